Source: an optimization exercise on an open RTL-to-GDS flow (aim: small area and a short achievable clock period). Production flows keep margins and buffers that such runs may drop. RTL that was checked went through simulation tests only; none was proved equivalent to the original. Order is by start time. A run may have started before the one above it ended, and the first run may already hold edits. Not every run is shown, and edits may drop behaviour that the tests do not exercise. Function not checked in run 4: the RTL went through the layout flow alone. No activity file was given, so power comes from the tool's default toggle rates.

<file path="design/flow/run.sh">
#!/bin/bash
# synth_recipe.tcl (not shown) runs the flow's synth.tcl, then flattens the netlist and writes it again
# the make line also repeats each setting of config.mk as NAME=value (left out here)
make -C /OpenROAD-flow-scripts/flow DESIGN_CONFIG=/design/flow/config.mk WORK_HOME=/design/flow/orfs CLKGATE_MAP_FILE= SYNTH_SCRIPT=/design/flow/synth_recipe.tcl finish
</file>
<file path="design/flow/config.mk">
export PLATFORM = sky130hd
export DESIGN_NAME = decode_stage
export DESIGN_NICKNAME = decode_stage
export VERILOG_FILES = /design/flow/design.v
export SDC_FILE = /design/flow/constraint.sdc
export NUM_CORES = 4
export LEC_CHECK = 0
export CAP_MARGIN = 20
export CORE_MARGIN = 2
export CORE_UTILIZATION = 40
export SLEW_MARGIN = 20
</file>
<file path="design/flow/constraint.sdc">
create_clock -name core_clock -period 6.0 [get_ports {clk}]
set_input_delay 1.2000 -clock core_clock [delete_from_list [all_inputs] [get_ports {clk}]]
set_output_delay 1.2000 -clock core_clock [all_outputs]
set_load 0.01 [all_outputs]
</file>
<file path="design/flow/design.v">
package decode_pkg;
  localparam logic [6:0] OP_LUI    = 7'b0110111;
  localparam logic [6:0] OP_AUIPC  = 7'b0010111;
  localparam logic [6:0] OP_JAL    = 7'b1101111;
  localparam logic [6:0] OP_JALR   = 7'b1100111;
  localparam logic [6:0] OP_BRANCH = 7'b1100011;
  localparam logic [6:0] OP_LOAD   = 7'b0000011;
  localparam logic [6:0] OP_STORE  = 7'b0100011;
  localparam logic [6:0] OP_IMM    = 7'b0010011;
  localparam logic [6:0] OP_OP     = 7'b0110011;
  localparam logic [3:0] ALU_ADD  = 4'd0;
  localparam logic [3:0] ALU_SUB  = 4'd1;
  localparam logic [3:0] ALU_AND  = 4'd2;
  localparam logic [3:0] ALU_OR   = 4'd3;
  localparam logic [3:0] ALU_XOR  = 4'd4;
  localparam logic [3:0] ALU_SLL  = 4'd5;
  localparam logic [3:0] ALU_SRL  = 4'd6;
  localparam logic [3:0] ALU_SRA  = 4'd7;
  localparam logic [3:0] ALU_SLT  = 4'd8;
  localparam logic [3:0] ALU_SLTU = 4'd9;
  localparam logic [1:0] JUMP_NONE = 2'b00;
  localparam logic [1:0] JUMP_JAL  = 2'b01;
  localparam logic [1:0] JUMP_JALR = 2'b10;
  typedef struct packed {
    logic [3:0] alu_ctrl;
    logic       mul_en;
    logic       branch;
    logic       mem_read;
    logic       mem_to_reg;
    logic       mem_write;
    logic       alu_src;
    logic       reg_write;
    logic       illegal;
    logic [1:0] jump;
  } ctrl_t;
  function automatic logic [3:0] alu_from_funct3(input logic [2:0] funct3, input logic alt);
    case (funct3)
      3'b000:  alu_from_funct3 = alt ? ALU_SUB : ALU_ADD;
      3'b001:  alu_from_funct3 = ALU_SLL;
      3'b010:  alu_from_funct3 = ALU_SLT;
      3'b011:  alu_from_funct3 = ALU_SLTU;
      3'b100:  alu_from_funct3 = ALU_XOR;
      3'b101:  alu_from_funct3 = alt ? ALU_SRA : ALU_SRL;
      3'b110:  alu_from_funct3 = ALU_OR;
      default: alu_from_funct3 = ALU_AND;
    endcase
  endfunction
endpackage
module regfile_bypass #(
  parameter int XLEN  = 32,
  parameter int NREGS = 32
) (
  input  logic            clk,
  input  logic            rst,
  input  logic [4:0]      rs1,
  input  logic [4:0]      rs2,
  output logic [XLEN-1:0] rs1_data,
  output logic [XLEN-1:0] rs2_data,
  input  logic            wb_en,
  input  logic [4:0]      wb_rd,
  input  logic [XLEN-1:0] wb_data
);
  localparam int AW = $clog2(NREGS);
  logic [XLEN-1:0] regs [NREGS];
  function automatic logic in_range(input logic [4:0] idx);
    in_range = {1'b0, idx} < 6'(NREGS);
  endfunction
  assign rs1_data = (rs1 == 5'd0 || !in_range(rs1)) ? '0 :
                    (wb_en && wb_rd == rs1)          ? wb_data : regs[rs1[AW-1:0]];
  assign rs2_data = (rs2 == 5'd0 || !in_range(rs2)) ? '0 :
                    (wb_en && wb_rd == rs2)          ? wb_data : regs[rs2[AW-1:0]];
  always_ff @(posedge clk or negedge rst) begin
    if (!rst) begin
      for (int i = 0; i < NREGS; i++) regs[i] <= '0;
    end else if (wb_en && wb_rd != 5'd0 && in_range(wb_rd)) begin
      regs[wb_rd[AW-1:0]] <= wb_data;
    end
  end
endmodule
module decode_stage #(
  parameter int XLEN  = 32,
  parameter int NREGS = 32
) (
  input  logic            clk,
  input  logic            rst,
  input  logic            in_valid,
  output logic            in_ready,
  input  logic [31:0]     in_instr,
  input  logic [XLEN-1:0] in_pc,
  input  logic            flush,
  input  logic            wb_en,
  input  logic [4:0]      wb_rd,
  input  logic [XLEN-1:0] wb_data,
  output logic            out_valid,
  input  logic            out_ready,
  output logic [XLEN-1:0] out_pc,
  output logic [XLEN-1:0] out_rs1_data,
  output logic [XLEN-1:0] out_rs2_data,
  output logic [XLEN-1:0] out_imm,
  output logic [4:0]      out_rs1,
  output logic [4:0]      out_rs2,
  output logic [4:0]      out_rd,
  output logic [3:0]      out_alu_ctrl,
  output logic            out_mul_en,
  output logic            out_branch,
  output logic            out_mem_read,
  output logic            out_mem_to_reg,
  output logic            out_mem_write,
  output logic            out_alu_src,
  output logic            out_reg_write,
  output logic            out_illegal,
  output logic [1:0]      out_jump
);
  logic [6:0]      opcode, funct7;
  logic [2:0]      funct3;
  logic            use_rs1, use_rs2, use_rd, known, bad_idx;
  logic [4:0]      dec_rs1, dec_rs2, dec_rd;
  logic [31:0]     imm32;
  logic [XLEN-1:0] dec_imm, rs1_data, rs2_data;
  decode_pkg::ctrl_t           ctrl, out_ctrl;
  logic            load, hazard;
  assign opcode = in_instr[6:0];
  assign funct3 = in_instr[14:12];
  assign funct7 = in_instr[31:25];
  always_comb begin
    ctrl    = '0;
    imm32   = '0;
    use_rs1 = 1'b0;
    use_rs2 = 1'b0;
    use_rd  = 1'b0;
    known   = 1'b1;
    case (opcode)
      decode_pkg::OP_LUI, decode_pkg::OP_AUIPC: begin
        imm32 = {in_instr[31:12], 12'b0};
        use_rd = 1'b1; ctrl.alu_src = 1'b1; ctrl.reg_write = 1'b1;
      end
      decode_pkg::OP_JAL: begin
        imm32 = {{12{in_instr[31]}}, in_instr[19:12], in_instr[20], in_instr[30:21], 1'b0};
        use_rd = 1'b1; ctrl.alu_src = 1'b1; ctrl.reg_write = 1'b1; ctrl.jump = decode_pkg::JUMP_JAL;
      end
      decode_pkg::OP_JALR: begin
        imm32 = {{20{in_instr[31]}}, in_instr[31:20]};
        use_rs1 = 1'b1; use_rd = 1'b1;
        ctrl.alu_src = 1'b1; ctrl.reg_write = 1'b1; ctrl.jump = decode_pkg::JUMP_JALR;
      end
      decode_pkg::OP_BRANCH: begin
        imm32 = {{20{in_instr[31]}}, in_instr[7], in_instr[30:25], in_instr[11:8], 1'b0};
        use_rs1 = 1'b1; use_rs2 = 1'b1; ctrl.branch = 1'b1; ctrl.alu_ctrl = decode_pkg::ALU_SUB;
      end
      decode_pkg::OP_LOAD: begin
        imm32 = {{20{in_instr[31]}}, in_instr[31:20]};
        use_rs1 = 1'b1; use_rd = 1'b1; ctrl.alu_src = 1'b1;
        ctrl.mem_read = 1'b1; ctrl.mem_to_reg = 1'b1; ctrl.reg_write = 1'b1;
      end
      decode_pkg::OP_STORE: begin
        imm32 = {{20{in_instr[31]}}, in_instr[31:25], in_instr[11:7]};
        use_rs1 = 1'b1; use_rs2 = 1'b1; ctrl.alu_src = 1'b1; ctrl.mem_write = 1'b1;
      end
      decode_pkg::OP_IMM: begin
        imm32 = {{20{in_instr[31]}}, in_instr[31:20]};
        use_rs1 = 1'b1; use_rd = 1'b1; ctrl.alu_src = 1'b1; ctrl.reg_write = 1'b1;
        ctrl.alu_ctrl = decode_pkg::alu_from_funct3(funct3, funct3 == 3'b101 && funct7[5]);
      end
      decode_pkg::OP_OP: begin
        use_rs1 = 1'b1; use_rs2 = 1'b1; use_rd = 1'b1; ctrl.reg_write = 1'b1;
        if (funct7 == 7'b0000001) begin
          ctrl.mul_en   = 1'b1;
          ctrl.alu_ctrl = {1'b0, funct3};
        end else if (funct7 == 7'b0000000 || funct7 == 7'b0100000) begin
          ctrl.alu_ctrl = decode_pkg::alu_from_funct3(funct3, funct7[5]);
        end else begin
          known = 1'b0;
        end
      end
      default: known = 1'b0;
    endcase
    bad_idx = (use_rs1 && {1'b0, in_instr[19:15]} >= 6'(NREGS)) ||
              (use_rs2 && {1'b0, in_instr[24:20]} >= 6'(NREGS)) ||
              (use_rd  && {1'b0, in_instr[11:7]}  >= 6'(NREGS));
    if (!known || bad_idx) begin
      ctrl.illegal    = 1'b1;
      ctrl.reg_write  = 1'b0;
      ctrl.mem_read   = 1'b0;
      ctrl.mem_to_reg = 1'b0;
      ctrl.mem_write  = 1'b0;
      ctrl.branch     = 1'b0;
      ctrl.mul_en     = 1'b0;
      ctrl.jump       = decode_pkg::JUMP_NONE;
    end
  end
  assign dec_rs1 = use_rs1 ? in_instr[19:15] : 5'd0;
  assign dec_rs2 = use_rs2 ? in_instr[24:20] : 5'd0;
  assign dec_rd  = use_rd  ? in_instr[11:7]  : 5'd0;
  assign dec_imm = XLEN'($signed(imm32));
  regfile_bypass #(.XLEN(XLEN), .NREGS(NREGS)) u_regfile (
    .clk      (clk),
    .rst      (rst),
    .rs1      (dec_rs1),
    .rs2      (dec_rs2),
    .rs1_data (rs1_data),
    .rs2_data (rs2_data),
    .wb_en    (wb_en),
    .wb_rd    (wb_rd),
    .wb_data  (wb_data)
  );
  assign load     = !out_valid || out_ready;
  assign hazard   = out_valid && out_ctrl.mem_read && out_rd != 5'd0 &&
                    (dec_rs1 == out_rd || dec_rs2 == out_rd);
  assign in_ready = load && !hazard && !flush;
  always_ff @(posedge clk or negedge rst) begin
    if (!rst) begin
      out_valid    <= 1'b0;
      out_pc       <= '0;
      out_rs1_data <= '0;
      out_rs2_data <= '0;
      out_imm      <= '0;
      out_rs1      <= '0;
      out_rs2      <= '0;
      out_rd       <= '0;
      out_ctrl     <= '0;
    end else if (flush || (load && hazard)) begin
      out_valid <= 1'b0;
    end else if (load) begin
      out_valid <= in_valid;
      if (in_valid) begin
        out_pc       <= in_pc;
        out_rs1_data <= rs1_data;
        out_rs2_data <= rs2_data;
        out_imm      <= dec_imm;
        out_rs1      <= dec_rs1;
        out_rs2      <= dec_rs2;
        out_rd       <= dec_rd;
        out_ctrl     <= ctrl;
      end
    end else begin
      if (wb_en && wb_rd != 5'd0 && wb_rd == out_rs1) out_rs1_data <= wb_data;
      if (wb_en && wb_rd != 5'd0 && wb_rd == out_rs2) out_rs2_data <= wb_data;
    end
  end
  assign out_alu_ctrl   = out_ctrl.alu_ctrl;
  assign out_mul_en     = out_ctrl.mul_en;
  assign out_branch     = out_ctrl.branch;
  assign out_mem_read   = out_ctrl.mem_read;
  assign out_mem_to_reg = out_ctrl.mem_to_reg;
  assign out_mem_write  = out_ctrl.mem_write;
  assign out_alu_src    = out_ctrl.alu_src;
  assign out_reg_write  = out_ctrl.reg_write;
  assign out_illegal    = out_ctrl.illegal;
  assign out_jump       = out_ctrl.jump;
endmodule
</file>
==> results of run 1 <==
synthesized netlist by cell type (26+ instances only):
master,instances
o21ai_0,62
nand4_1,165
a32oi_1,63
a22oi_1,268
nor3_1,116
and3_1,70
buf_4,28
buf_1,54
a31oi_1,76
mux2_2,1050
a22o_1,121
a221oi_1,82
mux2i_1,81
o31ai_1,35
nand3_1,472
buf_2,206
nor4_1,53
a21oi_1,67
nand2_1,345
dfrtp_1,1171
nor2_1,132
a222oi_1,48
clkbuf_1,268
o21ai_1,26
o22ai_1,28
cell type report:
| cell class | instances | area (sq um) |
|---|---|---|
| Inverter | 23 | 86.3 |
| Sequential cell | 1171 | 29300 |
| Tap cell | 2030 | 2540 |
| Timing Repair Buffer | 724 | 6710 |
| Clock inverter | 55 | 870 |
| Antenna cell | 48 | 120 |
| Multi-Input combinational cell | 3773 | 30200 |
| Clock buffer | 195 | 4030 |
| Fill cell | 14000 | 78200 |
state kept, by name, indices dropped and copies added, names as in the netlist:
| signal | cells |
|---|---|
| out_ctrl | 13 |
| out_imm | 32 |
| out_pc | 32 |
| out_rd | 5 |
| out_rs1 | 5 |
| out_rs1_data | 32 |
| out_rs2 | 5 |
| out_rs2_data | 32 |
| out_valid | 1 |
| u_regfile.regs | 1014 |
worst register-to-register path: stages, from the launching register on:
cell	delay (ps)
dfrtp_1	580
or4_1	610
o211ai_1	340
a221oi_2	60
nand4_1	230
and4_4	410
buf_4	550
nor2_1	460
o41ai_1	460
placed cells by master (no fill, tap or decap), drive strengths merged, types with 136 or more instances in the layout:
cell type and instances:
nand4 165, buf 485, nand2 346, nand3 473, clkbuf 195, nor2 136, mux2 1050, dfrtp 1171
clkdlybuf4s50 239, a22oi 268
cells by family after synthesis:
logic type	after synthesis
buffers and inverters	587
multiplexers	1135
AO/OA/AOI/OAI	1078
XOR/XNOR	14
flip-flops	1171
AND/OR/NAND/NOR	1546
power by group through the flow:
stage / sequential, mW / combinational (mW) / clock (mW)
6_report: 11.1 / 3.46 / 9.30
5_1_grt: 11.1 / 3.58 / 9.62
4_1_cts: 10.9 / 3.35 / 9.30
3_5_place_dp: 11.0 / 3.33 / 0
3_3_place_gp: 11.0 / 3.26 / 0
2_1_floorplan: 10.2 / 1.94 / 0
metal layers:
layer | GRT usage [%] | vias to the layer above
met2 | 68.2 | 6462
met4 | 40.7 | 42
li1 | - | 21900
met5 | 0.493 | -
met3 | 26.2 | 2175
met1 | 64.3 | 31300
path summary, 6_finish.rpt:
path                                        from                     end  cells past startpoint
setup / recovery                     in_instr[3]                in_ready                      7
hold / removal             u_regfile.regs[0][24]   u_regfile.regs[0][24]                      0
setup reg to reg                       out_rd[1]        out_rs1_data[27]                      8
hold reg to reg            u_regfile.regs[0][24]   u_regfile.regs[0][24]                      0
max in group asynchronous                    rst  u_regfile.regs[16][14]                      2
min in group asynchronous                    rst  u_regfile.regs[21][10]                      1
==> flow_metrics.env, run 1 <==
export IMPL_hold_class="register to register"
export IMPL_max_stage_delay_ps=810
export IMPL_fmax_ghz=0.185
export IMPL_hold_viol_final=0
export IMPL_ant_nets=0
export IMPL_cp_data_required_time_ps=4800
export IMPL_gp_congestion=1.08
export IMPL_synth_seq_cells=1171
export IMPL_final_area_sq_um=73800
export IMPL_wl_met3_um=64400
export IMPL_clk_pin_slew_worst_paths_ps=60
export IMPL_p_int_mw=16.4
export IMPL_finalMaxSlewViolations=0
export IMPL_finalPower_mw=23.8
export IMPL_gr_total_overflow=0
export IMPL_crit_buf_inv=2
export IMPL_cts_buffers=140
export IMPL_via_count=61900
export IMPL_setup_slack_ps=592
export IMPL_post_dp_cell_area_sq_um=68900
export IMPL_fin_crit_sh_pct=90.1
export IMPL_p_comb_share_pct=14.5
export IMPL_synth_yosys_seq_area_share_pct=47.8
export IMPL_drv_cap=0
export IMPL_tns_ps=0
export IMPL_place_ws_ps=325
export IMPL_netlist_instances=5531
export IMPL_die_h_um=396
export IMPL_fp_dieW_um=396
export IMPL_synth_compound_area_share_pct=13.7
export IMPL_postLayoutCoreUtil_pct=48.6
export IMPL_post_dp_hpwl_um=277000
export IMPL_synthesis_nets=5638
export IMPL_switchingPower_mw=7.39
export IMPL_antenna_found_initial=65
export IMPL_crit_path_frequent_cell="clkdlybuf4s50_1"
export IMPL_synth_area_per_cell_sq_um=11.1
export IMPL_fin_skew_ps=39.0
export IMPL_drive_gt1_share_pct=32.6
export IMPL_die_area_sq_um=157000
export IMPL_cts_repair_resized=0
export IMPL_r2r_setup_slack_ps=2210
export IMPL_h_tree_depth=4
export IMPL_grt_max_degree=148
export IMPL_final_net_count=5940
export IMPL_async_flop_share_pct=100
export IMPL_wire_per_inst_um=52.2
export IMPL_yosys_area_share_simple_pct=13.3
export IMPL_clockBufferDepth=3
export IMPL_synth_cell_types=104
export IMPL_grt_setup_unrepaired="false"
export IMPL_p_seq_share_pct=46.5
export IMPL_drtIter0Drc=12500
export IMPL_wirelength_um=419000
export IMPL_setup_viol=0
export IMPL_critPathTopFamily="simple AND/OR/NAND/NOR gates"
export IMPL_grt_pass1_wl_um=548000
export IMPL_cts_root_buffer="clkbuf_16"
export IMPL_synthXorXnorAreaFrac_pct=0.200
export IMPL_yosysWarnings=3
export IMPL_via_per_inst=7.72
export IMPL_dp_cells=7720
export IMPL_synthAdderAreaFrac_pct=0
export IMPL_rows=143
export IMPL_p_leak_nw=31.0
export IMPL_synthMuxAreaShare_pct=20.7
export IMPL_area_growth_syn_to_layout_pct=20.4
export IMPL_endpoint_kind="primary output"
export IMPL_grt_pass1_vias=56700
export IMPL_clkLatencyLatePin_ps=810
export IMPL_routed_top_layer="met5"
export IMPL_cp_slowest_cell="and3b_1"
export IMPL_cts_tree="built"
export IMPL_synth_flop_cell="dfrtp_1"
export IMPL_core_area_sq_um=152000
export IMPL_p_sw_share_pct=31.0
export IMPL_cp_start_kind="input port"
export IMPL_yosysTopAreaCell="dfrtp_1"
export IMPL_wl_met2_um=159000
export IMPL_power_density_nw_per_um2=323
export IMPL_min_period_ps=5410
export IMPL_io_pins=266
export IMPL_start_util_pct=40.3
export IMPL_wl_met1_um=153000
export IMPL_worst_pin_slew_ps=1400
export IMPL_grt_total_usage_pct=52.2
export IMPL_post_cts_buffers=0
export IMPL_clkPwrFrac_pct=39.0
export IMPL_dr_pass1_iters=12
export IMPL_postCtsHoldBufs=0
export IMPL_instances_no_fill=8019
export IMPL_io_buffers=265
export IMPL_clock_sinks=1171
export IMPL_vdd_drop_max_mv=0.298
export IMPL_syn_cell_area_sq_um=61300
export IMPL_status="timing/DRC/antenna clean"
export IMPL_hold_slack_ps=378
export IMPL_synth_edf_count=0
export IMPL_critPathMaxFanout=11
export IMPL_yosys_top_cells_area="dfrtp_1, mux2_2, nand3_1, a22oi_1, nand2_1"
export IMPL_arrival_ps=4210
export IMPL_relSlewSlack_pct=6.19
export IMPL_synth_comb_area_leader="multiplexers"
export IMPL_crit_chain="clkdlybuf4s50_1, and3b_1, o2111ai_1, a22oi_1, nand4_1, and3_1, clkdlybuf4s50_1"
export IMPL_drc_errors=0
export IMPL_synth_top_area_share_pct=47.8
export IMPL_worstSetupPathType="input port to primary output"
==> run 2: changes to the inputs <==
==> design/flow/design.v (replaced) <==
package decode_pkg;
  localparam logic [6:0] OP_LUI    = 7'b0110111;
  localparam logic [6:0] OP_AUIPC  = 7'b0010111;
  localparam logic [6:0] OP_JAL    = 7'b1101111;
  localparam logic [6:0] OP_JALR   = 7'b1100111;
  localparam logic [6:0] OP_BRANCH = 7'b1100011;
  localparam logic [6:0] OP_LOAD   = 7'b0000011;
  localparam logic [6:0] OP_STORE  = 7'b0100011;
  localparam logic [6:0] OP_IMM    = 7'b0010011;
  localparam logic [6:0] OP_OP     = 7'b0110011;
  localparam logic [3:0] ALU_ADD  = 4'd0;
  localparam logic [3:0] ALU_SUB  = 4'd1;
  localparam logic [3:0] ALU_AND  = 4'd2;
  localparam logic [3:0] ALU_OR   = 4'd3;
  localparam logic [3:0] ALU_XOR  = 4'd4;
  localparam logic [3:0] ALU_SLL  = 4'd5;
  localparam logic [3:0] ALU_SRL  = 4'd6;
  localparam logic [3:0] ALU_SRA  = 4'd7;
  localparam logic [3:0] ALU_SLT  = 4'd8;
  localparam logic [3:0] ALU_SLTU = 4'd9;
  localparam logic [1:0] JUMP_NONE = 2'b00;
  localparam logic [1:0] JUMP_JAL  = 2'b01;
  localparam logic [1:0] JUMP_JALR = 2'b10;
  typedef struct packed {
    logic [3:0] alu_ctrl;
    logic       mul_en;
    logic       branch;
    logic       mem_read;
    logic       mem_to_reg;
    logic       mem_write;
    logic       alu_src;
    logic       reg_write;
    logic       illegal;
    logic [1:0] jump;
  } ctrl_t;
  function automatic logic [3:0] alu_from_funct3(input logic [2:0] funct3, input logic alt);
    case (funct3)
      3'b000:  alu_from_funct3 = alt ? ALU_SUB : ALU_ADD;
      3'b001:  alu_from_funct3 = ALU_SLL;
      3'b010:  alu_from_funct3 = ALU_SLT;
      3'b011:  alu_from_funct3 = ALU_SLTU;
      3'b100:  alu_from_funct3 = ALU_XOR;
      3'b101:  alu_from_funct3 = alt ? ALU_SRA : ALU_SRL;
      3'b110:  alu_from_funct3 = ALU_OR;
      default: alu_from_funct3 = ALU_AND;
    endcase
  endfunction
endpackage
module regfile_bypass #(
  parameter int XLEN  = 32,
  parameter int NREGS = 32
) (
  input  logic            clk,
  input  logic            rst,
  input  logic [4:0]      rs1,
  input  logic            rs1_use,
  input  logic [4:0]      rs2,
  input  logic            rs2_use,
  output logic [XLEN-1:0] rs1_data,
  output logic [XLEN-1:0] rs2_data,
  input  logic            wb_en,
  input  logic [4:0]      wb_rd,
  input  logic [XLEN-1:0] wb_data
);
  logic [XLEN-1:0]  regs [1:NREGS-1];
  logic [NREGS-1:1] vld;
  logic [NREGS-1:1] sel1, sel2;
  genvar i;
  generate
    for (i = 1; i < NREGS; i++) begin : g_reg
      always_ff @(posedge clk) begin
        if (wb_en && wb_rd == 5'(i)) regs[i] <= wb_data;
      end
      always_ff @(posedge clk or negedge rst) begin
        if (!rst) vld[i] <= 1'b0;
        else if (wb_en && wb_rd == 5'(i)) vld[i] <= 1'b1;
      end
    end
    for (i = 1; i < NREGS; i++) begin : g_sel
      assign sel1[i] = rs1_use && vld[i] && rs1 == 5'(i);
      assign sel2[i] = rs2_use && vld[i] && rs2 == 5'(i);
    end
  endgenerate
  localparam int NG = (NREGS - 1) / 3;
  logic [XLEN-1:0] t1 [NG], t2 [NG];
  genvar g, b;
  generate
    for (g = 0; g < NG; g++) begin : g_grp
      for (b = 0; b < XLEN; b++) begin : g_bit
        rf_aoi3 u1 (.a0(regs[3*g+1][b]), .s0(sel1[3*g+1]), .a1(regs[3*g+2][b]), .s1(sel1[3*g+2]),
                    .a2(regs[3*g+3][b]), .s2(sel1[3*g+3]), .y(t1[g][b]));
        rf_aoi3 u2 (.a0(regs[3*g+1][b]), .s0(sel2[3*g+1]), .a1(regs[3*g+2][b]), .s1(sel2[3*g+2]),
                    .a2(regs[3*g+3][b]), .s2(sel2[3*g+3]), .y(t2[g][b]));
      end
    end
  endgenerate
  always_comb begin
    rs1_data = '0;
    rs2_data = '0;
    for (int k = 3*NG + 1; k < NREGS; k++) begin
      rs1_data = rs1_data | ({XLEN{sel1[k]}} & regs[k]);
      rs2_data = rs2_data | ({XLEN{sel2[k]}} & regs[k]);
    end
    for (int k = 0; k < NG; k++) begin
      rs1_data = rs1_data | ~t1[k];
      rs2_data = rs2_data | ~t2[k];
    end
  end
endmodule
module rf_aoi3 (
  input  logic a0, s0, a1, s1, a2, s2,
  output logic y
);
  assign y = ~(a0 & s0 | a1 & s1 | a2 & s2);
endmodule
module decode_stage #(
  parameter int XLEN  = 32,
  parameter int NREGS = 32
) (
  input  logic            clk,
  input  logic            rst,
  input  logic            in_valid,
  output logic            in_ready,
  input  logic [31:0]     in_instr,
  input  logic [XLEN-1:0] in_pc,
  input  logic            flush,
  input  logic            wb_en,
  input  logic [4:0]      wb_rd,
  input  logic [XLEN-1:0] wb_data,
  output logic            out_valid,
  input  logic            out_ready,
  output logic [XLEN-1:0] out_pc,
  output logic [XLEN-1:0] out_rs1_data,
  output logic [XLEN-1:0] out_rs2_data,
  output logic [XLEN-1:0] out_imm,
  output logic [4:0]      out_rs1,
  output logic [4:0]      out_rs2,
  output logic [4:0]      out_rd,
  output logic [3:0]      out_alu_ctrl,
  output logic            out_mul_en,
  output logic            out_branch,
  output logic            out_mem_read,
  output logic            out_mem_to_reg,
  output logic            out_mem_write,
  output logic            out_alu_src,
  output logic            out_reg_write,
  output logic            out_illegal,
  output logic [1:0]      out_jump
);
  localparam logic [3:0] C_UNK   = 4'd0;
  localparam logic [3:0] C_LUI   = 4'd1;
  localparam logic [3:0] C_AUIPC = 4'd2;
  localparam logic [3:0] C_JAL   = 4'd3;
  localparam logic [3:0] C_JALR  = 4'd4;
  localparam logic [3:0] C_BR    = 4'd5;
  localparam logic [3:0] C_LD    = 4'd6;
  localparam logic [3:0] C_ST    = 4'd7;
  localparam logic [3:0] C_IMM   = 4'd8;
  localparam logic [3:0] C_OPN   = 4'd9;    
  localparam logic [3:0] C_OPM   = 4'd10;   
  localparam logic [3:0] C_OPX   = 4'd11;   
  logic [6:0]  opcode, funct7;
  logic [3:0]  cls_in;
  logic        use1_in, use2_in, hazard, load, hz_in;
  assign opcode = in_instr[6:0];
  assign funct7 = in_instr[31:25];
  always_comb begin
    case (opcode)
      decode_pkg::OP_LUI:    cls_in = C_LUI;
      decode_pkg::OP_AUIPC:  cls_in = C_AUIPC;
      decode_pkg::OP_JAL:    cls_in = C_JAL;
      decode_pkg::OP_JALR:   cls_in = C_JALR;
      decode_pkg::OP_BRANCH: cls_in = C_BR;
      decode_pkg::OP_LOAD:   cls_in = C_LD;
      decode_pkg::OP_STORE:  cls_in = C_ST;
      decode_pkg::OP_IMM:    cls_in = C_IMM;
      decode_pkg::OP_OP: begin
        if (funct7 == 7'b0000001)
          cls_in = C_OPM;
        else if (funct7 == 7'b0000000 || funct7 == 7'b0100000) cls_in = C_OPN;
        else cls_in = C_OPX;
      end
      default: cls_in = C_UNK;
    endcase
  end
  assign use1_in = opcode == decode_pkg::OP_JALR || opcode == decode_pkg::OP_BRANCH ||
                   opcode == decode_pkg::OP_LOAD || opcode == decode_pkg::OP_STORE ||
                   opcode == decode_pkg::OP_IMM  || opcode == decode_pkg::OP_OP;
  assign use2_in = opcode == decode_pkg::OP_BRANCH || opcode == decode_pkg::OP_STORE ||
                   opcode == decode_pkg::OP_OP;
  logic        hz_q;
  logic [24:0] ir_q;      
  logic [3:0]  cls_q;
  logic [4:0]  rd_q;
  assign rd_q   = ir_q[4:0];
  assign hazard = hz_q && ((use1_in && in_instr[19:15] == rd_q) ||
                           (use2_in && in_instr[24:20] == rd_q));
  assign load     = !out_valid || out_ready;
  assign in_ready = load && !hazard && !flush;
  assign hz_in    = opcode == decode_pkg::OP_LOAD && in_instr[11:7] != 5'd0;
  always_ff @(posedge clk or negedge rst) begin
    if (!rst) begin
      out_valid <= 1'b0;
      hz_q      <= 1'b0;
    end else if (flush || (load && hazard)) begin
      out_valid <= 1'b0;
      hz_q      <= 1'b0;
    end else if (load) begin
      out_valid <= in_valid;
      hz_q      <= in_valid && hz_in;
    end
  end
  always_ff @(posedge clk) begin
    if (load) begin
      out_pc <= in_pc;
      ir_q   <= in_instr[31:7];
      cls_q  <= cls_in;
    end
  end
  logic use1_q, use2_q, userd_q;
  logic [2:0] f3_q;
  logic [6:0] f7_q;
  assign f3_q = ir_q[7:5];
  assign f7_q = ir_q[24:18];
  always_comb begin
    use1_q  = 1'b0;
    use2_q  = 1'b0;
    userd_q = 1'b0;
    case (cls_q)
      C_LUI, C_AUIPC, C_JAL: userd_q = 1'b1;
      C_JALR, C_LD, C_IMM:   begin use1_q = 1'b1; userd_q = 1'b1; end
      C_BR, C_ST:            begin use1_q = 1'b1; use2_q = 1'b1; end
      C_OPN, C_OPM, C_OPX:   begin use1_q = 1'b1; use2_q = 1'b1; userd_q = 1'b1; end
      default: ;
    endcase
  end
  assign out_rs1 = use1_q  ? ir_q[12:8]  : 5'd0;
  assign out_rs2 = use2_q  ? ir_q[17:13] : 5'd0;
  assign out_rd  = userd_q ? ir_q[4:0]   : 5'd0;
  logic [31:0] imm32;
  always_comb begin
    case (cls_q)
      C_LUI, C_AUIPC: imm32 = {ir_q[24:5], 12'b0};
      C_JAL:          imm32 = {{12{ir_q[24]}}, ir_q[12:5], ir_q[13], ir_q[23:14], 1'b0};
      C_JALR, C_LD, C_IMM:
                      imm32 = {{20{ir_q[24]}}, ir_q[24:13]};
      C_BR:           imm32 = {{20{ir_q[24]}}, ir_q[0], ir_q[23:18], ir_q[4:1], 1'b0};
      C_ST:           imm32 = {{20{ir_q[24]}}, ir_q[24:18], ir_q[4:0]};
      default:        imm32 = 32'd0;
    endcase
  end
  assign out_imm = XLEN'($signed(imm32));
  always_comb begin
    out_alu_ctrl   = decode_pkg::ALU_ADD;
    out_mul_en     = 1'b0;
    out_branch     = 1'b0;
    out_mem_read   = 1'b0;
    out_mem_write  = 1'b0;
    out_alu_src    = 1'b0;
    out_reg_write  = 1'b0;
    out_illegal    = 1'b0;
    out_jump       = decode_pkg::JUMP_NONE;
    case (cls_q)
      C_LUI, C_AUIPC: begin out_alu_src = 1'b1; out_reg_write = 1'b1; end
      C_JAL:  begin out_alu_src = 1'b1; out_reg_write = 1'b1; out_jump = decode_pkg::JUMP_JAL; end
      C_JALR: begin out_alu_src = 1'b1; out_reg_write = 1'b1; out_jump = decode_pkg::JUMP_JALR; end
      C_BR:   begin out_branch = 1'b1; out_alu_ctrl = decode_pkg::ALU_SUB; end
      C_LD:   begin out_alu_src = 1'b1; out_mem_read = 1'b1; out_reg_write = 1'b1; end
      C_ST:   begin out_alu_src = 1'b1; out_mem_write = 1'b1; end
      C_IMM:  begin
        out_alu_src = 1'b1; out_reg_write = 1'b1;
        out_alu_ctrl = decode_pkg::alu_from_funct3(f3_q, f3_q == 3'b101 && f7_q[5]);
      end
      C_OPN:  begin
        out_reg_write = 1'b1;
        out_alu_ctrl = decode_pkg::alu_from_funct3(f3_q, f7_q[5]);
      end
      C_OPM:  begin out_reg_write = 1'b1; out_mul_en = 1'b1; out_alu_ctrl = {1'b0, f3_q}; end
      default: out_illegal = 1'b1;    
    endcase
  end
  assign out_mem_to_reg = out_mem_read;
  regfile_bypass #(.XLEN(XLEN), .NREGS(NREGS)) u_regfile (
    .clk      (clk),
    .rst      (rst),
    .rs1      (ir_q[12:8]),
    .rs1_use  (use1_q),
    .rs2      (ir_q[17:13]),
    .rs2_use  (use2_q),
    .rs1_data (out_rs1_data),
    .rs2_data (out_rs2_data),
    .wb_en    (wb_en),
    .wb_rd    (wb_rd),
    .wb_data  (wb_data)
  );
endmodule
--- a/design/flow/config.mk
+++ b/design/flow/config.mk
@@ -10,2 +10,4 @@
 export CORE_UTILIZATION = 40
 export SLEW_MARGIN = 20
+export SYNTH_HIERARCHICAL = 1
+export SYNTH_MINIMUM_KEEP_SIZE = 0
==> run 2 against run 1 <==
Effect of this change: sequential cell count decreased by 82; sequential share of layout area increased by 23 points; clock power decreased by 25%; cell area decreased by 29%; critical path depth increased by 1.
==> flow_metrics.env, run 2 <==
export IMPL_async_flop_share_pct=3.03
export IMPL_mostFrequentLayoutCells="edfxtp_1, a222oi_1, clkdlybuf4s50_1"
export IMPL_fp_dieW_um=332
export IMPL_drtIter0Drc=9670
export IMPL_power_density_nw_per_um2=310
export IMPL_grt_setup_unrepaired="false"
export IMPL_largest_registers="u_regfile.regs: 992 flops, out_pc: 32 flops, u_regfile.vld: 31 flops"
export IMPL_synth_flop_cell="edfxtp_1"
export IMPL_p_int_mw=12.7
export IMPL_grt_pass1_wl_um=239000
export IMPL_finalMaxSlewViolations=0
export IMPL_hold_slack_ps=485
export IMPL_multiInputGateArea_sq_um=10600
export IMPL_largest_reg_flops=992
export IMPL_io_pins=266
export IMPL_fmax_ghz=0.178
export IMPL_area_growth_syn_to_layout_pct=21.1
export IMPL_gp_congestion=0.940
export IMPL_synth_seq_cells=1089
export IMPL_wl_met1_um=60600
export IMPL_core_area_sq_um=107000
export IMPL_yosysWarnings=12
export IMPL_io_buffers=265
export IMPL_setup_viol=0
export IMPL_relSlewSlack_pct=12.9
export IMPL_netlist_instances=2362
export IMPL_synth_edf_count=1053
export IMPL_seq_area_sq_um=32500
export IMPL_die_area_sq_um=110000
export IMPL_worst_pin_slew_ps=1310
export IMPL_final_net_count=2947
export IMPL_post_dp_hpwl_um=107000
export IMPL_crit_chain="nand2_1, nor3_1, and3_1, buf_4, a222oi_1, nand4_1, a2111o_1, clkdlybuf4s50_1"
export IMPL_synth_cell_types=60
export IMPL_grt_total_usage_pct=30.4
export IMPL_hold_path_depth=1
export IMPL_yosys_top_cells_area="edfxtp_1, a222oi_1, dfrtp_1, nand4_1, a2111o_1"
export IMPL_p_sw_share_pct=21.2
export IMPL_min_to="u_regfile.vld[13]"
export IMPL_rows=120
export IMPL_cts_repair_resized=0
export IMPL_cts_buffers=112
export IMPL_cp_start_kind="register"
export IMPL_start_util_pct=40.2
export IMPL_syn_cell_area_sq_um=43000
export IMPL_via_per_inst=7.61
export IMPL_clockBufferDepth=3
export IMPL_post_cts_buffers=0
export IMPL_drv_cap=0
export IMPL_grt_pass1_vias=32300
export IMPL_cts_tree="built"
export IMPL_drc_errors=0
export IMPL_min_period_ps=5620
export IMPL_tns_ps=0
export IMPL_synth_yosys_seq_area_share_pct=75.6
export IMPL_hold_class="register to register"
export IMPL_cp_data_required_time_ps=4800
export IMPL_rr_worst_depth=6
export IMPL_largest_register="u_regfile.regs"
export IMPL_fillers=8840
export IMPL_drive_gt1_share_pct=13.1
export IMPL_antenna_found_initial=3
export IMPL_hp_start="u_regfile.vld[13]"
export IMPL_max_stage_delay_ps=880
export IMPL_grt_max_degree=41
export IMPL_hold_viol_final=0
export IMPL_endpoint_kind="primary output"
export IMPL_yosysTopAreaCell="edfxtp_1"
export IMPL_p_leak_nw=17.4
export IMPL_rr_endpoint="use2_q"
export IMPL_clkPwrFrac_pct=43.0
export IMPL_cts_root_buffer="clkbuf_16"
export IMPL_wl_met3_um=30400
export IMPL_critPathMaxFanout=10
export IMPL_rr_startpoint="out_valid"
export IMPL_routed_top_layer="met5"
export IMPL_switchingPower_mw=3.43
export IMPL_yosysMostFrequentCell="edfxtp_1"
export IMPL_clk_pin_slew_worst_paths_ps=60
export IMPL_status="timing/DRC/antenna clean"
export IMPL_fin_skew_ps=9.07
export IMPL_worstSetupPathType="register to primary output"
export IMPL_r2r_setup_slack_ps=3500
export IMPL_p_seq_share_pct=53.4
export IMPL_clock_sinks=1089
export IMPL_wire_per_inst_um=40.4
export IMPL_synthesis_nets=2469
export IMPL_ant_nets=0
export IMPL_p_comb_share_pct=3.7
export IMPL_die_h_um=332
export IMPL_arrival_ps=4420
export IMPL_gr_total_overflow=0
export IMPL_synth_area_per_cell_sq_um=18.2
export IMPL_layout_commonest_cell="edfxtp_1"
export IMPL_synth_top_area_share_pct=73.5
export IMPL_dr_pass1_iters=14
export IMPL_postCtsHoldBufs=0
export IMPL_wirelength_um=175000
export IMPL_h_tree_depth=3
export IMPL_fin_crit_sh_pct=93.7
export IMPL_via_count=33000
export IMPL_vdd_drop_max_mv=0.270
export IMPL_synth_commonest_cells="edfxtp_1, a222oi_1, nand4_1"
export IMPL_cp_slowest_cell="and3_1"
export IMPL_wl_met2_um=75400
export IMPL_clkLatencyLatePin_ps=690
-- run 2: changes by cell type in the layout (fill, tap and decap cells not counted), moves of 72 or more --
cell | previous run | this run
dfrtp_1 | 1171 | 33
edfxtp_1 | 0 | 1053
mux2_2 | 1050 | 0
a222oi_1 | 48 | 640
nand3_1 | 469 | 3
buf_4 | 400 | 115
a22oi_1 | 268 | 5
nand2_1 | 335 | 88
a22o_1 | 121 | 5
nor3_1 | 99 | 15
a221oi_1 | 82 | 1
mux2i_1 | 81 | 1
nor2_1 | 110 | 30
a31oi_1 | 75 | 3
-- run 2: worst max-delay path: cells and delay by family, from the launching register on --
family                 cells  cell delay [ps]
AND/OR/NAND/NOR            4             1840
buffers and inverters      2              980
AO/OA/AOI/OAI              2              470
flip-flops                 1              440
-- run 2: metrics by stage --
| stage | power (mW) | setup slack [ps] | std cells | utilization (%) | instance area (sq um) |
|---|---|---|---|---|---|
| after floorplan | 8.93 | 2500 | 2362 | - | 43000 |
| after global placement | 9.34 | 1310 | 4127 | 45.3 | 48400 |
| after detailed placement | 9.36 | 1310 | 4128 | 45.3 | 48500 |
| after CTS | 16.2 | 575 | 4332 | 48.7 | 52100 |
| after global routing | 16.5 | 452 | 4333 | 48.7 | 52100 |
| final | 16.2 | 379 | 4334 | 48.7 | 52100 |
-- run 2: logic make-up (layout without fill, tap and decap cells) --
family                 Yosys count  count (layout)  synth area share, %
flip-flops                    1089            1089                 75.6
AO/OA/AOI/OAI                  784             784                 17.9
AND/OR/NAND/NOR                449             449                 5.80
buffers and inverters           28             596                0.465
XOR/XNOR                        11              11                0.224
multiplexers                     1               1               0.0233
other                            0               1                    0
-- run 2: cell type report --
type | count | area share (%)
diodes | 1 | 0.00480
clock buffers | 130 | 5.59
clock inverters | 74 | 1.39
inverters | 6 | 0.0432
multi-input cells | 1245 | 20.3
flip-flops and latches | 1089 | 62.4
well taps | 1403 | 3.37
repair buffers | 386 | 6.87
-- run 2: routing by layer --
layer,GRT usage (%),vias to the layer above
li1,-,12500
met1,39.3,16400
met2,45.0,3522
met3,12.0,565
met4,13.8,4
met5,0.391,-
-- run 2: power by group through the flow --
stage	combinational (mW)	clock, mW	sequential (mW)
floorplan	0.187	0	8.74
global placement	0.574	0	8.77
detailed placement	0.584	0	8.78
CTS	0.588	6.97	8.62
global route	0.623	7.26	8.63
finish	0.591	6.94	8.62
-- run 2: Yosys stat by module (local to each module, per instance), excerpt --
module,cells inside,times used
decode_stage,259,1
rf_aoi3,1,640
-- run 2: worst max-delay path by stage --
stage / start / to / slack, ps / cells past startpoint
2_1_floorplan: wb_rd[1] / u_regfile.regs[12][0] / 2500 / 3
3_3_place_gp: ir_q[16] / out_rs2_data[29] / 1310 / 7
3_5_place_dp: ir_q[9] / out_rs1_data[3] / 1310 / 8
4_1_cts: ir_q[9] / out_rs1_data[3] / 580 / 8
5_1_grt: ir_q[16] / out_rs2_data[29] / 450 / 7
6_report: use1_q / out_rs1_data[2] / 380 / 8
==> run 3: changes to the inputs <==
==> design/flow/flow/run.sh (new file) <==
#!/bin/bash
# The standard layout (standard.sh, unchanged synthesis) with two extra make settings:
#  - port buffers are plain buf_2 cells instead of the delay buffer buffer_ports picks on its own;
#  - the resizer may change a cell's footprint (sky130hd's config restricts it to the same one).
# make's full output goes to flow_make.log here; each ORFS step logs under orfs/logs/.
set -uo pipefail
bash standard.sh \
  MATCH_CELL_FOOTPRINT=0 \
  "BUFFER_PORTS_ARGS=-buffer_cell sky130_fd_sc_hd__buf_2" \
  finish > flow_make.log 2>&1
status=$?
tail -20 flow_make.log
exit $status
==> design/flow/standard.sh (new file) <==
#!/bin/bash
# synth_recipe.tcl (not shown) runs the flow's synth.tcl, then flattens the netlist and writes it again
# the make line also repeats each setting of config.mk as NAME=value (left out here)
make -C /OpenROAD-flow-scripts/flow DESIGN_CONFIG=/design/flow/config.mk WORK_HOME=/design/flow/orfs CLKGATE_MAP_FILE= SYNTH_SCRIPT=/design/flow/synth_recipe.tcl "${@:-finish}"
--- a/design/flow/config.mk
+++ b/design/flow/config.mk
@@ -9,4 +9,5 @@
 export CORE_MARGIN = 2
 export CORE_UTILIZATION = 40
+export SETUP_SLACK_MARGIN = 1.5
 export SLEW_MARGIN = 20
 export SYNTH_HIERARCHICAL = 1
removed: design/flow/run.sh
==> run 3 against run 2 <==
Effect of this change: sequential share of layout area shrank 1.8 points; clock power shrank 3.3%; final cell count grew 4.1%; non-clock buffer count grew 164; register-to-register slack gained 240 ps; sequential power grew 0.5%; via count grew 5.7%; synthesized cell count is the same; power shrank 1.3%; clock skew grew 4.8 ps; critical endpoint is now out_rs1_data[4].
==> flow_metrics.env, run 3 <==
export IMPL_synth_cell_types=60
export IMPL_grt_setup_unrepaired="true"
export IMPL_critPathMaxFanout=32
export IMPL_critPathTopFamily="simple AND/OR/NAND/NOR gates"
export IMPL_relSlewSlack_pct=20.1
export IMPL_largest_reg_flops=992
export IMPL_drv_cap=0
export IMPL_synth_area_per_cell_sq_um=18.2
export IMPL_max_stage_delay_ps=740
export IMPL_post_dp_cell_area_sq_um=47000
export IMPL_synth_flop_cell="edfxtp_1"
export IMPL_drive_gt1_share_pct=27.5
export IMPL_synth_yosys_seq_area_share_pct=75.6
export IMPL_fin_crit_sh_pct=79.6
export IMPL_yosysWarnings=12
export IMPL_area_growth_syn_to_layout_pct=24.7
export IMPL_via_count=34900
export IMPL_drc_errors=0
export IMPL_drtIter0Drc=11300
export IMPL_antenna_found_initial=18
export IMPL_mostFrequentLayoutCells="edfxtp_1, a222oi_1, buf_2"
export IMPL_postCtsHoldBufs=0
export IMPL_start_util_pct=40.2
export IMPL_grt_pass1_vias=32900
export IMPL_cp_data_required_time_ps=4800
export IMPL_synth_seq_cells=1089
export IMPL_rr_endpoint="use2_q"
export IMPL_clk_pin_slew_worst_paths_ps=60
export IMPL_worstSetupPathType="register to primary output"
export IMPL_fin_skew_ps=13.9
export IMPL_cts_root_buffer="clkbuf_16"
export IMPL_io_pins=266
export IMPL_rows=120
export IMPL_arrival_ps=3570
export IMPL_hp_start="u_regfile.vld[1]"
export IMPL_largest_registers="u_regfile.regs: 992 flops, out_pc: 32 flops, u_regfile.vld: 31 flops"
export IMPL_cts_buffers=112
export IMPL_layout_commonest_cell="edfxtp_1"
export IMPL_p_int_mw=12.4
export IMPL_gr_total_overflow=0
export IMPL_hold_class="register to register"
export IMPL_final_net_count=3117
export IMPL_worst_pin_slew_ps=1200
export IMPL_synth_edf_count=1053
export IMPL_ant_nets=0
export IMPL_fmax_ghz=0.210
export IMPL_endpoint_kind="primary output"
export IMPL_hold_viol_final=0
export IMPL_post_dp_hpwl_um=107000
export IMPL_h_tree_depth=3
export IMPL_grt_pass1_wl_um=250000
export IMPL_hold_path_depth=1
export IMPL_clkPwrFrac_pct=42.1
export IMPL_p_seq_share_pct=54.3
export IMPL_r2r_setup_slack_ps=3740
export IMPL_core_area_sq_um=107000
export IMPL_die_area_sq_um=110000
export IMPL_fp_dieW_um=332
export IMPL_setup_viol=0
export IMPL_syn_cell_area_sq_um=43000
export IMPL_p_comb_share_pct=3.6
export IMPL_power_density_nw_per_um2=297
export IMPL_clkLatencyLatePin_ps=690
export IMPL_finalMaxSlewViolations=0
export IMPL_wire_per_inst_um=42.6
export IMPL_gp_congestion=0.927
export IMPL_fillers=8712
export IMPL_tns_ps=0
export IMPL_largest_register="u_regfile.regs"
export IMPL_status="timing/DRC/antenna clean"
export IMPL_dr_pass1_iters=12
export IMPL_p_sw_share_pct=22.2
export IMPL_grt_total_usage_pct=32.0
export IMPL_rr_startpoint="out_valid"
export IMPL_netlist_instances=2362
export IMPL_min_period_ps=4770
export IMPL_yosys_top_cells_area="edfxtp_1, a222oi_1, dfrtp_1, nand4_1, a2111o_1"
export IMPL_async_flop_share_pct=3.03
export IMPL_io_buffers=265
export IMPL_rr_worst_depth=5
export IMPL_synth_commonest_cells="edfxtp_1, a222oi_1, nand4_1"
export IMPL_cp_start_kind="register"
export IMPL_multiInputGateArea_sq_um=11100
export IMPL_via_per_inst=7.72
export IMPL_crit_buf_inv=2
export IMPL_grt_max_degree=40
export IMPL_min_to="u_regfile.vld[1]"
export IMPL_synthesis_nets=2469
export IMPL_clockBufferDepth=3
export IMPL_p_leak_nw=18.7
export IMPL_synth_top_area_share_pct=73.5
export IMPL_seq_area_sq_um=32500
export IMPL_clock_sinks=1089
export IMPL_yosysTopAreaCell="edfxtp_1"
export IMPL_cp_slowest_cell="and3_4"
export IMPL_wirelength_um=192000
export IMPL_yosysMostFrequentCell="edfxtp_1"
export IMPL_crit_chain="buf_4, nor2b_4, and3_4, a222oi_1, nand4_1, a2111o_1, buf_2"
export IMPL_final_area_sq_um=53600
export IMPL_die_h_um=332
export IMPL_switchingPower_mw=3.54
export IMPL_cts_tree="built"
export IMPL_cp_num_cells=7
export IMPL_vdd_drop_max_mv=0.232
## run 3: cell count changes in the layout (fill, tap and decap cells not counted), moves of 12 or more
cell | before | now
clkdlybuf4s50_1 | 253 | 0
buf_2 | 12 | 253
buf_6 | 0 | 59
and3_4 | 1 | 57
buf_12 | 4 | 52
buf_4 | 115 | 155
and3_1 | 35 | 8
and3_2 | 26 | 3
clkbuf_16 | 114 | 129
buf_8 | 1 | 13
nor2_1 | 30 | 18
## run 3: cells by family (layout without fill, tap and decap cells)
group           count (synthesis)  in the layout  synth area share, %
buf+inv                        28            758                0.465
compound gates                784            784                 17.9
flops                        1089           1089                 75.6
xor+xnor                       11             11                0.224
mux                             1              1               0.0233
other cells                     0             11                    0
simple gates                  449            455                 5.80
## run 3: cell type report
| class | count | area share [%] |
|---|---|---|
| Antenna cell | 11 | 0.0513 |
| Clock buffer | 139 | 5.46 |
| Timing Repair Buffer | 550 | 8.93 |
| Inverter | 6 | 0.0420 |
| Multi-Input combinational cell | 1251 | 20.6 |
| Clock inverter | 63 | 1.01 |
| Tap cell | 1403 | 3.27 |
| Sequential cell | 1089 | 60.6 |
## run 3: timing repair
item / 4_1_cts / 5_1_grt
gates resized for setup: 153 / 140
cloned: 10 / 16
pin swaps: 59 / 159
endpoints found under the setup margin: 64 / 64
setup buffers: 72 / 93
hold endpoints to repair: 0 / 0
## run 3: power groups by stage
stage                     registers, mW  clock network, mW  logic [mW]
after floorplan                    8.74                  0       0.187
after global placement             8.77                  0       0.478
after detailed placement           8.78                  0       0.494
after CTS                          8.62               6.72       0.523
after global routing               8.66               7.02       0.598
final                              8.66               6.71       0.572
## run 3: worst max path at each step
stage	from	to	slack [ps]
finish	ir_q[10]	out_rs1_data[4]	1230
global route	ir_q[13]	out_rs2_data[21]	1250
CTS	ir_q[9]	out_rs1_data[3]	1400
detailed placement	ir_q[12]	out_rs1_data[25]	1680
global placement	ir_q[12]	out_rs1_data[25]	1660
floorplan	wb_rd[1]	u_regfile.regs[12][0]	2500
## run 3: per-module statistics from Yosys, one instance, submodules excluded, excerpt
| module | cells | copies in the design | flops+latches |
|---|---|---|---|
| decode_stage | 259 | 1 | 66 |
| rf_aoi3 | 1 | 640 | 0 |
## run 3: per-layer routing
| metal | vias to the layer above | global-route usage (%) | wire length (um) |
|---|---|---|---|
| li1 | 12900 | - | - |
| met1 | 17100 | 41.5 | 63300 |
| met2 | 4097 | 47.1 | 81200 |
| met3 | 757 | 12.9 | 35300 |
| met4 | 18 | 14.4 | 11700 |
| met5 | - | 1.13 | 631 |
## run 3: metrics by stage
step,instances,hold slack [ps],setup WS [ps],util [%],total power [mW]
after floorplan,2362,446,2500,-,8.93
after global placement,4107,459,1660,43.9,9.25
after detailed placement,4107,466,1680,43.9,9.27
after CTS,4391,511,1400,48.5,15.9
after global routing,4503,537,1250,50.1,16.3
final,4512,524,1230,50.2,15.9
==> run 4: changes to the inputs <==
--- a/design/flow/design.v
+++ b/design/flow/design.v
@@ -53,8 +53,8 @@
   input  logic            clk,
   input  logic            rst,
-  input  logic [4:0]      rs1,
-  input  logic            rs1_use,
-  input  logic [4:0]      rs2,
-  input  logic            rs2_use,
+  input  logic [3:0]      rs1_lo,     
+  input  logic [7:0]      rs1_hi,     
+  input  logic [3:0]      rs2_lo,
+  input  logic [7:0]      rs2_hi,
   output logic [XLEN-1:0] rs1_data,
   output logic [XLEN-1:0] rs2_data,
@@ -78,6 +78,6 @@
     end
     for (i = 1; i < NREGS; i++) begin : g_sel
-      assign sel1[i] = rs1_use && vld[i] && rs1 == 5'(i);
-      assign sel2[i] = rs2_use && vld[i] && rs2 == 5'(i);
+      assign sel1[i] = rs1_lo[i % 4] && rs1_hi[i / 4] && vld[i];
+      assign sel2[i] = rs2_lo[i % 4] && rs2_hi[i / 4] && vld[i];
     end
   endgenerate
@@ -193,4 +193,6 @@
   logic [3:0]  cls_q;
   logic [4:0]  rd_q;
+  logic [3:0]  r1lo_q, r2lo_q;
+  logic [7:0]  r1hi_q, r2hi_q;
   assign rd_q   = ir_q[4:0];
   assign hazard = hz_q && ((use1_in && in_instr[19:15] == rd_q) ||
@@ -216,4 +218,8 @@
       ir_q   <= in_instr[31:7];
       cls_q  <= cls_in;
+      r1lo_q <= use1_in ? 4'(1) << in_instr[16:15] : 4'd0;
+      r1hi_q <= 8'(1) << in_instr[19:17];
+      r2lo_q <= use2_in ? 4'(1) << in_instr[21:20] : 4'd0;
+      r2hi_q <= 8'(1) << in_instr[24:22];
     end
   end
@@ -284,8 +290,8 @@
     .clk      (clk),
     .rst      (rst),
-    .rs1      (ir_q[12:8]),
-    .rs1_use  (use1_q),
-    .rs2      (ir_q[17:13]),
-    .rs2_use  (use2_q),
+    .rs1_lo   (r1lo_q),
+    .rs1_hi   (r1hi_q),
+    .rs2_lo   (r2lo_q),
+    .rs2_hi   (r2hi_q),
     .rs1_data (out_rs1_data),
     .rs2_data (out_rs2_data),
==> run 4 against run 3 <==
Effect of this change: largest power group unchanged; combinational power is 130% higher; clock skew is 4.7 ps lower; register-to-register slack better by 210 ps; still clean; die area is 2.7% higher; non-clock buffer count is 137 lower; critical path type unchanged.
==> flow_metrics.env, run 4 <==
export IMPL_clockBufferDepth=3
export IMPL_status="timing/DRC/antenna clean"
export IMPL_area_growth_syn_to_layout_pct=20.0
export IMPL_synth_cell_types=59
export IMPL_die_h_um=336
export IMPL_clkLatencyLatePin_ps=690
export IMPL_synth_yosys_seq_area_share_pct=75.2
export IMPL_yosysMostFrequentCell="edfxtp_1"
export IMPL_relSlewSlack_pct=22.2
export IMPL_p_sw_share_pct=23.6
export IMPL_cts_tree="built"
export IMPL_async_flop_share_pct=2.96
export IMPL_setup_viol=0
export IMPL_tns_ps=0
export IMPL_crit_path_frequent_cell="buf_12"
export IMPL_final_net_count=3062
export IMPL_start_util_pct=40.5
export IMPL_fmax_ghz=0.217
export IMPL_io_buffers=265
export IMPL_io_pins=266
export IMPL_fin_skew_ps=9.17
export IMPL_synth_top_area_share_pct=73.2
export IMPL_yosys_top_cells_area="edfxtp_1, a222oi_1, dfrtp_1, nand4_1, and4_1"
export IMPL_wire_per_inst_um=37.4
export IMPL_gp_congestion=0.924
export IMPL_p_seq_share_pct=51.8
export IMPL_drc_errors=0
export IMPL_hold_viol_final=0
export IMPL_via_count=33100
export IMPL_fp_dieW_um=336
export IMPL_synth_edf_count=1077
export IMPL_postCtsHoldBufs=0
export IMPL_mostFrequentLayoutCells="edfxtp_1, a222oi_1, buf_2"
export IMPL_largest_registers="u_regfile.regs: 992 flops, out_pc: 32 flops, u_regfile.vld: 31 flops"
export IMPL_min_period_ps=4620
export IMPL_max_stage_delay_ps=520
export IMPL_switchingPower_mw=4.02
export IMPL_cts_root_buffer="clkbuf_16"
export IMPL_synth_commonest_cells="edfxtp_1, a222oi_1, nand4_1"
export IMPL_p_comb_share_pct=7.6
export IMPL_seq_area_sq_um=33200
export IMPL_finalPower_mw=17.1
export IMPL_synthesis_nets=2591
export IMPL_worst_pin_slew_ps=1170
export IMPL_netlist_instances=2484
export IMPL_crit_chain="buf_6, and3_4, buf_12, buf_12, a222oi_1, nand4_1, or4_1, buf_2"
export IMPL_h_tree_depth=3
export IMPL_p_leak_nw=18.0
export IMPL_yosysTopAreaCell="edfxtp_1"
export IMPL_via_per_inst=7.32
export IMPL_vdd_drop_max_mv=0.255
export IMPL_synth_seq_cells=1113
export IMPL_clk_pin_slew_worst_paths_ps=60
export IMPL_hold_class="register to register"
export IMPL_die_area_sq_um=113000
export IMPL_finalMaxSlewViolations=0
export IMPL_post_dp_hpwl_um=94500
export IMPL_critPathTopFamily="simple AND/OR/NAND/NOR gates"
export IMPL_drtIter0Drc=9241
export IMPL_worstSetupPathType="register to primary output"
export IMPL_yosysWarnings=12
export IMPL_synth_area_per_cell_sq_um=17.8
export IMPL_wirelength_um=169000
export IMPL_grt_setup_unrepaired="true"
export IMPL_gr_total_overflow=0
export IMPL_layout_commonest_cell="edfxtp_1"
export IMPL_crit_buf_inv=4
export IMPL_grt_pass1_vias=32000
export IMPL_grt_pass1_wl_um=230000
export IMPL_drv_cap=0
export IMPL_cp_slowest_cell="a222oi_1"
export IMPL_multiInputGateArea_sq_um=11100
export IMPL_cp_data_required_time_ps=4800
export IMPL_drive_gt1_share_pct=22.3
export IMPL_arrival_ps=3420
export IMPL_grt_total_usage_pct=28.2
export IMPL_rows=121
export IMPL_fillers=9111
export IMPL_dr_pass1_iters=13
export IMPL_synth_flop_cell="edfxtp_1"
export IMPL_clkPwrFrac_pct=40.6
export IMPL_antenna_found_initial=15
export IMPL_fin_crit_sh_pct=77.0
export IMPL_cp_start_kind="register"
export IMPL_power_density_nw_per_um2=322
export IMPL_p_int_mw=13.0
export IMPL_critPathMaxFanout=8
export IMPL_largest_register="u_regfile.regs"
export IMPL_largest_reg_flops=992
export IMPL_ant_nets=0
export IMPL_core_area_sq_um=109000
export IMPL_grt_max_degree=66
export IMPL_syn_cell_area_sq_um=44200
export IMPL_cts_buffers=113
export IMPL_endpoint_kind="primary output"
export IMPL_clock_sinks=1113
==> run 4: path summary, 6_finish.rpt <==
kind	cells past startpoint	start	slack (ps)	to
min	1	u_regfile.vld[29]	490	u_regfile.vld[29]
min reg2reg	1	u_regfile.vld[29]	490	u_regfile.vld[29]
min in group asynchronous	1	rst	600	out_valid
max	8	r2lo_q[2]	1380	out_rs2_data[12]
max reg2reg	4	cls_q[2]	3950	use2_q
max in group asynchronous	1	rst	4800	u_regfile.vld[31]
==> run 4: layer usage <==
metal / track usage, % / wire, um / vias up
li1: - / - / 13000
met1: 37.5 / 59800 / 16400
met2: 43.2 / 75300 / 3262
met3: 7.51 / 26200 / 458
met4: 13.2 / 8130 / 10
met5: 0 / 67 / -
==> run 4: area by class of cell <==
cell class	count	area share, %
tap	1476	3.48
sequential	1113	62.7
clock inverter	75	1.21
inverter	9	0.0661
timing repair buffer	413	5.97
antenna	2	0.00944
clock buffer	134	5.58
multi-input combinational	1305	21.0
==> run 4: metrics by stage <==
stage	setup WS [ps]	std cells	hold slack [ps]	util [%]	instance area, sq um
after floorplan	2220	2484	446	-	44200
after global placement	1770	4266	466	44.0	48100
after detailed placement	1670	4271	471	44.1	48200
after CTS	1500	4491	491	47.8	52200
after global routing	1420	4525	504	48.5	53000
final	1380	4527	489	48.6	53000
==> run 4: worst reg2reg max path, stage by stage, from the launching register on <==
cell and delay [ps]:
edfxtp_1 760, nand2b_1 430, a21boi_0 140, o21ai_0 370
o21ai_0 200
==> run 4: timing repair <==
item / in CTS / in global routing
setup endpoints to repair: 65 / 56
pin swaps: 52 / 72
resized for setup: 86 / 95
endpoints found under the hold margin: 0 / 0
setup buffers: 8 / 23
gates cloned: 3 / 9
==> run 4: per-module statistics from Yosys (local to each module, per instance), excerpt <==
| module | copies in the design | cells inside | flip-flops and latches |
|---|---|---|---|
| rf_aoi3 | 640 | 1 | 0 |
| decode_stage | 1 | 331 | 90 |
==> run 4: power groups by stage <==
stage	Sequential (mW)	Clock (mW)	Combinational (mW)
5_1_grt	8.84	7.25	1.33
6_report	8.84	6.92	1.30
3_3_place_gp	9.00	0	1.09
4_1_cts	8.84	6.96	1.18
2_1_floorplan	8.94	0	0.477
3_5_place_dp	9.01	0	1.11
==> run 4: cell families (layout without fill, tap and decap cells) <==
group                  count (synthesis)  after routing  share of synthesized area (%)
other                                  0              2                              0
AND/OR/NAND/NOR                      550            550                           7.69
AO/OA/AOI/OAI                        744            744                           16.2
XOR/XNOR                              10             10                          0.198
flip-flops                          1113           1113                           75.2
buffers and inverters                 66            631                          0.646
multiplexers                           1              1                         0.0227
==> run 5: changes to the inputs <==
==> design/flow/design.v (replaced) <==
package decode_pkg;
  localparam logic [6:0] OP_LUI    = 7'b0110111;
  localparam logic [6:0] OP_AUIPC  = 7'b0010111;
  localparam logic [6:0] OP_JAL    = 7'b1101111;
  localparam logic [6:0] OP_JALR   = 7'b1100111;
  localparam logic [6:0] OP_BRANCH = 7'b1100011;
  localparam logic [6:0] OP_LOAD   = 7'b0000011;
  localparam logic [6:0] OP_STORE  = 7'b0100011;
  localparam logic [6:0] OP_IMM    = 7'b0010011;
  localparam logic [6:0] OP_OP     = 7'b0110011;
  localparam logic [3:0] ALU_ADD  = 4'd0;
  localparam logic [3:0] ALU_SUB  = 4'd1;
  localparam logic [3:0] ALU_AND  = 4'd2;
  localparam logic [3:0] ALU_OR   = 4'd3;
  localparam logic [3:0] ALU_XOR  = 4'd4;
  localparam logic [3:0] ALU_SLL  = 4'd5;
  localparam logic [3:0] ALU_SRL  = 4'd6;
  localparam logic [3:0] ALU_SRA  = 4'd7;
  localparam logic [3:0] ALU_SLT  = 4'd8;
  localparam logic [3:0] ALU_SLTU = 4'd9;
  localparam logic [1:0] JUMP_NONE = 2'b00;
  localparam logic [1:0] JUMP_JAL  = 2'b01;
  localparam logic [1:0] JUMP_JALR = 2'b10;
  typedef struct packed {
    logic [3:0] alu_ctrl;
    logic       mul_en;
    logic       branch;
    logic       mem_read;
    logic       mem_to_reg;
    logic       mem_write;
    logic       alu_src;
    logic       reg_write;
    logic       illegal;
    logic [1:0] jump;
  } ctrl_t;
  function automatic logic [3:0] alu_from_funct3(input logic [2:0] funct3, input logic alt);
    case (funct3)
      3'b000:  alu_from_funct3 = alt ? ALU_SUB : ALU_ADD;
      3'b001:  alu_from_funct3 = ALU_SLL;
      3'b010:  alu_from_funct3 = ALU_SLT;
      3'b011:  alu_from_funct3 = ALU_SLTU;
      3'b100:  alu_from_funct3 = ALU_XOR;
      3'b101:  alu_from_funct3 = alt ? ALU_SRA : ALU_SRL;
      3'b110:  alu_from_funct3 = ALU_OR;
      default: alu_from_funct3 = ALU_AND;
    endcase
  endfunction
endpackage
module regfile_bypass #(
  parameter int XLEN  = 32,
  parameter int NREGS = 32
) (
  input  logic            clk,
  input  logic            rst,
  input  logic            rd_en,      
  input  logic [3:0]      rs1_lo,
  input  logic [7:0]      rs1_hi,
  input  logic            rs1_byp,    
  input  logic [3:0]      rs2_lo,
  input  logic [7:0]      rs2_hi,
  input  logic            rs2_byp,
  output logic [XLEN-1:0] rs1_data,
  output logic [XLEN-1:0] rs2_data,
  input  logic            wb_en,
  input  logic [4:0]      wb_rd,
  input  logic [XLEN-1:0] wb_data
);
  logic [XLEN-1:0]  regs [1:NREGS-1];
  logic [NREGS-1:1] vld, we, ok;
  logic [NREGS-1:1] sel1, sel2;
  logic             wsel1, wsel2;
  genvar i;
  generate
    for (i = 1; i < NREGS; i++) begin : g_reg
      assign we[i] = wb_en && wb_rd == 5'(i);
      always_ff @(posedge clk) begin
        if (we[i]) regs[i] <= wb_data;
      end
      always_ff @(posedge clk or negedge rst) begin
        if (!rst) vld[i] <= 1'b0;
        else if (we[i]) vld[i] <= 1'b1;
      end
      assign ok[i]   = rd_en && vld[i] && !we[i];
      assign sel1[i] = rs1_lo[i % 4] && rs1_hi[i / 4] && ok[i];
      assign sel2[i] = rs2_lo[i % 4] && rs2_hi[i / 4] && ok[i];
    end
  endgenerate
  assign wsel1 = !rd_en || rs1_byp;
  assign wsel2 = !rd_en || rs2_byp;
  localparam int NG = (NREGS - 1) / 3;
  logic [XLEN-1:0] t1 [NG], t2 [NG];
  genvar g, b;
  generate
    for (g = 0; g < NG; g++) begin : g_grp
      for (b = 0; b < XLEN; b++) begin : g_bit
        rf_aoi3 u1 (.a0(regs[3*g+1][b]), .s0(sel1[3*g+1]), .a1(regs[3*g+2][b]), .s1(sel1[3*g+2]),
                    .a2(regs[3*g+3][b]), .s2(sel1[3*g+3]), .y(t1[g][b]));
        rf_aoi3 u2 (.a0(regs[3*g+1][b]), .s0(sel2[3*g+1]), .a1(regs[3*g+2][b]), .s1(sel2[3*g+2]),
                    .a2(regs[3*g+3][b]), .s2(sel2[3*g+3]), .y(t2[g][b]));
      end
    end
  endgenerate
  always_comb begin
    rs1_data = {XLEN{wsel1}} & wb_data;
    rs2_data = {XLEN{wsel2}} & wb_data;
    for (int k = 3*NG + 1; k < NREGS; k++) begin
      rs1_data = rs1_data | ({XLEN{sel1[k]}} & regs[k]);
      rs2_data = rs2_data | ({XLEN{sel2[k]}} & regs[k]);
    end
    for (int k = 0; k < NG; k++) begin
      rs1_data = rs1_data | ~t1[k];
      rs2_data = rs2_data | ~t2[k];
    end
  end
endmodule
module rf_aoi3 (
  input  logic a0, s0, a1, s1, a2, s2,
  output logic y
);
  assign y = ~(a0 & s0 | a1 & s1 | a2 & s2);
endmodule
module decode_stage #(
  parameter int XLEN  = 32,
  parameter int NREGS = 32
) (
  input  logic            clk,
  input  logic            rst,
  input  logic            in_valid,
  output logic            in_ready,
  input  logic [31:0]     in_instr,
  input  logic [XLEN-1:0] in_pc,
  input  logic            flush,
  input  logic            wb_en,
  input  logic [4:0]      wb_rd,
  input  logic [XLEN-1:0] wb_data,
  output logic            out_valid,
  input  logic            out_ready,
  output logic [XLEN-1:0] out_pc,
  output logic [XLEN-1:0] out_rs1_data,
  output logic [XLEN-1:0] out_rs2_data,
  output logic [XLEN-1:0] out_imm,
  output logic [4:0]      out_rs1,
  output logic [4:0]      out_rs2,
  output logic [4:0]      out_rd,
  output logic [3:0]      out_alu_ctrl,
  output logic            out_mul_en,
  output logic            out_branch,
  output logic            out_mem_read,
  output logic            out_mem_to_reg,
  output logic            out_mem_write,
  output logic            out_alu_src,
  output logic            out_reg_write,
  output logic            out_illegal,
  output logic [1:0]      out_jump
);
  localparam int F_U = 0;    
  localparam int F_J = 1;    
  localparam int F_I = 2;    
  localparam int F_B = 3;    
  localparam int F_S = 4;    
  logic [6:0]        opcode, funct7;
  logic [2:0]        funct3;
  logic              use_rs1, use_rs2, use_rd, known;
  logic [4:0]        fmt;
  decode_pkg::ctrl_t ctrl;
  assign opcode = in_instr[6:0];
  assign funct3 = in_instr[14:12];
  assign funct7 = in_instr[31:25];
  always_comb begin
    ctrl    = '0;
    fmt     = '0;
    use_rs1 = 1'b0;
    use_rs2 = 1'b0;
    use_rd  = 1'b0;
    known   = 1'b1;
    case (opcode)
      decode_pkg::OP_LUI, decode_pkg::OP_AUIPC: begin
        fmt[F_U] = 1'b1;
        use_rd = 1'b1; ctrl.alu_src = 1'b1; ctrl.reg_write = 1'b1;
      end
      decode_pkg::OP_JAL: begin
        fmt[F_J] = 1'b1;
        use_rd = 1'b1; ctrl.alu_src = 1'b1; ctrl.reg_write = 1'b1; ctrl.jump = decode_pkg::JUMP_JAL;
      end
      decode_pkg::OP_JALR: begin
        fmt[F_I] = 1'b1;
        use_rs1 = 1'b1; use_rd = 1'b1;
        ctrl.alu_src = 1'b1; ctrl.reg_write = 1'b1; ctrl.jump = decode_pkg::JUMP_JALR;
      end
      decode_pkg::OP_BRANCH: begin
        fmt[F_B] = 1'b1;
        use_rs1 = 1'b1; use_rs2 = 1'b1; ctrl.branch = 1'b1; ctrl.alu_ctrl = decode_pkg::ALU_SUB;
      end
      decode_pkg::OP_LOAD: begin
        fmt[F_I] = 1'b1;
        use_rs1 = 1'b1; use_rd = 1'b1; ctrl.alu_src = 1'b1;
        ctrl.mem_read = 1'b1; ctrl.mem_to_reg = 1'b1; ctrl.reg_write = 1'b1;
      end
      decode_pkg::OP_STORE: begin
        fmt[F_S] = 1'b1;
        use_rs1 = 1'b1; use_rs2 = 1'b1; ctrl.alu_src = 1'b1; ctrl.mem_write = 1'b1;
      end
      decode_pkg::OP_IMM: begin
        fmt[F_I] = 1'b1;
        use_rs1 = 1'b1; use_rd = 1'b1; ctrl.alu_src = 1'b1; ctrl.reg_write = 1'b1;
        ctrl.alu_ctrl = decode_pkg::alu_from_funct3(funct3, funct3 == 3'b101 && funct7[5]);
      end
      decode_pkg::OP_OP: begin
        use_rs1 = 1'b1; use_rs2 = 1'b1; use_rd = 1'b1; ctrl.reg_write = 1'b1;
        if (funct7 == 7'b0000001) begin
          ctrl.mul_en   = 1'b1;
          ctrl.alu_ctrl = {1'b0, funct3};
        end else if (funct7 == 7'b0000000 || funct7 == 7'b0100000) begin
          ctrl.alu_ctrl = decode_pkg::alu_from_funct3(funct3, funct7[5]);
        end else begin
          known = 1'b0;
        end
      end
      default: known = 1'b0;
    endcase
    if (!known) begin
      ctrl.illegal    = 1'b1;
      ctrl.reg_write  = 1'b0;
      ctrl.mem_read   = 1'b0;
      ctrl.mem_to_reg = 1'b0;
      ctrl.mem_write  = 1'b0;
      ctrl.branch     = 1'b0;
      ctrl.mul_en     = 1'b0;
      ctrl.jump       = decode_pkg::JUMP_NONE;
    end
  end
  logic        hz_q, hazard, load, hz_in;
  logic [24:0] ir_q;      
  logic [4:0]  fmt_q;
  logic        use1_q, use2_q, userd_q;
  decode_pkg::ctrl_t ctrl_q;
  assign hazard = hz_q && ((use_rs1 && in_instr[19:15] == ir_q[4:0]) ||
                           (use_rs2 && in_instr[24:20] == ir_q[4:0]));
  assign load     = !out_valid || out_ready;
  assign in_ready = load && !hazard && !flush;
  assign hz_in    = opcode == decode_pkg::OP_LOAD && in_instr[11:7] != 5'd0;
  always_ff @(posedge clk or negedge rst) begin
    if (!rst) begin
      out_valid <= 1'b0;
      hz_q      <= 1'b0;
    end else if (flush || (load && hazard)) begin
      out_valid <= 1'b0;
      hz_q      <= 1'b0;
    end else if (load) begin
      out_valid <= in_valid;
      hz_q      <= in_valid && hz_in;
    end
  end
  always_ff @(posedge clk) begin
    if (load) begin
      out_pc  <= in_pc;
      ir_q    <= in_instr[31:7];
      fmt_q   <= fmt;
      use1_q  <= use_rs1;
      use2_q  <= use_rs2;
      userd_q <= use_rd;
      ctrl_q  <= ctrl;
    end
  end
  logic [3:0]  r1lo, r2lo;
  logic [7:0]  r1hi, r2hi;
  logic        byp1, byp2, wb_nz, ref1, ref2;
  logic [XLEN-1:0] rs1_d, rs2_d;
  assign r1lo  = 4'(1) << in_instr[16:15];
  assign r1hi  = use_rs1 ? 8'(1) << in_instr[19:17] : 8'd0;
  assign r2lo  = 4'(1) << in_instr[21:20];
  assign r2hi  = use_rs2 ? 8'(1) << in_instr[24:22] : 8'd0;
  assign wb_nz = wb_en && wb_rd != 5'd0;
  assign byp1  = wb_nz && use_rs1 && wb_rd == in_instr[19:15];
  assign byp2  = wb_nz && use_rs2 && wb_rd == in_instr[24:20];
  assign ref1 = wb_nz && wb_rd == out_rs1;
  assign ref2 = wb_nz && wb_rd == out_rs2;
  always_ff @(posedge clk) begin
    if (load || ref1) out_rs1_data <= rs1_d;
    if (load || ref2) out_rs2_data <= rs2_d;
  end
  regfile_bypass #(.XLEN(XLEN), .NREGS(NREGS)) u_regfile (
    .clk      (clk),
    .rst      (rst),
    .rd_en    (load),
    .rs1_lo   (r1lo),
    .rs1_hi   (r1hi),
    .rs1_byp  (byp1),
    .rs2_lo   (r2lo),
    .rs2_hi   (r2hi),
    .rs2_byp  (byp2),
    .rs1_data (rs1_d),
    .rs2_data (rs2_d),
    .wb_en    (wb_en),
    .wb_rd    (wb_rd),
    .wb_data  (wb_data)
  );
  assign out_rs1 = use1_q  ? ir_q[12:8]  : 5'd0;
  assign out_rs2 = use2_q  ? ir_q[17:13] : 5'd0;
  assign out_rd  = userd_q ? ir_q[4:0]   : 5'd0;
  assign out_imm = ({32{fmt_q[F_U]}} & {ir_q[24:5], 12'b0}) |
                   ({32{fmt_q[F_J]}} & {{12{ir_q[24]}}, ir_q[12:5], ir_q[13], ir_q[23:14], 1'b0}) |
                   ({32{fmt_q[F_I]}} & {{20{ir_q[24]}}, ir_q[24:13]}) |
                   ({32{fmt_q[F_B]}} & {{20{ir_q[24]}}, ir_q[0], ir_q[23:18], ir_q[4:1], 1'b0}) |
                   ({32{fmt_q[F_S]}} & {{20{ir_q[24]}}, ir_q[24:18], ir_q[4:0]});
  assign out_alu_ctrl   = ctrl_q.alu_ctrl;
  assign out_mul_en     = ctrl_q.mul_en;
  assign out_branch     = ctrl_q.branch;
  assign out_mem_read   = ctrl_q.mem_read;
  assign out_mem_to_reg = ctrl_q.mem_read;
  assign out_mem_write  = ctrl_q.mem_write;
  assign out_alu_src    = ctrl_q.alu_src;
  assign out_reg_write  = ctrl_q.reg_write;
  assign out_illegal    = ctrl_q.illegal;
  assign out_jump       = ctrl_q.jump;
endmodule
--- a/design/flow/config.mk
+++ b/design/flow/config.mk
@@ -9,5 +9,5 @@
 export CORE_MARGIN = 2
 export CORE_UTILIZATION = 40
-export SETUP_SLACK_MARGIN = 1.5
+export SETUP_SLACK_MARGIN = 2.5
 export SLEW_MARGIN = 20
 export SYNTH_HIERARCHICAL = 1
==> run 5 against run 4 <==
Effect of this change: synthesized cell count increased by 5.0%; critical endpoint is now out_rs1_data[4]; critical path type is now input port to register; worst setup slack improved by 940 ps; hold slack improved by 9.3 ps; synthesized area increased by 4.5%; clock-buffer cell count increased by 11; power increased by 1.4%.
==> flow_metrics.env, run 5 <==
export IMPL_status="timing/DRC/antenna clean"
export IMPL_synth_area_per_cell_sq_um=17.7
export IMPL_antenna_found_initial=10
export IMPL_clkLatencyLatePin_ps=720
export IMPL_largest_reg_flops=992
export IMPL_clock_sinks=1167
export IMPL_hold_viol_final=0
export IMPL_via_per_inst=7.22
export IMPL_p_leak_nw=19.3
export IMPL_drc_errors=0
export IMPL_ant_nets=0
export IMPL_yosysMostFrequentCell="edfxtp_1"
export IMPL_rows=124
export IMPL_synth_top_area_share_pct=73.8
export IMPL_synth_flop_cell="edfxtp_1"
export IMPL_worst_pin_slew_ps=1050
export IMPL_wire_per_inst_um=35.9
export IMPL_start_util_pct=40.4
export IMPL_arrival_ps=4120
export IMPL_post_dp_hpwl_um=103000
export IMPL_cts_tree="built"
export IMPL_synth_yosys_seq_area_share_pct=75.6
export IMPL_h_tree_depth=3
export IMPL_power_density_nw_per_um2=310
export IMPL_p_int_mw=13.5
export IMPL_layout_commonest_cell="edfxtp_1"
export IMPL_cts_buffers=119
export IMPL_async_flop_share_pct=2.83
export IMPL_p_comb_share_pct=3.6
export IMPL_die_area_sq_um=118000
export IMPL_yosys_top_cells_area="edfxtp_1, a222oi_1, dfrtp_1, nand4_1, a2111oi_0"
export IMPL_p_seq_share_pct=53.7
export IMPL_clkPwrFrac_pct=42.7
export IMPL_core_area_sq_um=114000
export IMPL_grt_pass1_wl_um=238000
export IMPL_synth_edf_count=1134
export IMPL_largest_register="u_regfile.regs"
export IMPL_area_growth_syn_to_layout_pct=20.8
export IMPL_fin_skew_ps=26.9
export IMPL_cp_start_kind="input port"
export IMPL_synth_commonest_cells="edfxtp_1, a222oi_1, nand2_1"
export IMPL_synth_seq_cells=1167
export IMPL_tns_ps=0
export IMPL_cts_root_buffer="clkbuf_16"
export IMPL_setup_viol=0
export IMPL_drv_cap=0
export IMPL_netlist_instances=2609
export IMPL_drive_gt1_share_pct=24.3
export IMPL_wirelength_um=172000
export IMPL_min_period_ps=3680
export IMPL_synthesis_nets=2716
export IMPL_io_pins=266
export IMPL_die_h_um=344
export IMPL_syn_cell_area_sq_um=46100
export IMPL_endpoint_kind="register"
export IMPL_finalPower_mw=17.3
export IMPL_yosysTopAreaCell="edfxtp_1"
export IMPL_via_count=34600
export IMPL_worstSetupPathType="input port to register"
export IMPL_grt_setup_unrepaired="true"
export IMPL_fillers=9452
export IMPL_mostFrequentLayoutCells="edfxtp_1, a222oi_1, buf_2"
export IMPL_drtIter0Drc=9012
export IMPL_cp_data_required_time_ps=6440
export IMPL_gp_congestion=0.929
export IMPL_finalMaxSlewViolations=0
export IMPL_hold_class="register to register"
export IMPL_grt_max_degree=42
export IMPL_final_net_count=3282
export IMPL_switchingPower_mw=3.76
export IMPL_yosysWarnings=12
export IMPL_clk_pin_slew_worst_paths_ps=60
export IMPL_postCtsHoldBufs=0
export IMPL_seq_area_sq_um=34900
export IMPL_fmax_ghz=0.272
export IMPL_vdd_drop_max_mv=0.235
export IMPL_synth_cell_types=59
export IMPL_fp_dieW_um=344
export IMPL_io_buffers=265
export IMPL_multiInputGateArea_sq_um=11500
export IMPL_dr_pass1_iters=17
export IMPL_relSlewSlack_pct=29.8
export IMPL_grt_pass1_vias=33200
export IMPL_p_sw_share_pct=21.7
export IMPL_fin_crit_sh_pct=61.3
export IMPL_grt_total_usage_pct=27.8
export IMPL_critPathMaxFanout=18
export IMPL_gr_total_overflow=0
export IMPL_clockBufferDepth=3
==> run 5: layout make-up <==
cell class | instances | area share, %
Tap cell | 1512 | 3.39
Antenna cell | 4 | 0.0180
Inverter | 68 | 0.467
Sequential cell | 1167 | 62.6
Clock buffer | 145 | 5.71
Clock inverter | 77 | 1.26
Timing Repair Buffer | 482 | 6.04
Multi-Input combinational cell | 1337 | 20.5
==> run 5: per-module statistics from Yosys (local to each module, per instance), a selection <==
module	cells inside	times used
decode_stage	396	1
rf_aoi3	1	640
==> run 5: per-layer routing <==
| metal | global-route usage, % | part of all wire (%) | up-vias |
|---|---|---|---|
| li1 | - | - | 13500 |
| met1 | 37.3 | 35 | 17200 |
| met2 | 42.9 | 45 | 3341 |
| met3 | 6.34 | 14 | 522 |
| met4 | 13.7 | 5.7 | 12 |
| met5 | 0 | 0.042 | - |
==> run 5: per-stage QoR <==
| stage | area [sq um] | worst slack (ps) | hold WS [ps] | util (%) | std cells |
|---|---|---|---|---|---|
| after detailed placement | 50100 | 946 | 466 | 43.8 | 4461 |
| final | 55700 | 2320 | 498 | 48.8 | 4792 |
| after global placement | 50100 | 1010 | 457 | 43.8 | 4461 |
| after global routing | 55700 | 2340 | 502 | 48.7 | 4789 |
| after floorplan | 46100 | 1300 | 441 | - | 2609 |
| after CTS | 54600 | 2430 | 483 | 47.7 | 4714 |
==> run 5: timing repair <==
| item | in CTS | in global routing |
|---|---|---|
| setup buffers | 29 | 70 |
| gates resized for setup | 157 | 138 |
| cloned | 2 | 4 |
| setup endpoints to repair | 76 | 79 |
| pin swaps | 39 | 77 |
==> run 5: power groups by stage <==
stage / logic, mW / registers, mW / clock network (mW)
4_1_cts: 0.582 / 9.27 / 7.45
5_1_grt: 0.659 / 9.30 / 7.76
6_report: 0.622 / 9.29 / 7.39
3_3_place_gp: 0.546 / 9.43 / 0
2_1_floorplan: 0.195 / 9.41 / 0
3_5_place_dp: 0.560 / 9.44 / 0
==> run 5: logic make-up (layout without fill, tap and decap cells) <==
family | count (synthesis) | after routing | synth area share [%]
DFF | 1167 | 1167 | 75.6
AOI/OAI and AO/OA | 815 | 815 | 16.6
buffers and inverters | 106 | 772 | 0.982
xor gates and xnor gates | 30 | 30 | 0.569
and+or+nand+nor | 491 | 492 | 6.23
other | 0 | 4 | 0
==> run 5: worst max-delay path, stage by stage <==
cell       delay [ps]
buf_12            110
and3b_4           190
o21bai_4          200
inv_2             110
nand2_4           150
nor2_2            100
and4_4            220
buf_8             180
a222oi_1          590
nand4_1           400
a2111oi_2         450
o21ai_1           180
==> run 5: worst paths after layout <==
check | start | to | slack, ps | depth (start not counted)
worst max-delay path | in_instr[5] | out_rs1_data[4] | 2320 | 12
worst max register to register | out_valid | out_rs1_data[4] | 2550 | 10
worst min-delay path | u_regfile.vld[17] | u_regfile.vld[17] | 500 | 1
max in group asynchronous | rst | u_regfile.vld[24] | 4840 | 1
min in group asynchronous | rst | out_valid | 600 | 1
worst min register to register | u_regfile.vld[17] | u_regfile.vld[17] | 500 | 1
==> run 6: changes to the inputs <==
==> design/flow/flow/run.sh (replaced) <==
#!/bin/bash
# The standard layout (standard.sh, unchanged synthesis) with two extra make settings:
#  - port buffers are plain buf_1 cells instead of the delay buffer buffer_ports picks on its own;
#  - the resizer may change a cell's footprint (sky130hd's config restricts it to the same one).
# make's full output goes to flow_make.log here; each ORFS step logs under orfs/logs/.
set -uo pipefail
bash standard.sh \
  MATCH_CELL_FOOTPRINT=0 \
  "BUFFER_PORTS_ARGS=-buffer_cell sky130_fd_sc_hd__buf_1" \
  finish > flow_make.log 2>&1
status=$?
tail -20 flow_make.log
exit $status
--- a/design/flow/config.mk
+++ b/design/flow/config.mk
@@ -9,4 +9,6 @@
 export CORE_MARGIN = 2
 export CORE_UTILIZATION = 40
+export CTS_CLUSTER_DIAMETER = 80
+export CTS_CLUSTER_SIZE = 25
 export SETUP_SLACK_MARGIN = 2.5
 export SLEW_MARGIN = 20
==> run 6 against run 5 <==
Effect of this change: worst setup slack better by 96 ps; power fell by 17%; clock power is 39% lower; global-route usage is 0.24 points lower; register-to-register slack better by 190 ps; via count fell by 1.8%; highest routed layer unchanged.
==> flow_metrics.env, run 6 <==
export IMPL_postCtsHoldBufs=0
export IMPL_arrival_ps=4030
export IMPL_fp_dieW_um=344
export IMPL_grt_total_usage_pct=27.6
export IMPL_rr_worst_depth=11
export IMPL_grt_max_degree=58
export IMPL_die_area_sq_um=118000
export IMPL_finalMaxSlewViolations=0
export IMPL_p_sw_share_pct=22.3
export IMPL_h_tree_depth=2
export IMPL_cts_root_buffer="clkbuf_16"
export IMPL_fin_crit_sh_pct=59.7
export IMPL_status="timing/DRC/antenna clean"
export IMPL_vdd_drop_max_mv=0.226
export IMPL_final_area_sq_um=53700
export IMPL_syn_cell_area_sq_um=46100
export IMPL_hold_class="register to register"
export IMPL_yosysMostFrequentCell="edfxtp_1"
export IMPL_antenna_cells=0
export IMPL_synth_commonest_cells="edfxtp_1, a222oi_1, nand2_1"
export IMPL_cp_start_kind="input port"
export IMPL_grt_pass1_vias=32800
export IMPL_largest_reg_flops=992
export IMPL_hold_path_depth=1
export IMPL_synth_edf_count=1134
export IMPL_gr_total_overflow=0
export IMPL_clkPwrFrac_pct=31.4
export IMPL_synth_yosys_seq_area_share_pct=75.6
export IMPL_post_dp_cell_area_sq_um=50100
export IMPL_tns_ps=0
export IMPL_grt_pass1_wl_um=235000
export IMPL_place_ws_ps=757
export IMPL_drtIter0Drc=9132
export IMPL_async_flop_share_pct=2.83
export IMPL_setup_viol=0
export IMPL_core_area_sq_um=114000
export IMPL_via_count=34000
export IMPL_clk_pin_slew_worst_paths_ps=100
export IMPL_final_net_count=3238
export IMPL_relSlewSlack_pct=18.5
export IMPL_p_int_mw=11.2
export IMPL_setup_slack_ps=2420
export IMPL_p_comb_share_pct=4.3
export IMPL_worst_pin_slew_ps=1220
export IMPL_netlist_instances=2609
export IMPL_power_density_nw_per_um2=269
export IMPL_p_leak_nw=17.6
export IMPL_yosysWarnings=12
export IMPL_critPathMaxFanout=6
export IMPL_via_per_inst=7.27
export IMPL_clkLatencyLatePin_ps=720
export IMPL_rr_endpoint="out_rs1_data[18]"
export IMPL_area_growth_syn_to_layout_pct=16.3
export IMPL_synth_cell_types=59
export IMPL_mostFrequentLayoutCells="edfxtp_1, a222oi_1, buf_1"
export IMPL_fmax_ghz=0.279
export IMPL_hold_viol_final=0
export IMPL_drc_errors=0
export IMPL_start_util_pct=40.4
export IMPL_p_seq_share_pct=64.3
export IMPL_wire_per_inst_um=36.5
export IMPL_io_pins=266
export IMPL_layout_commonest_cell="edfxtp_1"
export IMPL_hp_start="u_regfile.vld[14]"
export IMPL_worstSetupPathType="input port to register"
export IMPL_yosys_top_cells_area="edfxtp_1, a222oi_1, dfrtp_1, nand4_1, a2111oi_0"
export IMPL_antenna_found_initial=4
export IMPL_synth_top_area_share_pct=73.8
export IMPL_drive_gt1_share_pct=15.8
export IMPL_yosysTopAreaCell="edfxtp_1"
export IMPL_finalPower_mw=14.4
export IMPL_synth_area_per_cell_sq_um=17.7
export IMPL_ant_nets=0
export IMPL_drv_cap=0
export IMPL_synth_seq_cells=1167
export IMPL_dr_pass1_iters=17
export IMPL_fin_skew_ps=38.4
export IMPL_cp_data_required_time_ps=6440
export IMPL_die_h_um=344
export IMPL_synth_flop_cell="edfxtp_1"
export IMPL_min_period_ps=3580
export IMPL_cts_tree="built"
export IMPL_wirelength_um=171000
export IMPL_endpoint_kind="register"
export IMPL_clock_sinks=1167
export IMPL_fillers=9644
export IMPL_clockBufferDepth=3
export IMPL_io_buffers=265
export IMPL_cts_buffers=57
export IMPL_rows=124
export IMPL_r2r_setup_slack_ps=2740
export IMPL_grt_setup_unrepaired="true"
export IMPL_synthesis_nets=2716
export IMPL_largest_register="u_regfile.regs"
export IMPL_post_dp_hpwl_um=104000
export IMPL_postLayoutCoreUtil_pct=47.0
export IMPL_gp_congestion=0.909
export IMPL_switchingPower_mw=3.21
export IMPL_rr_startpoint="out_valid"
export IMPL_min_to="u_regfile.vld[14]"
run 6: cell types whose count changed in the layout (fill, tap and decap cells not counted), moves of 7 or more:
cell,before,now
buf_1,0,241
clkinv_1,24,3
clkinvlp_4,8,1
a2111oi_2,22,34
clkinv_2,31,1
clkbuf_16,128,63
a2111oi_0,22,12
buf_2,253,5
bufinv_16,10,1
buf_6,18,29
clkbuf_2,0,15
buf_4,183,175
run 6: final cells by class:
type | instances | area [sq um] | share of cell area [%]
well taps | 1512 | 1890 | 3.52
multi-input cells | 1338 | 11600 | 21.7
clock buffers | 74 | 1530 | 2.85
clock inverters | 16 | 201 | 0.375
inverters | 68 | 260 | 0.485
repair buffers | 499 | 3300 | 6.14
flip-flops and latches | 1167 | 34900 | 65.0
run 6: cells by family after synthesis:
group | after synthesis | share of synthesized area (%)
AOI/OAI and AO/OA | 815 | 16.6
buffers and inverters | 106 | 0.982
and+or+nand+nor | 491 | 6.23
xor gates and xnor gates | 30 | 0.569
DFF | 1167 | 75.6
run 6: what timing repair did:
item	in CTS	in global routing
endpoints found under the setup margin	84	71
pin swaps	68	94
setup buffers	44	33
resized for setup	252	113
gates cloned	3	4
run 6: how the worst max path moves through the flow:
stage | cells after the start | start | slack, ps | endpoint
after floorplan | 9 | out_ready | 1300 | out_rs1_data[0]
after global placement | 11 | out_ready | 850 | out_rs1_data[30]
after detailed placement | 11 | out_ready | 760 | out_rs1_data[30]
after CTS | 11 | in_instr[3] | 2420 | out_rs2_data[10]
after global routing | 15 | in_instr[5] | 2400 | out_rs1_data[30]
final | 14 | in_instr[5] | 2420 | out_rs1_data[18]
run 6: worst max-delay path, cell delays in order:
cell and delay (ps):
buf_1 80, buf_6 120, and3b_4 180, o21bai_4 200, nor4_2 60, buf_4 150
and3_4 150, and3_4 220, buf_12 170, buf_12 130, a222oi_1 480, nand4_1 310
a2111oi_2 420, o21ai_1 130
run 6: power by group through the flow:
stage          clock network, mW  logic, mW  registers [mW]
2_1_floorplan                  0      0.195            9.41
3_5_place_dp                   0      0.554            9.44
5_1_grt                     4.86      0.652            9.28
4_1_cts                     4.59      0.584            9.26
6_report                    4.53      0.614            9.27
3_3_place_gp                   0      0.538            9.43
run 6: per-module statistics from Yosys, one instance, submodules excluded, a selection:
module | flip-flops and latches | cell area (sq um)
decode_stage | 144 | 5810
rf_aoi3 | 0 | 10.0
run 6: per-stage QoR:
stage | hold WS, ps | std cells
floorplan | 441 | 2609
global placement | 458 | 4499
detailed placement | 464 | 4500
CTS | 489 | 4637
global route | 511 | 4674
finish | 496 | 4674
run 6: layer usage:
layer	vias up	share of wire, %	track usage (%)
met4	2	4.9	13.5
met5	-	0.0076	0
met1	17100	36	37.4
li1	13400	-	-
met3	358	14	6.92
met2	3168	45	41.6
==> run 7: changes to the inputs <==
--- a/design/flow/config.mk
+++ b/design/flow/config.mk
@@ -9,6 +9,6 @@
 export CORE_MARGIN = 2
 export CORE_UTILIZATION = 40
-export CTS_CLUSTER_DIAMETER = 80
-export CTS_CLUSTER_SIZE = 25
+export CTS_CLUSTER_DIAMETER = 100
+export CTS_CLUSTER_SIZE = 30
 export SETUP_SLACK_MARGIN = 2.5
 export SLEW_MARGIN = 20
==> run 7 against run 6 <==
Effect of this change: still clean; routed wire length shrank 0.82%; cell area shrank 0.94%; synthesized cell count is the same; final cell count shrank 0.75%; clock-buffer cell count shrank 13.
==> flow_metrics.env, run 7 <==
export IMPL_fmax_ghz=0.277
export IMPL_fillers=9696
export IMPL_antenna_found_initial=4
export IMPL_core_area_sq_um=114000
export IMPL_endpoint_kind="register"
export IMPL_cts_buffers=47
export IMPL_final_area_sq_um=53200
export IMPL_vdd_drop_max_mv=0.274
export IMPL_largest_reg_flops=992
export IMPL_clk_pin_slew_worst_paths_ps=110
export IMPL_async_flop_share_pct=2.83
export IMPL_cp_data_required_time_ps=6450
export IMPL_arrival_ps=4060
export IMPL_cts_root_buffer="clkbuf_16"
export IMPL_largest_register="u_regfile.regs"
export IMPL_hp_start="u_regfile.vld[18]"
export IMPL_post_dp_hpwl_um=104000
export IMPL_grt_total_usage_pct=27.5
export IMPL_critPathMaxFanout=32
export IMPL_die_area_sq_um=118000
export IMPL_area_growth_syn_to_layout_pct=15.2
export IMPL_hold_class="register to register"
export IMPL_io_pins=266
export IMPL_dp_cells=4500
export IMPL_status="timing/DRC/antenna clean"
export IMPL_netlist_instances=2609
export IMPL_rows=124
export IMPL_syn_cell_area_sq_um=46100
export IMPL_wire_per_inst_um=36.5
export IMPL_gr_total_overflow=0
export IMPL_start_util_pct=40.4
export IMPL_antenna_cells=0
export IMPL_instances_no_fill=4639
export IMPL_synth_edf_count=1134
export IMPL_relSlewSlack_pct=20.3
export IMPL_post_dp_cell_area_sq_um=50100
export IMPL_hold_viol_final=0
export IMPL_synth_seq_cells=1167
export IMPL_synth_flop_cell="edfxtp_1"
export IMPL_multiInputGateArea_sq_um=11600
export IMPL_hold_slack_ps=505
export IMPL_h_tree_depth=2
export IMPL_die_h_um=344
export IMPL_fin_skew_ps=51.0
export IMPL_worst_pin_slew_ps=1190
export IMPL_clockBufferDepth=3
export IMPL_power_density_nw_per_um2=262
export IMPL_mostFrequentLayoutCells="edfxtp_1, a222oi_1, buf_1"
export IMPL_cp_startpoint="in_instr[3]"
export IMPL_fin_crit_sh_pct=60.2
export IMPL_layout_commonest_cell="edfxtp_1"
export IMPL_grt_pass1_vias=32700
export IMPL_dr_pass1_iters=14
export IMPL_cts_tree="built"
export IMPL_synth_top_area_share_pct=73.8
export IMPL_gp_congestion=0.909
export IMPL_wirelength_um=169000
export IMPL_via_per_inst=7.27
export IMPL_synthesis_nets=2716
export IMPL_rr_startpoint="out_valid"
export IMPL_drtIter0Drc=9198
export IMPL_yosysMostFrequentCell="edfxtp_1"
export IMPL_grt_max_degree=58
export IMPL_synth_yosys_seq_area_share_pct=75.6
export IMPL_tns_ps=0
export IMPL_synth_commonest_cells="edfxtp_1, a222oi_1, nand2_1"
export IMPL_via_count=33700
export IMPL_grt_pass1_wl_um=234000
export IMPL_yosys_top_cells_area="edfxtp_1, a222oi_1, dfrtp_1, nand4_1, a2111oi_0"
export IMPL_io_buffers=265
export IMPL_finalMaxSlewViolations=0
export IMPL_yosysWarnings=12
export IMPL_final_net_count=3212
export IMPL_ant_nets=0
export IMPL_fp_dieW_um=344
export IMPL_clkLatencyLatePin_ps=700
export IMPL_seq_area_sq_um=34900
export IMPL_drive_gt1_share_pct=14.9
export IMPL_min_period_ps=3610
export IMPL_synth_area_per_cell_sq_um=17.7
export IMPL_yosysTopAreaCell="edfxtp_1"
export IMPL_synth_cell_types=59
export IMPL_clock_sinks=1167
export IMPL_drv_cap=0
export IMPL_drc_errors=0
export IMPL_grt_setup_unrepaired="true"
export IMPL_worstSetupPathType="input port to register"
export IMPL_cp_start_kind="input port"
export IMPL_p_leak_nw=17.3
export IMPL_setup_viol=0
run 7: layout make-up:
| cell class | count | area share [%] |
|---|---|---|
| Multi-Input combinational cell | 1337 | 21.9 |
| Sequential cell | 1167 | 65.6 |
| Timing Repair Buffer | 484 | 5.88 |
| Clock inverter | 10 | 0.263 |
| Tap cell | 1512 | 3.56 |
| Inverter | 68 | 0.487 |
| Clock buffer | 61 | 2.37 |
run 7: Yosys stat by module (local to each module, per instance), excerpt:
module / cells inside / flops+latches / cell area [sq um]
rf_aoi3: 1 / 0 / 10.0
decode_stage: 396 / 144 / 5810
run 7: path summary, 6_finish.rpt:
| kind | endpoint | slack, ps | cells after the start |
|---|---|---|---|
| max in group asynchronous | u_regfile.vld[29] | 4710 | 1 |
| setup reg to reg | out_rs1_data[18] | 2750 | 9 |
| min in group asynchronous | hz_q | 650 | 1 |
| hold reg to reg | u_regfile.vld[18] | 500 | 1 |
| hold / removal | u_regfile.vld[18] | 500 | 1 |
| setup / recovery | out_rs2_data[25] | 2390 | 11 |
run 7: power by group:
group | leakage [nW] | switching [mW] | internal (mW)
combinational | 5.76 | 0.436 | 0.179
clock | 0.677 | 2.53 | 1.54
sequential | 10.9 | 0.134 | 9.13
total | 17.3 | 3.10 | 10.9
run 7: logic make-up after synthesis:
| group | count (synthesis) | share of synthesized area [%] |
|---|---|---|
| xor+xnor | 30 | 0.569 |
| simple gates | 491 | 6.23 |
| compound gates | 815 | 16.6 |
| flops | 1167 | 75.6 |
| buf+inv | 106 | 0.982 |
run 7: metrics by stage:
step                      power [mW]  util (%)  worst slack [ps]
after floorplan                 9.61         -              1300
after global placement          9.96      43.7               848
after detailed placement        9.99      43.8               757
after CTS                       14.0      45.8              2430
after global routing            14.3      46.5              2420
final                           14.0      46.5              2390
run 7: repair_timing:
| item | in CTS | in global routing |
|---|---|---|
| setup endpoints to repair | 82 | 67 |
| pin swaps | 58 | 87 |
| setup buffers | 33 | 29 |
| gates cloned | 3 | 3 |
| hold buffers | 0 | 0 |
| endpoints found under the hold margin | 0 | 0 |
| gates resized for setup | 241 | 121 |
run 7: per-layer routing:
| metal | vias to the layer above | share of wire, % | GRT usage, % |
|---|---|---|---|
| li1 | 13300 | - | - |
| met5 | - | 0.0077 | 0 |
| met3 | 427 | 14 | 5.97 |
| met2 | 3132 | 44 | 41.8 |
| met1 | 16900 | 36 | 37.4 |
| met4 | 2 | 5.2 | 13.6 |
run 7: worst max-delay path, cell delays in order:
cell	delay (ps)
buf_8	90
and4bb_4	370
nand3_4	120
buf_12	150
buf_4	120
nor3_2	400
and4_4	710
a222oi_1	220
nand4_1	260
a2111oi_0	110
o21ai_1	280
==> run 8: changes to the inputs <==
==> design/flow/flow/run.sh (replaced) <==
#!/bin/bash
# The standard layout (standard.sh, unchanged synthesis) with three extra make settings:
#  - port buffers are plain buf_1 cells instead of the delay buffer buffer_ports picks on its own;
#  - the resizer may change a cell's footprint (sky130hd's config restricts it to the same one);
#  - clock tree synthesis clusters up to 25 sinks within 80 um per leaf buffer and inserts no
#    dummy loads.
# make's full output goes to flow_make.log here; each ORFS step logs under orfs/logs/.
set -uo pipefail
bash standard.sh \
  MATCH_CELL_FOOTPRINT=0 \
  "BUFFER_PORTS_ARGS=-buffer_cell sky130_fd_sc_hd__buf_1" \
  "CTS_ARGS=-sink_clustering_enable -repair_clock_nets -sink_clustering_size 25 -sink_clustering_max_diameter 80 -dont_use_dummy_load" \
  finish > flow_make.log 2>&1
status=$?
tail -20 flow_make.log
exit $status
--- a/design/flow/config.mk
+++ b/design/flow/config.mk
@@ -8,7 +8,5 @@
 export CAP_MARGIN = 20
 export CORE_MARGIN = 2
-export CORE_UTILIZATION = 40
-export CTS_CLUSTER_DIAMETER = 100
-export CTS_CLUSTER_SIZE = 30
+export CORE_UTILIZATION = 50
 export SETUP_SLACK_MARGIN = 2.5
 export SLEW_MARGIN = 20
==> run 8 against run 7 <==
Effect of this change: clock skew is 17 ps lower; clock power is 1% lower; critical endpoint is now out_rs1_data[29]; sequential share of layout area is 1.3 points higher; final cell count is 8.0% lower; register-to-register slack hardly changed; routed wire length is 1.8% higher; synthesized area stayed put; still clean; global-route usage is 7.7 points higher.
==> flow_metrics.env, run 8 <==
export IMPL_yosysTopAreaCell="edfxtp_1"
export IMPL_via_per_inst=7.97
export IMPL_grt_setup_unrepaired="true"
export IMPL_drive_gt1_share_pct=12.4
export IMPL_dr_pass1_iters=17
export IMPL_io_buffers=265
export IMPL_cts_root_buffer="clkbuf_16"
export IMPL_fin_skew_ps=33.7
export IMPL_instances_no_fill=4270
export IMPL_rr_endpoint="hz_q"
export IMPL_clkLatencyLatePin_ps=680
export IMPL_clk_pin_slew_worst_paths_ps=90
export IMPL_cp_data_required_time_ps=6490
export IMPL_async_flop_share_pct=2.83
export IMPL_gr_total_overflow=0
export IMPL_synth_area_per_cell_sq_um=17.7
export IMPL_crit_path_frequent_cell="buf_4"
export IMPL_synth_yosys_seq_area_share_pct=75.6
export IMPL_syn_cell_area_sq_um=46100
export IMPL_vdd_drop_max_mv=0.236
export IMPL_synth_seq_cells=1167
export IMPL_grt_pass1_wl_um=236000
export IMPL_die_h_um=308
export IMPL_fmax_ghz=0.277
export IMPL_fillers=7005
export IMPL_r2r_setup_slack_ps=2760
export IMPL_cts_buffers=54
export IMPL_wirelength_um=172000
export IMPL_yosys_top_cells_area="edfxtp_1, a222oi_1, dfrtp_1, nand4_1, a2111oi_0"
export IMPL_tns_ps=0
export IMPL_synthesis_nets=2716
export IMPL_clockBufferDepth=3
export IMPL_setup_viol=0
export IMPL_endpoint_kind="register"
export IMPL_largest_register="u_regfile.regs"
export IMPL_synth_flop_cell="edfxtp_1"
export IMPL_finalPower_mw=13.8
export IMPL_fp_dieW_um=308
export IMPL_arrival_ps=4100
export IMPL_area_growth_syn_to_layout_pct=13.0
export IMPL_yosysMostFrequentCell="edfxtp_1"
export IMPL_drc_errors=0
export IMPL_cp_start_kind="input port"
export IMPL_via_count=34100
export IMPL_met2_usage_pct=54.6
export IMPL_largest_reg_flops=992
export IMPL_synth_top_area_share_pct=73.8
export IMPL_drv_cap=0
export IMPL_critPathMaxFanout=18
export IMPL_rr_startpoint="ir_q[0]"
export IMPL_start_util_pct=50.4
export IMPL_crit_chain="buf_12, and3b_4, o21bai_4, buf_4, nor3_2, and4_4, buf_4, a222oi_1, nand4_1, a2111oi_0, o21ai_1"
export IMPL_drtIter0Drc=9898
export IMPL_wire_per_inst_um=40.4
export IMPL_synth_commonest_cells="edfxtp_1, a222oi_1, nand2_1"
export IMPL_cts_tree="built"
export IMPL_core_area_sq_um=91500
export IMPL_dp_cells=4157
export IMPL_p_leak_nw=17.0
export IMPL_postLayoutCoreUtil_pct=57.0
export IMPL_yosysWarnings=12
export IMPL_power_density_nw_per_um2=265
export IMPL_post_dp_hpwl_um=99300
export IMPL_synth_edf_count=1134
export IMPL_layout_commonest_cell="edfxtp_1"
export IMPL_rr_worst_depth=20
export IMPL_max_stage_delay_ps=590
export IMPL_io_pins=266
export IMPL_die_area_sq_um=94700
export IMPL_netlist_instances=2609
export IMPL_grt_total_usage_pct=35.2
export IMPL_use_met3_pct=8.83
export IMPL_final_net_count=3192
export IMPL_grt_busiest_layer="met2"
export IMPL_min_period_ps=3620
export IMPL_ant_nets=0
export IMPL_worstSetupPathType="input port to register"
export IMPL_cp_startpoint="in_instr[4]"
export IMPL_grt_met1_usage_pct=46.3
export IMPL_finalMaxSlewViolations=0
export IMPL_fin_crit_sh_pct=60.3
export IMPL_hold_class="register to register"
export IMPL_rows=111
export IMPL_crit_path_end="out_rs1_data[29]"
export IMPL_hold_viol_final=0
export IMPL_worst_pin_slew_ps=1170
export IMPL_status="timing/DRC/antenna clean"
export IMPL_cp_slowest_cell="and4_4"
export IMPL_antenna_found_initial=5
export IMPL_grt_pass1_vias=33000
export IMPL_gp_congestion=0.911
export IMPL_synth_cell_types=59
export IMPL_clock_sinks=1167
export IMPL_mostFrequentLayoutCells="edfxtp_1, a222oi_1, buf_1"
export IMPL_grt_max_degree=44
export IMPL_relSlewSlack_pct=21.8
export IMPL_h_tree_depth=2
export IMPL_hold_slack_ps=496
-- run 8: cell counts after synthesis --
Identical to the previous run, type by type.
-- run 8: cell families after synthesis --
| family | after synthesis | share of synthesized area (%) |
|---|---|---|
| AOI/OAI and AO/OA | 815 | 16.6 |
| xor gates and xnor gates | 30 | 0.569 |
| buffers and inverters | 106 | 0.982 |
| DFF | 1167 | 75.6 |
| and+or+nand+nor | 491 | 6.23 |
-- run 8: worst min path at each step --
stage,from,to,slack (ps),depth (start not counted)
after CTS,u_regfile.vld[27],u_regfile.vld[27],500,1
after floorplan,u_regfile.vld[1],u_regfile.vld[1],440,1
after detailed placement,u_regfile.vld[9],u_regfile.vld[9],460,1
after global placement,u_regfile.vld[19],u_regfile.vld[19],460,1
after global routing,u_regfile.vld[27],u_regfile.vld[27],520,1
final,u_regfile.vld[27],u_regfile.vld[27],500,1
-- run 8: routing by layer --
layer  wire length (um)  vias up
li1                   -    13200
met1              58100    17000
met2              77800     3261
met3              26800      595
met4               9720        6
met5                 43        -
-- run 8: layout make-up --
class,instances,area [sq um],area share (%)
Antenna cell,1,2.50,0.00480
Inverter,68,263,0.504
Multi-Input combinational cell,1336,11200,21.5
Sequential cell,1167,34900,66.9
Timing Repair Buffer,458,2940,5.64
Tap cell,1186,1480,2.85
Clock buffer,54,1350,2.59
-- run 8: power breakdown --
| part | switching (mW) | total [mW] | internal (mW) |
|---|---|---|---|
| clock network | 2.41 | 4.02 | 1.61 |
| registers | 0.112 | 9.24 | 9.13 |
| logic | 0.408 | 0.579 | 0.171 |
-- run 8: what timing repair did --
item	CTS	global route
gates cloned	2	1
setup buffers	35	19
hold buffers	0	0
setup endpoints to repair	76	67
pin swaps	21	44
gates resized for setup	176	84
-- run 8: Yosys stat by module, one instance, submodules excluded, a selection --
module        cells  area, sq um
rf_aoi3           1         10.0
decode_stage    396         5810
-- run 8: worst max-delay path, delay by kind of cell --
kind	cells	cell delay, ps
simple gates	4	1630
compound gates	4	550
buf+inv	3	680
-- run 8: stage by stage --
stage,setup slack [ps],cell area (sq um)
floorplan,1300,46100
global placement,814,49500
detailed placement,722,49600
CTS,2450,51600
global route,2390,52100
finish,2380,52200
==> run 9: changes to the inputs <==
--- a/design/flow/design.v
+++ b/design/flow/design.v
@@ -57,7 +57,9 @@
   input  logic [7:0]      rs1_hi,
   input  logic            rs1_byp,    
+  input  logic            rs1_zero,   
   input  logic [3:0]      rs2_lo,
   input  logic [7:0]      rs2_hi,
   input  logic            rs2_byp,
+  input  logic            rs2_zero,
   output logic [XLEN-1:0] rs1_data,
   output logic [XLEN-1:0] rs2_data,
@@ -112,4 +114,6 @@
       rs2_data = rs2_data | ~t2[k];
     end
+    rs1_data = rs1_data & {XLEN{!rs1_zero}};
+    rs2_data = rs2_data & {XLEN{!rs2_zero}};
   end
 endmodule
@@ -268,10 +272,10 @@
   logic [XLEN-1:0] rs1_d, rs2_d;
   assign r1lo  = 4'(1) << in_instr[16:15];
-  assign r1hi  = use_rs1 ? 8'(1) << in_instr[19:17] : 8'd0;
+  assign r1hi  = 8'(1) << in_instr[19:17];
   assign r2lo  = 4'(1) << in_instr[21:20];
-  assign r2hi  = use_rs2 ? 8'(1) << in_instr[24:22] : 8'd0;
+  assign r2hi  = 8'(1) << in_instr[24:22];
   assign wb_nz = wb_en && wb_rd != 5'd0;
-  assign byp1  = wb_nz && use_rs1 && wb_rd == in_instr[19:15];
-  assign byp2  = wb_nz && use_rs2 && wb_rd == in_instr[24:20];
+  assign byp1  = wb_nz && wb_rd == in_instr[19:15];
+  assign byp2  = wb_nz && wb_rd == in_instr[24:20];
   assign ref1 = wb_nz && wb_rd == out_rs1;
   assign ref2 = wb_nz && wb_rd == out_rs2;
@@ -287,7 +291,9 @@
     .rs1_hi   (r1hi),
     .rs1_byp  (byp1),
+    .rs1_zero (load && !use_rs1),
     .rs2_lo   (r2lo),
     .rs2_hi   (r2hi),
     .rs2_byp  (byp2),
+    .rs2_zero (load && !use_rs2),
     .rs1_data (rs1_d),
     .rs2_data (rs2_d),
==> run 9 against run 8 <==
Effect of this change: clock power rose by 3%; final cell count rose by 1.5%; sequential power rose by 1%; non-clock buffer count fell by 58; largest cell class unchanged; global-route usage fell by 0.78 points; critical path depth fell by 3; clock skew rose by 22 ps; still clean; power rose by 5.7%; synthesized cell count rose by 1.6%; largest power group unchanged; core utilization rose by 0.22 points.
==> flow_metrics.env, run 9 <==
export IMPL_status="timing/DRC/antenna clean"
export IMPL_io_buffers=265
export IMPL_p_comb_share_pct=8.0
export IMPL_syn_cell_area_sq_um=46600
export IMPL_largest_register="u_regfile.regs"
export IMPL_mostFrequentLayoutCells="edfxtp_1, a222oi_1, buf_1"
export IMPL_die_area_sq_um=95600
export IMPL_hold_viol_final=0
export IMPL_fmax_ghz=0.267
export IMPL_worst_pin_slew_ps=1120
export IMPL_ant_nets=0
export IMPL_grt_pass1_wl_um=234000
export IMPL_postCtsHoldBufs=0
export IMPL_cp_start_kind="input port"
export IMPL_cp_data_required_time_ps=6450
export IMPL_layout_commonest_cell="edfxtp_1"
export IMPL_cts_tree="built"
export IMPL_netlist_instances=2651
export IMPL_gp_congestion=0.946
export IMPL_finalPower_mw=14.6
export IMPL_h_tree_depth=2
export IMPL_synthesis_nets=2758
export IMPL_power_density_nw_per_um2=278
export IMPL_switchingPower_mw=3.50
export IMPL_grt_setup_unrepaired="true"
export IMPL_drive_gt1_share_pct=14.0
export IMPL_clk_pin_slew_worst_paths_ps=100
export IMPL_wire_per_inst_um=42.3
export IMPL_fin_crit_sh_pct=62.5
export IMPL_relSlewSlack_pct=25.0
export IMPL_p_leak_nw=16.6
export IMPL_grt_pass1_vias=33000
export IMPL_drtIter0Drc=10700
export IMPL_dr_pass1_iters=15
export IMPL_multiInputGateArea_sq_um=12500
export IMPL_p_int_mw=11.1
export IMPL_vdd_drop_max_mv=0.276
export IMPL_critPathMaxFanout=22
export IMPL_via_count=35400
export IMPL_fin_skew_ps=55.2
export IMPL_p_seq_share_pct=63.8
export IMPL_grt_max_degree=80
export IMPL_post_dp_hpwl_um=96800
export IMPL_min_to="u_regfile.vld[15]"
export IMPL_finalMaxSlewViolations=0
export IMPL_core_area_sq_um=91900
export IMPL_antenna_found_initial=7
export IMPL_synth_yosys_seq_area_share_pct=74.9
export IMPL_yosysTopAreaCell="edfxtp_1"
export IMPL_synth_seq_cells=1167
export IMPL_via_per_inst=8.16
export IMPL_yosys_top_cells_area="edfxtp_1, a222oi_1, dfrtp_1, nand4_1, a2111oi_0"
export IMPL_area_growth_syn_to_layout_pct=13.0
export IMPL_clock_sinks=1167
export IMPL_die_h_um=309
export IMPL_min_period_ps=3750
export IMPL_clockBufferDepth=3
export IMPL_clkLatencyLatePin_ps=720
export IMPL_largest_reg_flops=992
export IMPL_synth_cell_types=59
export IMPL_gr_total_overflow=0
export IMPL_synth_commonest_cells="edfxtp_1, a222oi_1, nand4_1"
export IMPL_io_pins=266
export IMPL_async_flop_share_pct=2.83
export IMPL_rr_startpoint="out_valid"
export IMPL_synth_flop_cell="edfxtp_1"
export IMPL_rr_worst_depth=9
export IMPL_hold_class="register to register"
export IMPL_final_net_count=3190
export IMPL_r2r_setup_slack_ps=2620
export IMPL_synth_edf_count=1134
export IMPL_cts_root_buffer="clkbuf_16"
export IMPL_setup_viol=0
export IMPL_synth_top_area_share_pct=73.1
export IMPL_arrival_ps=4200
export IMPL_rr_endpoint="out_rs1_data[28]"
export IMPL_endpoint_kind="register"
export IMPL_yosysMostFrequentCell="edfxtp_1"
export IMPL_fp_dieW_um=309
export IMPL_hp_start="u_regfile.vld[15]"
export IMPL_hold_path_depth=1
export IMPL_cts_buffers=56
export IMPL_grt_total_usage_pct=34.4
export IMPL_fillers=7183
export IMPL_rows=111
export IMPL_synth_area_per_cell_sq_um=17.6
export IMPL_drc_errors=0
export IMPL_clkPwrFrac_pct=28.2
export IMPL_tns_ps=0
export IMPL_drv_cap=0
export IMPL_p_sw_share_pct=23.9
export IMPL_worstSetupPathType="input port to register"
export IMPL_wirelength_um=183000
export IMPL_yosysWarnings=12
export IMPL_seq_area_sq_um=34900
export IMPL_start_util_pct=50.6
[run 9: cell count changes in the layout (fill, tap and decap cells not counted), sizes merged, moves of 15 or more]
| cell | previous run | this run |
|---|---|---|
| nand2 | 138 | 123 |
| o21ai | 72 | 10 |
| o2111ai | 2 | 32 |
| o211ai | 1 | 33 |
| a21oi | 5 | 70 |
| buf | 433 | 383 |
| inv | 53 | 25 |
| nor3 | 23 | 8 |
| and4 | 59 | 82 |
[run 9: final cells by class]
type                    count  area share [%]
inverters                  29           0.214
flip-flops and latches   1167            66.3
clock buffers              56            2.66
repair inverters            2          0.0286
repair buffers            400            4.08
well taps                1243            2.96
multi-input cells        1427            23.7
diodes                     10          0.0476
[run 9: cells by family (layout without fill, tap and decap cells)]
kind of cell | after synthesis | in the layout | share of synthesized area [%]
compound gates | 877 | 877 | 17.5
flops | 1167 | 1167 | 74.9
other cells | 0 | 10 | 0
simple gates | 486 | 520 | 6.19
buf+inv | 91 | 487 | 0.804
xor+xnor | 30 | 30 | 0.564
[run 9: worst max path at each step]
stage / endpoint / cells after the start / from / slack (ps)
after floorplan: out_rs1_data[30] / 10 / out_ready / 1410
after global placement: out_rs2_data[30] / 10 / wb_rd[2] / 1020
after detailed placement: out_rs1_data[30] / 9 / wb_rd[2] / 1010
after CTS: in_ready / 7 / in_instr[4] / 2340
after global routing: in_ready / 7 / in_instr[2] / 2350
final: out_rs1_data[20] / 8 / in_instr[18] / 2250
[run 9: what timing repair did]
item                                    CTS  global route
resized for setup                        89           149
setup buffers                             6            32
gates cloned                              8            28
endpoints found under the setup margin   76            81
pin swaps                                22            73
[run 9: modules after synthesis, one instance, submodules excluded, excerpt]
| module | cell area (sq um) | copies in the design |
|---|---|---|
| decode_stage | 5730 | 1 |
| rf_aoi3 | 10.0 | 640 |
[run 9: layer usage]
metal  GRT usage (%)  vias up  wire (um)
li1                -    13500          -
met1            46.0    17400      60700
met2            52.2     3708      80600
met3            10.8      721      30100
met4            14.6        6      11900
met5               0        -         45
[run 9: power by group through the flow]
stage	Clock [mW]	Combinational (mW)	Sequential (mW)
2_1_floorplan	0	0.423	9.43
3_3_place_gp	0	0.962	9.44
3_5_place_dp	0	0.982	9.45
4_1_cts	4.12	1.02	9.28
5_1_grt	4.38	1.19	9.34
6_report	4.13	1.16	9.34
[run 9: critical path, stage by stage]
cell	delay, ps
clkbuf_2	350
nor3b_2	750
and4_4	650
buf_4	290
a222oi_1	110
nand4_1	250
a2111oi_1	90
a21oi_1	470
[run 9: through the flow]
stage | std cells | cell area [sq um] | utilization, % | hold WS [ps] | setup slack (ps)
after detailed placement | 4194 | 49800 | 54.2 | 450 | 1010
final | 4334 | 52600 | 57.2 | 474 | 2250
after global placement | 4194 | 49800 | 54.2 | 447 | 1020
after global routing | 4327 | 52600 | 57.2 | 482 | 2350
after floorplan | 2651 | 46700 | - | 432 | 1410
after CTS | 4264 | 51600 | 56.1 | 464 | 2340
==> run 10: changes to the inputs <==
--- a/design/flow/design.v
+++ b/design/flow/design.v
@@ -242,5 +242,13 @@
                            (use_rs2 && in_instr[24:20] == ir_q[4:0]));
   assign load     = !out_valid || out_ready;
-  assign in_ready = load && !hazard && !flush;
+  decode_ready u_ready (
+    .instr     (in_instr),
+    .hz        (hz_q),
+    .rd        (ir_q[4:0]),
+    .out_valid (out_valid),
+    .out_ready (out_ready),
+    .flush     (flush),
+    .in_ready  (in_ready)
+  );
   assign hz_in    = opcode == decode_pkg::OP_LOAD && in_instr[11:7] != 5'd0;
   always_ff @(posedge clk or negedge rst) begin
@@ -321,2 +329,52 @@
   assign out_jump       = ctrl_q.jump;
 endmodule
+module decode_ready (
+  input  logic [31:0] instr,
+  input  logic        hz,          
+  input  logic [4:0]  rd,          
+  input  logic        out_valid,
+  input  logic        out_ready,
+  input  logic        flush,
+  output logic        in_ready
+);
+  logic [6:0] op;
+  logic       nuse1, nuse2, nload;
+  logic [4:0] e1, e2;              
+  logic       p1, q1, p2, q2, t1, t2;
+  assign op    = instr[6:0];
+  assign nuse1 = !(op == decode_pkg::OP_JALR || op == decode_pkg::OP_BRANCH ||
+                   op == decode_pkg::OP_LOAD || op == decode_pkg::OP_STORE ||
+                   op == decode_pkg::OP_IMM  || op == decode_pkg::OP_OP);
+  assign nuse2 = !(op == decode_pkg::OP_BRANCH || op == decode_pkg::OP_STORE ||
+                   op == decode_pkg::OP_OP);
+  assign nload = (out_valid && !out_ready) || flush;
+  genvar k;
+  generate
+    for (k = 0; k < 5; k++) begin : g_eq
+      rdy_xnor2 u_e1 (.a(instr[15+k]), .b(rd[k]), .y(e1[k]));
+      rdy_xnor2 u_e2 (.a(instr[20+k]), .b(rd[k]), .y(e2[k]));
+    end
+  endgenerate
+  rdy_nand3  u_p1 (.a(e1[0]), .b(e1[1]), .c(e1[2]), .y(p1));
+  rdy_nand2  u_q1 (.a(e1[3]), .b(e1[4]), .y(q1));
+  rdy_nand3  u_p2 (.a(e2[0]), .b(e2[1]), .c(e2[2]), .y(p2));
+  rdy_nand2  u_q2 (.a(e2[3]), .b(e2[4]), .y(q2));
+  rdy_nor3   u_t1 (.a(p1), .b(q1), .c(nuse1), .y(t1));      
+  rdy_nor3   u_t2 (.a(p2), .b(q2), .c(nuse2), .y(t2));      
+  rdy_a221oi u_r  (.a1(hz), .a2(t1), .b1(hz), .b2(t2), .c1(nload), .y(in_ready));
+endmodule
+module rdy_xnor2 (input logic a, b, output logic y);
+  assign y = ~(a ^ b);
+endmodule
+module rdy_nand2 (input logic a, b, output logic y);
+  assign y = ~(a & b);
+endmodule
+module rdy_nand3 (input logic a, b, c, output logic y);
+  assign y = ~(a & b & c);
+endmodule
+module rdy_nor3 (input logic a, b, c, output logic y);
+  assign y = ~(a | b | c);
+endmodule
+module rdy_a221oi (input logic a1, a2, b1, b2, c1, output logic y);
+  assign y = ~(a1 & a2 | b1 & b2 | c1);
+endmodule
==> run 10 against run 9 <==
Effect of this change: critical path depth is the same; die area up 0.38%; worst setup slack better by 57 ps; synthesized cell count increased by 0.98%; register-to-register slack lost 30 ps; fmax up 1.6%; sequential power down 0.6%; clock skew grew 9.0 ps; hold slack improved by 15 ps.
==> flow_metrics.env, run 10 <==
export IMPL_rows=112
export IMPL_worst_pin_slew_ps=1120
export IMPL_synth_yosys_seq_area_share_pct=74.6
export IMPL_min_to="u_regfile.vld[15]"
export IMPL_power_density_nw_per_um2=274
export IMPL_clockBufferDepth=3
export IMPL_drc_errors=0
export IMPL_mostFrequentLayoutCells="edfxtp_1, a222oi_1, buf_1"
export IMPL_rr_endpoint="out_rs1_data[6]"
export IMPL_hold_viol_final=0
export IMPL_post_dp_cell_area_sq_um=50200
export IMPL_setup_viol=0
export IMPL_final_net_count=3232
export IMPL_yosysWarnings=12
export IMPL_die_h_um=310
export IMPL_fp_dieW_um=310
export IMPL_cts_tree="built"
export IMPL_cp_slowest_cell="a222oi_1"
export IMPL_synth_flop_cell="edfxtp_1"
export IMPL_core_area_sq_um=92900
export IMPL_start_util_pct=50.3
export IMPL_synth_seq_cells=1167
export IMPL_drv_cap=0
export IMPL_vdd_drop_max_mv=0.209
export IMPL_fin_skew_ps=64.2
export IMPL_hold_path_depth=1
export IMPL_async_flop_share_pct=2.83
export IMPL_rr_startpoint="out_valid"
export IMPL_finalMaxSlewViolations=0
export IMPL_clkLatencyLatePin_ps=690
export IMPL_hp_start="u_regfile.vld[15]"
export IMPL_grt_pass1_vias=32700
export IMPL_dr_pass1_iters=13
export IMPL_multiInputGateArea_sq_um=12300
export IMPL_io_pins=266
export IMPL_area_growth_syn_to_layout_pct=13.2
export IMPL_via_count=34400
export IMPL_gp_congestion=1.04
export IMPL_crit_chain="clkbuf_4, nor2_2, nand2_4, and3_4, a222oi_1, nand4_1, a2111oi_4, a21oi_2"
export IMPL_wirelength_um=167000
export IMPL_grt_pass1_wl_um=231000
export IMPL_r2r_setup_slack_ps=2590
export IMPL_fillers=7232
export IMPL_postCtsHoldBufs=0
export IMPL_synth_area_per_cell_sq_um=17.5
export IMPL_relSlewSlack_pct=25.5
export IMPL_final_area_sq_um=52900
export IMPL_arrival_ps=4100
export IMPL_layout_commonest_cell="edfxtp_1"
export IMPL_fin_crit_sh_pct=61.5
export IMPL_setup_slack_ps=2310
export IMPL_io_buffers=265
export IMPL_synth_commonest_cells="edfxtp_1, a222oi_1, nand2_1"
export IMPL_h_tree_depth=2
export IMPL_endpoint_kind="register"
export IMPL_fmax_ghz=0.271
export IMPL_clk_pin_slew_worst_paths_ps=110
export IMPL_place_ws_ps=667
export IMPL_cp_startpoint="wb_rd[1]"
export IMPL_status="timing/DRC/antenna clean"
export IMPL_synth_edf_count=1134
export IMPL_cp_start_kind="input port"
export IMPL_wire_per_inst_um=38.2
export IMPL_hold_class="register to register"
export IMPL_drive_gt1_share_pct=13.7
export IMPL_postLayoutCoreUtil_pct=56.9
export IMPL_post_dp_hpwl_um=100000
export IMPL_synth_cell_types=64
export IMPL_grt_setup_unrepaired="true"
export IMPL_yosys_top_cells_area="edfxtp_1, a222oi_1, dfrtp_1, nand4_1, a2111oi_0"
export IMPL_finalPower_mw=14.5
export IMPL_tns_ps=0
export IMPL_p_leak_nw=16.8
export IMPL_synthesis_nets=2784
export IMPL_drtIter0Drc=9556
export IMPL_seq_area_sq_um=34900
export IMPL_largest_reg_flops=992
export IMPL_max_stage_delay_ps=930
export IMPL_worstSetupPathType="input port to register"
export IMPL_gr_total_overflow=0
export IMPL_rr_worst_depth=8
export IMPL_cp_data_required_time_ps=6410
export IMPL_cts_root_buffer="clkbuf_16"
export IMPL_die_area_sq_um=95900
export IMPL_synth_top_area_share_pct=72.9
export IMPL_dp_cells=4275
export IMPL_netlist_instances=2677
export IMPL_yosysTopAreaCell="edfxtp_1"
export IMPL_via_per_inst=7.85
export IMPL_yosysMostFrequentCell="edfxtp_1"
export IMPL_grt_max_degree=83
export IMPL_ant_nets=0
export IMPL_clock_sinks=1167
export IMPL_min_period_ps=3690
export IMPL_instances_no_fill=4379
export IMPL_cts_buffers=56
export IMPL_syn_cell_area_sq_um=46700
export IMPL_largest_register="u_regfile.regs"
export IMPL_grt_total_usage_pct=33.6
export IMPL_antenna_found_initial=2
export IMPL_critPathMaxFanout=13
export IMPL_hold_slack_ps=489
## run 10: changes by cell type after synthesis, sizes merged, moves of 2 or more
cell    delta
and3       +6
nand3b     -2
and2b      -2
nand3      +5
or2        +2
nand2      +9
buf        +2
nor3       +4
clkbuf     -2
xnor2     +10
nand2b     -3
## run 10: layer usage
layer / vias up / share of wire [%] / track usage, %
li1: 13500 / - / -
met1: 17100 / 36 / 46.3
met2: 3272 / 45 / 51.8
met3: 461 / 14 / 7.18
met4: 0 / 5.3 / 15.1
met5: - / 0 / 0
## run 10: critical path, delay by kind of cell
family                 cells  cell delay (ps)
AOI/OAI and AO/OA          3             1510
buffers and inverters      1              210
and+or+nand+nor            4             1170
## run 10: worst max path at each step
stage / end / slack [ps] / depth (start not counted)
after detailed placement: out_rs2_data[12] / 670 / 9
after global placement: out_rs2_data[6] / 780 / 8
after floorplan: out_rs1_data[8] / 890 / 11
after global routing: out_rs2_data[6] / 2360 / 9
after CTS: out_rs1_data[8] / 2470 / 10
final: out_rs1_data[6] / 2310 / 8
## run 10: timing repair
| item | 4_1_cts | 5_1_grt |
|---|---|---|
| resized for setup | 214 | 80 |
| pin swaps | 52 | 49 |
| gates cloned | 3 | 2 |
| setup buffers | 23 | 17 |
| setup endpoints to repair | 69 | 67 |
## run 10: power by group
part	switching (mW)	internal [mW]	leakage, nW
clock	2.41	1.66	0.690
combinational	0.777	0.340	5.21
sequential	0.138	9.14	10.9
## run 10: cell type report
cell class | instances | area share, %
clock buffers | 56 | 2.65
inverters | 29 | 0.213
well taps | 1254 | 2.97
multi-input cells | 1421 | 23.2
repair buffers | 448 | 4.98
diodes | 2 | 0.00946
flip-flops and latches | 1167 | 65.9
repair inverters | 2 | 0.0284
## run 10: Yosys stat by module, one instance, submodules excluded, a selection
module / times used / cells / flip-flops and latches
rdy_nand3: 2 / 1 / 0
rdy_nand2: 2 / 1 / 0
decode_stage: 1 / 375 / 144
rf_aoi3: 640 / 1 / 0
rdy_xnor2: 10 / 1 / 0
rdy_a221oi: 1 / 1 / 0
decode_ready: 1 / 8 / 0
rdy_nor3: 2 / 1 / 0
## run 10: cell families (layout without fill, tap and decap cells)
| group | Yosys count | in the layout | share of synthesized area [%] |
|---|---|---|---|
| flip-flops | 1167 | 1167 | 74.6 |
| buffers and inverters | 91 | 535 | 0.809 |
| other | 0 | 2 | 0 |
| AND/OR/NAND/NOR | 506 | 508 | 6.36 |
| XOR/XNOR | 40 | 40 | 0.750 |
| AO/OA/AOI/OAI | 873 | 873 | 17.4 |
==> run 11: changes to the inputs <==
--- a/design/flow/design.v
+++ b/design/flow/design.v
@@ -68,7 +68,8 @@
   input  logic [XLEN-1:0] wb_data
 );
+  localparam int HW = XLEN / 2;
   logic [XLEN-1:0]  regs [1:NREGS-1];
   logic [NREGS-1:1] vld, we, ok;
-  logic [NREGS-1:1] sel1, sel2;
+  logic [HW*(NREGS-1)-1:0] rlo, rhi;    
   logic             wsel1, wsel2;
   genvar i;
@@ -83,38 +84,58 @@
         else if (we[i]) vld[i] <= 1'b1;
       end
-      assign ok[i]   = rd_en && vld[i] && !we[i];
-      assign sel1[i] = rs1_lo[i % 4] && rs1_hi[i / 4] && ok[i];
-      assign sel2[i] = rs2_lo[i % 4] && rs2_hi[i / 4] && ok[i];
+      assign ok[i] = rd_en && vld[i] && !we[i];
+      assign rlo[HW*(i-1) +: HW] = regs[i][HW-1:0];
+      assign rhi[HW*(i-1) +: HW] = regs[i][XLEN-1:HW];
     end
   endgenerate
   assign wsel1 = !rd_en || rs1_byp;
   assign wsel2 = !rd_en || rs2_byp;
-  localparam int NG = (NREGS - 1) / 3;
-  logic [XLEN-1:0] t1 [NG], t2 [NG];
-  genvar g, b;
+  rf_rdslice #(.W(HW)) u_r1lo (.regs(rlo), .wdata(wb_data[HW-1:0]), .lo(rs1_lo), .hi(rs1_hi),
+                               .ok(ok), .wsel(wsel1), .zero(rs1_zero), .data(rs1_data[HW-1:0]));
+  rf_rdslice #(.W(HW)) u_r1hi (.regs(rhi), .wdata(wb_data[XLEN-1:HW]), .lo(rs1_lo), .hi(rs1_hi),
+                               .ok(ok), .wsel(wsel1), .zero(rs1_zero), .data(rs1_data[XLEN-1:HW]));
+  rf_rdslice #(.W(HW)) u_r2lo (.regs(rlo), .wdata(wb_data[HW-1:0]), .lo(rs2_lo), .hi(rs2_hi),
+                               .ok(ok), .wsel(wsel2), .zero(rs2_zero), .data(rs2_data[HW-1:0]));
+  rf_rdslice #(.W(HW)) u_r2hi (.regs(rhi), .wdata(wb_data[XLEN-1:HW]), .lo(rs2_lo), .hi(rs2_hi),
+                               .ok(ok), .wsel(wsel2), .zero(rs2_zero), .data(rs2_data[XLEN-1:HW]));
+endmodule
+module rf_rdslice #(
+  parameter int W = 16
+) (
+  input  logic [31*W-1:0] regs,      
+  input  logic [W-1:0]    wdata,
+  input  logic [3:0]      lo,
+  input  logic [7:0]      hi,
+  input  logic [31:1]     ok,
+  input  logic            wsel,
+  input  logic            zero,
+  output logic [W-1:0]    data
+);
+  logic [32:1] sel;
+  logic [W-1:0] src [1:32];
+  genvar i, b;
   generate
-    for (g = 0; g < NG; g++) begin : g_grp
-      for (b = 0; b < XLEN; b++) begin : g_bit
-        rf_aoi3 u1 (.a0(regs[3*g+1][b]), .s0(sel1[3*g+1]), .a1(regs[3*g+2][b]), .s1(sel1[3*g+2]),
-                    .a2(regs[3*g+3][b]), .s2(sel1[3*g+3]), .y(t1[g][b]));
-        rf_aoi3 u2 (.a0(regs[3*g+1][b]), .s0(sel2[3*g+1]), .a1(regs[3*g+2][b]), .s1(sel2[3*g+2]),
-                    .a2(regs[3*g+3][b]), .s2(sel2[3*g+3]), .y(t2[g][b]));
-      end
+    for (i = 1; i < 32; i++) begin : g_sel
+      assign sel[i] = lo[i % 4] && hi[i / 4] && ok[i];
+      assign src[i] = regs[W*(i-1) +: W];
     end
   endgenerate
-  always_comb begin
-    rs1_data = {XLEN{wsel1}} & wb_data;
-    rs2_data = {XLEN{wsel2}} & wb_data;
-    for (int k = 3*NG + 1; k < NREGS; k++) begin
-      rs1_data = rs1_data | ({XLEN{sel1[k]}} & regs[k]);
-      rs2_data = rs2_data | ({XLEN{sel2[k]}} & regs[k]);
-    end
-    for (int k = 0; k < NG; k++) begin
-      rs1_data = rs1_data | ~t1[k];
-      rs2_data = rs2_data | ~t2[k];
+  assign sel[32] = wsel;
+  assign src[32] = wdata;
+  generate
+    for (b = 0; b < W; b++) begin : g_bit
+      logic [10:0] t;
+      logic [2:0]  n;
+      for (i = 0; i < 10; i++) begin : g_t
+        rf_aoi3 u (.a0(src[3*i+1][b]), .s0(sel[3*i+1]), .a1(src[3*i+2][b]), .s1(sel[3*i+2]),
+                   .a2(src[3*i+3][b]), .s2(sel[3*i+3]), .y(t[i]));
+      end
+      rf_aoi2  v  (.a0(src[31][b]), .s0(sel[31]), .a1(src[32][b]), .s1(sel[32]), .y(t[10]));
+      rf_nand4 w0 (.a(t[0]), .b(t[1]), .c(t[2]), .d(t[3]), .y(n[0]));
+      rf_nand4 w1 (.a(t[4]), .b(t[5]), .c(t[6]), .d(t[7]), .y(n[1]));
+      rf_nand3 w2 (.a(t[8]), .b(t[9]), .c(t[10]),          .y(n[2]));
+      assign data[b] = (n[0] | n[1] | n[2]) & !zero;
     end
-    rs1_data = rs1_data & {XLEN{!rs1_zero}};
-    rs2_data = rs2_data & {XLEN{!rs2_zero}};
-  end
+  endgenerate
 endmodule
 module rf_aoi3 (
@@ -124,4 +145,22 @@
   assign y = ~(a0 & s0 | a1 & s1 | a2 & s2);
 endmodule
+module rf_aoi2 (
+  input  logic a0, s0, a1, s1,
+  output logic y
+);
+  assign y = ~(a0 & s0 | a1 & s1);
+endmodule
+module rf_nand4 (
+  input  logic a, b, c, d,
+  output logic y
+);
+  assign y = ~(a & b & c & d);
+endmodule
+module rf_nand3 (
+  input  logic a, b, c,
+  output logic y
+);
+  assign y = ~(a & b & c);
+endmodule
 module decode_stage #(
   parameter int XLEN  = 32,
==> run 11 against run 10 <==
Effect of this change: final cell count fell by 0.14%; critical path depth grew 2; clock-buffer cell count shrank 1; clock power hardly changed.
==> flow_metrics.env, run 11 <==
export IMPL_wire_per_inst_um=38.5
export IMPL_clock_sinks=1167
export IMPL_switchingPower_mw=3.37
export IMPL_syn_cell_area_sq_um=47300
export IMPL_yosysWarnings=12
export IMPL_largest_register="u_regfile.regs"
export IMPL_async_flop_share_pct=2.83
export IMPL_clkLatencyLatePin_ps=680
export IMPL_endpoint_kind="register"
export IMPL_worstSetupPathType="input port to register"
export IMPL_seq_area_sq_um=34900
export IMPL_dr_pass1_iters=12
export IMPL_final_area_sq_um=53000
export IMPL_synth_commonest_cells="edfxtp_1, a222oi_1, nand4_1"
export IMPL_fillers=7327
export IMPL_multiInputGateArea_sq_um=13000
export IMPL_ant_nets=0
export IMPL_wirelength_um=168000
export IMPL_critPathMaxFanout=16
export IMPL_synthesis_nets=2820
export IMPL_p_comb_share_pct=8.2
export IMPL_via_per_inst=7.81
export IMPL_synth_edf_count=1134
export IMPL_largest_reg_flops=992
export IMPL_power_density_nw_per_um2=274
export IMPL_hold_slack_ps=466
export IMPL_grt_setup_unrepaired="true"
export IMPL_hold_class="register to register"
export IMPL_setup_viol=0
export IMPL_finalPower_mw=14.5
export IMPL_finalMaxSlewViolations=0
export IMPL_min_period_ps=3530
export IMPL_drtIter0Drc=7951
export IMPL_cts_buffers=55
export IMPL_place_ws_ps=1160
export IMPL_vdd_drop_max_mv=0.288
export IMPL_worst_pin_slew_ps=1200
export IMPL_post_dp_hpwl_um=105000
export IMPL_yosysTopAreaCell="edfxtp_1"
export IMPL_yosys_top_cells_area="edfxtp_1, a222oi_1, dfrtp_1, nand4_1, and3_1"
export IMPL_synth_cell_types=64
export IMPL_grt_pass1_vias=33000
export IMPL_crit_path_frequent_cell="buf_4"
export IMPL_area_growth_syn_to_layout_pct=12.0
export IMPL_crit_chain="clkbuf_4, nand4b_1, buf_4, buf_4, o211a_1, and3_1, a222oi_1, nand4_1, nor3_2, nor2_2"
export IMPL_grt_max_degree=80
export IMPL_tns_ps=0
export IMPL_synth_yosys_seq_area_share_pct=73.8
export IMPL_antenna_found_initial=6
export IMPL_cp_data_required_time_ps=6370
export IMPL_via_count=34100
export IMPL_synth_flop_cell="edfxtp_1"
export IMPL_hold_viol_final=0
export IMPL_core_area_sq_um=93500
export IMPL_fin_crit_sh_pct=58.8
export IMPL_die_h_um=311
export IMPL_netlist_instances=2713
export IMPL_relSlewSlack_pct=20.2
export IMPL_fin_skew_ps=49.5
export IMPL_drive_gt1_share_pct=16.8
export IMPL_rows=112
export IMPL_grt_pass1_wl_um=234000
export IMPL_yosysMostFrequentCell="edfxtp_1"
export IMPL_clk_pin_slew_worst_paths_ps=90
export IMPL_layout_commonest_cell="edfxtp_1"
export IMPL_synth_top_area_share_pct=72.0
export IMPL_cp_start_kind="input port"
export IMPL_cp_slowest_cell="and3_1"
export IMPL_gp_congestion=0.974
export IMPL_start_util_pct=50.6
export IMPL_io_buffers=265
export IMPL_post_dp_cell_area_sq_um=51100
export IMPL_gr_total_overflow=0
export IMPL_arrival_ps=3900
export IMPL_grt_total_usage_pct=33.4
export IMPL_p_leak_nw=16.6
export IMPL_status="timing/DRC/antenna clean"
export IMPL_p_int_mw=11.1
export IMPL_setup_slack_ps=2470
export IMPL_clockBufferDepth=3
export IMPL_die_area_sq_um=97000
export IMPL_clkPwrFrac_pct=27.9
export IMPL_fp_dieW_um=311
export IMPL_drc_errors=0
export IMPL_mostFrequentLayoutCells="edfxtp_1, a222oi_1, buf_1"
export IMPL_postCtsHoldBufs=0
export IMPL_synth_seq_cells=1167
export IMPL_p_sw_share_pct=23.3
export IMPL_drv_cap=0
export IMPL_io_pins=266
export IMPL_cts_root_buffer="clkbuf_16"
export IMPL_cts_tree="built"
export IMPL_h_tree_depth=2
export IMPL_synth_area_per_cell_sq_um=17.4
export IMPL_final_net_count=3224
export IMPL_p_seq_share_pct=63.9
export IMPL_fmax_ghz=0.284
export IMPL_max_stage_delay_ps=540
## run 11: changes by cell type in the layout (fill, tap and decap cells not counted), sizes merged, moves of 63 or more
cell / before / now
nand2: 132 / 43
a2111oi: 64 / 0
and3: 13 / 129
a22oi: 1 / 66
nor2: 30 / 112
nor3: 12 / 75
## run 11: per-stage QoR
stage               utilization [%]  cells
finish                         56.7   4373
global route                   56.6   4370
CTS                            56.3   4346
detailed placement             54.7   4283
global placement               54.7   4283
floorplan                         -   2713
## run 11: layout make-up
type	count	share of cell area, %
flip-flops and latches	1167	65.9
multi-input cells	1491	24.6
repair buffers	396	3.91
inverters	5	0.0425
repair inverters	1	0.0142
diodes	4	0.0189
clock buffers	55	2.60
well taps	1254	2.96
## run 11: final timing paths
check | from | to | slack [ps] | cells past startpoint
min | u_regfile.vld[2] | u_regfile.vld[2] | 470 | 1
min in group asynchronous | rst | u_regfile.vld[31] | 700 | 1
max in group asynchronous | rst | u_regfile.vld[12] | 4640 | 1
max reg2reg | out_valid | out_rs2_data[23] | 2750 | 11
min reg2reg | u_regfile.vld[2] | u_regfile.vld[2] | 470 | 1
max | wb_rd[4] | out_rs2_data[23] | 2470 | 10
## run 11: routing by layer
metal	wire [um]	global-route usage (%)	share of wire, %
met1	61200	44.8	36
met2	77200	52.4	46
met3	24400	10.4	15
met4	5410	10.1	3.2
met5	32	0	0.019
## run 11: worst max-delay path, delay by kind of cell
kind | cells | cell delay (ps)
simple gates | 5 | 1470
compound gates | 2 | 670
buf+inv | 3 | 520
## run 11: what timing repair did
item | 4_1_cts | 5_1_grt
cloned | 1 | 0
setup endpoints to repair | 127 | 64
pin swaps | 7 | 16
setup buffers | 7 | 23
gates resized for setup | 41 | 42
## run 11: power groups by stage
stage	Sequential, mW	Clock, mW	Combinational, mW
5_1_grt	9.27	4.37	1.24
3_5_place_dp	9.43	0	1.13
3_3_place_gp	9.43	0	1.11
2_1_floorplan	9.42	0	0.551
4_1_cts	9.25	4.09	1.14
6_report	9.26	4.04	1.20
## run 11: cells by family (layout without fill, tap and decap cells)
kind of cell	Yosys count	count (layout)	share of synthesized area [%]
DFF	1167	1167	73.8
AOI/OAI and AO/OA	806	806	17.0
and+or+nand+nor	645	645	7.76
buffers and inverters	55	457	0.686
xor gates and xnor gates	40	40	0.741
other	0	4	0
## run 11: per-module statistics from Yosys (local to each module, per instance), a selection
module        cells  copies in the design  flops+latches
rdy_nand3         1                     2              0
rf_nand3          1                    64              0
rdy_a221oi        1                     1              0
rf_aoi2           1                    64              0
rdy_xnor2         1                    10              0
rf_nand4          1                   128              0
decode_stage    371                     1            144
decode_ready      8                     1              0
rdy_nor3          1                     2              0
rf_aoi3           1                   640              0
rdy_nand2         1                     2              0
==> run 12: changes to the inputs <==
--- a/design/flow/config.mk
+++ b/design/flow/config.mk
@@ -9,5 +9,5 @@
 export CORE_MARGIN = 2
 export CORE_UTILIZATION = 50
-export SETUP_SLACK_MARGIN = 2.5
+export SETUP_SLACK_MARGIN = 2.75
 export SLEW_MARGIN = 20
 export SYNTH_HIERARCHICAL = 1
==> run 12 against run 11 <==
Effect of this change: sequential cell count unchanged; still clean; synthesized cell count stayed put; power up 1.4%; synthesized area did not move; first-iteration DRC count rose by 8.9%; combinational power rose by 11%; clock-buffer cell count is 1 higher; hold slack barely moved; clock power rose by 1%; sequential power hardly changed; clock skew grew 1.8 ps.
==> flow_metrics.env, run 12 <==
export IMPL_die_area_sq_um=97000
export IMPL_vdd_drop_max_mv=0.264
export IMPL_yosysWarnings=12
export IMPL_status="timing/DRC/antenna clean"
export IMPL_post_dp_hpwl_um=108000
export IMPL_cts_root_buffer="clkbuf_16"
export IMPL_netlist_instances=2713
export IMPL_largest_register="u_regfile.regs"
export IMPL_largest_reg_flops=992
export IMPL_rr_endpoint="out_rs2_data[26]"
export IMPL_setup_viol=0
export IMPL_clk_pin_slew_worst_paths_ps=90
export IMPL_place_ws_ps=1130
export IMPL_grt_pass1_vias=34100
export IMPL_async_flop_share_pct=2.83
export IMPL_grt_pass1_wl_um=249000
export IMPL_via_per_inst=7.88
export IMPL_ant_nets=0
export IMPL_worst_pin_slew_ps=1230
export IMPL_io_pins=266
export IMPL_yosysMostFrequentCell="edfxtp_1"
export IMPL_layout_commonest_cell="edfxtp_1"
export IMPL_grt_total_usage_pct=35.8
export IMPL_synth_commonest_cells="edfxtp_1, a222oi_1, nand4_1"
export IMPL_synth_area_per_cell_sq_um=17.4
export IMPL_synth_seq_cells=1167
export IMPL_drc_errors=0
export IMPL_p_leak_nw=17.5
export IMPL_dr_pass1_iters=13
export IMPL_yosysTopAreaCell="edfxtp_1"
export IMPL_min_to="u_regfile.vld[2]"
export IMPL_io_buffers=265
export IMPL_cp_data_required_time_ps=6380
export IMPL_drv_cap=0
export IMPL_area_growth_syn_to_layout_pct=16.0
export IMPL_synth_yosys_seq_area_share_pct=73.8
export IMPL_relSlewSlack_pct=17.4
export IMPL_cp_start_kind="input port"
export IMPL_arrival_ps=3820
export IMPL_antenna_found_initial=3
export IMPL_yosys_top_cells_area="edfxtp_1, a222oi_1, dfrtp_1, nand4_1, and3_1"
export IMPL_clkLatencyLatePin_ps=700
export IMPL_synth_edf_count=1134
export IMPL_rr_worst_depth=11
export IMPL_syn_cell_area_sq_um=47300
export IMPL_postLayoutCoreUtil_pct=58.6
export IMPL_rr_startpoint="out_valid"
export IMPL_cts_buffers=56
export IMPL_h_tree_depth=2
export IMPL_fillers=7058
export IMPL_final_net_count=3361
export IMPL_mostFrequentLayoutCells="edfxtp_1, a222oi_1, buf_1"
export IMPL_core_area_sq_um=93500
export IMPL_synthesis_nets=2820
export IMPL_endpoint_kind="register"
export IMPL_fp_dieW_um=311
export IMPL_grt_setup_unrepaired="true"
export IMPL_synth_cell_types=64
export IMPL_wire_per_inst_um=40.4
export IMPL_gp_congestion=0.922
export IMPL_fin_skew_ps=51.3
export IMPL_setup_slack_ps=2560
export IMPL_hold_class="register to register"
export IMPL_fin_crit_sh_pct=57.3
export IMPL_synth_top_area_share_pct=72.0
export IMPL_cts_tree="built"
export IMPL_die_h_um=311
export IMPL_clockBufferDepth=3
export IMPL_hp_start="u_regfile.vld[2]"
export IMPL_power_density_nw_per_um2=268
export IMPL_drtIter0Drc=8659
export IMPL_worstSetupPathType="input port to register"
export IMPL_r2r_setup_slack_ps=2840
export IMPL_via_count=35500
export IMPL_wirelength_um=182000
export IMPL_start_util_pct=50.6
export IMPL_finalMaxSlewViolations=0
export IMPL_min_period_ps=3440
export IMPL_synth_flop_cell="edfxtp_1"
export IMPL_clock_sinks=1167
export IMPL_rows=112
export IMPL_critPathMaxFanout=8
export IMPL_drive_gt1_share_pct=21.9
export IMPL_grt_max_degree=80
export IMPL_tns_ps=0
export IMPL_gr_total_overflow=0
export IMPL_postCtsHoldBufs=0
export IMPL_fmax_ghz=0.291
export IMPL_hold_viol_final=0
export IMPL_hold_path_depth=1
[run 12: worst max-delay path, cell delays in order]
cell and delay (ps):
buf_12 120, buf_8 120, nand4b_1 240, buf_6 210
o211a_4 300, and3_4 230, a222oi_1 370, nand4_1 630
nor3_4 350, nor2_2 50
[run 12: metal layers]
metal  vias to the layer above  global-route usage (%)  share of wire [%]
met1                     17900                    47.4                 35
met2                      3227                    54.3                 44
met5                         -                   0.346                  0
met3                       565                    7.83                 14
li1                      13800                       -                  -
met4                         0                    21.8                7.1
[run 12: worst max-delay path by stage]
stage | from | endpoint | slack, ps | cells after the start
CTS | in_instr[5] | in_ready | 2650 | 6
finish | wb_rd[3] | out_rs2_data[2] | 2560 | 10
global placement | wb_rd[0] | out_rs1_data[2] | 1190 | 8
detailed placement | wb_rd[0] | out_rs1_data[2] | 1130 | 8
floorplan | out_ready | out_rs1_data[18] | 1750 | 10
global route | in_instr[1] | in_ready | 2630 | 6
[run 12: what timing repair did]
item | 4_1_cts | 5_1_grt
setup endpoints to repair | 136 | 71
setup buffers | 73 | 79
gates resized for setup | 166 | 94
pin swaps | 58 | 65
cloned | 3 | 9
[run 12: kinds of logic after synthesis]
family / count (synthesis) / synth area share (%)
flip-flops: 1167 / 73.8
AND/OR/NAND/NOR: 645 / 7.76
buffers and inverters: 55 / 0.686
AO/OA/AOI/OAI: 806 / 17.0
XOR/XNOR: 40 / 0.741
[run 12: per-stage QoR]
stage	hold WS [ps]	total power [mW]	area [sq um]	cells
floorplan	428	9.97	47900	2713
global placement	437	10.5	51100	4284
detailed placement	446	10.6	51100	4285
CTS	467	14.6	53700	4417
global route	479	15.0	54800	4506
finish	466	14.7	54800	4507
[run 12: per-module statistics from Yosys, one instance, submodules excluded, excerpt]
module / area (sq um) / cells inside
rf_aoi2: 12.5 / 1
decode_stage: 5690 / 371
rdy_nand3: 5.00 / 1
rdy_a221oi: 15.0 / 1
rf_nand3: 5.00 / 1
rdy_xnor2: 8.76 / 1
decode_ready: 55.1 / 8
rdy_nor3: 10.0 / 1
rf_aoi3: 10.0 / 1
rdy_nand2: 3.75 / 1
rf_nand4: 6.26 / 1
[run 12: area by class of cell]
class | instances | area (sq um) | share of cell area, %
Sequential cell | 1167 | 34900 | 63.6
Inverter | 5 | 22.5 | 0.0411
Multi-Input combinational cell | 1498 | 13400 | 24.5
Clock buffer | 56 | 1400 | 2.56
Timing Repair inverter | 1 | 7.51 | 0.0137
Antenna cell | 1 | 2.50 | 0.00456
Timing Repair Buffer | 525 | 3510 | 6.40
Tap cell | 1254 | 1570 | 2.86
[run 12: power breakdown]
part	switching, mW	internal, mW
combinational	0.904	0.426
clock	2.44	1.66
sequential	0.124	9.14
==> run 13: changes to the inputs <==
--- a/design/flow/config.mk
+++ b/design/flow/config.mk
@@ -8,5 +8,5 @@
 export CAP_MARGIN = 20
 export CORE_MARGIN = 2
-export CORE_UTILIZATION = 50
+export CORE_UTILIZATION = 45
 export SETUP_SLACK_MARGIN = 2.75
 export SLEW_MARGIN = 20
==> run 13 against run 12 <==
Effect of this change: final cell count rose by 2.3%; sequential power barely moved; synthesized area did not move; non-clock buffer count fell by 31; synthesized cell count did not move; critical path depth did not move; sequential share of layout area rose by 0.18 points; via count fell by 1.4%; cell area fell by 0.29%; first-iteration DRC count fell by 5.2%; clock power barely moved.
==> flow_metrics.env, run 13 <==
export IMPL_status="timing/DRC/antenna clean"
export IMPL_synth_edf_count=1134
export IMPL_cts_tree="built"
export IMPL_clkLatencyLatePin_ps=700
export IMPL_hold_viol_final=0
export IMPL_clk_pin_slew_worst_paths_ps=100
export IMPL_grt_pass1_wl_um=244000
export IMPL_cts_buffers=56
export IMPL_synth_area_per_cell_sq_um=17.4
export IMPL_p_leak_nw=17.3
export IMPL_worst_pin_slew_ps=1150
export IMPL_vdd_drop_max_mv=0.224
export IMPL_syn_cell_area_sq_um=47300
export IMPL_ant_nets=0
export IMPL_io_buffers=265
export IMPL_synth_commonest_cells="edfxtp_1, a222oi_1, nand4_1"
export IMPL_dr_pass1_iters=14
export IMPL_finalMaxSlewViolations=0
export IMPL_final_net_count=3334
export IMPL_worstSetupPathType="input port to register"
export IMPL_io_pins=266
export IMPL_cp_startpoint="wb_rd[1]"
export IMPL_grt_pass1_vias=33500
export IMPL_clock_sinks=1167
export IMPL_cp_data_required_time_ps=6380
export IMPL_clockBufferDepth=3
export IMPL_yosysWarnings=12
export IMPL_async_flop_share_pct=2.83
export IMPL_setup_slack_ps=2580
export IMPL_p_comb_share_pct=8.9
export IMPL_postCtsHoldBufs=0
export IMPL_yosys_top_cells_area="edfxtp_1, a222oi_1, dfrtp_1, nand4_1, and3_1"
export IMPL_rr_endpoint="out_rs1_data[13]"
export IMPL_hold_slack_ps=466
export IMPL_clkPwrFrac_pct=28.0
export IMPL_p_int_mw=11.2
export IMPL_cts_root_buffer="clkbuf_16"
export IMPL_drive_gt1_share_pct=21.2
export IMPL_finalPower_mw=14.7
export IMPL_die_area_sq_um=108000
export IMPL_drv_cap=0
export IMPL_drtIter0Drc=8210
export IMPL_critPathMaxFanout=16
export IMPL_gr_total_overflow=0
export IMPL_power_density_nw_per_um2=269
export IMPL_grt_setup_unrepaired="true"
export IMPL_grt_max_degree=80
export IMPL_rr_worst_depth=10
export IMPL_fp_dieW_um=328
export IMPL_via_per_inst=7.60
export IMPL_start_util_pct=45.5
export IMPL_rows=118
export IMPL_netlist_instances=2713
export IMPL_fillers=8340
export IMPL_yosysTopAreaCell="edfxtp_1"
export IMPL_gp_congestion=0.898
export IMPL_switchingPower_mw=3.47
export IMPL_arrival_ps=3800
export IMPL_largest_register="u_regfile.regs"
export IMPL_synth_flop_cell="edfxtp_1"
export IMPL_rr_startpoint="out_valid"
export IMPL_hold_class="register to register"
export IMPL_via_count=35000
export IMPL_synthesis_nets=2820
export IMPL_postLayoutCoreUtil_pct=52.7
export IMPL_layout_commonest_cell="edfxtp_1"
export IMPL_synth_seq_cells=1167
export IMPL_hold_path_depth=1
export IMPL_place_ws_ps=992
export IMPL_setup_viol=0
export IMPL_tns_ps=0
export IMPL_p_sw_share_pct=23.6
export IMPL_wirelength_um=179000
export IMPL_synth_top_area_share_pct=72.0
export IMPL_yosysMostFrequentCell="edfxtp_1"
export IMPL_r2r_setup_slack_ps=2850
export IMPL_endpoint_kind="register"
export IMPL_fin_crit_sh_pct=57.0
export IMPL_p_seq_share_pct=63.1
export IMPL_antenna_found_initial=5
export IMPL_synth_cell_types=64
export IMPL_die_h_um=328
export IMPL_largest_reg_flops=992
export IMPL_area_growth_syn_to_layout_pct=15.6
export IMPL_cp_start_kind="input port"
export IMPL_drc_errors=0
export IMPL_fmax_ghz=0.292
export IMPL_post_dp_hpwl_um=108000
export IMPL_wire_per_inst_um=38.9
export IMPL_synth_yosys_seq_area_share_pct=73.8
export IMPL_h_tree_depth=2
export IMPL_relSlewSlack_pct=22.8
export IMPL_min_period_ps=3420
export IMPL_core_area_sq_um=104000
export IMPL_fin_skew_ps=73.3
export IMPL_mostFrequentLayoutCells="edfxtp_1, a222oi_1, buf_1"
export IMPL_crit_path_end="out_rs1_data[13]"
export IMPL_grt_total_usage_pct=31.5
==> run 13: cell counts after synthesis <==
No cell type changed its count.
==> run 13: cell type report <==
cell class              instances  area (sq um)  area share (%)
inverters                       5          22.5          0.0412
repair inverters                1          7.51          0.0137
repair buffers                494          3160            5.79
multi-input cells            1502         13400            24.6
clock buffers                  56          1400            2.56
flip-flops and latches       1167         34900            63.8
well taps                    1380          1730            3.16
diodes                          4          10.0          0.0183
==> run 13: repair_timing <==
action                     CTS  global route
cloned                       4            10
resized for setup          181            85
pin swaps                   66           108
setup buffers               68            62
setup endpoints to repair  193            78
==> run 13: stage by stage <==
stage,cell area (sq um),std cells
floorplan,47900,2713
global placement,51200,4404
detailed placement,51200,4405
CTS,53700,4533
global route,54700,4607
finish,54700,4609
==> run 13: cell families after synthesis <==
logic type / share of synthesized area, %
compound gates: 17.0
xor+xnor: 0.741
simple gates: 7.76
buf+inv: 0.686
flops: 73.8
==> run 13: worst min-delay path by stage <==
| stage | start | endpoint | slack (ps) |
|---|---|---|---|
| finish | u_regfile.vld[2] | u_regfile.vld[2] | 470 |
| global route | u_regfile.vld[2] | u_regfile.vld[2] | 490 |
| CTS | u_regfile.vld[2] | u_regfile.vld[2] | 470 |
| detailed placement | u_regfile.vld[2] | u_regfile.vld[2] | 440 |
| global placement | u_regfile.vld[1] | u_regfile.vld[1] | 440 |
| floorplan | u_regfile.vld[1] | u_regfile.vld[1] | 430 |
==> run 13: worst max-delay path, cell delays in order <==
cell	delay, ps
buf_12	110
buf_12	130
buf_4	150
or2_4	300
o211a_4	310
and3_4	300
a222oi_1	410
nand4_1	470
nor3_2	320
nor2_1	70
==> run 13: per-module statistics from Yosys (local to each module, per instance), excerpt <==
| module | cell area (sq um) | cells | copies in the design |
|---|---|---|---|
| rdy_a221oi | 15.0 | 1 | 1 |
| rf_nand3 | 5.00 | 1 | 64 |
| rdy_nand2 | 3.75 | 1 | 2 |
| rf_nand4 | 6.26 | 1 | 128 |
| rdy_nor3 | 10.0 | 1 | 2 |
| rdy_xnor2 | 8.76 | 1 | 10 |
| rdy_nand3 | 5.00 | 1 | 2 |
| decode_ready | 55.1 | 8 | 1 |
| decode_stage | 5690 | 371 | 1 |
| rf_aoi2 | 12.5 | 1 | 64 |
| rf_aoi3 | 10.0 | 1 | 640 |
==> run 13: power groups by stage <==
stage	clock network [mW]	registers [mW]	logic, mW
CTS	4.13	9.26	1.21
global placement	0	9.43	1.11
floorplan	0	9.42	0.552
global route	4.38	9.28	1.34
finish	4.10	9.27	1.31
detailed placement	0	9.44	1.14
==> run 13: layer usage <==
metal	share of wire, %	vias to the layer above	track usage [%]
met5	0.017	-	0
met4	5.6	4	15.3
met3	13	468	6.50
met2	46	3158	49.9
met1	35	17600	41.7
li1	-	13800	-
==> run 14: changes to the inputs <==
--- a/design/flow/config.mk
+++ b/design/flow/config.mk
@@ -8,6 +8,6 @@
 export CAP_MARGIN = 20
 export CORE_MARGIN = 2
-export CORE_UTILIZATION = 45
-export SETUP_SLACK_MARGIN = 2.75
+export CORE_UTILIZATION = 50
+export SETUP_SLACK_MARGIN = 2.6
 export SLEW_MARGIN = 20
 export SYNTH_HIERARCHICAL = 1
==> run 14 against run 13 <==
Effect of this change: still clean; critical path depth decreased by 1; routed wire length decreased by 4.0%; critical path type unchanged; fmax down 1.2%; hold slack improved by 10 ps; sequential share of layout area is 1.6 points higher.
==> flow_metrics.env, run 14 <==
export IMPL_status="timing/DRC/antenna clean"
export IMPL_cts_tree="built"
export IMPL_cp_data_required_time_ps=6420
export IMPL_post_dp_cell_area_sq_um=51100
export IMPL_critPathMaxFanout=16
export IMPL_min_to="u_regfile.vld[1]"
export IMPL_yosysWarnings=12
export IMPL_h_tree_depth=2
export IMPL_drc_errors=0
export IMPL_worst_pin_slew_ps=1130
export IMPL_antenna_found_initial=7
export IMPL_setup_slack_ps=2540
export IMPL_largest_register="u_regfile.regs"
export IMPL_synth_area_per_cell_sq_um=17.4
export IMPL_synth_edf_count=1134
export IMPL_fmax_ghz=0.289
export IMPL_hp_start="u_regfile.vld[1]"
export IMPL_relSlewSlack_pct=24.3
export IMPL_place_ws_ps=1020
export IMPL_r2r_setup_slack_ps=2760
export IMPL_wire_per_inst_um=39.2
export IMPL_synth_cell_types=64
export IMPL_async_flop_share_pct=2.83
export IMPL_clock_sinks=1167
export IMPL_die_h_um=311
export IMPL_fin_skew_ps=43.8
export IMPL_finalMaxSlewViolations=0
export IMPL_io_buffers=265
export IMPL_hold_viol_final=0
export IMPL_post_dp_hpwl_um=104000
export IMPL_clkLatencyLatePin_ps=680
export IMPL_synth_commonest_cells="edfxtp_1, a222oi_1, nand4_1"
export IMPL_ant_nets=0
export IMPL_grt_pass1_wl_um=239000
export IMPL_hold_slack_ps=476
export IMPL_grt_pass1_vias=33100
export IMPL_gr_total_overflow=0
export IMPL_start_util_pct=50.6
export IMPL_synthesis_nets=2820
export IMPL_synth_top_area_share_pct=72.0
export IMPL_netlist_instances=2713
export IMPL_via_per_inst=7.81
export IMPL_p_leak_nw=16.7
export IMPL_tns_ps=0
export IMPL_cts_root_buffer="clkbuf_16"
export IMPL_largest_reg_flops=992
export IMPL_synth_seq_cells=1167
export IMPL_fin_crit_sh_pct=57.7
export IMPL_clk_pin_slew_worst_paths_ps=100
export IMPL_synth_yosys_seq_area_share_pct=73.8
export IMPL_postLayoutCoreUtil_pct=57.1
export IMPL_endpoint_kind="register"
export IMPL_arrival_ps=3880
export IMPL_gp_congestion=0.971
export IMPL_core_area_sq_um=93500
export IMPL_io_pins=266
export IMPL_via_count=34200
export IMPL_drive_gt1_share_pct=18.1
export IMPL_grt_setup_unrepaired="true"
export IMPL_min_period_ps=3460
export IMPL_rows=112
export IMPL_yosysMostFrequentCell="edfxtp_1"
export IMPL_die_area_sq_um=97000
export IMPL_vdd_drop_max_mv=0.219
export IMPL_setup_viol=0
export IMPL_rr_endpoint="out_rs1_data[5]"
export IMPL_drv_cap=0
export IMPL_final_net_count=3237
export IMPL_cp_start_kind="input port"
export IMPL_worstSetupPathType="input port to register"
export IMPL_grt_total_usage_pct=34.1
export IMPL_fp_dieW_um=311
export IMPL_yosys_top_cells_area="edfxtp_1, a222oi_1, dfrtp_1, nand4_1, and3_1"
export IMPL_hold_class="register to register"
export IMPL_dr_pass1_iters=13
export IMPL_grt_max_degree=80
export IMPL_area_growth_syn_to_layout_pct=12.9
export IMPL_cts_buffers=55
export IMPL_drtIter0Drc=8132
export IMPL_wirelength_um=172000
export IMPL_synth_flop_cell="edfxtp_1"
export IMPL_power_density_nw_per_um2=273
export IMPL_rr_startpoint="out_valid"
export IMPL_yosysTopAreaCell="edfxtp_1"
export IMPL_rr_worst_depth=10
export IMPL_syn_cell_area_sq_um=47300
export IMPL_layout_commonest_cell="edfxtp_1"
export IMPL_hold_path_depth=1
export IMPL_mostFrequentLayoutCells="edfxtp_1, a222oi_1, buf_1"
export IMPL_postCtsHoldBufs=0
export IMPL_clockBufferDepth=3
export IMPL_final_area_sq_um=53300
run 14: final cells by class:
class,count,area [sq um]
flip-flops and latches,1167,34900
repair buffers,405,2280
fillers,7321,40100
multi-input cells,1494,13200
diodes,4,10.0
repair inverters,2,12.5
inverters,5,22.5
well taps,1254,1570
clock buffers,55,1380
run 14: worst max-delay path by stage:
stage / startpoint / end / slack [ps]
after floorplan: out_ready / out_rs1_data[0] / 1760
after global placement: wb_rd[0] / out_rs1_data[0] / 1080
after detailed placement: wb_rd[0] / out_rs1_data[5] / 1020
after CTS: wb_rd[1] / out_rs1_data[5] / 2560
after global routing: in_instr[18] / in_ready / 2550
final: in_instr[21] / out_rs2_data[5] / 2540
run 14: per-module statistics from Yosys, one instance, submodules excluded, excerpt:
module / cell area, sq um / times used / cells inside / flops+latches
decode_stage: 5690 / 1 / 371 / 144
decode_ready: 55.1 / 1 / 8 / 0
rdy_a221oi: 15.0 / 1 / 1 / 0
rf_aoi2: 12.5 / 64 / 1 / 0
rdy_nor3: 10.0 / 2 / 1 / 0
rf_aoi3: 10.0 / 640 / 1 / 0
rdy_xnor2: 8.76 / 10 / 1 / 0
rf_nand4: 6.26 / 128 / 1 / 0
rdy_nand3: 5.00 / 2 / 1 / 0
rf_nand3: 5.00 / 64 / 1 / 0
rdy_nand2: 3.75 / 2 / 1 / 0
run 14: per-layer routing:
metal	track usage (%)	wire (um)	share of wire, %
met5	0	33	0.019
met4	20.6	11800	6.9
met3	5.53	20600	12
met2	53.7	79300	46
met1	44.9	60200	35
run 14: kinds of logic after synthesis:
group | share of synthesized area [%]
flip-flops | 73.8
AO/OA/AOI/OAI | 17.0
AND/OR/NAND/NOR | 7.76
buffers and inverters | 0.686
XOR/XNOR | 0.741
run 14: worst max-delay path, cell delays in order:
cell	delay, ps
buf_1	80
buf_6	120
buf_4	170
and2_1	530
and3_2	540
a222oi_1	370
nand4_1	470
nor3_2	310
nor2_2	50
run 14: metrics by stage:
| step | instances | total power [mW] |
|---|---|---|
| CTS | 4359 | 14.5 |
| floorplan | 2713 | 9.97 |
| detailed placement | 4279 | 10.6 |
| finish | 4386 | 14.5 |
| global placement | 4279 | 10.5 |
| global route | 4384 | 14.9 |
run 14: report_power, final:
| group | internal [mW] | switching [mW] | leakage [nW] | total, mW |
|---|---|---|---|---|
| sequential | 9.13 | 0.132 | 10.9 | 9.27 |
| clock | 1.63 | 2.42 | 0.678 | 4.06 |
| combinational | 0.364 | 0.862 | 5.13 | 1.23 |
run 14: repair_timing:
| action | 4_1_cts | 5_1_grt |
|---|---|---|
| setup endpoints to repair | 188 | 74 |
| setup buffers | 23 | 18 |
| cloned | 2 | 3 |
| pin swaps | 24 | 27 |
| gates resized for setup | 107 | 49 |

separate check: timing with driven ports:
No port has a modelled driver above. Below, the same layouts with a new extraction and two added sets of constraints.
Step 1 sets driving cells, clkbuf_16 on the clock port and buf_2 on the other inputs (assumed; they add their load-dependent delay and slew).
Step 2 times the ports against the registers' clock, not the clock port: input delays grow and output delays shrink by t, the midpoint of the rising clock arrivals with the driver on.
Three values: ideal, step 1, step 2; two values: the first two.
run	t, ns	setup slack, ns	slew at the worst register clock pin (ns)
run 1	0.893	0.592 / 0.564 / -0.162	0.07 / 0.07
run 2	0.759	0.379 / 0.310 / 1.069	0.07 / 0.07
run 3	0.769	1.227 / 1.154 / 1.923	0.07 / 0.07
run 4	0.763	1.382 / 1.314 / 1.965	0.07 / 0.07
run 5	0.780	2.320 / 2.329 / 1.549	0.07 / 0.07
run 6	0.782	2.416 / 2.392 / 1.679	0.10 / 0.10
run 7	0.748	2.389 / 2.394 / 1.646	0.12 / 0.12
run 8	0.726	2.384 / 2.369 / 1.671	0.10 / 0.10
run 9	0.760	2.250 / 2.292 / 1.532	0.10 / 0.10
run 10	0.722	2.307 / 2.268 / 1.546	0.11 / 0.11
run 11	0.728	2.473 / 2.457 / 1.786	0.10 / 0.10
run 12	0.740	2.559 / 2.510 / 1.770	0.10 / 0.10
run 13	0.730	2.580 / 2.541 / 1.858	0.11 / 0.11
run 14	0.734	2.538 / 2.513 / 1.779	0.10 / 0.10
With both steps, setup timing fails in run 1, where it was met with ideal ports. For run 12, which loses most, drivers alone change the setup slack by -0.049 ns; drivers and shift together by -0.789 ns.
